From an optimization exercise on the open Yosys and OpenROAD flow, aimed at small area, a short achievable clock period and few clock cycles; shortcuts taken in it are not production practice. Only simulation tests tie the RTL to the original design; equivalence was not proved. Order is by start time. A run may have started before the one above it ended, and the first run may already hold edits. Some runs may be left out. An edit can pass the tests and still lose a function that they never use. Power is estimated from default activity; no workload was simulated.

==> flow/config.mk <==
export PLATFORM = sky130hd
export DESIGN_NAME = matvec_top
export DESIGN_NICKNAME = matvec_top
export VERILOG_FILES = /design/flow/design.v
export SDC_FILE = /design/flow/constraint.sdc
export NUM_CORES = 4
export LEC_CHECK = 0
export CAP_MARGIN = 20
export CORE_MARGIN = 2
export CORE_UTILIZATION = 40
export SLEW_MARGIN = 20
==> flow/constraint.sdc <==
create_clock -name core_clock -period 8.0 [get_ports {clk}]
set_input_delay 1.6000 -clock core_clock [delete_from_list [all_inputs] [get_ports {clk}]]
set_output_delay 1.6000 -clock core_clock [all_outputs]
set_load 0.01 [all_outputs]
==> flow/design.v <==
package matvec_pkg;
    typedef logic signed [14-1:0] elem_t;
    typedef logic signed [28-1:0] acc_t;
    typedef logic [$clog2(8*8)-1:0] w_addr_t;
    typedef logic [$clog2(8)-1:0] x_addr_t;
endpackage
`timescale 1ns/1ps
module coeff_memory #(
    parameter int DEPTH = 8
) (
    input  logic                     clk,
    input  logic                     wr_en,
    input  logic [$clog2(DEPTH)-1:0] addr,
    input  matvec_pkg::elem_t        data_in,
    output matvec_pkg::elem_t        data_out
);
    matvec_pkg::elem_t mem [DEPTH];
    always_ff @(posedge clk) begin
        data_out <= mem[addr];
        if (wr_en) begin
            mem[addr] <= data_in;
        end
    end
endmodule
`timescale 1ns/1ps
module pipe_multiplier #(
    parameter int STAGES = 3
) (
    input  logic              clk,
    input  matvec_pkg::elem_t a,
    input  matvec_pkg::elem_t b,
    output matvec_pkg::acc_t  product
);
    matvec_pkg::acc_t full_product;
    matvec_pkg::acc_t stage_q [STAGES];
    assign full_product = matvec_pkg::acc_t'(a) * matvec_pkg::acc_t'(b);
    always_ff @(posedge clk) begin
        stage_q[0] <= full_product;
        for (int i = 1; i < STAGES; i++) begin
            stage_q[i] <= stage_q[i-1];
        end
    end
    assign product = stage_q[STAGES-1];
endmodule
`timescale 1ns/1ps
module mac_datapath (
    input  logic                clk,
    input  logic                reset,
    input  matvec_pkg::elem_t   input_data,
    input  logic                w_wr_en,
    input  logic                x_wr_en,
    input  matvec_pkg::w_addr_t w_addr,
    input  matvec_pkg::x_addr_t x_addr,
    input  logic                rd_en,
    input  logic                row_first,
    input  logic                row_last,
    output logic                output_valid,
    input  logic                output_ready,
    output matvec_pkg::acc_t    output_data,
    output logic                result_taken
);
    localparam int LAT = 1 + 3;
    localparam matvec_pkg::acc_t ACC_MAX = {1'b0, {(28-1){1'b1}}};
    localparam matvec_pkg::acc_t ACC_MIN = {1'b1, {(28-1){1'b0}}};
    matvec_pkg::elem_t w_q;
    matvec_pkg::elem_t x_q;
    matvec_pkg::acc_t  product;
    matvec_pkg::acc_t  acc;
    matvec_pkg::acc_t  acc_next;
    logic [LAT-1:0]    vld_q;
    logic [LAT-1:0]    first_q;
    logic [LAT-1:0]    last_q;
    function automatic matvec_pkg::acc_t sat_add(input matvec_pkg::acc_t x,
                                                 input matvec_pkg::acc_t y);
        logic signed [28:0] wide;
        wide = {x[28-1], x} + {y[28-1], y};
        if (wide[28] != wide[28-1]) begin
            sat_add = wide[28] ? ACC_MIN : ACC_MAX;
        end else begin
            sat_add = wide[28-1:0];
        end
    endfunction
    coeff_memory #(.DEPTH(8 * 8)) u_w_mem (
        .clk      (clk),
        .wr_en    (w_wr_en),
        .addr     (w_addr),
        .data_in  (input_data),
        .data_out (w_q)
    );
    coeff_memory #(.DEPTH(8)) u_x_mem (
        .clk      (clk),
        .wr_en    (x_wr_en),
        .addr     (x_addr),
        .data_in  (input_data),
        .data_out (x_q)
    );
    pipe_multiplier #(.STAGES(3)) u_mult (
        .clk     (clk),
        .a       (w_q),
        .b       (x_q),
        .product (product)
    );
    always_ff @(posedge clk) begin
        if (reset) begin
            vld_q   <= '0;
            first_q <= '0;
            last_q  <= '0;
        end else begin
            vld_q   <= {vld_q[LAT-2:0], rd_en};
            first_q <= {first_q[LAT-2:0], row_first};
            last_q  <= {last_q[LAT-2:0], row_last};
        end
    end
    assign acc_next = first_q[LAT-1] ? product : sat_add(acc, product);
    always_ff @(posedge clk) begin
        if (vld_q[LAT-1]) begin
            acc <= acc_next;
        end
        if (vld_q[LAT-1] && last_q[LAT-1]) begin
            output_data <= acc_next;    
        end
    end
    always_ff @(posedge clk) begin
        if (reset) begin
            output_valid <= 1'b0;
        end else if (vld_q[LAT-1] && last_q[LAT-1]) begin
            output_valid <= 1'b1;
        end else if (result_taken) begin
            output_valid <= 1'b0;
        end
    end
    assign result_taken = output_valid && output_ready;
endmodule
`timescale 1ns/1ps
module matvec_control (
    input  logic                clk,
    input  logic                reset,
    input  logic                input_valid,
    input  logic                new_matrix,
    output logic                input_ready,
    input  logic                result_taken,
    output logic                w_wr_en,
    output logic                x_wr_en,
    output matvec_pkg::w_addr_t w_addr,
    output matvec_pkg::x_addr_t x_addr,
    output logic                rd_en,
    output logic                row_first,
    output logic                row_last
);
    localparam matvec_pkg::x_addr_t LAST_IDX  = matvec_pkg::x_addr_t'(8 - 1);
    localparam matvec_pkg::w_addr_t LAST_ELEM =
        matvec_pkg::w_addr_t'(8 * 8 - 1);
    typedef enum logic [1:0] {
        ST_LOAD_W,
        ST_LOAD_X,
        ST_ISSUE,
        ST_WAIT
    } state_t;
    state_t              state;
    matvec_pkg::w_addr_t elem_cnt;      
    matvec_pkg::x_addr_t col;           
    matvec_pkg::x_addr_t row;           
    logic                accept;
    logic                matrix_word;
    always_comb begin
        input_ready = (state == ST_LOAD_W) || (state == ST_LOAD_X);
        accept      = input_valid && input_ready;
        matrix_word = (state == ST_LOAD_W) && ((elem_cnt != '0) || new_matrix);
        w_wr_en = accept && matrix_word;
        x_wr_en = accept && !matrix_word;
        w_addr = (state == ST_LOAD_W) ? elem_cnt : {row, col};
        x_addr = col;
        rd_en     = (state == ST_ISSUE);
        row_first = rd_en && (col == '0);
        row_last  = rd_en && (col == LAST_IDX);
    end
    always_ff @(posedge clk) begin
        if (reset) begin
            state    <= ST_LOAD_W;
            elem_cnt <= '0;
            col      <= '0;
            row      <= '0;
        end else begin
            case (state)
                ST_LOAD_W: begin
                    if (accept) begin
                        if (matrix_word) begin
                            elem_cnt <= elem_cnt + 1'b1;    
                            if (elem_cnt == LAST_ELEM) begin
                                state <= ST_LOAD_X;
                            end
                        end else begin
                            col   <= col + 1'b1;
                            state <= ST_LOAD_X;
                        end
                    end
                end
                ST_LOAD_X: begin
                    if (accept) begin
                        col <= col + 1'b1;
                        if (col == LAST_IDX) begin
                            state <= ST_ISSUE;    
                        end
                    end
                end
                ST_ISSUE: begin
                    col <= col + 1'b1;
                    if (col == LAST_IDX) begin
                        state <= ST_WAIT;
                    end
                end
                ST_WAIT: begin
                    if (result_taken) begin
                        row <= row + 1'b1;
                        if (row == LAST_IDX) begin
                            state <= ST_LOAD_W;    
                        end else begin
                            state <= ST_ISSUE;
                        end
                    end
                end
                default: begin
                    state <= ST_LOAD_W;
                end
            endcase
        end
    end
endmodule
`timescale 1ns/1ps
module matvec_top (
    input  logic               clk,
    input  logic               reset,
    input  logic               input_valid,
    output logic               input_ready,
    input  matvec_pkg::elem_t  input_data,
    input  logic               new_matrix,
    output logic               output_valid,
    input  logic               output_ready,
    output matvec_pkg::acc_t   output_data
);
    logic                w_wr_en;
    logic                x_wr_en;
    matvec_pkg::w_addr_t w_addr;
    matvec_pkg::x_addr_t x_addr;
    logic                rd_en;
    logic                row_first;
    logic                row_last;
    logic                result_taken;    
    matvec_control u_control (
        .clk          (clk),
        .reset        (reset),
        .input_valid  (input_valid),
        .new_matrix   (new_matrix),
        .input_ready  (input_ready),
        .result_taken (result_taken),
        .w_wr_en      (w_wr_en),
        .x_wr_en      (x_wr_en),
        .w_addr       (w_addr),
        .x_addr       (x_addr),
        .rd_en        (rd_en),
        .row_first    (row_first),
        .row_last     (row_last)
    );
    mac_datapath u_datapath (
        .clk          (clk),
        .reset        (reset),
        .input_data   (input_data),
        .w_wr_en      (w_wr_en),
        .x_wr_en      (x_wr_en),
        .w_addr       (w_addr),
        .x_addr       (x_addr),
        .rd_en        (rd_en),
        .row_first    (row_first),
        .row_last     (row_last),
        .output_valid (output_valid),
        .output_ready (output_ready),
        .output_data  (output_data),
        .result_taken (result_taken)
    );
endmodule
==> flow/run.sh <==
#!/bin/bash
# synth_recipe.tcl (not shown) runs the flow's synth.tcl, then flattens the netlist and writes it again
# the make line also repeats each setting of config.mk as NAME=value (left out here)
make -C /OpenROAD-flow-scripts/flow DESIGN_CONFIG=/design/flow/config.mk WORK_HOME=/design/flow/orfs CLKGATE_MAP_FILE= SYNTH_SCRIPT=/design/flow/synth_recipe.tcl finish
==> summary.md, run 1 <==
| Metric | Value |
|---|---|
| Status | `finished clean` |
| Synth area leaders | `edfxtp_1 62%, fa_1 7.6%, dfxtp_1 5.4%, a22oi_1 4.1%, ha_1 2.5%` |
| Die X | `363.6 um` |
| Syn_nets | `between 3000 and 4000` |
| Startpoint Class | `flop` |
| Relative slew slack | `approximately 23%` |
| DP HPWL | `approximately 80 mm` |
| Total length of routed wires | `between 100 and 150 mm` |
| Register area share after synthesis | `67.16%` |
| Worst-margin pin slew | `roughly 1.1 ns` |
| Top Ports | `49` |
| CP Class | `flop to flop` |
| # rows | `around 130` |
| H-tree depth | `3` |
| # nets final | `between 3000 and 4000` |
| Layout Area Growth over Synthesis | `13.28%` |
| Later-pin clock latency in the skew report | `approximately 0.76 ns` |
| Data arrival, critical path | `slightly below 7 ns` |
| Fin Clk Skew | `just over 0.07 ns` |
| Synthesized instance count | `between 3000 and 4000` |
| Total gr overflow | `0` |
| Library cells used by synthesis | `between 70 and 80` |
| Resized Gates After CTS | `0` |
| EDFF count, synth | `between 1000 and 1500` |
| Final Hold Vio Count | `0` |
| DR vias/cell | `about 5.6` |
| Async SR Flop Fraction | `0%` |
| RSZ-0062 raised after global routing | `false` |
| Final setup viols | `0` |
| HP Class | `flop to flop` |
| Global-route wire length before repair | `approximately 200 mm` |
| Core area | `~0.13 sq mm` |
| Via count | `30241` |
| CTS clk-pin slew, worst paths | `0.06 ns` |
| Worst path max stage delay | `~0.53 ns` |
| Total GRT Usage | `between 20% and 30%` |
| Maxcap violations | `0` |
| Final Max Tran Viols | `0` |
| Worst Path Required | `~8.6 ns` |
| Warnings from Yosys | `6` |
| Fin crit share | `about four fifths` |
| Post-Syn Area | `approximately 0.052 sq mm` |
| First drt pass iteration count | `5` |
| CP Capture Type | `flop` |
| I/O Buffers | `between 40 and 50` |
| Initial antenna violation count | `3` |
| Worst-path cell chain | `and2_1 > fa_1 > inv_1 > fa_1 > inv_1 > fa_1 > inv_1 > fa_1 > inv_1 > fa_1 > inv_1 > fa_1 > inv_1 > ha_1 > or4_1 > o22ai_1 > o22ai_1 > a21oi_1 > a211oi_1 > o31ai_1 > o21ai_1 > xnor2_1` |
| Synth area leader | `edfxtp_1` |
| Clock Sinks | `1203` |
| Achievable frequency | `~0.16 GHz` |
| Hold bufs inserted after CTS | `0` |
| Top_reg_cell synth | `edfxtp_1` |
| Die Y | `around 360 um` |
| CTS buffer count | `approximately 120` |
| Largest net degree at the start of global routing | `77` |
| Post-CTS Setup Inserts | `0` |
| Synthesized flop and latch total | `about 1200` |
| CTS root buf | `clkbuf_16` |
| Yosys top cell area share | `between 60% and 70%` |
| Initial detailed-routing violation count | `just over 3000` |
| Vias in the first global route | `between 30000 and 40000` |
| Die area | `0.1322 sq mm` |
| Crit path max fanout | `14` |
| WL/cell | `around 25 um` |
| GPL Wtd Cong | `0.8468` |
| CTS tree | `built` |
| CP top delay family | `adder cells` |
| Slowest CP cell | `fa_1` |
| Setup_tns | `0 ns` |
| Routed Antenna Nets | `0` |
| DRC | `0` |
| CP bufs+invs | `6` |
| Clock Path Buffers | `3` |
| Tmin final | `6.386 ns` |
| Starting Density | `roughly two fifths` |
| Share of layout cells above drive strength 1 | `10.40%` |
| Synthesized area per cell | `14.79 sq um` |
==> sequential cells by signal (all words and copies together), names as in the netlist <==
signal and cells:
u_control.col 3, u_datapath.u_x_mem.data_out 14, u_datapath.u_x_mem.mem 112, u_datapath.u_w_mem.mem 896, u_datapath.vld_q 4, u_datapath.output_valid 1
u_datapath.acc 28, u_control.elem_cnt 6, u_datapath.u_w_mem.data_out 14, u_datapath.output_data 28, u_datapath.last_q 4, u_control.row 3
u_datapath.u_mult.stage_q 84, u_control.state 2, u_datapath.first_q 4
==> Yosys cell counts, drive strengths merged, types with 15 or more instances <==
cell and number:
nand2 261, nor2 152, a31oi 54, xor2 16
nand3 27, mux2i 23, o21ai 81, buf 74
a41oi 44, nor3 18, dfxtp 139, a22oi 284
a22o 49, a221oi 61, fa 196, a21oi 120
a222oi 15, nor4 20, edfxtp 1064, and2 106
xnor2 41, inv 254, ha 102, a21o 17
clkbuf 103
==> placed cells by master (no fill, tap or decap), types with 12 or more instances in the layout <==
cell | Yosys | final
xor2_1 | 16 | 16
clkdlybuf4s50_1 | 0 | 34
clkinv_2 | 0 | 22
nor4_1 | 20 | 19
nor3_1 | 16 | 14
a41oi_1 | 44 | 44
a31oi_1 | 54 | 53
clkbuf_16 | 0 | 126
clkinv_1 | 1 | 22
a21oi_1 | 120 | 120
o21ai_1 | 37 | 35
mux4_2 | 12 | 12
fa_1 | 196 | 196
a221oi_1 | 61 | 61
o21a_1 | 13 | 13
xnor2_1 | 41 | 41
nor2_1 | 146 | 132
mux2i_1 | 22 | 22
nand2_1 | 261 | 261
ha_1 | 102 | 102
dfxtp_1 | 139 | 138
and2_1 | 106 | 106
a22oi_1 | 284 | 284
a22o_1 | 49 | 49
inv_1 | 253 | 253
a222oi_1 | 15 | 15
nor2b_1 | 14 | 14
clkbuf_1 | 102 | 18
a21o_1 | 17 | 17
edfxtp_1 | 1064 | 1064
o21ai_0 | 43 | 43
buf_2 | 50 | 14
nand3_1 | 27 | 27
buf_4 | 8 | 115
==> per-stage QoR <==
stage	cell area [sq um]	utilization, %	worst slack (ns)	hold WS, ns	std cells
5_1_grt	58580	45.76	1.198	0.3109	5440
4_1_cts	58580	45.76	1.595	0.3084	5440
3_3_place_gp	54640	42.68	1.632	0.3096	5219
3_5_place_dp	54640	42.68	1.636	0.3121	5219
6_report	58590	45.77	1.614	0.3081	5441
2_1_floorplan	51720	-	2.126	0.3096	3497
==> logic make-up after synthesis <==
kind of cell | after synthesis | share of synthesized area, %
flops | 1203 | 67.16
compound gates | 820 | 11.46
simple gates | 640 | 5.758
buf+inv | 432 | 3.375
fa+ha+maj | 299 | 10.07
xor+xnor | 57 | 0.9653
mux | 46 | 1.214
==> worst reg2reg max path, stage by stage, from the launching register on <==
cell and delay, ns:
dfxtp_1 0.48, and2_1 0.27, fa_1 0.53, inv_1 0.05, fa_1 0.47, inv_1 0.05, fa_1 0.49, inv_1 0.05
fa_1 0.53, inv_1 0.05, fa_1 0.47, inv_1 0.05, fa_1 0.47, inv_1 0.04, ha_1 0.22, or4_1 0.52
o22ai_1 0.27, o22ai_1 0.20, a21oi_1 0.30, a211oi_1 0.15, o31ai_1 0.29, o21ai_1 0.12, xnor2_1 0.13
==> layout make-up <==
type / instances / area, sq um
Multi-Input combinational cell: 1862 / 15370
Fill cell: 11206 / 69430
Antenna cell: 1 / 2.502
Inverter: 255 / 957.2
Tap cell: 1729 / 2163
Clock inverter: 71 / 659.4
Clock buffer: 150 / 3286
Sequential cell: 1203 / 34730
Timing Repair Buffer: 170 / 1414
==> layer usage <==
metal	share of wire, %	vias up	global-route usage [%]
li1	-	13398	-
met1	41	15438	26.75
met2	49	1152	34.67
met3	7.1	249	3.318
met4	3.5	4	7.298
met5	0.020	-	0
==> worst paths after layout <==
kind / slack [ns] / to / startpoint / cells after the start
setup / recovery: 1.61 / u_datapath.u_mult.stage_q[0][27] / u_datapath.u_w_mem.data_out[7] / 22
hold / removal: 0.31 / u_datapath.u_mult.stage_q[2][23] / u_datapath.u_mult.stage_q[1][23] / 0
setup reg to reg: 1.61 / u_datapath.u_mult.stage_q[0][27] / u_datapath.u_w_mem.data_out[7] / 22
hold reg to reg: 0.31 / u_datapath.u_mult.stage_q[2][23] / u_datapath.u_mult.stage_q[1][23] / 0
Testbench counts, summed over its fixed seeds: cycles 25,344.
Power of run 1 is not shown: default switching activity piles up to over one toggle a cycle in this logic, so the estimate is an artifact.
==> run 2, diff against run 1 <==
==> flow/design.v (replaced) <==
package matvec_pkg;
    typedef logic signed [14-1:0] elem_t;
    typedef logic signed [28-1:0] acc_t;
    typedef logic [$clog2(8*8)-1:0] w_addr_t;
    typedef logic [$clog2(8)-1:0] x_addr_t;
endpackage
`timescale 1ns/1ps
module matvec_top (
    input  logic               clk,
    input  logic               reset,
    input  logic               input_valid,
    output logic               input_ready,
    input  matvec_pkg::elem_t  input_data,
    input  logic               new_matrix,
    output logic               output_valid,
    input  logic               output_ready,
    output matvec_pkg::acc_t   output_data
);
    localparam int N  = 8;
    localparam int IW = 14;
    localparam int AW = 28;
    localparam int D  = 12;             
    localparam logic [AW-1:0] ACC_MAX = {1'b0, {(AW-1){1'b1}}};
    localparam logic [AW-1:0] ACC_MIN = {1'b1, {(AW-1){1'b0}}};
    logic [2:0] ph;        
    logic [2:0] col;       
    logic [2:0] row;       
    logic [1:0] mode;      
    logic [4:0] owed;      
    logic       accept;
    logic       x_word;
    logic       mat_word;
    logic       last_x;
    assign x_word   = (mode == 2'd2) || ((mode == 2'd0) && !new_matrix);
    assign mat_word = (mode == 2'd1) || ((mode == 2'd0) && new_matrix);
    assign input_ready = (ph == col) &&
                         !((mode == 2'd2) && (col == 3'd7) && (owed > 5'(D - N)));
    assign accept = input_valid && input_ready && !reset;
    assign last_x = accept && (mode == 2'd2) && (col == 3'd7);
    always_ff @(posedge clk) begin
        if (reset) begin
            ph   <= '0;
            col  <= '0;
            row  <= '0;
            mode <= 2'd0;
        end else begin
            ph <= ph + 3'd1;
            if (accept) begin
                col <= col + 3'd1;
                case (mode)
                    2'd0: mode <= new_matrix ? 2'd1 : 2'd2;
                    2'd1: begin
                        if (col == 3'd7) begin
                            row <= row + 3'd1;
                            if (row == 3'd7) mode <= 2'd2;
                        end
                    end
                    default: begin
                        if (col == 3'd7) mode <= 2'd0;
                    end
                endcase
            end
        end
    end
    logic [N-1:0][N-1:0][IW-1:0] ring;
    for (genvar r = 0; r < N; r++) begin : g_ring
        always_ff @(posedge clk) begin
            for (int k = 0; k < N - 1; k++) ring[r][k] <= ring[r][k+1];
            if (accept && mat_word && (row == 3'(r))) ring[r][N-1] <= input_data;
            else                                      ring[r][N-1] <= ring[r][0];
        end
    end
    logic [N-1:0][IW-1:0] xd;
    logic [N+1:0]         fl;      
    logic [N+1:0]         ll;      
    always_ff @(posedge clk) begin
        xd[0] <= (accept && x_word) ? input_data : '0;
        for (int k = 1; k < N; k++) xd[k] <= xd[k-1];
    end
    always_ff @(posedge clk) begin
        if (reset) begin
            fl <= '0;
            ll <= '0;
        end else begin
            fl <= {fl[N:0], accept && x_word && (col == 3'd0)};
            ll <= {ll[N:0], last_x};
        end
    end
    logic [N-1:0][AW-1:0] acc;
    logic [N-1:0][AW-1:0] push_terms;
    function automatic logic [AW-1:0] sat_add(input logic [AW-1:0] a, input logic [AW-1:0] b);
        logic [AW:0] wide;
        wide = {a[AW-1], a} + {b[AW-1], b};
        if (wide[AW] != wide[AW-1]) sat_add = wide[AW] ? ACC_MIN : ACC_MAX;
        else                        sat_add = wide[AW-1:0];
    endfunction
    for (genvar r = 0; r < N; r++) begin : g_row
        logic signed [AW-1:0] prod_q;
        logic signed [IW-1:0] w;
        logic signed [IW-1:0] x;
        assign w = ring[r][N-1-r];
        assign x = xd[r];
        always_ff @(posedge clk) begin
            prod_q <= AW'(w) * AW'(x);
            acc[r] <= fl[r+1] ? prod_q : sat_add(acc[r], prod_q);
        end
        assign push_terms[r] = ll[r+2] ? acc[r] : '0;
    end
    logic [D-1:0][AW-1:0] fq;
    logic [3:0]           cnt;
    logic                 push;
    logic                 pop;
    logic [AW-1:0]        din;
    logic [3:0]           wpos;
    always_comb begin
        din = '0;
        for (int r = 0; r < N; r++) din = din | push_terms[r];
    end
    assign push = |ll[N+1:2];
    assign pop  = output_valid && output_ready;
    assign wpos = pop ? cnt - 4'd1 : cnt;
    always_ff @(posedge clk) begin
        for (int i = 0; i < D; i++) begin
            if (push && (wpos == 4'(i)))  fq[i] <= din;
            else if (pop && (i < D - 1)) fq[i] <= fq[(i < D - 1) ? i + 1 : i];
        end
    end
    always_ff @(posedge clk) begin
        if (reset) begin
            cnt  <= '0;
            owed <= '0;
        end else begin
            cnt  <= cnt + 4'(push) - 4'(pop);
            owed <= owed + (last_x ? 5'd8 : 5'd0) - 5'(pop);
        end
    end
    assign output_valid = (cnt != 4'd0);
    assign output_data  = fq[0];
endmodule
==> summary.md, run 2 <==
| Metric | Value |
|---|---|
| Status | `finished clean (unchanged)` |
| Largest net degree at the start of global routing | `58 (was 77)` |
| HP Class | `flop to flop (unchanged)` |
| Total GRT Usage | `19.25% (was 20.50%)` |
| Synthesized area per cell | `10.14 sq um (was 14.79 sq um)` |
| Commonest cells after routing, fill and taps aside | `1936 x inv_1, 1570 x fa_1, 1491 x dfxtp_1 (was 1064 x edfxtp_1, 284 x a22oi_1, 261 x nand2_1)` |
| Data arrival, critical path | `7.78 ns (was 6.95 ns)` |
| Later-pin clock latency in the skew report | `0.93 ns (was 0.76 ns)` |
| CTS buffer count | `196 (was 118)` |
| Global-route wire length before repair | `464.6 mm (was 200.5 mm)` |
| Top Ports | `49 (unchanged)` |
| Yosys top cell area share | `25.78% (was 61.78%)` |
| Final Max Tran Viols | `0 (unchanged)` |
| Final setup viols | `0 (unchanged)` |
| Total gr overflow | `0 (unchanged)` |
| Final Non-Filler Cells | `16039 (was 5441)` |
| H-tree depth | `4 (was 3)` |
| Leakage power | `roughly 63 nW` |
| Largest family of logic cells by synthesized area | `adder cells (was compound AO/OA/AOI/OAI gates)` |
| I/O Buffers | `48 (unchanged)` |
| CP top delay family | `adder cells (unchanged)` |
| Relative slew slack | `28.60% (was 23.19%)` |
| Via count | `79272 (was 30241)` |
| CTS tree | `built (unchanged)` |
| Hold bufs inserted after CTS | `0 (unchanged)` |
| Final Hold Vio Count | `0 (unchanged)` |
| EDFF count, synth | `336 (was 1064)` |
| Register area share after synthesis | `32.82% (was 67.16%)` |
| Mux share of post-synthesis cell area | `1.213% (was 1.214%)` |
| Adder-cell share of the synthesized area | `33.89% (was 10.07%)` |
| Count leader, synth | `inv_1 (was edfxtp_1)` |
| Async SR Flop Fraction | `0% (unchanged)` |
| Switching share of total power | `between 30% and 40%` |
| Starting Density | `40.24% (was 40.40%)` |
| CP Class | `flop to flop (unchanged)` |
| Post-CTS Setup Inserts | `0 (unchanged)` |
| Xor/xnor share of the synthesized area | `3.045% (was 0.9653%)` |
| Achievable frequency | `0.1436 GHz (was 0.1566 GHz)` |
| CTS root buf | `clkbuf_16 (unchanged)` |
| PD cells | `201.4 mW/mm^2` |
| Resized Gates After CTS | `0 (unchanged)` |
| Syn_nets | `14400 (was 3814)` |
| Tmin final | `6.962 ns (was 6.386 ns)` |
| Synth area leaders | `fa_1 26%, dfxtp_1 25%, edfxtp_1 8.3%, ha_1 8.0%, inv_1 6.0% (was edfxtp_1 62%, fa_1 7.6%, dfxtp_1 5.4%, a22oi_1 4.1%, ha_1 2.5%)` |
| Clock Path Buffers | `4 (was 3)` |
| First drt pass iteration count | `6 (was 5)` |
| DP HPWL | `225.6 mm (was 80.17 mm)` |
| Fin Clk Skew | `0.1177 ns (was 0.07039 ns)` |
| Worst-margin pin slew | `1.068 ns (was 1.142 ns)` |
| GPL Wtd Cong | `0.9256 (was 0.8468)` |
| Warnings from Yosys | `1 (was 6)` |
| CP bufs+invs | `6 (unchanged)` |
| Reg power frac | `45.7%` |
| Compound-Gate Fraction of Synth Area | `9.503% (was 11.46%)` |
| Library cells used by synthesis | `96 (was 78)` |
| Total length of routed wires | `291.7 mm (was 135.4 mm)` |
| Die X | `556.1 um (was 363.6 um)` |
| Post-Syn Area | `0.1219 sq mm (was 0.05172 sq mm)` |
| Sw Pwr | `roughly 8.3 mW` |
| Die Y | `556.1 um (was 363.6 um)` |
| RSZ-0062 raised after global routing | `false (unchanged)` |
| Initial detailed-routing violation count | `5034 (was 3105)` |
| Max reg flops | `896 (unchanged)` |
| Vias in the first global route | `80630 (was 30383)` |
| WL/cell | `18.19 um (was 24.88 um)` |
| Slowest CP cell | `fa_1 (unchanged)` |
| DR vias/cell | `4.942 (was 5.558)` |
| Synthesized instance count | `12028 (was 3497)` |
| Worst-path cell chain | `and2_1 > fa_1 > inv_1 > fa_1 > inv_1 > fa_1 > inv_1 > fa_1 > inv_1 > fa_1 > inv_1 > fa_1 > inv_1 > ha_1 > a2111oi_0 > o21a_1 > o31ai_1 > a21oi_1 > a21oi_1 > o41a_1 > a211o_1 > a31o_2 > a21oi_1 > xnor2_1 (was and2_1 > fa_1 > inv_1 > fa_1 > inv_1 > fa_1 > inv_1 > fa_1 > inv_1 > fa_1 > inv_1 > fa_1 > inv_1 > ha_1 > or4_1 > o22ai_1 > o22ai_1 > a21oi_1 > a211oi_1 > o31ai_1 > o21ai_1 > xnor2_1)` |
| Commonest cells in the netlist | `1936 x inv_1, 1570 x fa_1, 1495 x dfxtp_1 (was 1064 x edfxtp_1, 284 x a22oi_1, 261 x nand2_1)` |
| Share of layout cells above drive strength 1 | `5.250% (was 10.40%)` |
| Routed Antenna Nets | `0 (unchanged)` |
| Dpl cells | `15660 (was 5219)` |
| # nets final | `14254 (was 3927)` |
| CP Capture Type | `flop (unchanged)` |
| Maxcap violations | `0 (unchanged)` |
| Simple-gate share of the synthesized area | `11.95% (was 5.758%)` |
| Synth area leader | `fa_1 (was edfxtp_1)` |
| Combinational fraction of design power | `19.2%` |
| Fin crit share | `87.03% (was 79.83%)` |
| Crit path max fanout | `15 (was 14)` |
| Worst path max stage delay | `0.54 ns (was 0.53 ns)` |
| Top_reg_cell synth | `dfxtp_1 (was edfxtp_1)` |
| Layout Area Growth over Synthesis | `9.068% (was 13.28%)` |
| Core area | `0.3030 sq mm (was 0.1280 sq mm)` |
| Setup_tns | `0 ns (unchanged)` |
| Peak supply drop | `239.0 uV` |
| Slack of the worst reg-to-reg path | `1.04 ns (was 1.61 ns)` |
| CTS clk-pin slew, worst paths | `0.07 ns (was 0.06 ns)` |
| Largest regs | `ring: 896 flops, fq: 336 flops (was u_datapath.u_w_mem.mem: 896 flops, u_datapath.u_x_mem.mem: 112 flops, u_datapath.u_mult.stage_q: 84 flops)` |
| Biggest register | `ring (was u_datapath.u_w_mem.mem)` |
| Synthesized flop and latch total | `1831 (was 1203)` |
| Internal | `~18 mW` |
| Most common cell after layout, fill and taps aside | `inv_1 (was edfxtp_1)` |
| # rows | `202 (was 131)` |
| Worst Path Required | `8.82 ns (was 8.56 ns)` |
| DRC | `0 (unchanged)` |
| Initial antenna violation count | `24 (was 3)` |
| Die area | `0.3093 sq mm (was 0.1322 sq mm)` |
| Startpoint Class | `flop (unchanged)` |
| Clock Sinks | `1831 (was 1203)` |
| Clk pwr share | `35.1%` |
==> run 2: cell count changes after synthesis, sizes merged, moves of 464 or more <==
cell    previous run  this run
fa               196      1570
a21oi            120       584
and2             106       851
nand2            261      1100
edfxtp          1064       336
ha               102       783
inv              254      1936
dfxtp            139      1495
==> run 2: final timing paths <==
kind / start / endpoint / depth (start not counted)
max reg2reg: xd[44] / g_row[3].prod_q[27] / 24
max: xd[44] / g_row[3].prod_q[27] / 24
min reg2reg: ring[663] / ring[649] / 0
min: ring[663] / ring[649] / 0
==> run 2: layout make-up <==
type	count	area, sq um
tap	3978	4977
clock buffer	256	5535
multi-input combinational	7773	72790
sequential	1831	40030
inverter	1940	7282
antenna	22	55.05
fill	28770	170000
clock inverter	99	1191
timing repair buffer	140	1141
==> run 2: routing by layer <==
| layer | vias up | routed length, um | track usage [%] |
|---|---|---|---|
| li1 | 37944 | - | - |
| met1 | 39197 | 135300 | 27.09 |
| met2 | 1740 | 128900 | 30.49 |
| met3 | 385 | 18020 | 3.023 |
| met4 | 6 | 9416 | 5.691 |
| met5 | - | 47 | 0 |
==> run 2: worst reg2reg max path, stage by stage (launching register included) <==
cell and delay [ns]:
dfxtp_1 0.51, and2_1 0.27, fa_1 0.54, inv_1 0.05, fa_1 0.47, inv_1 0.05
fa_1 0.50, inv_1 0.06, fa_1 0.53, inv_1 0.05, fa_1 0.47, inv_1 0.05
fa_1 0.47, inv_1 0.04, ha_1 0.19, a2111oi_0 0.52, o21a_1 0.24, o31ai_1 0.12
a21oi_1 0.33, a21oi_1 0.18, o41a_1 0.39, a211o_1 0.29, a31o_2 0.23, a21oi_1 0.17
xnor2_1 0.13
==> run 2: cell families after synthesis <==
family / after synthesis
muxes: 133
AOI/OAI and AO/OA: 1861
buffers and inverters: 2424
xor gates and xnor gates: 424
DFF: 1831
adders and majority gates: 2363
and+or+nand+nor: 2992
==> run 2: metrics by stage <==
stage	cell area [sq um]	power [mW]	hold WS (ns)	worst slack (ns)	util, %
floorplan	121900	15.58	0.3096	1.589	-
finish	133000	26.79	0.2750	1.038	43.89
CTS	132900	27.04	0.2743	1.005	43.85
detailed placement	126200	17.56	0.3121	1.076	41.63
global route	133000	28.18	0.2786	0.5456	43.87
global placement	126100	17.49	0.3096	1.139	41.62
==> run 2: power by group through the flow <==
stage	clock network, mW	logic (mW)	registers [mW]
after detailed placement	0	5.12	12.4
after floorplan	0	4.11	11.5
after global placement	0	5.07	12.4
after global routing	10.0	5.86	12.3
after CTS	9.64	5.15	12.3
final	9.39	5.15	12.2
Testbench counts for the RTL of run 2, summed over its fixed seeds: cycles 5,464.
==> run 3, diff against run 2 <==
--- a/flow/design.v
+++ b/flow/design.v
@@ -6,4 +6,308 @@
 endpackage
 `timescale 1ns/1ps
+module mul_csa (
+    input  logic [13:0] w,
+    input  logic [6:0] one,
+    input  logic [6:0] two,
+    input  logic [6:0] neg,
+    output logic [28:0] s,
+    output logic [28:0] c
+);
+    wire pp0_0 = ((one[0] & w[0]) | (two[0] & 1'b0)) ^ neg[0];
+    wire pp0_1 = ((one[0] & w[1]) | (two[0] & w[0])) ^ neg[0];
+    wire pp0_2 = ((one[0] & w[2]) | (two[0] & w[1])) ^ neg[0];
+    wire pp0_3 = ((one[0] & w[3]) | (two[0] & w[2])) ^ neg[0];
+    wire pp0_4 = ((one[0] & w[4]) | (two[0] & w[3])) ^ neg[0];
+    wire pp0_5 = ((one[0] & w[5]) | (two[0] & w[4])) ^ neg[0];
+    wire pp0_6 = ((one[0] & w[6]) | (two[0] & w[5])) ^ neg[0];
+    wire pp0_7 = ((one[0] & w[7]) | (two[0] & w[6])) ^ neg[0];
+    wire pp0_8 = ((one[0] & w[8]) | (two[0] & w[7])) ^ neg[0];
+    wire pp0_9 = ((one[0] & w[9]) | (two[0] & w[8])) ^ neg[0];
+    wire pp0_10 = ((one[0] & w[10]) | (two[0] & w[9])) ^ neg[0];
+    wire pp0_11 = ((one[0] & w[11]) | (two[0] & w[10])) ^ neg[0];
+    wire pp0_12 = ((one[0] & w[12]) | (two[0] & w[11])) ^ neg[0];
+    wire pp0_13 = ((one[0] & w[13]) | (two[0] & w[12])) ^ neg[0];
+    wire pp0_14 = ((one[0] & w[13]) | (two[0] & w[13])) ^ neg[0];
+    wire pp0_15 = ~(((one[0] & w[13]) | (two[0] & w[13])) ^ neg[0]);
+    wire pp1_0 = ((one[1] & w[0]) | (two[1] & 1'b0)) ^ neg[1];
+    wire pp1_1 = ((one[1] & w[1]) | (two[1] & w[0])) ^ neg[1];
+    wire pp1_2 = ((one[1] & w[2]) | (two[1] & w[1])) ^ neg[1];
+    wire pp1_3 = ((one[1] & w[3]) | (two[1] & w[2])) ^ neg[1];
+    wire pp1_4 = ((one[1] & w[4]) | (two[1] & w[3])) ^ neg[1];
+    wire pp1_5 = ((one[1] & w[5]) | (two[1] & w[4])) ^ neg[1];
+    wire pp1_6 = ((one[1] & w[6]) | (two[1] & w[5])) ^ neg[1];
+    wire pp1_7 = ((one[1] & w[7]) | (two[1] & w[6])) ^ neg[1];
+    wire pp1_8 = ((one[1] & w[8]) | (two[1] & w[7])) ^ neg[1];
+    wire pp1_9 = ((one[1] & w[9]) | (two[1] & w[8])) ^ neg[1];
+    wire pp1_10 = ((one[1] & w[10]) | (two[1] & w[9])) ^ neg[1];
+    wire pp1_11 = ((one[1] & w[11]) | (two[1] & w[10])) ^ neg[1];
+    wire pp1_12 = ((one[1] & w[12]) | (two[1] & w[11])) ^ neg[1];
+    wire pp1_13 = ((one[1] & w[13]) | (two[1] & w[12])) ^ neg[1];
+    wire pp1_14 = ((one[1] & w[13]) | (two[1] & w[13])) ^ neg[1];
+    wire pp1_15 = ~(((one[1] & w[13]) | (two[1] & w[13])) ^ neg[1]);
+    wire pp2_0 = ((one[2] & w[0]) | (two[2] & 1'b0)) ^ neg[2];
+    wire pp2_1 = ((one[2] & w[1]) | (two[2] & w[0])) ^ neg[2];
+    wire pp2_2 = ((one[2] & w[2]) | (two[2] & w[1])) ^ neg[2];
+    wire pp2_3 = ((one[2] & w[3]) | (two[2] & w[2])) ^ neg[2];
+    wire pp2_4 = ((one[2] & w[4]) | (two[2] & w[3])) ^ neg[2];
+    wire pp2_5 = ((one[2] & w[5]) | (two[2] & w[4])) ^ neg[2];
+    wire pp2_6 = ((one[2] & w[6]) | (two[2] & w[5])) ^ neg[2];
+    wire pp2_7 = ((one[2] & w[7]) | (two[2] & w[6])) ^ neg[2];
+    wire pp2_8 = ((one[2] & w[8]) | (two[2] & w[7])) ^ neg[2];
+    wire pp2_9 = ((one[2] & w[9]) | (two[2] & w[8])) ^ neg[2];
+    wire pp2_10 = ((one[2] & w[10]) | (two[2] & w[9])) ^ neg[2];
+    wire pp2_11 = ((one[2] & w[11]) | (two[2] & w[10])) ^ neg[2];
+    wire pp2_12 = ((one[2] & w[12]) | (two[2] & w[11])) ^ neg[2];
+    wire pp2_13 = ((one[2] & w[13]) | (two[2] & w[12])) ^ neg[2];
+    wire pp2_14 = ((one[2] & w[13]) | (two[2] & w[13])) ^ neg[2];
+    wire pp2_15 = ~(((one[2] & w[13]) | (two[2] & w[13])) ^ neg[2]);
+    wire pp3_0 = ((one[3] & w[0]) | (two[3] & 1'b0)) ^ neg[3];
+    wire pp3_1 = ((one[3] & w[1]) | (two[3] & w[0])) ^ neg[3];
+    wire pp3_2 = ((one[3] & w[2]) | (two[3] & w[1])) ^ neg[3];
+    wire pp3_3 = ((one[3] & w[3]) | (two[3] & w[2])) ^ neg[3];
+    wire pp3_4 = ((one[3] & w[4]) | (two[3] & w[3])) ^ neg[3];
+    wire pp3_5 = ((one[3] & w[5]) | (two[3] & w[4])) ^ neg[3];
+    wire pp3_6 = ((one[3] & w[6]) | (two[3] & w[5])) ^ neg[3];
+    wire pp3_7 = ((one[3] & w[7]) | (two[3] & w[6])) ^ neg[3];
+    wire pp3_8 = ((one[3] & w[8]) | (two[3] & w[7])) ^ neg[3];
+    wire pp3_9 = ((one[3] & w[9]) | (two[3] & w[8])) ^ neg[3];
+    wire pp3_10 = ((one[3] & w[10]) | (two[3] & w[9])) ^ neg[3];
+    wire pp3_11 = ((one[3] & w[11]) | (two[3] & w[10])) ^ neg[3];
+    wire pp3_12 = ((one[3] & w[12]) | (two[3] & w[11])) ^ neg[3];
+    wire pp3_13 = ((one[3] & w[13]) | (two[3] & w[12])) ^ neg[3];
+    wire pp3_14 = ((one[3] & w[13]) | (two[3] & w[13])) ^ neg[3];
+    wire pp3_15 = ~(((one[3] & w[13]) | (two[3] & w[13])) ^ neg[3]);
+    wire pp4_0 = ((one[4] & w[0]) | (two[4] & 1'b0)) ^ neg[4];
+    wire pp4_1 = ((one[4] & w[1]) | (two[4] & w[0])) ^ neg[4];
+    wire pp4_2 = ((one[4] & w[2]) | (two[4] & w[1])) ^ neg[4];
+    wire pp4_3 = ((one[4] & w[3]) | (two[4] & w[2])) ^ neg[4];
+    wire pp4_4 = ((one[4] & w[4]) | (two[4] & w[3])) ^ neg[4];
+    wire pp4_5 = ((one[4] & w[5]) | (two[4] & w[4])) ^ neg[4];
+    wire pp4_6 = ((one[4] & w[6]) | (two[4] & w[5])) ^ neg[4];
+    wire pp4_7 = ((one[4] & w[7]) | (two[4] & w[6])) ^ neg[4];
+    wire pp4_8 = ((one[4] & w[8]) | (two[4] & w[7])) ^ neg[4];
+    wire pp4_9 = ((one[4] & w[9]) | (two[4] & w[8])) ^ neg[4];
+    wire pp4_10 = ((one[4] & w[10]) | (two[4] & w[9])) ^ neg[4];
+    wire pp4_11 = ((one[4] & w[11]) | (two[4] & w[10])) ^ neg[4];
+    wire pp4_12 = ((one[4] & w[12]) | (two[4] & w[11])) ^ neg[4];
+    wire pp4_13 = ((one[4] & w[13]) | (two[4] & w[12])) ^ neg[4];
+    wire pp4_14 = ((one[4] & w[13]) | (two[4] & w[13])) ^ neg[4];
+    wire pp4_15 = ~(((one[4] & w[13]) | (two[4] & w[13])) ^ neg[4]);
+    wire pp5_0 = ((one[5] & w[0]) | (two[5] & 1'b0)) ^ neg[5];
+    wire pp5_1 = ((one[5] & w[1]) | (two[5] & w[0])) ^ neg[5];
+    wire pp5_2 = ((one[5] & w[2]) | (two[5] & w[1])) ^ neg[5];
+    wire pp5_3 = ((one[5] & w[3]) | (two[5] & w[2])) ^ neg[5];
+    wire pp5_4 = ((one[5] & w[4]) | (two[5] & w[3])) ^ neg[5];
+    wire pp5_5 = ((one[5] & w[5]) | (two[5] & w[4])) ^ neg[5];
+    wire pp5_6 = ((one[5] & w[6]) | (two[5] & w[5])) ^ neg[5];
+    wire pp5_7 = ((one[5] & w[7]) | (two[5] & w[6])) ^ neg[5];
+    wire pp5_8 = ((one[5] & w[8]) | (two[5] & w[7])) ^ neg[5];
+    wire pp5_9 = ((one[5] & w[9]) | (two[5] & w[8])) ^ neg[5];
+    wire pp5_10 = ((one[5] & w[10]) | (two[5] & w[9])) ^ neg[5];
+    wire pp5_11 = ((one[5] & w[11]) | (two[5] & w[10])) ^ neg[5];
+    wire pp5_12 = ((one[5] & w[12]) | (two[5] & w[11])) ^ neg[5];
+    wire pp5_13 = ((one[5] & w[13]) | (two[5] & w[12])) ^ neg[5];
+    wire pp5_14 = ((one[5] & w[13]) | (two[5] & w[13])) ^ neg[5];
+    wire pp5_15 = ~(((one[5] & w[13]) | (two[5] & w[13])) ^ neg[5]);
+    wire pp6_0 = ((one[6] & w[0]) | (two[6] & 1'b0)) ^ neg[6];
+    wire pp6_1 = ((one[6] & w[1]) | (two[6] & w[0])) ^ neg[6];
+    wire pp6_2 = ((one[6] & w[2]) | (two[6] & w[1])) ^ neg[6];
+    wire pp6_3 = ((one[6] & w[3]) | (two[6] & w[2])) ^ neg[6];
+    wire pp6_4 = ((one[6] & w[4]) | (two[6] & w[3])) ^ neg[6];
+    wire pp6_5 = ((one[6] & w[5]) | (two[6] & w[4])) ^ neg[6];
+    wire pp6_6 = ((one[6] & w[6]) | (two[6] & w[5])) ^ neg[6];
+    wire pp6_7 = ((one[6] & w[7]) | (two[6] & w[6])) ^ neg[6];
+    wire pp6_8 = ((one[6] & w[8]) | (two[6] & w[7])) ^ neg[6];
+    wire pp6_9 = ((one[6] & w[9]) | (two[6] & w[8])) ^ neg[6];
+    wire pp6_10 = ((one[6] & w[10]) | (two[6] & w[9])) ^ neg[6];
+    wire pp6_11 = ((one[6] & w[11]) | (two[6] & w[10])) ^ neg[6];
+    wire pp6_12 = ((one[6] & w[12]) | (two[6] & w[11])) ^ neg[6];
+    wire pp6_13 = ((one[6] & w[13]) | (two[6] & w[12])) ^ neg[6];
+    wire pp6_14 = ((one[6] & w[13]) | (two[6] & w[13])) ^ neg[6];
+    wire pp6_15 = ~(((one[6] & w[13]) | (two[6] & w[13])) ^ neg[6]);
+    wire s1 = pp0_10 ^ pp1_8;
+    wire c2 = pp0_10 & pp1_8;
+    wire s3 = pp0_11 ^ pp1_9;
+    wire c4 = pp0_11 & pp1_9;
+    wire s5 = pp0_12 ^ pp1_10 ^ pp2_8;
+    wire c6 = (pp0_12 & pp1_10) | (pp2_8 & (pp0_12 ^ pp1_10));
+    wire s7 = pp3_6 ^ pp4_4;
+    wire c8 = pp3_6 & pp4_4;
+    wire s9 = pp0_13 ^ pp1_11 ^ pp2_9;
+    wire c10 = (pp0_13 & pp1_11) | (pp2_9 & (pp0_13 ^ pp1_11));
+    wire s11 = pp3_7 ^ pp4_5;
+    wire c12 = pp3_7 & pp4_5;
+    wire s13 = pp0_14 ^ pp1_12 ^ pp2_10;
+    wire c14 = (pp0_14 & pp1_12) | (pp2_10 & (pp0_14 ^ pp1_12));
+    wire s15 = pp3_8 ^ pp4_6;
+    wire c16 = pp3_8 & pp4_6;
+    wire s17 = pp0_15 ^ pp1_13 ^ pp2_11;
+    wire c18 = (pp0_15 & pp1_13) | (pp2_11 & (pp0_15 ^ pp1_13));
+    wire s19 = pp3_9 ^ pp4_7 ^ pp5_5;
+    wire c20 = (pp3_9 & pp4_7) | (pp5_5 & (pp3_9 ^ pp4_7));
+    wire s21 = pp1_14 ^ pp2_12 ^ pp3_10;
+    wire c22 = (pp1_14 & pp2_12) | (pp3_10 & (pp1_14 ^ pp2_12));
+    wire s23 = pp4_8 ^ pp5_6;
+    wire c24 = pp4_8 & pp5_6;
+    wire s25 = pp1_15 ^ pp2_13 ^ pp3_11;
+    wire c26 = (pp1_15 & pp2_13) | (pp3_11 & (pp1_15 ^ pp2_13));
+    wire s27 = pp2_14 ^ pp3_12;
+    wire c28 = pp2_14 & pp3_12;
+    wire s29 = pp0_6 ^ pp1_4;
+    wire c30 = pp0_6 & pp1_4;
+    wire s31 = pp0_7 ^ pp1_5;
+    wire c32 = pp0_7 & pp1_5;
+    wire s33 = pp0_8 ^ pp1_6 ^ pp2_4;
+    wire c34 = (pp0_8 & pp1_6) | (pp2_4 & (pp0_8 ^ pp1_6));
+    wire s35 = pp3_2 ^ pp4_0;
+    wire c36 = pp3_2 & pp4_0;
+    wire s37 = pp0_9 ^ pp1_7 ^ pp2_5;
+    wire c38 = (pp0_9 & pp1_7) | (pp2_5 & (pp0_9 ^ pp1_7));
+    wire s39 = pp3_3 ^ pp4_1;
+    wire c40 = pp3_3 & pp4_1;
+    wire s41 = pp2_6 ^ pp3_4 ^ pp4_2;
+    wire c42 = (pp2_6 & pp3_4) | (pp4_2 & (pp2_6 ^ pp3_4));
+    wire s43 = pp5_0 ^ neg[5] ^ s1;
+    wire c44 = (pp5_0 & neg[5]) | (s1 & (pp5_0 ^ neg[5]));
+    wire s45 = pp2_7 ^ pp3_5 ^ pp4_3;
+    wire c46 = (pp2_7 & pp3_5) | (pp4_3 & (pp2_7 ^ pp3_5));
+    wire s47 = pp5_1 ^ s3 ^ c2;
+    wire c48 = (pp5_1 & s3) | (c2 & (pp5_1 ^ s3));
+    wire s49 = pp5_2 ^ pp6_0 ^ neg[6];
+    wire c50 = (pp5_2 & pp6_0) | (neg[6] & (pp5_2 ^ pp6_0));
+    wire s51 = s5 ^ s7 ^ c4;
+    wire c52 = (s5 & s7) | (c4 & (s5 ^ s7));
+    wire s53 = pp5_3 ^ pp6_1 ^ s9;
+    wire c54 = (pp5_3 & pp6_1) | (s9 & (pp5_3 ^ pp6_1));
+    wire s55 = s11 ^ c6 ^ c8;
+    wire c56 = (s11 & c6) | (c8 & (s11 ^ c6));
+    wire s57 = pp5_4 ^ pp6_2 ^ s13;
+    wire c58 = (pp5_4 & pp6_2) | (s13 & (pp5_4 ^ pp6_2));
+    wire s59 = s15 ^ c10 ^ c12;
+    wire c60 = (s15 & c10) | (c12 & (s15 ^ c10));
+    wire s61 = pp6_3 ^ 1'b1 ^ s17;
+    wire c62 = (pp6_3 & 1'b1) | (s17 & (pp6_3 ^ 1'b1));
+    wire s63 = s19 ^ c14 ^ c16;
+    wire c64 = (s19 & c14) | (c16 & (s19 ^ c14));
+    wire s65 = pp6_4 ^ 1'b1 ^ s21;
+    wire c66 = (pp6_4 & 1'b1) | (s21 & (pp6_4 ^ 1'b1));
+    wire s67 = s23 ^ c18 ^ c20;
+    wire c68 = (s23 & c18) | (c20 & (s23 ^ c18));
+    wire s69 = pp4_9 ^ pp5_7 ^ pp6_5;
+    wire c70 = (pp4_9 & pp5_7) | (pp6_5 & (pp4_9 ^ pp5_7));
+    wire s71 = s25 ^ c22 ^ c24;
+    wire c72 = (s25 & c22) | (c24 & (s25 ^ c22));
+    wire s73 = pp4_10 ^ pp5_8 ^ pp6_6;
+    wire c74 = (pp4_10 & pp5_8) | (pp6_6 & (pp4_10 ^ pp5_8));
+    wire s75 = 1'b1 ^ s27 ^ c26;
+    wire c76 = (1'b1 & s27) | (c26 & (1'b1 ^ s27));
+    wire s77 = pp2_15 ^ pp3_13 ^ pp4_11;
+    wire c78 = (pp2_15 & pp3_13) | (pp4_11 & (pp2_15 ^ pp3_13));
+    wire s79 = pp5_9 ^ pp6_7 ^ c28;
+    wire c80 = (pp5_9 & pp6_7) | (c28 & (pp5_9 ^ pp6_7));
+    wire s81 = pp3_14 ^ pp4_12 ^ pp5_10;
+    wire c82 = (pp3_14 & pp4_12) | (pp5_10 & (pp3_14 ^ pp4_12));
+    wire s83 = pp6_8 ^ 1'b1;
+    wire c84 = pp6_8 & 1'b1;
+    wire s85 = pp3_15 ^ pp4_13 ^ pp5_11;
+    wire c86 = (pp3_15 & pp4_13) | (pp5_11 & (pp3_15 ^ pp4_13));
+    wire s87 = pp4_14 ^ pp5_12;
+    wire c88 = pp4_14 & pp5_12;
+    wire s89 = pp0_4 ^ pp1_2;
+    wire c90 = pp0_4 & pp1_2;
+    wire s91 = pp0_5 ^ pp1_3;
+    wire c92 = pp0_5 & pp1_3;
+    wire s93 = pp2_2 ^ pp3_0 ^ neg[3];
+    wire c94 = (pp2_2 & pp3_0) | (neg[3] & (pp2_2 ^ pp3_0));
+    wire s95 = pp2_3 ^ pp3_1 ^ s31;
+    wire c96 = (pp2_3 & pp3_1) | (s31 & (pp2_3 ^ pp3_1));
+    wire s97 = neg[4] ^ s33 ^ s35;
+    wire c98 = (neg[4] & s33) | (s35 & (neg[4] ^ s33));
+    wire s99 = s37 ^ s39 ^ c34;
+    wire c100 = (s37 & s39) | (c34 & (s37 ^ s39));
+    wire s101 = s41 ^ s43 ^ c38;
+    wire c102 = (s41 & s43) | (c38 & (s41 ^ s43));
+    wire s103 = s45 ^ s47 ^ c42;
+    wire c104 = (s45 & s47) | (c42 & (s45 ^ s47));
+    wire s105 = s49 ^ s51 ^ c46;
+    wire c106 = (s49 & s51) | (c46 & (s49 ^ s51));
+    wire s107 = s53 ^ s55 ^ c50;
+    wire c108 = (s53 & s55) | (c50 & (s53 ^ s55));
+    wire s109 = s57 ^ s59 ^ c54;
+    wire c110 = (s57 & s59) | (c54 & (s57 ^ s59));
+    wire s111 = s61 ^ s63 ^ c58;
+    wire c112 = (s61 & s63) | (c58 & (s61 ^ s63));
+    wire s113 = s65 ^ s67 ^ c62;
+    wire c114 = (s65 & s67) | (c62 & (s65 ^ s67));
+    wire s115 = s69 ^ s71 ^ c66;
+    wire c116 = (s69 & s71) | (c66 & (s69 ^ s71));
+    wire s117 = s73 ^ s75 ^ c70;
+    wire c118 = (s73 & s75) | (c70 & (s73 ^ s75));
+    wire s119 = s77 ^ s79 ^ c74;
+    wire c120 = (s77 & s79) | (c74 & (s77 ^ s79));
+    wire s121 = s81 ^ s83 ^ c78;
+    wire c122 = (s81 & s83) | (c78 & (s81 ^ s83));
+    wire s123 = pp6_9 ^ s85 ^ c82;
+    wire c124 = (pp6_9 & s85) | (c82 & (pp6_9 ^ s85));
+    wire s125 = pp6_10 ^ 1'b1 ^ s87;
+    wire c126 = (pp6_10 & 1'b1) | (s87 & (pp6_10 ^ 1'b1));
+    wire s127 = pp4_15 ^ pp5_13 ^ pp6_11;
+    wire c128 = (pp4_15 & pp5_13) | (pp6_11 & (pp4_15 ^ pp5_13));
+    wire s129 = pp5_14 ^ pp6_12;
+    wire c130 = pp5_14 & pp6_12;
+    wire s131 = pp0_2 ^ pp1_0;
+    wire c132 = pp0_2 & pp1_0;
+    wire s133 = pp0_3 ^ pp1_1;
+    wire c134 = pp0_3 & pp1_1;
+    wire s135 = pp2_0 ^ neg[2] ^ s89;
+    wire c136 = (pp2_0 & neg[2]) | (s89 & (pp2_0 ^ neg[2]));
+    wire s137 = pp2_1 ^ s91 ^ c90;
+    wire c138 = (pp2_1 & s91) | (c90 & (pp2_1 ^ s91));
+    wire s139 = s29 ^ s93 ^ c92;
+    wire c140 = (s29 & s93) | (c92 & (s29 ^ s93));
+    wire s141 = c30 ^ s95 ^ c94;
+    wire c142 = (c30 & s95) | (c94 & (c30 ^ s95));
+    wire s143 = c32 ^ s97 ^ c96;
+    wire c144 = (c32 & s97) | (c96 & (c32 ^ s97));
+    wire s145 = c36 ^ s99 ^ c98;
+    wire c146 = (c36 & s99) | (c98 & (c36 ^ s99));
+    wire s147 = c40 ^ s101 ^ c100;
+    wire c148 = (c40 & s101) | (c100 & (c40 ^ s101));
+    wire s149 = c44 ^ s103 ^ c102;
+    wire c150 = (c44 & s103) | (c102 & (c44 ^ s103));
+    wire s151 = c48 ^ s105 ^ c104;
+    wire c152 = (c48 & s105) | (c104 & (c48 ^ s105));
+    wire s153 = c52 ^ s107 ^ c106;
+    wire c154 = (c52 & s107) | (c106 & (c52 ^ s107));
+    wire s155 = c56 ^ s109 ^ c108;
+    wire c156 = (c56 & s109) | (c108 & (c56 ^ s109));
+    wire s157 = c60 ^ s111 ^ c110;
+    wire c158 = (c60 & s111) | (c110 & (c60 ^ s111));
+    wire s159 = c64 ^ s113 ^ c112;
+    wire c160 = (c64 & s113) | (c112 & (c64 ^ s113));
+    wire s161 = c68 ^ s115 ^ c114;
+    wire c162 = (c68 & s115) | (c114 & (c68 ^ s115));
+    wire s163 = c72 ^ s117 ^ c116;
+    wire c164 = (c72 & s117) | (c116 & (c72 ^ s117));
+    wire s165 = c76 ^ s119 ^ c118;
+    wire c166 = (c76 & s119) | (c118 & (c76 ^ s119));
+    wire s167 = c80 ^ s121 ^ c120;
+    wire c168 = (c80 & s121) | (c120 & (c80 ^ s121));
+    wire s169 = c84 ^ s123 ^ c122;
+    wire c170 = (c84 & s123) | (c122 & (c84 ^ s123));
+    wire s171 = c86 ^ s125 ^ c124;
+    wire c172 = (c86 & s125) | (c124 & (c86 ^ s125));
+    wire s173 = c88 ^ s127 ^ c126;
+    wire c174 = (c88 & s127) | (c126 & (c88 ^ s127));
+    wire s175 = 1'b1 ^ s129 ^ c128;
+    wire c176 = (1'b1 & s129) | (c128 & (1'b1 ^ s129));
+    wire s177 = pp5_15 ^ pp6_13 ^ c130;
+    wire c178 = (pp5_15 & pp6_13) | (c130 & (pp5_15 ^ pp6_13));
+    wire s179 = pp6_14 ^ 1'b1;
+    wire c180 = pp6_14 & 1'b1;
+    assign s = {1'b1, pp6_15, s179, s177, s175, s173, s171, s169, s167, s165, s163, s161, s159, s157, s155, s153, s151, s149, s147, s145, s143, s141, s139, s137, s135, s133, neg[1], pp0_1, pp0_0};
+    assign c = {1'b0, c180, c178, c176, c174, c172, c170, c168, c166, c164, c162, c160, c158, c156, c154, c152, c150, c148, c146, c144, c142, c140, c138, c136, c134, c132, s131, 1'b0, neg[0]};
+endmodule
+`timescale 1ns/1ps
 module matvec_top (
     input  logic               clk,
@@ -71,10 +375,25 @@
         end
     end
-    logic [N-1:0][IW-1:0] xd;
-    logic [N+1:0]         fl;      
-    logic [N+1:0]         ll;      
+    logic [N-1:0][6:0] xone, xtwo, xneg;
+    logic [N+1:0]      fl;      
+    logic [N+1:0]      ll;      
+    logic [IW:0]       xb;
+    logic [6:0]        one_in, two_in, neg_in;
+    assign xb = {input_data, 1'b0};
+    for (genvar i = 0; i < 7; i++) begin : g_rec
+        assign one_in[i] = xb[2*i+1] ^ xb[2*i];
+        assign two_in[i] = (xb[2*i+2] & ~xb[2*i+1] & ~xb[2*i]) |
+                           (~xb[2*i+2] & xb[2*i+1] & xb[2*i]);
+        assign neg_in[i] = xb[2*i+2];
+    end
     always_ff @(posedge clk) begin
-        xd[0] <= (accept && x_word) ? input_data : '0;
-        for (int k = 1; k < N; k++) xd[k] <= xd[k-1];
+        xone[0] <= (accept && x_word) ? one_in : '0;
+        xtwo[0] <= (accept && x_word) ? two_in : '0;
+        xneg[0] <= (accept && x_word) ? neg_in : '0;
+        for (int k = 1; k < N; k++) begin
+            xone[k] <= xone[k-1];
+            xtwo[k] <= xtwo[k-1];
+            xneg[k] <= xneg[k-1];
+        end
     end
     always_ff @(posedge clk) begin
@@ -89,51 +408,78 @@
     logic [N-1:0][AW-1:0] acc;
     logic [N-1:0][AW-1:0] push_terms;
-    function automatic logic [AW-1:0] sat_add(input logic [AW-1:0] a, input logic [AW-1:0] b);
-        logic [AW:0] wide;
-        wide = {a[AW-1], a} + {b[AW-1], b};
-        if (wide[AW] != wide[AW-1]) sat_add = wide[AW] ? ACC_MIN : ACC_MAX;
-        else                        sat_add = wide[AW-1:0];
-    endfunction
     for (genvar r = 0; r < N; r++) begin : g_row
-        logic signed [AW-1:0] prod_q;
-        logic signed [IW-1:0] w;
-        logic signed [IW-1:0] x;
+        logic [IW-1:0] w;
+        logic [AW:0]   s, c, s_q, c_q;
+        logic [AW:0]   a, hs, hc, sum;
         assign w = ring[r][N-1-r];
-        assign x = xd[r];
+        mul_csa u_mul (
+            .w   (w),
+            .one (xone[r]),
+            .two (xtwo[r]),
+            .neg (xneg[r]),
+            .s (s),
+            .c (c)
+        );
+        assign a  = fl[r+1] ? '0 : {acc[r][AW-1], acc[r]};
+        assign hs = a ^ s_q ^ c_q;
+        assign hc = ((a & s_q) | (a & c_q) | (s_q & c_q)) << 1;
+        assign sum = hs + hc;
         always_ff @(posedge clk) begin
-            prod_q <= AW'(w) * AW'(x);
-            acc[r] <= fl[r+1] ? prod_q : sat_add(acc[r], prod_q);
+            s_q <= s;
+            c_q <= c;
+            if (sum[AW] != sum[AW-1]) acc[r] <= sum[AW] ? ACC_MIN : ACC_MAX;
+            else                      acc[r] <= sum[AW-1:0];
         end
         assign push_terms[r] = ll[r+2] ? acc[r] : '0;
     end
-    logic [D-1:0][AW-1:0] fq;
-    logic [3:0]           cnt;
-    logic                 push;
-    logic                 pop;
-    logic [AW-1:0]        din;
-    logic [3:0]           wpos;
+    localparam int NE = D - 1;
+    logic [NE-1:0][AW-1:0] fe;
+    logic [NE-1:0]         wp, rp;      
+    logic [3:0]            n;           
+    logic                  ov;
+    logic [AW-1:0]         oq;
+    logic                  push, pop, load, take;
+    logic [AW-1:0]         din, head, nextval;
     always_comb begin
         din = '0;
         for (int r = 0; r < N; r++) din = din | push_terms[r];
+        head = '0;
+        for (int i = 0; i < NE; i++) head = head | (rp[i] ? fe[i] : '0);
     end
-    assign push = |ll[N+1:2];
-    assign pop  = output_valid && output_ready;
-    assign wpos = pop ? cnt - 4'd1 : cnt;
+    logic       avail;
+    logic [3:0] n_keep, n_take;
+    logic [4:0] owed_keep, owed_pop;
+    assign push      = |ll[N+1:2];
+    assign avail     = (n != 4'd0) || push;
+    assign load      = !ov || output_ready;
+    assign pop       = ov && output_ready;
+    assign take      = load && avail;
+    assign nextval   = (n != 4'd0) ? head : din;
+    assign n_keep    = n + 4'(push);
+    assign n_take    = n_keep - 4'd1;
+    assign owed_keep = owed + (last_x ? 5'd8 : 5'd0);
+    assign owed_pop  = owed_keep - 5'd1;
     always_ff @(posedge clk) begin
-        for (int i = 0; i < D; i++) begin
-            if (push && (wpos == 4'(i)))  fq[i] <= din;
-            else if (pop && (i < D - 1)) fq[i] <= fq[(i < D - 1) ? i + 1 : i];
+        for (int i = 0; i < NE; i++) begin
+            if (push && wp[i]) fe[i] <= din;
         end
+        if (load) oq <= nextval;
     end
     always_ff @(posedge clk) begin
         if (reset) begin
-            cnt  <= '0;
+            wp   <= NE'(1);
+            rp   <= NE'(1);
+            n    <= '0;
+            ov   <= 1'b0;
             owed <= '0;
         end else begin
-            cnt  <= cnt + 4'(push) - 4'(pop);
-            owed <= owed + (last_x ? 5'd8 : 5'd0) - 5'(pop);
+            if (push) wp <= {wp[NE-2:0], wp[NE-1]};
+            if (take) rp <= {rp[NE-2:0], rp[NE-1]};
+            n    <= take ? n_take : n_keep;
+            ov   <= avail || (ov && !output_ready);
+            owed <= pop ? owed_pop : owed_keep;
         end
     end
-    assign output_valid = (cnt != 4'd0);
-    assign output_data  = fq[0];
+    assign output_valid = ov;
+    assign output_data  = oq;
 endmodule
==> summary.md, run 3 <==
| Metric | Value |
|---|---|
| Tmin final | `5.432 ns (was 6.962 ns)` |
| Synth area leaders | `dfxtp_1 34%, fa_1 14%, edfxtp_1 9.8%, a22oi_1 6.5%, inv_1 6.1% (was fa_1 26%, dfxtp_1 25%, edfxtp_1 8.3%, ha_1 8.0%, inv_1 6.0%)` |
| EDFF count, synth | `336 (unchanged)` |
| DP HPWL | `205.7 mm (was 225.6 mm)` |
| Hold_ws | `0.2815 ns (was 0.2750 ns)` |
| Clock Path Buffers | `3 (was 4)` |
| Resized Gates After CTS | `0 (unchanged)` |
| H-tree depth | `4 (unchanged)` |
| Setup_tns | `0 ns (unchanged)` |
| Warnings from Yosys | `1 (unchanged)` |
| RSZ-0062 raised after global routing | `false (unchanged)` |
| Design area | `0.1145 sq mm (was 0.1330 sq mm)` |
| Max reg flops | `896 (unchanged)` |
| Final Max Tran Viols | `0 (unchanged)` |
| Total gr overflow | `0 (unchanged)` |
| Later-pin clock latency in the skew report | `0.89 ns (was 0.93 ns)` |
| Leakage power | `46.85 nW (was 62.63 nW)` |
| Largest regs | `ring: 896 flops, fe: 308 flops, acc: 224 flops (was ring: 896 flops, fq: 336 flops)` |
| Post-Syn Area | `0.1032 sq mm (was 0.1219 sq mm)` |
| Dpl cells | `12585 (was 15660)` |
| Startpoint Class | `flop (unchanged)` |
| Top_reg_cell synth | `dfxtp_1 (unchanged)` |
| DRC | `0 (unchanged)` |
| Total GRT Usage | `21.71% (was 19.25%)` |
| Peak supply drop | `378.2 uV (was 239.0 uV)` |
| Crit path max fanout | `29 (was 15)` |
| I/O Buffers | `48 (unchanged)` |
| CTS clk-pin slew, worst paths | `0.07 ns (about the same)` |
| Syn_nets | `10731 (was 14400)` |
| Final setup viols | `0 (unchanged)` |
| Layout Area Growth over Synthesis | `10.99% (was 9.068%)` |
| Global-route wire length before repair | `433.6 mm (was 464.6 mm)` |
| WL/cell | `22.17 um (was 18.19 um)` |
| Synthesized instance count | `9576 (was 12028)` |
| Post-CTS Setup Inserts | `0 (unchanged)` |
| CTS buffer count | `215 (was 196)` |
| Top Ports | `49 (unchanged)` |
| Hold bufs inserted after CTS | `0 (unchanged)` |
| Fin Clk Skew | `0.05581 ns (was 0.1177 ns)` |
| Async SR Flop Fraction | `0% (unchanged)` |
| Final Non-Filler Cells | `13016 (was 16039)` |
| PD cells | `365.8 mW/mm^2 (was 201.4 mW/mm^2)` |
| First drt pass iteration count | `8 (was 6)` |
| Die area | `0.2620 sq mm (was 0.3093 sq mm)` |
| R2r worst-path depth | `13 (was 24)` |
| Die Y | `511.8 um (was 556.1 um)` |
| Via count | `68015 (was 79272)` |
| Status | `finished clean (unchanged)` |
| Dpl cell area | `0.1066 sq mm (was 0.1262 sq mm)` |
| Worst-margin pin slew | `1.155 ns (was 1.068 ns)` |
| # nets final | `10573 (was 14254)` |
| Share of layout cells above drive strength 1 | `7.257% (was 5.250%)` |
| Commonest cells after routing, fill and taps aside | `1763 x dfxtp_1, 1669 x inv_1, 898 x a22oi_1 (was 1936 x inv_1, 1570 x fa_1, 1491 x dfxtp_1)` |
| Commonest cells in the netlist | `1768 x dfxtp_1, 1669 x inv_1, 898 x a22oi_1 (was 1936 x inv_1, 1570 x fa_1, 1495 x dfxtp_1)` |
| Initial detailed-routing violation count | `5986 (was 5034)` |
| Most common cell after layout, fill and taps aside | `dfxtp_1 (was inv_1)` |
| Synthesized flop and latch total | `2104 (was 1831)` |
| Biggest register | `ring (unchanged)` |
| GPL Wtd Cong | `0.9394 (was 0.9256)` |
| Synth area leader | `dfxtp_1 (was fa_1)` |
| Die X | `511.8 um (was 556.1 um)` |
| Initial antenna violation count | `19 (was 24)` |
| Slack of the worst reg-to-reg path | `2.57 ns (was 1.04 ns)` |
| Routed Antenna Nets | `0 (unchanged)` |
| Maxcap violations | `0 (unchanged)` |
| Fin crit share | `67.90% (was 87.03%)` |
| HP Class | `flop to flop (unchanged)` |
| CP Capture Type | `flop (unchanged)` |
| Hold path startpoint | `ring[424] (was ring[663])` |
| Core area | `0.2567 sq mm (was 0.3030 sq mm)` |
| Relative slew slack | `22.91% (was 28.60%)` |
| # rows | `186 (was 202)` |
| Final Hold Vio Count | `0 (unchanged)` |
| Reg2Reg Launch Point | `fl[7] (was xd[44])` |
| CTS tree | `built (unchanged)` |
| DR vias/cell | `5.225 (was 4.942)` |
| Register area share after synthesis | `44.09% (was 32.82%)` |
| Achievable frequency | `0.1841 GHz (was 0.1436 GHz)` |
| Worst Path Required | `8.78 ns (was 8.82 ns)` |
| WHS Endpoint | `ring[410] (was ring[649])` |
| R2R Path End | `acc[177] (was g_row[3].prod_q[27])` |
| Vias in the first global route | `68313 (was 80630)` |
| Starting Density | `40.18% (was 40.24%)` |
| Data arrival, critical path | `6.21 ns (was 7.78 ns)` |
| Synthesized area per cell | `10.77 sq um (was 10.14 sq um)` |
| CTS root buf | `clkbuf_16 (unchanged)` |
| Yosys top cell area share | `34.31% (was 25.78%)` |
| Largest net degree at the start of global routing | `60 (was 58)` |
| Crit path launch | `fl[7] (was xd[44])` |
| Library cells used by synthesis | `102 (was 96)` |
| Worst Hold Depth | `0 (unchanged)` |
| Count leader, synth | `dfxtp_1 (was inv_1)` |
| Clock Sinks | `2104 (was 1831)` |
| Total length of routed wires | `288.6 mm (was 291.7 mm)` |
| CP Class | `flop to flop (unchanged)` |
==> run 3: cell type report <==
cell class                      instances  area (sq um)
Clock inverter                        122          1774
Timing Repair Buffer                  148          1206
Multi-Input combinational cell       5273         49410
Fill cell                           23789        142200
Sequential cell                      2104         45490
Inverter                             1676          6291
Clock buffer                          281          6011
Antenna cell                           28         70.07
Tap cell                             3384          4234
==> run 3: per-layer routing <==
layer / track usage, % / routed length [um]
met5: 0 / 11
met4: 7.367 / 10570
met3: 3.607 / 19840
met2: 34.08 / 129000
met1: 30.30 / 129200
==> run 3: power breakdown <==
| group | internal [mW] | switching (mW) | leakage (nW) |
|---|---|---|---|
| combinational | 6.78 | 10.2 | 26.1 |
| sequential | 12.3 | 1.73 | 17.0 |
| clock | 6.42 | 4.43 | 3.76 |
==> run 3: cell families (layout without fill, tap and decap cells) <==
kind of cell	count (synthesis)	count (layout)	synth area share [%]
xor+xnor	1051	1051	8.992
other cells	0	28	0
buf+inv	2199	2227	8.063
compound gates	1934	1934	12.96
simple gates	957	957	4.782
fa+ha+maj	1179	1179	19.46
mux	152	152	1.650
flops	2104	2104	44.09
==> run 3: worst max path at each step <==
stage / to / slack (ns) / cells past startpoint
finish: acc[177] / 2.57 / 13
global route: acc[155] / 2.20 / 13
CTS: acc[155] / 2.68 / 13
detailed placement: acc[38] / 2.75 / 13
global placement: acc[31] / 2.91 / 13
floorplan: acc[77] / 3.91 / 13
==> run 3: critical path: stages, from the launching register on <==
cell and delay (ns):
dfxtp_1 0.97, nor2b_1 0.14, fa_1 0.40, ha_1 0.24, fa_1 0.49, a211oi_1 0.41, o21a_1 0.20, o2bb2ai_1 0.12
a311oi_2 0.41, o21ai_1 0.13, a21oi_1 0.18, xnor2_1 0.28, nand4_1 0.95, a21oi_1 0.40
==> run 3: metrics by stage <==
| step | util, % | setup WS [ns] | total power [mW] |
|---|---|---|---|
| after floorplan | - | 3.907 | 26.23 |
| after global placement | 41.53 | 2.907 | 30.81 |
| after detailed placement | 41.54 | 2.752 | 31.07 |
| after CTS | 44.57 | 2.679 | 42.04 |
| after global routing | 44.58 | 2.197 | 44.67 |
| final | 44.60 | 2.568 | 41.88 |
Testbench counts for the RTL of run 3, summed over its fixed seeds: cycles 5,464.
==> run 4, diff against run 3 <==
--- a/flow/config.mk
+++ b/flow/config.mk
@@ -9,3 +9,4 @@
 export CORE_MARGIN = 2
 export CORE_UTILIZATION = 40
+export SETUP_SLACK_MARGIN = 4.5
 export SLEW_MARGIN = 20
==> summary.md, run 4 <==
| Metric | Value |
|---|---|
| Core area | `0.2567 sq mm (unchanged)` |
| Combinational fraction of design power | `52.6% (was 40.5%)` |
| Startpoint Class | `flop (unchanged)` |
| First drt pass iteration count | `9 (was 8)` |
| Clock Sinks | `2104 (unchanged)` |
| Synthesized area per cell | `10.77 sq um (unchanged)` |
| HP Class | `flop to flop (unchanged)` |
| Vias in the first global route | `72289 (was 68313)` |
| Worst-margin pin slew | `1.031 ns (was 1.155 ns)` |
| CP Class | `flop to flop (unchanged)` |
| Final Max Tran Viols | `0 (unchanged)` |
| DR vias/cell | `5.331 (was 5.225)` |
| Synth area leader | `dfxtp_1 (unchanged)` |
| Die Y | `511.8 um (unchanged)` |
| R2R Path End | `acc[77] (was acc[177])` |
| Synth area leaders | `dfxtp_1 34%, fa_1 14%, edfxtp_1 9.8%, a22oi_1 6.5%, inv_1 6.1% (unchanged)` |
| Synthesized flop and latch total | `2104 (unchanged)` |
| Top Ports | `49 (unchanged)` |
| Syn_nets | `10731 (unchanged)` |
| # rows | `186 (unchanged)` |
| CTS tree | `built (unchanged)` |
| Slowest CP cell | `fa_1 (was dfxtp_1)` |
| Reg power frac | `27.1% (was 33.6%)` |
| WHS Endpoint | `ring[591] (was ring[410])` |
| Tmin final | `3.867 ns (was 5.432 ns)` |
| Largest regs | `ring: 896 flops, fe: 308 flops, acc: 224 flops (unchanged)` |
| Post-Syn Area | `0.1032 sq mm (unchanged)` |
| Biggest register | `ring (unchanged)` |
| CTS clk-pin slew, worst paths | `0.06 ns (was 0.07 ns)` |
| Total length of routed wires | `303.2 mm (was 288.6 mm)` |
| Internal | `31.05 mW (was 25.54 mW)` |
| Peak supply drop | `398.9 uV (was 378.2 uV)` |
| Tot Pwr | `51.85 mW (was 41.88 mW)` |
| RSZ-0062 raised after global routing | `true (was false)` |
| Later-pin clock latency in the skew report | `0.87 ns (was 0.89 ns)` |
| GPL Wtd Cong | `0.9259 (was 0.9394)` |
| Total GRT Usage | `22.59% (was 21.71%)` |
| CP Capture Type | `flop (unchanged)` |
| Fin Clk Skew | `0.04126 ns (was 0.05581 ns)` |
| Worst Hold Depth | `0 (unchanged)` |
| Total gr overflow | `0 (unchanged)` |
| DRC | `0 (unchanged)` |
| Commonest cells in the netlist | `1768 x dfxtp_1, 1669 x inv_1, 898 x a22oi_1 (unchanged)` |
| Yosys top cell area share | `34.31% (unchanged)` |
| Count leader, synth | `dfxtp_1 (unchanged)` |
| Worst-path cell chain | `buf_12 > nand2b_4 > fa_1 > inv_2 > fa_2 > a211o_4 > a211oi_4 > o32ai_4 > buf_4 > or3_4 > a31o_4 > a211oi_2 > xnor2_1 > maj3_2 (was nor2b_1 > fa_1 > ha_1 > fa_1 > a211oi_1 > o21a_1 > o2bb2ai_1 > a311oi_2 > o21ai_1 > a21oi_1 > xnor2_1 > nand4_1 > a21oi_1)` |
| Top Usage Layer GRT | `met2 (unchanged)` |
| Maxcap violations | `0 (unchanged)` |
| H-tree depth | `4 (unchanged)` |
| DP HPWL | `202.4 mm (was 205.7 mm)` |
| Worst path max stage delay | `0.52 ns (was 0.97 ns)` |
| Reg2Reg Launch Point | `fl[3] (was fl[7])` |
| Share of layout cells above drive strength 1 | `18.72% (was 7.257%)` |
| Achievable frequency | `0.2586 GHz (was 0.1841 GHz)` |
| Leakage power | `49.16 nW (was 46.85 nW)` |
| Die area | `0.2620 sq mm (unchanged)` |
| Data arrival, critical path | `4.60 ns (was 6.21 ns)` |
| Final Hold Vio Count | `0 (unchanged)` |
| Register area share after synthesis | `44.09% (unchanged)` |
| PD cells | `423.3 mW/mm^2 (was 365.8 mW/mm^2)` |
| Global-route wire length before repair | `451.1 mm (was 433.6 mm)` |
| WL/cell | `22.72 um (was 22.17 um)` |
| Hold path startpoint | `ring[605] (was ring[424])` |
| CTS buffer count | `208 (was 215)` |
| Layout Area Growth over Synthesis | `18.76% (was 10.99%)` |
| Starting Density | `40.18% (unchanged)` |
| Clk pwr share | `20.3% (was 25.9%)` |
| Worst Path Required | `8.73 ns (was 8.78 ns)` |
| Clock Path Buffers | `3 (unchanged)` |
| Met1 Usage GRT | `30.64% (was 30.30%)` |
| Async SR Flop Fraction | `0% (unchanged)` |
| Via count | `71156 (was 68015)` |
| Most common cell after layout, fill and taps aside | `inv_1 (was dfxtp_1)` |
| Crit path max fanout | `4 (was 29)` |
| Status | `finished clean (unchanged)` |
| Final setup viols | `0 (unchanged)` |
| Relative slew slack | `31.28% (was 22.91%)` |
| Dpl cell area | `0.1071 sq mm (was 0.1066 sq mm)` |
| Switching share of total power | `40.12% (was 39.02%)` |
| Warnings from Yosys | `1 (unchanged)` |
| Design area | `0.1225 sq mm (was 0.1145 sq mm)` |
| Sw Pwr | `20.80 mW (was 16.34 mW)` |
| R2r worst-path depth | `14 (was 13)` |
| Commonest cells after routing, fill and taps aside | `1643 x inv_1, 1548 x dfxtp_1, 898 x a22oi_1 (was 1763 x dfxtp_1, 1669 x inv_1, 898 x a22oi_1)` |
| Max reg flops | `896 (unchanged)` |
| I/O Buffers | `48 (unchanged)` |
| EDFF count, synth | `336 (unchanged)` |
| Initial antenna violation count | `21 (was 19)` |
| Fin crit share | `48.34% (was 67.90%)` |
| # nets final | `10921 (was 10573)` |
| Slack of the worst reg-to-reg path | `4.13 ns (was 2.57 ns)` |
| Routed Antenna Nets | `0 (unchanged)` |
| Synthesized instance count | `9576 (unchanged)` |
| Met2 Usage GRT | `34.65% (was 34.08%)` |
| CTS root buf | `clkbuf_16 (unchanged)` |
| Initial detailed-routing violation count | `6451 (was 5986)` |
| Top_reg_cell synth | `dfxtp_1 (unchanged)` |
| Library cells used by synthesis | `102 (unchanged)` |
| Setup_tns | `0 ns (unchanged)` |
| Die X | `511.8 um (unchanged)` |
| Largest net degree at the start of global routing | `66 (was 60)` |
| GR Layer Usage met3 | `4.963% (was 3.607%)` |
-- run 4: final cells by class --
cell class | count | area, sq um
diodes | 25 | 62.56
clock buffers | 268 | 5804
clock inverters | 114 | 1670
fillers | 22880 | 134200
inverters | 1676 | 6309
multi-input cells | 5304 | 54140
flip-flops and latches | 2104 | 45810
well taps | 3384 | 4234
repair buffers | 472 | 4477
-- run 4: power groups by stage --
stage | logic, mW | clock network (mW) | registers (mW)
after floorplan | 13.9 | 0 | 13.0
after global placement | 16.8 | 0 | 14.2
after detailed placement | 17.0 | 0 | 14.2
after CTS | 22.9 | 10.7 | 14.0
after global routing | 29.5 | 11.1 | 14.1
final | 27.3 | 10.5 | 14.1
-- run 4: kinds of logic (layout without fill, tap and decap cells) --
group / after synthesis / count (layout) / share of synthesized area, %
flip-flops: 2104 / 2104 / 44.09
AO/OA/AOI/OAI: 1934 / 1935 / 12.96
multiplexers: 152 / 152 / 1.650
adder cells (fa/ha/maj): 1179 / 1179 / 19.46
other: 0 / 25 / 0
XOR/XNOR: 1051 / 1060 / 8.992
buffers and inverters: 2199 / 2530 / 8.063
AND/OR/NAND/NOR: 957 / 978 / 4.782
-- run 4: how the worst max path moves through the flow --
stage | from | slack (ns) | cells after the start | endpoint
after floorplan | fl[3] | 4.34 | 16 | acc[56]
after global placement | fl[5] | 2.93 | 13 | acc[117]
after detailed placement | fl[5] | 2.86 | 13 | acc[122]
after CTS | col[0] | 4.20 | 7 | input_ready
after global routing | fl[3] | 4.05 | 16 | acc[73]
final | fl[3] | 4.13 | 14 | acc[77]
-- run 4: stage by stage --
| step | utilization (%) | instances | hold WS (ns) | setup WS, ns |
|---|---|---|---|---|
| after global routing | 47.70 | 13324 | 0.3059 | 4.051 |
| final | 47.73 | 13347 | 0.2975 | 4.133 |
| after floorplan | - | 9576 | 0.3096 | 4.341 |
| after detailed placement | 41.71 | 12597 | 0.3121 | 2.864 |
| after CTS | 46.63 | 13228 | 0.2946 | 4.197 |
| after global placement | 41.71 | 12597 | 0.3095 | 2.931 |
-- run 4: repair_timing --
| action | in CTS | in global routing |
|---|---|---|
| setup buffers | 218 | 84 |
| pin swaps | 204 | 212 |
| hold buffers | 0 | 0 |
| setup endpoints to repair | 387 | 367 |
| gates cloned | 31 | 10 |
| resized for setup | 686 | 479 |
-- run 4: layer usage --
metal / up-vias / wire (um)
met1: 35653 / 130600
met4: 10 / 12900
met5: - / 59
li1: 31917 / -
met3: 639 / 25490
met2: 2937 / 134200
-- run 4: worst max-delay path, delay by kind of cell (launching register included) --
kind / cells / cell delay [ns]
AO/OA/AOI/OAI: 5 / 1.29
XOR/XNOR: 1 / 0.10
adder cells (fa/ha/maj): 3 / 1.17
buffers and inverters: 3 / 0.34
flip-flops: 1 / 0.37
AND/OR/NAND/NOR: 2 / 0.47
==> run 5, diff against run 4 <==
--- a/flow/design.v
+++ b/flow/design.v
@@ -310,4 +310,32 @@
 endmodule
 `timescale 1ns/1ps
+module add_sk #(
+    parameter int W = 29
+) (
+    input  logic [W-1:0] a,
+    input  logic [W-1:0] b,
+    output logic [W-1:0] y
+);
+    localparam int L = $clog2(W);
+    logic [L:0][W-1:0] g;
+    logic [L:0][W-1:0] p;
+    always_comb begin
+        g[0] = a & b;
+        p[0] = a ^ b;
+        for (int l = 0; l < L; l++) begin
+            for (int i = 0; i < W; i++) begin
+                if (((i >> l) & 1) == 1) begin
+                    g[l+1][i] = g[l][i] | (p[l][i] & g[l][((i >> l) << l) - 1]);
+                    p[l+1][i] = p[l][i] & p[l][((i >> l) << l) - 1];
+                end else begin
+                    g[l+1][i] = g[l][i];
+                    p[l+1][i] = p[l][i];
+                end
+            end
+        end
+    end
+    assign y = p[0] ^ {g[L][W-2:0], 1'b0};
+endmodule
+`timescale 1ns/1ps
 module matvec_top (
     input  logic               clk,
@@ -336,34 +364,47 @@
     logic       mat_word;
     logic       last_x;
+    logic [2:0] ph_n, col_n, row_n;
+    logic [1:0] mode_n;
+    logic [4:0] owed_n;
+    logic       ready_q;
     assign x_word   = (mode == 2'd2) || ((mode == 2'd0) && !new_matrix);
     assign mat_word = (mode == 2'd1) || ((mode == 2'd0) && new_matrix);
-    assign input_ready = (ph == col) &&
-                         !((mode == 2'd2) && (col == 3'd7) && (owed > 5'(D - N)));
-    assign accept = input_valid && input_ready && !reset;
+    assign input_ready = ready_q;
+    assign accept = input_valid && ready_q && !reset;
     assign last_x = accept && (mode == 2'd2) && (col == 3'd7);
-    always_ff @(posedge clk) begin
-        if (reset) begin
-            ph   <= '0;
-            col  <= '0;
-            row  <= '0;
-            mode <= 2'd0;
-        end else begin
-            ph <= ph + 3'd1;
-            if (accept) begin
-                col <= col + 3'd1;
-                case (mode)
-                    2'd0: mode <= new_matrix ? 2'd1 : 2'd2;
-                    2'd1: begin
-                        if (col == 3'd7) begin
-                            row <= row + 3'd1;
-                            if (row == 3'd7) mode <= 2'd2;
-                        end
-                    end
-                    default: begin
-                        if (col == 3'd7) mode <= 2'd0;
+    always_comb begin
+        ph_n   = ph + 3'd1;
+        col_n  = col;
+        row_n  = row;
+        mode_n = mode;
+        if (accept) begin
+            col_n = col + 3'd1;
+            case (mode)
+                2'd0: mode_n = new_matrix ? 2'd1 : 2'd2;
+                2'd1: begin
+                    if (col == 3'd7) begin
+                        row_n = row + 3'd1;
+                        if (row == 3'd7) mode_n = 2'd2;
                     end
-                endcase
-            end
+                end
+                default: begin
+                    if (col == 3'd7) mode_n = 2'd0;
+                end
+            endcase
         end
+        if (reset) begin
+            ph_n   = '0;
+            col_n  = '0;
+            row_n  = '0;
+            mode_n = 2'd0;
+        end
+    end
+    always_ff @(posedge clk) begin
+        ph      <= ph_n;
+        col     <= col_n;
+        row     <= row_n;
+        mode    <= mode_n;
+        ready_q <= (ph_n == col_n) &&
+                   !((mode_n == 2'd2) && (col_n == 3'd7) && (owed_n > 5'(D - N)));
     end
     logic [N-1:0][N-1:0][IW-1:0] ring;
@@ -410,5 +451,5 @@
     for (genvar r = 0; r < N; r++) begin : g_row
         logic [IW-1:0] w;
-        logic [AW:0]   s, c, s_q, c_q;
+        logic [AW:0]   s, c, t_q, u_q;
         logic [AW:0]   a, hs, hc, sum;
         assign w = ring[r][N-1-r];
@@ -422,10 +463,14 @@
         );
         assign a  = fl[r+1] ? '0 : {acc[r][AW-1], acc[r]};
-        assign hs = a ^ s_q ^ c_q;
-        assign hc = ((a & s_q) | (a & c_q) | (s_q & c_q)) << 1;
-        assign sum = hs + hc;
+        assign hs = a ^ t_q;
+        assign hc = (u_q | (a & t_q)) << 1;
+        add_sk #(.W(AW + 1)) u_add (
+            .a (hs),
+            .b (hc),
+            .y (sum)
+        );
         always_ff @(posedge clk) begin
-            s_q <= s;
-            c_q <= c;
+            t_q <= s ^ c;
+            u_q <= s & c;
             if (sum[AW] != sum[AW-1]) acc[r] <= sum[AW] ? ACC_MIN : ACC_MAX;
             else                      acc[r] <= sum[AW-1:0];
@@ -456,4 +501,5 @@
     assign take      = load && avail;
     assign nextval   = (n != 4'd0) ? head : din;
+    assign owed_n    = reset ? 5'd0 : (pop ? owed_pop : owed_keep);
     assign n_keep    = n + 4'(push);
     assign n_take    = n_keep - 4'd1;
@@ -478,5 +524,5 @@
             n    <= take ? n_take : n_keep;
             ov   <= avail || (ov && !output_ready);
-            owed <= pop ? owed_pop : owed_keep;
+            owed <= owed_n;
         end
     end
--- a/flow/config.mk
+++ b/flow/config.mk
@@ -8,5 +8,5 @@
 export CAP_MARGIN = 20
 export CORE_MARGIN = 2
-export CORE_UTILIZATION = 40
+export CORE_UTILIZATION = 60
 export SETUP_SLACK_MARGIN = 4.5
 export SLEW_MARGIN = 20
==> summary.md, run 5 <==
| Metric | Value |
|---|---|
| Status | `finished clean (unchanged)` |
| Peak supply drop | `523.4 uV (was 398.9 uV)` |
| Total length of routed wires | `281.8 mm (was 303.2 mm)` |
| Tmin final | `3.548 ns (was 3.867 ns)` |
| Met2 Usage GRT | `51.29% (was 34.65%)` |
| WL/cell | `25.45 um (was 22.72 um)` |
| Vias in the first global route | `65795 (was 72289)` |
| Fin Clk Skew | `0.05221 ns (was 0.04126 ns)` |
| Commonest cells in the netlist | `1775 x dfxtp_1, 901 x a22oi_1, 829 x ha_1 (was 1768 x dfxtp_1, 1669 x inv_1, 898 x a22oi_1)` |
| Core area | `0.1644 sq mm (was 0.2567 sq mm)` |
| Dpl cell area | `0.1013 sq mm (was 0.1071 sq mm)` |
| Library cells used by synthesis | `75 (was 102)` |
| Met1 Usage GRT | `42.59% (was 30.64%)` |
| Sequential cell area | `0.04630 sq mm (was 0.04581 sq mm)` |
| Top Usage Layer GRT | `met2 (unchanged)` |
| Later-pin clock latency in the skew report | `0.90 ns (was 0.87 ns)` |
| Post-Syn Area | `0.09900 sq mm (was 0.1032 sq mm)` |
| Syn_nets | `9890 (was 10731)` |
| Warnings from Yosys | `2 (was 1)` |
| Layout Area Growth over Synthesis | `16.26% (was 18.76%)` |
| Hold bufs inserted after CTS | `0 (unchanged)` |
| CP Class | `flop to flop (unchanged)` |
| GPL Wtd Cong | `0.9477 (was 0.9259)` |
| Tot Pwr | `35.44 mW (was 51.85 mW)` |
| Synth area leaders | `dfxtp_1 36%, fa_1 11%, ha_1 10%, edfxtp_1 10%, a22oi_1 6.8% (was dfxtp_1 34%, fa_1 14%, edfxtp_1 9.8%, a22oi_1 6.5%, inv_1 6.1%)` |
| Worst path max stage delay | `0.55 ns (was 0.52 ns)` |
| CTS tree | `built (unchanged)` |
| CTS buffer count | `208 (unchanged)` |
| Starting Density | `60.21% (was 40.18%)` |
| Maxcap violations | `0 (unchanged)` |
| Synthesized area per cell | `11.63 sq um (was 10.77 sq um)` |
| Initial detailed-routing violation count | `6012 (was 6451)` |
| Relative slew slack | `27.91% (was 31.28%)` |
| Routed Antenna Nets | `0 (unchanged)` |
| Worst-path cell chain | `buf_12 > buf_12 > nor2b_4 > ha_4 > ha_4 > a21o_1 > a21oi_4 > a31oi_4 > a2111o_2 > a221oi_4 > a21oi_4 > buf_6 > nor3_4 > buf_6 > buf_12 > o21ai_1 (was buf_12 > nand2b_4 > fa_1 > inv_2 > fa_2 > a211o_4 > a211oi_4 > o32ai_4 > buf_4 > or3_4 > a31o_4 > a211oi_2 > xnor2_1 > maj3_2)` |
| Die Y | `410.2 um (was 511.8 um)` |
| Hold_ws | `0.3004 ns (was 0.2975 ns)` |
| Count leader, synth | `dfxtp_1 (unchanged)` |
| Design area | `0.1151 sq mm (was 0.1225 sq mm)` |
| Final Max Tran Viols | `0 (unchanged)` |
| Final setup viols | `0 (unchanged)` |
| Yosys top cell area share | `35.89% (was 34.31%)` |
| Final Hold Vio Count | `0 (unchanged)` |
| Synth area leader | `dfxtp_1 (unchanged)` |
| Biggest register | `ring (unchanged)` |
| Setup_tns | `0 ns (unchanged)` |
| Initial antenna violation count | `22 (was 21)` |
| Fin crit share | `44.35% (was 48.34%)` |
| # rows | `149 (was 186)` |
| # nets final | `10046 (was 10921)` |
| Commonest cells after routing, fill and taps aside | `1558 x dfxtp_1, 871 x a22oi_1, 723 x ha_1 (was 1643 x inv_1, 1548 x dfxtp_1, 898 x a22oi_1)` |
| Top_reg_cell synth | `dfxtp_1 (unchanged)` |
| Most common cell after layout, fill and taps aside | `dfxtp_1 (was inv_1)` |
| Max reg flops | `896 (unchanged)` |
| Global-route wire length before repair | `410.8 mm (was 451.1 mm)` |
| Crit path max fanout | `7 (was 4)` |
| Die X | `410.2 um (was 511.8 um)` |
| First drt pass iteration count | `6 (was 9)` |
| CTS clk-pin slew, worst paths | `0.07 ns (was 0.06 ns)` |
| Slowest CP cell | `a2111o_2 (was fa_1)` |
| Largest regs | `ring: 896 flops, fe: 308 flops, acc: 224 flops (unchanged)` |
| Async SR Flop Fraction | `0% (unchanged)` |
| DP HPWL | `186.7 mm (was 202.4 mm)` |
| DR vias/cell | `5.958 (was 5.331)` |
| DRC | `0 (unchanged)` |
| CTS root buf | `clkbuf_16 (unchanged)` |
| Synthesized flop and latch total | `2111 (was 2104)` |
| Area of the multi-input gates | `0.05153 sq mm (was 0.05414 sq mm)` |
| Clock Path Buffers | `3 (unchanged)` |
| EDFF count, synth | `336 (unchanged)` |
| PD cells | `307.9 mW/mm^2 (was 423.3 mW/mm^2)` |
| Setup WS pre-CTS | `3.304 ns (was 2.864 ns)` |
| Worst-margin pin slew | `1.078 ns (was 1.031 ns)` |
| Startpoint Class | `flop (unchanged)` |
| Final Non-Filler Cells | `11075 (was 13347)` |
| I/O Buffers | `48 (unchanged)` |
| Setup ws final | `4.452 ns (was 4.133 ns)` |
| Cell repeated most along the worst path | `buf_12` |
| Data arrival, critical path | `4.29 ns (was 4.60 ns)` |
| RSZ-0062 raised after global routing | `true (unchanged)` |
| HP Class | `flop to flop (unchanged)` |
| Largest net degree at the start of global routing | `60 (was 66)` |
| CP Capture Type | `flop (unchanged)` |
| Die area | `0.1683 sq mm (was 0.2620 sq mm)` |
| Number of fill cells | `11984 (was 22880)` |
| Register area share after synthesis | `46.09% (was 44.09%)` |
| Via count | `65980 (was 71156)` |
| Worst Path Required | `8.75 ns (was 8.73 ns)` |
| Share of layout cells above drive strength 1 | `18.69% (was 18.72%)` |
| Clock Sinks | `2111 (was 2104)` |
| Achievable frequency | `0.2818 GHz (was 0.2586 GHz)` |
| GR Layer Usage met3 | `7.395% (was 4.963%)` |
| Total GRT Usage | `32.53% (was 22.59%)` |
| Leakage power | `47.18 nW (was 49.16 nW)` |
| Total gr overflow | `0 (unchanged)` |
| Top Ports | `49 (unchanged)` |
| Dpl cells | `10370 (was 12597)` |
| H-tree depth | `4 (unchanged)` |
| Synthesized instance count | `8514 (was 9576)` |
| Final core occ | `70.00% (was 47.73%)` |
run 5: changes by cell type in the layout (fill, tap and decap cells not counted), moves of 44 or more:
cell,previous run,this run
inv_1,1643,665
nand2b_4,45,1
a21oi_1,187,101
nand2b_1,182,19
nor2b_1,50,239
dfxtp_4,21,162
dfxtp_2,199,55
a21o_1,103,49
xor2_1,495,443
o21ai_0,139,194
a21oi_2,135,25
fa_1,707,528
ha_1,278,723
or2_2,3,185
run 5: power by group:
part	total (mW)	switching, mW	internal, mW
sequential	13.2	1.25	11.9
combinational	11.8	6.21	5.58
clock	10.5	4.39	6.08
run 5: worst paths after layout:
path	depth (start not counted)	slack (ns)	end	from
setup / recovery	16	4.45	acc[210]	fl[8]
setup reg to reg	16	4.45	acc[210]	fl[8]
hold reg to reg	0	0.30	ring[561]	ring[575]
hold / removal	0	0.30	ring[561]	ring[575]
run 5: area by class of cell:
cell class              count  area share, %
flip-flops and latches   2111          40.23
clock inverters           125          1.507
well taps                2189          2.380
inverters                 669          2.182
multi-input cells        5247          44.78
diodes                     32        0.06957
clock buffers             269          5.046
repair buffers            433          3.812
run 5: kinds of logic (layout without fill, tap and decap cells):
kind of cell	count (synthesis)	after routing	synth area share [%]
mux	153	160	1.721
buf+inv	1171	1496	4.472
flops	2111	2111	46.09
other cells	0	32	0
compound gates	1663	1664	11.81
xor+xnor	1011	1011	8.944
simple gates	1048	1055	5.818
fa+ha+maj	1357	1357	21.15
run 5: what timing repair did:
action / 4_1_cts / 5_1_grt
resized for setup: 396 / 596
endpoints found under the setup margin: 356 / 313
cloned: 15 / 23
setup buffers: 79 / 162
pin swaps: 44 / 182
run 5: layer usage:
layer	routed length, um	up-vias
met5	40	-
met4	13330	6
met3	24230	610
met2	128300	2790
met1	116000	32908
li1	-	29666
run 5: critical path: cells and delay by family, from the launching register on:
family          cells  cell delay, ns
compound gates      7            1.59
fa+ha+maj           2            0.46
buf+inv             5            0.69
flops               1            0.37
simple gates        2            0.28
Testbench counts for the RTL of run 5, summed over its fixed seeds: cycles 5,464.
==> run 6, diff against run 5 <==
--- a/flow/config.mk
+++ b/flow/config.mk
@@ -9,4 +9,5 @@
 export CORE_MARGIN = 2
 export CORE_UTILIZATION = 60
+export CTS_BUF_LIST = sky130_fd_sc_hd__clkbuf_4 sky130_fd_sc_hd__clkbuf_8
 export SETUP_SLACK_MARGIN = 4.5
 export SLEW_MARGIN = 20
==> summary.md, run 6 <==
| Metric | Value |
|---|---|
| Internal | `23.04 mW (was 23.59 mW)` |
| Final Max Tran Viols | `0 (unchanged)` |
| Syn_nets | `9890 (unchanged)` |
| CTS tree | `built (unchanged)` |
| Total gr overflow | `0 (unchanged)` |
| First drt pass iteration count | `6 (unchanged)` |
| Top_reg_cell synth | `dfxtp_1 (unchanged)` |
| GPL Wtd Cong | `0.9477 (unchanged)` |
| Maxcap violations | `0 (unchanged)` |
| Max reg flops | `896 (unchanged)` |
| Global-route wire length before repair | `413.5 mm (was 410.8 mm)` |
| Largest net degree at the start of global routing | `60 (unchanged)` |
| Data arrival, critical path | `4.53 ns (was 4.29 ns)` |
| Final core occ | `70.05% (was 70.00%)` |
| Setup WS pre-CTS | `3.304 ns (unchanged)` |
| Fin Clk Skew | `0.08189 ns (was 0.05221 ns)` |
| Worst-margin pin slew | `1.082 ns (was 1.078 ns)` |
| Reg power frac | `37.9% (was 37.2%)` |
| Switching share of total power | `33.72% (was 33.43%)` |
| Cell repeated most along the worst path | `buf_6 (was buf_12)` |
| # nets final | `10219 (was 10046)` |
| Startpoint Class | `flop (unchanged)` |
| Share of layout cells above drive strength 1 | `21.02% (was 18.69%)` |
| CTS root buf | `clkbuf_8 (was clkbuf_16)` |
| Slowest CP cell | `a2111o_1 (was a2111o_2)` |
| Count leader, synth | `dfxtp_1 (unchanged)` |
| Yosys top cell area share | `35.89% (unchanged)` |
| Met1 Usage GRT | `42.44% (was 42.59%)` |
| Commonest cells in the netlist | `1775 x dfxtp_1, 901 x a22oi_1, 829 x ha_1 (unchanged)` |
| Clock Path Buffers | `4 (was 3)` |
| EDFF count, synth | `336 (unchanged)` |
| Tot Pwr | `34.77 mW (was 35.44 mW)` |
| Initial antenna violation count | `29 (was 22)` |
| Synthesized area per cell | `11.63 sq um (unchanged)` |
| WL/cell | `25.06 um (was 25.45 um)` |
| Met2 Usage GRT | `51.36% (was 51.29%)` |
| Worst path max stage delay | `0.52 ns (was 0.55 ns)` |
| Synth area leaders | `dfxtp_1 36%, fa_1 11%, ha_1 10%, edfxtp_1 10%, a22oi_1 6.8% (unchanged)` |
| Crit path max fanout | `7 (unchanged)` |
| Final Hold Vio Count | `0 (unchanged)` |
| Clk pwr share | `28.4% (was 29.5%)` |
| PD cells | `301.9 mW/mm^2 (was 307.9 mW/mm^2)` |
| Fin crit share | `44.25% (was 44.35%)` |
| Most common cell after layout, fill and taps aside | `dfxtp_1 (unchanged)` |
| CP Capture Type | `flop (unchanged)` |
| DR vias/cell | `5.909 (was 5.958)` |
| Synthesized flop and latch total | `2111 (unchanged)` |
| Synth area leader | `dfxtp_1 (unchanged)` |
| Library cells used by synthesis | `75 (unchanged)` |
| Status | `finished clean (unchanged)` |
| Layout Area Growth over Synthesis | `16.34% (was 16.26%)` |
| Async SR Flop Fraction | `0% (unchanged)` |
| Biggest register | `ring (unchanged)` |
| Worst-path cell chain | `buf_12 > buf_16 > buf_6 > nor2b_1 > ha_1 > ha_4 > a21o_1 > a21oi_2 > a31oi_1 > a2111o_1 > a221oi_4 > a21oi_4 > buf_6 > mux2_4 > o21ai_2 (was buf_12 > buf_12 > nor2b_4 > ha_4 > ha_4 > a21o_1 > a21oi_4 > a31oi_4 > a2111o_2 > a221oi_4 > a21oi_4 > buf_6 > nor3_4 > buf_6 > buf_12 > o21ai_1)` |
| Largest regs | `ring: 896 flops, fe: 308 flops, acc: 224 flops (unchanged)` |
| Starting Density | `60.21% (unchanged)` |
| Sequential cell area | `0.04631 sq mm (was 0.04630 sq mm)` |
| H-tree depth | `5 (was 4)` |
| Total length of routed wires | `283.7 mm (was 281.8 mm)` |
| Setup ws final | `4.460 ns (was 4.452 ns)` |
| Setup_tns | `0 ns (unchanged)` |
| Later-pin clock latency in the skew report | `1.10 ns (was 0.90 ns)` |
| Combinational fraction of design power | `33.7% (was 33.3%)` |
| CTS buffer count | `349 (was 208)` |
| CP bufs+invs | `4 (was 5)` |
| Synthesized instance count | `8514 (unchanged)` |
| Via count | `66899 (was 65980)` |
| Tmin final | `3.540 ns (was 3.548 ns)` |
| Leakage power | `47.64 nW (was 47.18 nW)` |
| I/O Buffers | `48 (unchanged)` |
| RSZ-0062 raised after global routing | `true (unchanged)` |
| Post-Syn Area | `0.09900 sq mm (unchanged)` |
| Commonest cells after routing, fill and taps aside | `1560 x dfxtp_1, 871 x a22oi_1, 724 x ha_1 (was 1558 x dfxtp_1, 871 x a22oi_1, 723 x ha_1)` |
| Total GRT Usage | `32.70% (was 32.53%)` |
| Top Ports | `49 (unchanged)` |
| Warnings from Yosys | `2 (unchanged)` |
| Sw Pwr | `11.72 mW (was 11.85 mW)` |
| Clock Sinks | `2111 (unchanged)` |
| Number of fill cells | `12101 (was 11984)` |
| # rows | `149 (unchanged)` |
| Achievable frequency | `0.2825 GHz (was 0.2818 GHz)` |
| DRC | `0 (unchanged)` |
| Final setup viols | `0 (unchanged)` |
| DP HPWL | `186.7 mm (unchanged)` |
| Hold_ws | `0.2679 ns (was 0.3004 ns)` |
| CP Class | `flop to flop (unchanged)` |
| HP Class | `flop to flop (unchanged)` |
| Die X | `410.2 um (unchanged)` |
| Top Usage Layer GRT | `met2 (unchanged)` |
| Core area | `0.1644 sq mm (unchanged)` |
| Relative slew slack | `27.72% (was 27.91%)` |
| Vias in the first global route | `66954 (was 65795)` |
| Initial detailed-routing violation count | `5651 (was 6012)` |
| Register area share after synthesis | `46.09% (unchanged)` |
| Die area | `0.1683 sq mm (unchanged)` |
| Routed Antenna Nets | `0 (unchanged)` |
| Peak supply drop | `498.3 uV (was 523.4 uV)` |
| GR Layer Usage met3 | `7.598% (was 7.395%)` |
| CP top delay family | `compound AO/OA/AOI/OAI gates (unchanged)` |
| Worst Path Required | `8.99 ns (was 8.75 ns)` |
| Area of the multi-input gates | `0.05152 sq mm (was 0.05153 sq mm)` |
| Die Y | `410.2 um (unchanged)` |
| CTS clk-pin slew, worst paths | `0.06 ns (was 0.07 ns)` |
run 6: cell counts after synthesis:
No cell type changed its count.
run 6: worst paths after layout:
check,startpoint,endpoint,slack (ns),depth (start not counted)
hold / removal,ring[744],ring[730],0.27,0
setup reg to reg,fl[6],acc[159],4.46,15
hold reg to reg,ring[744],ring[730],0.27,0
setup / recovery,fl[6],acc[159],4.46,15
run 6: metal layers:
layer,share of wire [%],wire (um)
met1,41,116500
met2,46,129400
met3,8.6,24440
met4,4.7,13230
met5,0.018,51
run 6: stage by stage:
step,area (sq um),std cells
after floorplan,99170,8514
after detailed placement,101300,10370
after global routing,115100,11292
after CTS,110700,11058
after global placement,101300,10369
final,115200,11321
run 6: worst register-to-register path, cell delays in order (launching register included):
cell and delay (ns):
dfxtp_4 0.37, buf_12 0.13, buf_16 0.13, buf_6 0.11, nor2b_1 0.10, ha_1 0.29
ha_4 0.26, a21o_1 0.17, a21oi_2 0.15, a31oi_1 0.10, a2111o_1 0.52, a221oi_4 0.39
a21oi_4 0.11, buf_6 0.16, mux2_4 0.39, o21ai_2 0.09
run 6: final cells by class:
type,count,area share (%)
diodes,33,0.07170
clock buffers,527,5.738
clock inverters,80,0.6355
inverters,669,2.180
multi-input cells,5249,44.73
flip-flops and latches,2111,40.21
well taps,2189,2.378
repair buffers,463,4.056
run 6: power by group through the flow:
stage | clock network, mW | logic, mW | registers, mW
finish | 9.86 | 11.7 | 13.2
global route | 10.5 | 12.9 | 13.2
CTS | 10.0 | 9.98 | 13.2
detailed placement | 0 | 9.00 | 13.4
global placement | 0 | 8.81 | 13.4
floorplan | 0 | 7.08 | 12.5
run 6: cell families after synthesis:
logic type / share of synthesized area, %
DFF: 46.09
AOI/OAI and AO/OA: 11.81
adders and majority gates: 21.15
buffers and inverters: 4.472
and+or+nand+nor: 5.818
xor gates and xnor gates: 8.944
muxes: 1.721
run 6: what timing repair did:
action / 4_1_cts / 5_1_grt
hold buffers: 0 / 0
hold endpoints to repair: 0 / 0
resized for setup: 422 / 605
setup buffers: 60 / 208
gates cloned: 21 / 21
pin swaps: 37 / 162
setup endpoints to repair: 383 / 290
==> run 7, diff against run 6 <==
--- a/flow/config.mk
+++ b/flow/config.mk
@@ -8,6 +8,7 @@
 export CAP_MARGIN = 20
 export CORE_MARGIN = 2
-export CORE_UTILIZATION = 60
-export CTS_BUF_LIST = sky130_fd_sc_hd__clkbuf_4 sky130_fd_sc_hd__clkbuf_8
+export CORE_UTILIZATION = 70
+export CTS_CLUSTER_DIAMETER = 150
+export CTS_CLUSTER_SIZE = 30
 export SETUP_SLACK_MARGIN = 4.5
 export SLEW_MARGIN = 20
==> summary.md, run 7 <==
| Metric | Value |
|---|---|
| Top Ports | `49 (unchanged)` |
| DRC | `0 (unchanged)` |
| Design area | `0.1088 sq mm (was 0.1152 sq mm)` |
| Count leader, synth | `dfxtp_1 (unchanged)` |
| Global-route wire length before repair | `400.7 mm (was 413.5 mm)` |
| CP Class | `flop to flop (unchanged)` |
| Initial antenna violation count | `21 (was 29)` |
| Most common cell after layout, fill and taps aside | `dfxtp_1 (unchanged)` |
| Yosys top cell area share | `35.89% (unchanged)` |
| Syn_nets | `9890 (unchanged)` |
| Initial detailed-routing violation count | `7249 (was 5651)` |
| Tmin final | `3.619 ns (was 3.540 ns)` |
| Starting Density | `70.78% (was 60.21%)` |
| Setup WS pre-CTS | `3.234 ns (was 3.304 ns)` |
| Crit path max fanout | `6 (was 7)` |
| Register area share after synthesis | `46.09% (unchanged)` |
| Hold bufs inserted after CTS | `0 (unchanged)` |
| Die X | `380.1 um (was 410.2 um)` |
| Share of layout cells above drive strength 1 | `15.85% (was 21.02%)` |
| Achievable frequency | `0.2764 GHz (was 0.2825 GHz)` |
| Total GRT Usage | `36.35% (was 32.70%)` |
| Post-Syn Area | `0.09900 sq mm (unchanged)` |
| Startpoint Class | `flop (unchanged)` |
| Commonest cells in the netlist | `1775 x dfxtp_1, 901 x a22oi_1, 829 x ha_1 (unchanged)` |
| Layout Area Growth over Synthesis | `9.924% (was 16.34%)` |
| Largest regs | `ring: 896 flops, fe: 308 flops, acc: 224 flops (unchanged)` |
| Clock Path Buffers | `3 (was 4)` |
| RSZ-0062 raised after global routing | `true (unchanged)` |
| Via count | `66257 (was 66899)` |
| Top_reg_cell synth | `dfxtp_1 (unchanged)` |
| Routed Antenna Nets | `0 (unchanged)` |
| First drt pass iteration count | `9 (was 6)` |
| Total length of routed wires | `271.2 mm (was 283.7 mm)` |
| CP Capture Type | `flop (unchanged)` |
| Final Max Tran Viols | `0 (unchanged)` |
| PD cells | `276.5 mW/mm^2 (was 301.9 mW/mm^2)` |
| Vias in the first global route | `66492 (was 66954)` |
| Synthesized instance count | `8514 (unchanged)` |
| DR vias/cell | `6.367 (was 5.909)` |
| CTS buffer count | `80 (was 349)` |
| GPL Wtd Cong | `0.9771 (was 0.9477)` |
| Max reg flops | `896 (unchanged)` |
| Relative slew slack | `27.33% (was 27.72%)` |
| Peak supply drop | `375.3 uV (was 498.3 uV)` |
| Warnings from Yosys | `2 (unchanged)` |
| Total gr overflow | `0 (unchanged)` |
| Leakage power | `44.34 nW (was 47.64 nW)` |
| Fin Clk Skew | `0.03844 ns (was 0.08189 ns)` |
| Setup ws final | `4.382 ns (was 4.460 ns)` |
| EDFF count, synth | `336 (unchanged)` |
| Core area | `0.1399 sq mm (was 0.1644 sq mm)` |
| Die Y | `380.1 um (was 410.2 um)` |
| Commonest cells after routing, fill and taps aside | `1561 x dfxtp_1, 881 x a22oi_1, 722 x ha_1 (was 1560 x dfxtp_1, 871 x a22oi_1, 724 x ha_1)` |
| WL/cell | `26.06 um (was 25.06 um)` |
| Setup_tns | `0 ns (unchanged)` |
| # rows | `137 (was 149)` |
| Worst Path Required | `8.67 ns (was 8.99 ns)` |
| Maxcap violations | `0 (unchanged)` |
| Synth area leader | `dfxtp_1 (unchanged)` |
| Data arrival, critical path | `4.29 ns (was 4.53 ns)` |
| Synthesized area per cell | `11.63 sq um (unchanged)` |
| Biggest register | `ring (unchanged)` |
| CTS clk-pin slew, worst paths | `0.12 ns (was 0.06 ns)` |
| Async SR Flop Fraction | `0% (unchanged)` |
| CTS tree | `built (unchanged)` |
| Worst-margin pin slew | `1.090 ns (was 1.082 ns)` |
| Status | `finished clean (unchanged)` |
| Final setup viols | `0 (unchanged)` |
| Synthesized flop and latch total | `2111 (unchanged)` |
| H-tree depth | `3 (was 5)` |
| Largest net degree at the start of global routing | `65 (was 60)` |
| Later-pin clock latency in the skew report | `0.76 ns (was 1.10 ns)` |
| Clock Sinks | `2111 (unchanged)` |
| Dpl cell area | `0.1008 sq mm (was 0.1013 sq mm)` |
| Synth area leaders | `dfxtp_1 36%, fa_1 11%, ha_1 10%, edfxtp_1 10%, a22oi_1 6.8% (unchanged)` |
| Fin crit share | `45.23% (was 44.25%)` |
| # nets final | `9870 (was 10219)` |
| Tot Pwr | `30.09 mW (was 34.77 mW)` |
| CTS root buf | `clkbuf_16 (was clkbuf_8)` |
| HP Class | `flop to flop (unchanged)` |
| Die area | `0.1444 sq mm (was 0.1683 sq mm)` |
| Final Hold Vio Count | `0 (unchanged)` |
| I/O Buffers | `48 (unchanged)` |
| DP HPWL | `181.8 mm (was 186.7 mm)` |
| Library cells used by synthesis | `75 (unchanged)` |
## run 7: cell counts after synthesis
No cell type changed its count.
## run 7: area by class of cell
class / instances / area, sq um
diodes: 14 / 35.03
clock buffers: 99 / 2116
clock inverters: 6 / 97.59
fillers: 8874 / 31050
inverters: 669 / 2511
multi-input cells: 5250 / 51680
flip-flops and latches: 2111 / 46270
well taps: 1876 / 2347
repair buffers: 382 / 3765
## run 7: repair_timing
item,4_1_cts,5_1_grt
resized for setup,396,583
pin swaps,38,153
cloned,23,16
endpoints found under the setup margin,435,294
setup buffers,46,150
## run 7: worst paths after layout
kind	cells after the start	from	to	slack (ns)
max	15	fl[6]	acc[143]	4.38
min	0	ring[803]	ring[789]	0.32
min reg2reg	0	ring[803]	ring[789]	0.32
max reg2reg	15	fl[6]	acc[143]	4.38
## run 7: metrics by stage
step,hold slack (ns),util (%),std cells
2_1_floorplan,0.3096,-,8514
4_1_cts,0.3189,75.12,10227
6_report,0.3183,77.80,10407
3_3_place_gp,0.3095,72.08,10053
5_1_grt,0.3224,77.78,10398
3_5_place_dp,0.3121,72.08,10053
## run 7: kinds of logic after synthesis
kind of cell	after synthesis	share of synthesized area, %
DFF	2111	46.09
buffers and inverters	1171	4.472
muxes	153	1.721
AOI/OAI and AO/OA	1663	11.81
adders and majority gates	1357	21.15
xor gates and xnor gates	1011	8.944
and+or+nand+nor	1048	5.818
## run 7: worst max-delay path, stage by stage, from the launching register on
cell and delay (ns):
dfxtp_2 0.38, buf_12 0.14, buf_8 0.14, nor2b_1 0.06, ha_1 0.34, ha_4 0.23
a21o_1 0.18, a21oi_4 0.17, a31oi_2 0.12, a2111o_1 0.48, a221oi_4 0.40, a21oi_4 0.12
buf_6 0.14, buf_8 0.13, mux2_4 0.40, o21ai_1 0.10
## run 7: power by group
part           switching [mW]  internal, mW  total, mW
Combinational            6.35          5.50       11.8
Sequential               1.27          11.9       13.2
Clock                    3.14          1.91       5.06
Total                    10.8          19.3       30.1
## run 7: per-layer routing
layer | global-route usage [%] | wire length, um | vias up | part of all wire, %
met1 | 47.80 | 105200 | 32636 | 39
met5 | 0 | 138 | - | 0.051
met3 | 9.384 | 29400 | 814 | 11
met2 | 55.83 | 120000 | 3649 | 44
met4 | 18.50 | 16480 | 20 | 6.1
li1 | - | - | 29138 | -
==> run 8, diff against run 7 <==
--- a/flow/config.mk
+++ b/flow/config.mk
@@ -8,7 +8,7 @@
 export CAP_MARGIN = 20
 export CORE_MARGIN = 2
-export CORE_UTILIZATION = 70
+export CORE_UTILIZATION = 75
 export CTS_CLUSTER_DIAMETER = 150
-export CTS_CLUSTER_SIZE = 30
-export SETUP_SLACK_MARGIN = 4.5
+export CTS_CLUSTER_SIZE = 24
+export SETUP_SLACK_MARGIN = 4.7
 export SLEW_MARGIN = 20
==> summary.md, run 8 <==
| Metric | Value |
|---|---|
| Status | `finished clean (unchanged)` |
| Register area share after synthesis | `46.09% (unchanged)` |
| Later-pin clock latency in the skew report | `0.83 ns (was 0.76 ns)` |
| # nets final | `10422 (was 9870)` |
| Largest net degree at the start of global routing | `65 (unchanged)` |
| Share of layout cells above drive strength 1 | `26.31% (was 15.85%)` |
| Met1 WL | `110.2 mm (was 105.2 mm)` |
| DRC | `0 (unchanged)` |
| Startpoint Class | `flop (unchanged)` |
| HP Class | `flop to flop (unchanged)` |
| Achievable frequency | `0.2735 GHz (was 0.2764 GHz)` |
| Die area | `0.1349 sq mm (was 0.1444 sq mm)` |
| CP top delay family | `compound AO/OA/AOI/OAI gates (unchanged)` |
| PD cells | `289.4 mW/mm^2 (was 276.5 mW/mm^2)` |
| Peak supply drop | `318.4 uV (was 375.3 uV)` |
| Via count | `76653 (was 66257)` |
| Syn_nets | `9890 (unchanged)` |
| CTS root buf | `clkbuf_16 (unchanged)` |
| Final setup viols | `0 (unchanged)` |
| EDFF count, synth | `336 (unchanged)` |
| DR vias/cell | `7.064 (was 6.367)` |
| Worst-margin pin slew | `1.117 ns (was 1.090 ns)` |
| CTS clk-pin slew, worst paths | `0.10 ns (was 0.12 ns)` |
| Fin crit share | `45.70% (was 45.23%)` |
| Total gr overflow | `0 (unchanged)` |
| Top Ports | `49 (unchanged)` |
| RSZ-0062 raised after global routing | `true (unchanged)` |
| Metal2 WL | `150.1 mm (was 120.0 mm)` |
| I/O Buffers | `48 (unchanged)` |
| Max reg flops | `896 (unchanged)` |
| Top_reg_cell synth | `dfxtp_1 (unchanged)` |
| Synth area leaders | `dfxtp_1 36%, fa_1 11%, ha_1 10%, edfxtp_1 10%, a22oi_1 6.8% (unchanged)` |
| Total length of routed wires | `349.1 mm (was 271.2 mm)` |
| Crit path max fanout | `8 (was 6)` |
| CP Class | `flop to flop (unchanged)` |
| Count leader, synth | `dfxtp_1 (unchanged)` |
| Library cells used by synthesis | `75 (unchanged)` |
| Sw Pwr | `12.69 mW (was 10.76 mW)` |
| Async SR Flop Fraction | `0% (unchanged)` |
| WL/cell | `32.17 um (was 26.06 um)` |
| Synth area leader | `dfxtp_1 (unchanged)` |
| Clock Sinks | `2111 (unchanged)` |
| Core area | `0.1313 sq mm (was 0.1399 sq mm)` |
| Fin Clk Skew | `0.06406 ns (was 0.03844 ns)` |
| Hold bufs inserted after CTS | `0 (unchanged)` |
| Setup WS pre-CTS | `3.420 ns (was 3.234 ns)` |
| Layout Area Growth over Synthesis | `17.87% (was 9.924%)` |
| Global-route wire length before repair | `446.0 mm (was 400.7 mm)` |
| Total GRT Usage | `44.10% (was 36.35%)` |
| Clk pwr share | `16.9% (was 16.8%)` |
| Data arrival, critical path | `4.35 ns (was 4.29 ns)` |
| Initial detailed-routing violation count | `11547 (was 7249)` |
| CP Capture Type | `flop (unchanged)` |
| Top sig layer | `met5 (unchanged)` |
| Routed Antenna Nets | `0 (unchanged)` |
| H-tree depth | `3 (unchanged)` |
| Synthesized area per cell | `11.63 sq um (unchanged)` |
| Leakage power | `47.92 nW (was 44.34 nW)` |
| Maxcap violations | `0 (unchanged)` |
| Relative slew slack | `24.89% (was 27.33%)` |
| Most common cell after layout, fill and taps aside | `dfxtp_1 (unchanged)` |
| Commonest cells in the netlist | `1775 x dfxtp_1, 901 x a22oi_1, 829 x ha_1 (unchanged)` |
| Worst-path cell chain | `buf_8 > nor2b_1 > ha_1 > or2_2 > ha_1 > a21oi_2 > o21ai_0 > nor2b_1 > a2111o_1 > a221oi_4 > a211o_4 > buf_12 > mux2i_4 > buf_12 > buf_16 > o21ai_2 (was buf_12 > buf_8 > nor2b_1 > ha_1 > ha_4 > a21o_1 > a21oi_4 > a31oi_2 > a2111o_1 > a221oi_4 > a21oi_4 > buf_6 > buf_8 > mux2_4 > o21ai_1)` |
| Yosys top cell area share | `35.89% (unchanged)` |
| Reg power frac | `39.1% (was 43.8%)` |
| Die Y | `367.3 um (was 380.1 um)` |
| Post-Syn Area | `0.09900 sq mm (unchanged)` |
| Warnings from Yosys | `2 (unchanged)` |
| Synthesized flop and latch total | `2111 (unchanged)` |
| Switching share of total power | `37.59% (was 35.76%)` |
| Worst path max stage delay | `0.41 ns (was 0.48 ns)` |
| Biggest register | `ring (unchanged)` |
| Slowest CP cell | `dfxtp_4 (was a2111o_1)` |
| Final Hold Vio Count | `0 (unchanged)` |
| # rows | `133 (was 137)` |
| CP bufs+invs | `4 (unchanged)` |
| Setup ws final | `4.344 ns (was 4.382 ns)` |
| Worst Path Required | `8.69 ns (was 8.67 ns)` |
| Synthesized instance count | `8514 (unchanged)` |
| Vias in the first global route | `72679 (was 66492)` |
| Internal | `21.07 mW (was 19.33 mW)` |
| Final Max Tran Viols | `0 (unchanged)` |
| Die X | `367.3 um (was 380.1 um)` |
| Largest regs | `ring: 896 flops, fe: 308 flops, acc: 224 flops (unchanged)` |
| First drt pass iteration count | `13 (was 9)` |
| Detail Route met3 WL | `47.85 mm (was 29.40 mm)` |
| Combinational fraction of design power | `44.0% (was 39.4%)` |
| Setup_tns | `0 ns (unchanged)` |
| DP HPWL | `182.9 mm (was 181.8 mm)` |
| CTS buffer count | `97 (was 80)` |
| GPL Wtd Cong | `0.9961 (was 0.9771)` |
| Starting Density | `75.40% (was 70.78%)` |
| CTS tree | `built (unchanged)` |
| Tmin final | `3.656 ns (was 3.619 ns)` |
| Commonest cells after routing, fill and taps aside | `1515 x dfxtp_1, 736 x a22oi_1, 665 x ha_1 (was 1561 x dfxtp_1, 881 x a22oi_1, 722 x ha_1)` |
| Initial antenna violation count | `35 (was 21)` |
| Clock Path Buffers | `3 (unchanged)` |
[run 8: final timing paths]
path	startpoint	end	slack [ns]	depth (start not counted)
worst max register to register	fl[3]	acc[61]	4.34	16
worst min register to register	ring[517]	ring[503]	0.32	0
worst max-delay path	fl[3]	acc[61]	4.34	16
worst min-delay path	ring[517]	ring[503]	0.32	0
[run 8: layout make-up]
type / count / area (sq um)
Sequential cell: 2111 / 46430
Timing Repair Buffer: 914 / 8452
Antenna cell: 24 / 60.06
Clock buffer: 120 / 2556
Fill cell: 5043 / 14610
Multi-Input combinational cell: 5253 / 54370
Inverter: 669 / 2514
Clock inverter: 5 / 108.9
Tap cell: 1755 / 2196
[run 8: kinds of logic (layout without fill, tap and decap cells)]
| family | after synthesis | count (layout) | share of synthesized area [%] |
|---|---|---|---|
| compound gates | 1663 | 1664 | 11.81 |
| xor+xnor | 1011 | 1011 | 8.944 |
| fa+ha+maj | 1357 | 1357 | 21.15 |
| buf+inv | 1171 | 1708 | 4.472 |
| flops | 2111 | 2111 | 46.09 |
| mux | 153 | 165 | 1.721 |
| other cells | 0 | 24 | 0 |
| simple gates | 1048 | 1056 | 5.818 |
[run 8: repair_timing]
action,4_1_cts,5_1_grt
gates resized for setup,870,863
cloned,29,11
setup buffers,446,298
endpoints found under the setup margin,510,402
pin swaps,242,499
[run 8: through the flow]
step / total power [mW] / cells / cell area, sq um / hold slack (ns) / utilization (%)
global placement: 22.17 / 9917 / 101000 / 0.3095 / 76.90
finish: 33.77 / 10851 / 116700 / 0.3192 / 88.88
global route: 34.88 / 10836 / 116700 / 0.3211 / 88.85
CTS: 30.03 / 10517 / 110500 / 0.3007 / 84.20
floorplan: 19.78 / 8514 / 100300 / 0.3096 / -
detailed placement: 22.52 / 9917 / 101000 / 0.3121 / 76.90
[run 8: metal layers]
| metal | global-route usage [%] | up-vias |
|---|---|---|
| met3 | 12.63 | 2844 |
| met4 | 33.04 | 22 |
| met1 | 52.75 | 36526 |
| li1 | - | 30256 |
| met5 | 0 | - |
| met2 | 67.91 | 7005 |
[run 8: power groups by stage]
stage	logic [mW]	clock network [mW]	registers [mW]
floorplan	7.27	0	12.5
detailed placement	9.20	0	13.3
global route	15.7	6.01	13.2
CTS	11.5	5.55	13.0
global placement	8.84	0	13.3
finish	14.9	5.71	13.2
==> run 9, diff against run 8 <==
--- a/flow/design.v
+++ b/flow/design.v
@@ -337,4 +337,31 @@
     assign y = p[0] ^ {g[L][W-2:0], 1'b0};
 endmodule
+module add_ks #(
+    parameter int W = 29
+) (
+    input  logic [W-1:0] a,
+    input  logic [W-1:0] b,
+    output logic [W-1:0] y
+);
+    localparam int L = $clog2(W);
+    logic [L:0][W-1:0] g;
+    logic [L:0][W-1:0] p;
+    always_comb begin
+        g[0] = a & b;
+        p[0] = a ^ b;
+        for (int l = 0; l < L; l++) begin
+            for (int i = 0; i < W; i++) begin
+                if (i >= (1 << l)) begin
+                    g[l+1][i] = g[l][i] | (p[l][i] & g[l][i - (1 << l)]);
+                    p[l+1][i] = p[l][i] & p[l][i - (1 << l)];
+                end else begin
+                    g[l+1][i] = g[l][i];
+                    p[l+1][i] = p[l][i];
+                end
+            end
+        end
+    end
+    assign y = p[0] ^ {g[L][W-2:0], 1'b0};
+endmodule
 `timescale 1ns/1ps
 module matvec_top (
@@ -462,7 +489,7 @@
             .c (c)
         );
-        assign a  = fl[r+1] ? '0 : {acc[r][AW-1], acc[r]};
-        assign hs = a ^ t_q;
-        assign hc = (u_q | (a & t_q)) << 1;
+        assign a  = {acc[r][AW-1], acc[r]};
+        assign hs = fl[r+1] ? t_q : (a ^ t_q);
+        assign hc = (u_q | (a & t_q & {(AW+1){!fl[r+1]}})) << 1;
         add_sk #(.W(AW + 1)) u_add (
             .a (hs),
==> summary.md, run 9 <==
| Metric | Value |
|---|---|
| CTS tree | `built (unchanged)` |
| WHS Endpoint | `ring[805] (was ring[503])` |
| Crit path max fanout | `9 (was 8)` |
| Worst path max stage delay | `0.79 ns (was 0.41 ns)` |
| Most common cell after layout, fill and taps aside | `dfxtp_1 (unchanged)` |
| Maxcap violations | `0 (unchanged)` |
| Synthesized area per cell | `11.78 sq um (was 11.63 sq um)` |
| Slowest CP cell | `xor2_1 (was dfxtp_4)` |
| Startpoint Class | `flop (unchanged)` |
| # nets final | `10257 (was 10422)` |
| Largest net degree at the start of global routing | `60 (was 65)` |
| Async SR Flop Fraction | `0% (unchanged)` |
| Register area share after synthesis | `45.38% (was 46.09%)` |
| DR vias/cell | `6.887 (was 7.064)` |
| Post-Syn Area | `0.1005 sq mm (was 0.09900 sq mm)` |
| Peak supply drop | `330.8 uV (was 318.4 uV)` |
| Initial antenna violation count | `37 (was 35)` |
| CP Capture Type | `flop (unchanged)` |
| Xor/xnor share of the synthesized area | `8.833% (was 8.944%)` |
| Worst-path cell chain | `buf_6 > buf_4 > a22oi_1 > xor2_1 > fa_1 > fa_2 > inv_2 > fa_2 > ha_4 (was buf_8 > nor2b_1 > ha_1 > or2_2 > ha_1 > a21oi_2 > o21ai_0 > nor2b_1 > a2111o_1 > a221oi_4 > a211o_4 > buf_12 > mux2i_4 > buf_12 > buf_16 > o21ai_2)` |
| Top Ports | `49 (unchanged)` |
| Initial detailed-routing violation count | `10055 (was 11547)` |
| Clock Sinks | `2111 (unchanged)` |
| Synthesized instance count | `8536 (was 8514)` |
| WL/cell | `30.33 um (was 32.17 um)` |
| Reg2Reg Launch Point | `ring[596] (was fl[3])` |
| Status | `finished clean (unchanged)` |
| Tmin final | `3.874 ns (was 3.656 ns)` |
| Compound-Gate Fraction of Synth Area | `13.30% (was 11.81%)` |
| Yosys top cell area share | `35.34% (was 35.89%)` |
| Setup WS pre-CTS | `3.197 ns (was 3.420 ns)` |
| Clock Path Buffers | `3 (unchanged)` |
| CTS root buf | `clkbuf_16 (unchanged)` |
| Largest family of logic cells by synthesized area | `adder cells (unchanged)` |
| Worst Hold Depth | `0 (unchanged)` |
| I/O Buffers | `48 (unchanged)` |
| Largest regs | `ring: 896 flops, fe: 308 flops, acc: 224 flops (unchanged)` |
| Starting Density | `75.43% (was 75.40%)` |
| Later-pin clock latency in the skew report | `0.80 ns (was 0.83 ns)` |
| Reg power frac | `42.9% (was 39.1%)` |
| Switching share of total power | `36.32% (was 37.59%)` |
| Adder-cell share of the synthesized area | `20.83% (was 21.15%)` |
| DRC | `0 (unchanged)` |
| Count leader, synth | `dfxtp_1 (unchanged)` |
| Syn_nets | `9912 (was 9890)` |
| Combinational fraction of design power | `38.8% (was 44.0%)` |
| Slack of the worst reg-to-reg path | `4.13 ns (was 4.34 ns)` |
| CTS buffer count | `97 (unchanged)` |
| HP Class | `flop to flop (unchanged)` |
| Final Hold Vio Count | `0 (unchanged)` |
| First drt pass iteration count | `10 (was 13)` |
| R2R Path End | `g_row[5].t_q[17] (was acc[61])` |
| Synth area leaders | `dfxtp_1 35%, fa_1 11%, ha_1 10%, edfxtp_1 10%, a22oi_1 6.7% (was dfxtp_1 36%, fa_1 11%, ha_1 10%, edfxtp_1 10%, a22oi_1 6.8%)` |
| Sw Pwr | `11.14 mW (was 12.69 mW)` |
| Library cells used by synthesis | `72 (was 75)` |
| Final Max Tran Viols | `0 (unchanged)` |
| Commonest cells after routing, fill and taps aside | `1473 x dfxtp_1, 765 x ha_1, 735 x a22oi_1 (was 1515 x dfxtp_1, 736 x a22oi_1, 665 x ha_1)` |
| Top_reg_cell synth | `dfxtp_1 (unchanged)` |
| Die Y | `370.1 um (was 367.3 um)` |
| Worst-margin pin slew | `1.303 ns (was 1.117 ns)` |
| Total length of routed wires | `324.9 mm (was 349.1 mm)` |
| R2r worst-path depth | `9 (was 16)` |
| Vias in the first global route | `70722 (was 72679)` |
| Share of layout cells above drive strength 1 | `22.87% (was 26.31%)` |
| GPL Wtd Cong | `0.9734 (was 0.9961)` |
| PD cells | `267.5 mW/mm^2 (was 289.4 mW/mm^2)` |
| Cell repeated most along the worst path | `fa_2` |
| Global-route wire length before repair | `435.0 mm (was 446.0 mm)` |
| Leakage power | `48.32 nW (was 47.92 nW)` |
| Die area | `0.1370 sq mm (was 0.1349 sq mm)` |
| Total GRT Usage | `42.43% (was 44.10%)` |
| Worst Path Required | `8.69 ns (about the same)` |
| Max reg flops | `896 (unchanged)` |
| # rows | `134 (was 133)` |
| Setup_tns | `0 ns (unchanged)` |
| Mux share of post-synthesis cell area | `4.176% (was 1.721%)` |
| Final setup viols | `0 (unchanged)` |
| DP HPWL | `187.2 mm (was 182.9 mm)` |
| H-tree depth | `3 (unchanged)` |
| Clk pwr share | `18.3% (was 16.9%)` |
| Via count | `73758 (was 76653)` |
| Hold path startpoint | `ring[819] (was ring[517])` |
| RSZ-0062 raised after global routing | `true (unchanged)` |
| Biggest register | `ring (unchanged)` |
| Internal | `19.53 mW (was 21.07 mW)` |
| Core area | `0.1333 sq mm (was 0.1313 sq mm)` |
| Warnings from Yosys | `2 (unchanged)` |
| Simple-gate share of the synthesized area | `2.914% (was 5.818%)` |
| EDFF count, synth | `336 (unchanged)` |
| Layout Area Growth over Synthesis | `14.04% (was 17.87%)` |
| Fin crit share | `48.43% (was 45.70%)` |
| Die X | `370.1 um (was 367.3 um)` |
| Total gr overflow | `0 (unchanged)` |
| CP Class | `flop to flop (unchanged)` |
| Achievable frequency | `0.2581 GHz (was 0.2735 GHz)` |
| Commonest cells in the netlist | `1775 x dfxtp_1, 899 x a22oi_1, 829 x ha_1 (was 1775 x dfxtp_1, 901 x a22oi_1, 829 x ha_1)` |
| Synthesized flop and latch total | `2111 (unchanged)` |
| Number of fill cells | `6274 (was 5043)` |
| Fin Clk Skew | `0.04201 ns (was 0.06406 ns)` |
| Routed Antenna Nets | `0 (unchanged)` |
| CTS clk-pin slew, worst paths | `0.10 ns (about the same)` |
| Setup ws final | `4.126 ns (was 4.344 ns)` |
| Relative slew slack | `12.84% (was 24.89%)` |
| Synth area leader | `dfxtp_1 (unchanged)` |
| Data arrival, critical path | `4.56 ns (was 4.35 ns)` |
run 9: cell count changes in the layout (fill, tap and decap cells not counted), sizes merged, moves of 18 or more:
cell	delta
mux2	+205
mux2i	+18
buf	-165
or2	-210
a21o	+209
nor2b	-223
run 9: logic make-up after synthesis:
family	after synthesis
DFF	2111
AOI/OAI and AO/OA	1881
adders and majority gates	1357
buffers and inverters	1201
xor gates and xnor gates	1014
and+or+nand+nor	597
muxes	375
run 9: per-stage QoR:
step	utilization (%)	instances	area [sq um]	power [mW]	hold slack (ns)
finish	86.02	10710	114700	30.67	0.3126
global route	85.98	10690	114600	31.94	0.3151
CTS	82.17	10394	109500	28.53	0.3054
detailed placement	76.57	9933	102100	22.29	0.3121
global placement	76.57	9933	102100	21.87	0.3095
floorplan	-	8536	101400	19.64	0.3096
run 9: cell type report:
class                   instances  area, sq um  area share (%)
repair buffers                749         6880           6.001
clock inverters                 5        73.82         0.06438
multi-input cells            5246        53740           46.87
diodes                         36        90.09         0.07857
inverters                     674         2611           2.277
repair inverters                2        20.02         0.01746
clock buffers                 119         2531           2.208
well taps                    1768         2212           1.929
flip-flops and latches       2111        46500           40.56
run 9: power by group through the flow:
stage                     logic (mW)  registers (mW)  clock network [mW]
after floorplan                 7.10            12.5                   0
after global placement          8.55            13.3                   0
after detailed placement        8.95            13.3                   0
after CTS                       9.97            13.0                5.53
after global routing            12.9            13.1                5.94
final                           11.9            13.1                5.63
run 9: repair_timing:
item | in CTS | in global routing
pin swaps | 124 | 376
resized for setup | 733 | 722
setup buffers | 314 | 265
gates cloned | 23 | 15
hold buffers | 0 | 0
setup endpoints to repair | 535 | 446
run 9: worst max-delay path by stage:
stage                            start          endpoint  slack (ns)
after floorplan                  fl[5]          acc[135]        4.63
after global placement    output_ready              n[3]        3.32
after detailed placement         fl[8]          acc[199]        3.20
after CTS                    ring[597]  g_row[5].t_q[15]        4.61
after global routing         ring[596]  g_row[5].t_q[17]        4.01
final                        ring[596]  g_row[5].t_q[17]        4.13
run 9: worst max-delay path: cells and delay by family, from the launching register on:
kind,cells,cell delay [ns]
xor+xnor,1,0.79
buf+inv,3,0.39
compound gates,1,0.22
fa+ha+maj,4,2.02
flops,1,0.37
run 9: layer usage:
metal  global-route usage [%]  up-vias  routed length (um)
met5                        0        -                 392
met4                    29.51       34               31320
met3                    12.33     1947               40980
met2                    64.99     5722              141400
met1                    51.87    35644              110700
li1                         -    30411                   -
Testbench counts for the RTL of run 9, summed over its fixed seeds: cycles 5,464.
==> run 10, diff against run 9 <==
--- a/flow/design.v
+++ b/flow/design.v
@@ -337,31 +337,4 @@
     assign y = p[0] ^ {g[L][W-2:0], 1'b0};
 endmodule
-module add_ks #(
-    parameter int W = 29
-) (
-    input  logic [W-1:0] a,
-    input  logic [W-1:0] b,
-    output logic [W-1:0] y
-);
-    localparam int L = $clog2(W);
-    logic [L:0][W-1:0] g;
-    logic [L:0][W-1:0] p;
-    always_comb begin
-        g[0] = a & b;
-        p[0] = a ^ b;
-        for (int l = 0; l < L; l++) begin
-            for (int i = 0; i < W; i++) begin
-                if (i >= (1 << l)) begin
-                    g[l+1][i] = g[l][i] | (p[l][i] & g[l][i - (1 << l)]);
-                    p[l+1][i] = p[l][i] & p[l][i - (1 << l)];
-                end else begin
-                    g[l+1][i] = g[l][i];
-                    p[l+1][i] = p[l][i];
-                end
-            end
-        end
-    end
-    assign y = p[0] ^ {g[L][W-2:0], 1'b0};
-endmodule
 `timescale 1ns/1ps
 module matvec_top (
@@ -475,4 +448,6 @@
     end
     logic [N-1:0][AW-1:0] acc;
+    logic [N-1:0]         sat_q;       
+    logic [N-1:0]         sgn_q;       
     logic [N-1:0][AW-1:0] push_terms;
     for (genvar r = 0; r < N; r++) begin : g_row
@@ -489,7 +464,9 @@
             .c (c)
         );
-        assign a  = {acc[r][AW-1], acc[r]};
-        assign hs = fl[r+1] ? t_q : (a ^ t_q);
-        assign hc = (u_q | (a & t_q & {(AW+1){!fl[r+1]}})) << 1;
+        logic [AW-1:0] eff;
+        assign eff = sat_q[r] ? (sgn_q[r] ? ACC_MIN : ACC_MAX) : acc[r];
+        assign a   = fl[r+1] ? '0 : {eff[AW-1], eff};
+        assign hs = a ^ t_q;
+        assign hc = (u_q | (a & t_q)) << 1;
         add_sk #(.W(AW + 1)) u_add (
             .a (hs),
@@ -500,8 +477,9 @@
             t_q <= s ^ c;
             u_q <= s & c;
-            if (sum[AW] != sum[AW-1]) acc[r] <= sum[AW] ? ACC_MIN : ACC_MAX;
-            else                      acc[r] <= sum[AW-1:0];
+            acc[r]   <= sum[AW-1:0];
+            sat_q[r] <= sum[AW] != sum[AW-1];
+            sgn_q[r] <= sum[AW];
         end
-        assign push_terms[r] = ll[r+2] ? acc[r] : '0;
+        assign push_terms[r] = ll[r+2] ? eff : '0;
     end
     localparam int NE = D - 1;
--- a/flow/config.mk
+++ b/flow/config.mk
@@ -8,7 +8,7 @@
 export CAP_MARGIN = 20
 export CORE_MARGIN = 2
-export CORE_UTILIZATION = 75
-export CTS_CLUSTER_DIAMETER = 150
+export CORE_UTILIZATION = 70
+export CTS_CLUSTER_DIAMETER = 120
 export CTS_CLUSTER_SIZE = 24
-export SETUP_SLACK_MARGIN = 4.7
+export SETUP_SLACK_MARGIN = 4.5
 export SLEW_MARGIN = 20
==> summary.md, run 10 <==
| Metric | Value |
|---|---|
| Count leader, synth | `dfxtp_1 (unchanged)` |
| First drt pass iteration count | `6 (was 10)` |
| HP Class | `flop to flop (unchanged)` |
| RSZ-0062 raised after global routing | `true (unchanged)` |
| Xor/xnor share of the synthesized area | `8.840% (was 8.833%)` |
| Die Y | `382.7 um (was 370.1 um)` |
| Syn_nets | `10187 (was 9912)` |
| H-tree depth | `3 (unchanged)` |
| Commonest cells in the netlist | `1791 x dfxtp_1, 903 x inv_1, 829 x ha_1 (was 1775 x dfxtp_1, 899 x a22oi_1, 829 x ha_1)` |
| PD cells | `309.6 mW/mm^2 (was 267.5 mW/mm^2)` |
| Clock Sinks | `2127 (was 2111)` |
| Synthesized flop and latch total | `2127 (was 2111)` |
| Relative slew slack | `18.36% (was 12.84%)` |
| DP HPWL | `190.6 mm (was 187.2 mm)` |
| Dpl cell area | `0.1022 sq mm (was 0.1021 sq mm)` |
| Achievable frequency | `0.2797 GHz (was 0.2581 GHz)` |
| Design area | `0.1099 sq mm (was 0.1147 sq mm)` |
| GPL Wtd Cong | `1.012 (was 0.9734)` |
| Clock Path Buffers | `3 (unchanged)` |
| EDFF count, synth | `336 (unchanged)` |
| Via count | `67373 (was 73758)` |
| Top Ports | `49 (unchanged)` |
| Register area share after synthesis | `45.78% (was 45.38%)` |
| Compound-Gate Fraction of Synth Area | `11.86% (was 13.30%)` |
| Setup_tns | `0 ns (unchanged)` |
| Final setup viols | `0 (unchanged)` |
| Final Hold Vio Count | `0 (unchanged)` |
| Routed Antenna Nets | `0 (unchanged)` |
| Data arrival, critical path | `4.24 ns (was 4.56 ns)` |
| CTS tree | `built (unchanged)` |
| Status | `finished clean (unchanged)` |
| Yosys top cell area share | `35.72% (was 35.34%)` |
| Number of fill cells | `9078 (was 6274)` |
| Total length of routed wires | `279.1 mm (was 324.9 mm)` |
| Worst-margin pin slew | `1.212 ns (was 1.303 ns)` |
| Sw Pwr | `12.68 mW (was 11.14 mW)` |
| Final Max Tran Viols | `0 (unchanged)` |
| Maxcap violations | `0 (unchanged)` |
| Die X | `382.7 um (was 370.1 um)` |
| Combinational fraction of design power | `45.3% (was 38.8%)` |
| Startpoint Class | `flop (unchanged)` |
| Internal | `21.35 mW (was 19.53 mW)` |
| Global-route wire length before repair | `411.0 mm (was 435.0 mm)` |
| Async SR Flop Fraction | `0% (unchanged)` |
| Total gr overflow | `0 (unchanged)` |
| Synthesized instance count | `8811 (was 8536)` |
| Warnings from Yosys | `2 (unchanged)` |
| Reg power frac | `38.3% (was 42.9%)` |
| CP Capture Type | `flop (unchanged)` |
| DR vias/cell | `6.256 (was 6.887)` |
| CTS root buf | `clkbuf_16 (unchanged)` |
| Mux share of post-synthesis cell area | `1.769% (was 4.176%)` |
| CTS buffer count | `98 (was 97)` |
| Tmin final | `3.575 ns (was 3.874 ns)` |
| # nets final | `10203 (was 10257)` |
| Post-Syn Area | `0.1004 sq mm (was 0.1005 sq mm)` |
| Simple-gate share of the synthesized area | `5.605% (was 2.914%)` |
| Starting Density | `70.71% (was 75.43%)` |
| Largest regs | `ring: 896 flops, fe: 308 flops, acc: 224 flops (unchanged)` |
| Vias in the first global route | `67599 (was 70722)` |
| Layout Area Growth over Synthesis | `9.531% (was 14.04%)` |
| Synth area leader | `dfxtp_1 (unchanged)` |
| Adder-cell share of the synthesized area | `20.87% (was 20.83%)` |
| CP Class | `flop to flop (unchanged)` |
| Library cells used by synthesis | `82 (was 72)` |
| Synthesized area per cell | `11.39 sq um (was 11.78 sq um)` |
| Max reg flops | `896 (unchanged)` |
| Core area | `0.1419 sq mm (was 0.1333 sq mm)` |
| R2r worst-path depth | `17 (was 9)` |
| Initial antenna violation count | `22 (was 37)` |
| Later-pin clock latency in the skew report | `0.78 ns (was 0.80 ns)` |
| Worst Path Required | `8.67 ns (was 8.69 ns)` |
| Peak supply drop | `298.4 uV (was 330.8 uV)` |
| I/O Buffers | `48 (unchanged)` |
| Synth area leaders | `dfxtp_1 36%, fa_1 11%, ha_1 10%, edfxtp_1 10%, a22oi_1 5.9% (was dfxtp_1 35%, fa_1 11%, ha_1 10%, edfxtp_1 10%, a22oi_1 6.7%)` |
| # rows | `138 (was 134)` |
| Largest net degree at the start of global routing | `64 (was 60)` |
| Commonest cells after routing, fill and taps aside | `1579 x dfxtp_1, 902 x inv_1, 781 x a22oi_1 (was 1473 x dfxtp_1, 765 x ha_1, 735 x a22oi_1)` |
| Biggest register | `ring (unchanged)` |
| CTS clk-pin slew, worst paths | `0.10 ns (about the same)` |
| Top_reg_cell synth | `dfxtp_1 (unchanged)` |
| Crit path max fanout | `7 (was 9)` |
| Share of layout cells above drive strength 1 | `15.37% (was 22.87%)` |
| Switching share of total power | `37.26% (was 36.32%)` |
| Most common cell after layout, fill and taps aside | `dfxtp_1 (unchanged)` |
| WL/cell | `25.91 um (was 30.33 um)` |
| Largest family of logic cells by synthesized area | `adder cells (unchanged)` |
| Total GRT Usage | `37.19% (was 42.43%)` |
| Die area | `0.1464 sq mm (was 0.1370 sq mm)` |
| Worst Hold Depth | `0 (unchanged)` |
| Leakage power | `46.76 nW (was 48.32 nW)` |
| DRC | `0 (unchanged)` |
| Clk pwr share | `16.5% (was 18.3%)` |
| Fin crit share | `44.68% (was 48.43%)` |
| Initial detailed-routing violation count | `6766 (was 10055)` |
| Fin Clk Skew | `0.03765 ns (was 0.04201 ns)` |
## run 10: cell count changes after synthesis, moves of 58 or more
| cell | change |
|---|---|
| or2_2 | +205 |
| a22oi_1 | -105 |
| mux2_2 | -201 |
| o21ai_0 | +58 |
| inv_1 | +237 |
| nor2b_1 | +213 |
| a21o_1 | -237 |
## run 10: logic make-up (layout without fill, tap and decap cells)
logic type      Yosys count  count (layout)
simple gates           1063            1077
other cells               0              26
flops                  2127            2127
buf+inv                1407            1435
compound gates         1684            1684
xor+xnor               1013            1013
fa+ha+maj              1357            1357
mux                     160             160
## run 10: timing repair
item,CTS,global route
pin swaps,19,101
setup endpoints to repair,653,345
resized for setup,432,538
setup buffers,48,189
hold buffers,0,0
cloned,11,7
## run 10: area by class of cell
cell class / count / area [sq um] / share of cell area [%]
multi-input cells: 5291 / 51220 / 46.59
flip-flops and latches: 2127 / 46630 / 42.42
repair buffers: 406 / 3577 / 3.254
inverters: 903 / 3390 / 3.083
clock buffers: 119 / 2562 / 2.331
well taps: 1890 / 2365 / 2.151
clock inverters: 7 / 122.6 / 0.1115
diodes: 26 / 65.06 / 0.05919
## run 10: critical path, cell delays in order, from the launching register on
cell	delay, ns
dfxtp_4	0.40
buf_4	0.17
nand2b_4	0.10
buf_4	0.12
o21ai_1	0.07
nor2b_2	0.16
ha_2	0.20
or2_4	0.25
ha_4	0.28
nand2_2	0.07
or3_4	0.38
nor3_4	0.34
nor3_4	0.08
buf_4	0.17
buf_6	0.12
o31ai_4	0.32
a21oi_2	0.11
xnor2_1	0.13
## run 10: worst paths after layout
path               endpoint  startpoint  slack [ns]
setup reg to reg   acc[194]    sat_q[6]        4.43
hold reg to reg   ring[616]   ring[630]        0.31
setup / recovery   acc[194]    sat_q[6]        4.43
hold / removal    ring[616]   ring[630]        0.31
## run 10: through the flow
step / hold WS (ns) / std cells / utilization (%) / setup WS [ns] / total power, mW
2_1_floorplan: 0.3096 / 8811 / - / 4.465 / 22.12
3_3_place_gp: 0.3095 / 10359 / 71.98 / 2.815 / 25.42
3_5_place_dp: 0.3121 / 10362 / 72.00 / 2.709 / 25.80
4_1_cts: 0.3231 / 10547 / 74.84 / 4.376 / 31.89
5_1_grt: 0.3265 / 10755 / 77.43 / 4.330 / 36.00
6_report: 0.3127 / 10769 / 77.45 / 4.425 / 34.04
## run 10: metal layers
| metal | part of all wire (%) | up-vias | GRT usage, % |
|---|---|---|---|
| met5 | 0.037 | - | 0 |
| li1 | - | 29848 | - |
| met1 | 38 | 33270 | 47.35 |
| met2 | 46 | 3434 | 58.93 |
| met4 | 6.1 | 16 | 20.44 |
| met3 | 9.6 | 805 | 8.557 |
## run 10: power groups by stage
stage	clock (mW)	sequential, mW	combinational [mW]
2_1_floorplan	0	12.8	9.27
3_3_place_gp	0	13.3	12.2
3_5_place_dp	0	13.3	12.5
4_1_cts	5.65	13.0	13.2
5_1_grt	6.01	13.1	16.9
6_report	5.61	13.0	15.4
Testbench counts for the RTL of run 10, summed over its fixed seeds: cycles 5,464.
==> run 11, diff against run 10 <==
--- a/flow/design.v
+++ b/flow/design.v
@@ -448,6 +448,4 @@
     end
     logic [N-1:0][AW-1:0] acc;
-    logic [N-1:0]         sat_q;       
-    logic [N-1:0]         sgn_q;       
     logic [N-1:0][AW-1:0] push_terms;
     for (genvar r = 0; r < N; r++) begin : g_row
@@ -464,7 +462,5 @@
             .c (c)
         );
-        logic [AW-1:0] eff;
-        assign eff = sat_q[r] ? (sgn_q[r] ? ACC_MIN : ACC_MAX) : acc[r];
-        assign a   = fl[r+1] ? '0 : {eff[AW-1], eff};
+        assign a  = fl[r+1] ? '0 : {acc[r][AW-1], acc[r]};
         assign hs = a ^ t_q;
         assign hc = (u_q | (a & t_q)) << 1;
@@ -477,9 +473,8 @@
             t_q <= s ^ c;
             u_q <= s & c;
-            acc[r]   <= sum[AW-1:0];
-            sat_q[r] <= sum[AW] != sum[AW-1];
-            sgn_q[r] <= sum[AW];
+            if (sum[AW] != sum[AW-1]) acc[r] <= sum[AW] ? ACC_MIN : ACC_MAX;
+            else                      acc[r] <= sum[AW-1:0];
         end
-        assign push_terms[r] = ll[r+2] ? eff : '0;
+        assign push_terms[r] = ll[r+2] ? acc[r] : '0;
     end
     localparam int NE = D - 1;
==> summary.md, run 11 <==
| Metric | Value |
|---|---|
| Status | `finished clean (unchanged)` |
| Number of fill cells | `8875 (was 9078)` |
| Most common cell after layout, fill and taps aside | `dfxtp_1 (unchanged)` |
| Starting Density | `70.78% (was 70.71%)` |
| Tmin final | `3.583 ns (was 3.575 ns)` |
| Crit path launch | `fl[1] (was sat_q[6])` |
| Slowest CP cell | `o41a_1 (was dfxtp_4)` |
| Async SR Flop Fraction | `0% (unchanged)` |
| Slack of the worst reg-to-reg path | `4.42 ns (was 4.43 ns)` |
| Reg power frac | `43.6% (was 38.3%)` |
| Final Max Tran Viols | `0 (unchanged)` |
| Worst-path cell chain | `buf_12 > buf_16 > nor2b_1 > ha_1 > ha_4 > nor3_4 > o21ai_2 > o211ai_1 > a21oi_2 > o41a_1 > o21ai_4 > nand3_2 > o21ai_0 (was buf_4 > nand2b_4 > buf_4 > o21ai_1 > nor2b_2 > ha_2 > or2_4 > ha_4 > nand2_2 > or3_4 > nor3_4 > nor3_4 > buf_4 > buf_6 > o31ai_4 > a21oi_2 > xnor2_1)` |
| Post-Syn Area | `0.09900 sq mm (was 0.1004 sq mm)` |
| Synthesized flop and latch total | `2111 (was 2127)` |
| DP HPWL | `181.8 mm (was 190.6 mm)` |
| Area of the multi-input gates | `0.05130 sq mm (was 0.05122 sq mm)` |
| Syn_nets | `9890 (was 10187)` |
| CTS tree | `built (unchanged)` |
| Count leader, synth | `dfxtp_1 (unchanged)` |
| Met1 Usage GRT | `47.77% (was 47.35%)` |
| R2R Path End | `acc[18] (was acc[194])` |
| Final setup viols | `0 (unchanged)` |
| Synthesized instance count | `8514 (was 8811)` |
| Die X | `380.1 um (was 382.7 um)` |
| Commonest cells after routing, fill and taps aside | `1571 x dfxtp_1, 884 x a22oi_1, 740 x ha_1 (was 1579 x dfxtp_1, 902 x inv_1, 781 x a22oi_1)` |
| Commonest cells in the netlist | `1775 x dfxtp_1, 901 x a22oi_1, 829 x ha_1 (was 1791 x dfxtp_1, 903 x inv_1, 829 x ha_1)` |
| Reg2Reg Launch Point | `fl[1] (was sat_q[6])` |
| Switching share of total power | `35.37% (was 37.26%)` |
| Hold bufs inserted after CTS | `0 (unchanged)` |
| Synthesized area per cell | `11.63 sq um (was 11.39 sq um)` |
| GPL Wtd Cong | `0.9771 (was 1.012)` |
| Via count | `66532 (was 67373)` |
| Relative slew slack | `22.87% (was 18.36%)` |
| Hold path startpoint | `ring[727] (was ring[630])` |
| Sequential cell area | `0.04626 sq mm (was 0.04663 sq mm)` |
| Clock Path Buffers | `3 (unchanged)` |
| Combinational fraction of design power | `38.2% (was 45.3%)` |
| Top_reg_cell synth | `dfxtp_1 (unchanged)` |
| Worst Hold Depth | `0 (unchanged)` |
| Synth area leaders | `dfxtp_1 36%, fa_1 11%, ha_1 10%, edfxtp_1 10%, a22oi_1 6.8% (was dfxtp_1 36%, fa_1 11%, ha_1 10%, edfxtp_1 10%, a22oi_1 5.9%)` |
| Vias in the first global route | `66637 (was 67599)` |
| RSZ-0062 raised after global routing | `true (unchanged)` |
| Yosys top cell area share | `35.89% (was 35.72%)` |
| Data arrival, critical path | `4.25 ns (was 4.24 ns)` |
| Global-route wire length before repair | `401.8 mm (was 411.0 mm)` |
| Library cells used by synthesis | `75 (was 82)` |
| Fin Clk Skew | `0.03435 ns (was 0.03765 ns)` |
| Final Hold Vio Count | `0 (unchanged)` |
| Sw Pwr | `10.68 mW (was 12.68 mW)` |
| Leakage power | `44.56 nW (was 46.76 nW)` |
| Clock Sinks | `2111 (was 2127)` |
| Startpoint Class | `flop (unchanged)` |
| DR vias/cell | `6.375 (was 6.256)` |
| Final core occ | `77.88% (was 77.45%)` |
| EDFF count, synth | `336 (unchanged)` |
| CP Capture Type | `flop (unchanged)` |
| Max reg flops | `896 (unchanged)` |
| Initial antenna violation count | `22 (unchanged)` |
| Top Ports | `49 (unchanged)` |
| Die Y | `380.1 um (was 382.7 um)` |
| GR Layer Usage met3 | `9.681% (was 8.557%)` |
| Internal | `19.52 mW (was 21.35 mW)` |
| Maxcap violations | `0 (unchanged)` |
| Core area | `0.1399 sq mm (was 0.1419 sq mm)` |
| R2r worst-path depth | `13 (was 17)` |
| CP Class | `flop to flop (unchanged)` |
| Total gr overflow | `0 (unchanged)` |
| Largest net degree at the start of global routing | `65 (was 64)` |
| Initial detailed-routing violation count | `7145 (was 6766)` |
| Warnings from Yosys | `2 (unchanged)` |
| DRC | `0 (unchanged)` |
| PD cells | `277.3 mW/mm^2 (was 309.6 mW/mm^2)` |
| Fin crit share | `44.79% (was 44.68%)` |
| First drt pass iteration count | `7 (was 6)` |
| CTS buffer count | `97 (was 98)` |
| Biggest register | `ring (unchanged)` |
| WL/cell | `26.05 um (was 25.91 um)` |
| Register area share after synthesis | `46.09% (was 45.78%)` |
| Met2 Usage GRT | `55.66% (was 58.93%)` |
| CP bufs+invs | `2 (was 4)` |
| Routed Antenna Nets | `0 (unchanged)` |
| Achievable frequency | `0.2791 GHz (was 0.2797 GHz)` |
| Later-pin clock latency in the skew report | `0.77 ns (was 0.78 ns)` |
| Top Usage Layer GRT | `met2 (unchanged)` |
| Layout Area Growth over Synthesis | `10.03% (was 9.531%)` |
| HP Class | `flop to flop (unchanged)` |
| CP top delay family | `compound AO/OA/AOI/OAI gates (was simple AND/OR/NAND/NOR gates)` |
| WHS Endpoint | `ring[713] (was ring[616])` |
| Largest regs | `ring: 896 flops, fe: 308 flops, acc: 224 flops (unchanged)` |
| Worst path max stage delay | `0.51 ns (was 0.40 ns)` |
| Worst Path Required | `8.66 ns (was 8.67 ns)` |
| Crit path max fanout | `10 (was 7)` |
| Total length of routed wires | `271.9 mm (was 279.1 mm)` |
| Worst-margin pin slew | `1.155 ns (was 1.212 ns)` |
| CTS root buf | `clkbuf_16 (unchanged)` |
| Setup_tns | `0 ns (unchanged)` |
| Share of layout cells above drive strength 1 | `15.31% (was 15.37%)` |
| # nets final | `9897 (was 10203)` |
| Synth area leader | `dfxtp_1 (unchanged)` |
| Die area | `0.1444 sq mm (was 0.1464 sq mm)` |
| # rows | `137 (was 138)` |
| Peak supply drop | `331.7 uV (was 298.4 uV)` |
| H-tree depth | `3 (unchanged)` |
| Total GRT Usage | `36.48% (was 37.19%)` |
| CTS clk-pin slew, worst paths | `0.10 ns (about the same)` |
| I/O Buffers | `48 (unchanged)` |
| Clk pwr share | `18.2% (was 16.5%)` |
==> run 11: cell count changes in the layout (fill, tap and decap cells not counted), moves of 37 or more <==
cell	previous run	this run
nor2_1	193	156
a22oi_1	781	884
nand4_1	10	49
a221oi_1	81	31
inv_1	902	666
o21ai_2	72	31
buf_4	298	251
o21ai_0	178	218
a22o_1	80	27
==> run 11: power groups by stage <==
stage	Sequential (mW)	Combinational, mW	Clock (mW)
floorplan	12.5	7.08	0
global placement	13.4	8.70	0
detailed placement	13.4	9.01	0
CTS	13.1	10.1	5.55
global route	13.2	12.7	5.91
finish	13.2	11.5	5.49
==> run 11: stage by stage <==
stage / std cells / instance area [sq um] / hold slack [ns] / total power [mW] / setup slack [ns]
6_report: 10437 / 108900 / 0.3217 / 30.21 / 4.417
5_1_grt: 10423 / 108900 / 0.3292 / 31.76 / 4.278
4_1_cts: 10252 / 105400 / 0.3212 / 28.79 / 4.495
3_5_place_dp: 10053 / 100800 / 0.3121 / 22.40 / 3.234
3_3_place_gp: 10053 / 100800 / 0.3095 / 22.10 / 3.423
2_1_floorplan: 8514 / 99170 / 0.3096 / 19.59 / 4.500
==> run 11: worst max path at each step <==
stage	depth (start not counted)	slack (ns)	endpoint
after floorplan	15	4.50	acc[184]
after global placement	12	3.42	acc[216]
after detailed placement	12	3.23	acc[201]
after CTS	9	4.50	g_row[2].t_q[15]
after global routing	13	4.28	acc[18]
final	13	4.42	acc[18]
==> run 11: logic make-up (layout without fill, tap and decap cells) <==
logic type | count (synthesis) | count (layout) | share of synthesized area, %
buffers and inverters | 1171 | 1184 | 4.472
AOI/OAI and AO/OA | 1663 | 1664 | 11.81
muxes | 153 | 162 | 1.721
xor gates and xnor gates | 1011 | 1011 | 8.944
adders and majority gates | 1357 | 1357 | 21.15
other | 0 | 15 | 0
and+or+nand+nor | 1048 | 1057 | 5.818
DFF | 2111 | 2111 | 46.09
==> run 11: area by class of cell <==
cell class / instances / area share [%]
multi-input cells: 5251 / 47.09
flip-flops and latches: 2111 / 42.47
repair buffers: 391 / 3.537
clock buffers: 119 / 2.343
inverters: 669 / 2.305
well taps: 1876 / 2.155
clock inverters: 5 / 0.06432
diodes: 15 / 0.03446
==> run 11: layer usage <==
layer	wire length [um]	part of all wire (%)	up-vias
met5	77	0.028	-
met4	16480	6.1	12
met3	30100	11	849
met2	120000	44	3802
met1	105200	39	32669
li1	-	-	29200
==> run 11: what timing repair did <==
item	in CTS	in global routing
gates resized for setup	369	506
setup buffers	51	157
endpoints found under the setup margin	437	290
pin swaps	34	112
cloned	24	13
Testbench counts for the RTL of run 11, summed over its fixed seeds: cycles 5,464.
==> run 12, diff against run 11 <==
--- a/flow/design.v
+++ b/flow/design.v
@@ -448,4 +448,6 @@
     end
     logic [N-1:0][AW-1:0] acc;
+    logic [N-1:0]         sat_q;       
+    logic [N-1:0]         sgn_q;       
     logic [N-1:0][AW-1:0] push_terms;
     for (genvar r = 0; r < N; r++) begin : g_row
@@ -462,5 +464,7 @@
             .c (c)
         );
-        assign a  = fl[r+1] ? '0 : {acc[r][AW-1], acc[r]};
+        logic [AW-1:0] eff;
+        assign eff = sat_q[r] ? (sgn_q[r] ? ACC_MIN : ACC_MAX) : acc[r];
+        assign a   = fl[r+1] ? '0 : {eff[AW-1], eff};
         assign hs = a ^ t_q;
         assign hc = (u_q | (a & t_q)) << 1;
@@ -473,8 +477,9 @@
             t_q <= s ^ c;
             u_q <= s & c;
-            if (sum[AW] != sum[AW-1]) acc[r] <= sum[AW] ? ACC_MIN : ACC_MAX;
-            else                      acc[r] <= sum[AW-1:0];
+            acc[r]   <= sum[AW-1:0];
+            sat_q[r] <= sum[AW] != sum[AW-1];
+            sgn_q[r] <= sum[AW];
         end
-        assign push_terms[r] = ll[r+2] ? acc[r] : '0;
+        assign push_terms[r] = ll[r+2] ? eff : '0;
     end
     localparam int NE = D - 1;
--- a/flow/config.mk
+++ b/flow/config.mk
@@ -11,4 +11,4 @@
 export CTS_CLUSTER_DIAMETER = 120
 export CTS_CLUSTER_SIZE = 24
-export SETUP_SLACK_MARGIN = 4.5
+export SETUP_SLACK_MARGIN = 4.3
 export SLEW_MARGIN = 20
==> summary.md, run 12 <==
| Metric | Value |
|---|---|
| First drt pass iteration count | `8 (was 7)` |
| Synthesized area per cell | `11.39 sq um (was 11.63 sq um)` |
| Startpoint Class | `flop (unchanged)` |
| Async SR Flop Fraction | `0% (unchanged)` |
| Warnings from Yosys | `2 (unchanged)` |
| Via count | `66236 (was 66532)` |
| # nets final | `10010 (was 9897)` |
| Design area | `0.1065 sq mm (was 0.1089 sq mm)` |
| Starting Density | `70.71% (was 70.78%)` |
| Share of layout cells above drive strength 1 | `10.97% (was 15.31%)` |
| Later-pin clock latency in the skew report | `0.77 ns (about the same)` |
| Final core occ | `75.01% (was 77.88%)` |
| Top_reg_cell synth | `dfxtp_1 (unchanged)` |
| DR vias/cell | `6.271 (was 6.375)` |
| CP Class | `flop to flop (unchanged)` |
| Internal | `20.34 mW (was 19.52 mW)` |
| EDFF count, synth | `336 (unchanged)` |
| GPL Wtd Cong | `1.001 (was 0.9771)` |
| Synthesized flop and latch total | `2127 (was 2111)` |
| CP Capture Type | `flop (unchanged)` |
| Syn_nets | `10187 (was 9890)` |
| Relative slew slack | `25.68% (was 22.87%)` |
| Largest net degree at the start of global routing | `59 (was 65)` |
| Register area share after synthesis | `45.78% (was 46.09%)` |
| Initial antenna violation count | `30 (was 22)` |
| Count leader, synth | `dfxtp_1 (unchanged)` |
| # rows | `138 (was 137)` |
| Reg power frac | `40.4% (was 43.6%)` |
| Hold_ws | `0.3139 ns (was 0.3217 ns)` |
| Initial detailed-routing violation count | `6741 (was 7145)` |
| Peak supply drop | `339.7 uV (was 331.7 uV)` |
| Sw Pwr | `12.03 mW (was 10.68 mW)` |
| Dpl cell area | `0.1022 sq mm (was 0.1008 sq mm)` |
| CTS buffer count | `99 (was 97)` |
| Yosys top cell area share | `35.72% (was 35.89%)` |
| Layout Area Growth over Synthesis | `6.081% (was 10.03%)` |
| WL/cell | `25.95 um (was 26.05 um)` |
| Switching share of total power | `37.17% (was 35.37%)` |
| Setup WS pre-CTS | `2.902 ns (was 3.234 ns)` |
| Worst-margin pin slew | `1.113 ns (was 1.155 ns)` |
| RSZ-0062 raised after global routing | `true (unchanged)` |
| DP HPWL | `190.7 mm (was 181.8 mm)` |
| Routed Antenna Nets | `0 (unchanged)` |
| Die X | `382.7 um (was 380.1 um)` |
| DRC | `0 (unchanged)` |
| Vias in the first global route | `67041 (was 66637)` |
| I/O Buffers | `48 (unchanged)` |
| Fin crit share | `45.87% (was 44.79%)` |
| Total gr overflow | `0 (unchanged)` |
| Library cells used by synthesis | `82 (was 75)` |
| CTS clk-pin slew, worst paths | `0.10 ns (about the same)` |
| CTS tree | `built (unchanged)` |
| Die area | `0.1464 sq mm (was 0.1444 sq mm)` |
| Leakage power | `45.58 nW (was 44.56 nW)` |
| Tmin final | `3.670 ns (was 3.583 ns)` |
| Global-route wire length before repair | `409.2 mm (was 401.8 mm)` |
| Largest regs | `ring: 896 flops, fe: 308 flops, acc: 224 flops (unchanged)` |
| Setup_tns | `0 ns (unchanged)` |
| Total GRT Usage | `37.03% (was 36.48%)` |
| Combinational fraction of design power | `42.3% (was 38.2%)` |
| PD cells | `304.1 mW/mm^2 (was 277.3 mW/mm^2)` |
| Post-Syn Area | `0.1004 sq mm (was 0.09900 sq mm)` |
| Status | `finished clean (unchanged)` |
| Hold bufs inserted after CTS | `0 (unchanged)` |
| Total length of routed wires | `274.1 mm (was 271.9 mm)` |
| Biggest register | `ring (unchanged)` |
| CTS root buf | `clkbuf_16 (unchanged)` |
| Core area | `0.1419 sq mm (was 0.1399 sq mm)` |
| Worst Path Required | `8.66 ns (about the same)` |
| Commonest cells after routing, fill and taps aside | `1603 x dfxtp_1, 903 x inv_1, 821 x ha_1 (was 1571 x dfxtp_1, 884 x a22oi_1, 740 x ha_1)` |
| Commonest cells in the netlist | `1791 x dfxtp_1, 903 x inv_1, 829 x ha_1 (was 1775 x dfxtp_1, 901 x a22oi_1, 829 x ha_1)` |
| Die Y | `382.7 um (was 380.1 um)` |
| Final Hold Vio Count | `0 (unchanged)` |
| Most common cell after layout, fill and taps aside | `dfxtp_1 (unchanged)` |
| HP Class | `flop to flop (unchanged)` |
| Max reg flops | `896 (unchanged)` |
| H-tree depth | `3 (unchanged)` |
| Setup ws final | `4.330 ns (was 4.417 ns)` |
| Data arrival, critical path | `4.33 ns (was 4.25 ns)` |
| Clk pwr share | `17.4% (was 18.2%)` |
| Clock Path Buffers | `3 (unchanged)` |
| Maxcap violations | `0 (unchanged)` |
| Clock Sinks | `2127 (was 2111)` |
| Final Max Tran Viols | `0 (unchanged)` |
| Crit path max fanout | `10 (unchanged)` |
| Synthesized instance count | `8811 (was 8514)` |
| Top Ports | `49 (unchanged)` |
| Achievable frequency | `0.2725 GHz (was 0.2791 GHz)` |
| Final setup viols | `0 (unchanged)` |
| Fin Clk Skew | `0.02856 ns (was 0.03435 ns)` |
| Synth area leader | `dfxtp_1 (unchanged)` |
| Synth area leaders | `dfxtp_1 36%, fa_1 11%, ha_1 10%, edfxtp_1 10%, a22oi_1 5.9% (was dfxtp_1 36%, fa_1 11%, ha_1 10%, edfxtp_1 10%, a22oi_1 6.8%)` |
==> run 12: cell count changes after synthesis, sizes merged, moves of 16 or more <==
cell | before | now
a21o | 51 | 24
a221oi | 37 | 87
a22oi | 901 | 794
nand4 | 49 | 10
nor2 | 158 | 197
a22o | 27 | 80
dfxtp | 1775 | 1791
inv | 669 | 903
o21ai | 292 | 344
nand2 | 167 | 192
==> run 12: final cells by class <==
type / count / area [sq um]
inverter: 903 / 3390
timing repair buffer: 213 / 1818
antenna: 15 / 37.54
tap: 1890 / 2365
clock inverter: 7 / 150.1
sequential: 2127 / 46220
fill: 9607 / 35470
clock buffer: 118 / 2570
multi-input combinational: 5290 / 49920
==> run 12: what timing repair did <==
item,4_1_cts,5_1_grt
cloned,6,8
pin swaps,5,20
gates resized for setup,226,206
hold endpoints to repair,0,0
setup endpoints to repair,395,222
setup buffers,5,39
==> run 12: layer usage <==
| metal | track usage, % | routed length, um | vias to the layer above |
|---|---|---|---|
| li1 | - | - | 29454 |
| met1 | 47.93 | 107500 | 32633 |
| met2 | 59.23 | 124700 | 3350 |
| met3 | 7.196 | 24370 | 773 |
| met4 | 19.44 | 17290 | 26 |
| met5 | 0 | 172 | - |
==> run 12: kinds of logic (layout without fill, tap and decap cells) <==
family	Yosys count	in the layout	share of synthesized area [%]
AO/OA/AOI/OAI	1684	1684	11.86
XOR/XNOR	1013	1013	8.840
adder cells (fa/ha/maj)	1357	1357	20.87
buffers and inverters	1407	1241	5.282
flip-flops	2127	2127	45.78
multiplexers	160	160	1.769
other	0	15	0
AND/OR/NAND/NOR	1063	1076	5.605
==> run 12: worst max-delay path: stages, from the launching register on <==
cell and delay (ns):
dfxtp_4 0.42, buf_4 0.20, nand2b_4 0.13, o21ai_0 0.26
nor2b_1 0.24, ha_1 0.21, or2_2 0.32, ha_1 0.28
nand2_1 0.07, or3_1 0.41, nor3_4 0.25, nor3_2 0.11
nor3_1 0.34, a2111oi_4 0.09, o21ba_2 0.21
==> run 12: per-stage QoR <==
step	instances	power [mW]
after floorplan	8811	22.11
after global placement	10364	25.42
after detailed placement	10365	25.82
after CTS	10501	31.63
after global routing	10549	34.30
final	10563	32.37
==> run 12: power by group through the flow <==
stage	registers (mW)	logic, mW	clock network, mW
after floorplan	12.8	9.27	0
after global placement	13.2	12.2	0
after detailed placement	13.3	12.5	0
after CTS	13.1	12.9	5.69
after global routing	13.2	15.1	6.04
final	13.1	13.7	5.62
==> run 12: path summary, 6_finish.rpt <==
| kind | end | cells after the start | from | slack, ns |
|---|---|---|---|---|
| hold / removal | ring[698] | 0 | ring[712] | 0.31 |
| setup / recovery | sgn_q[6] | 14 | sat_q[6] | 4.33 |
| setup reg to reg | sgn_q[6] | 14 | sat_q[6] | 4.33 |
| hold reg to reg | ring[698] | 0 | ring[712] | 0.31 |
Testbench counts for the RTL of run 12, summed over its fixed seeds: cycles 5,464.
==> run 13, diff against run 12 <==
--- a/flow/design.v
+++ b/flow/design.v
@@ -448,6 +448,4 @@
     end
     logic [N-1:0][AW-1:0] acc;
-    logic [N-1:0]         sat_q;       
-    logic [N-1:0]         sgn_q;       
     logic [N-1:0][AW-1:0] push_terms;
     for (genvar r = 0; r < N; r++) begin : g_row
@@ -464,7 +462,5 @@
             .c (c)
         );
-        logic [AW-1:0] eff;
-        assign eff = sat_q[r] ? (sgn_q[r] ? ACC_MIN : ACC_MAX) : acc[r];
-        assign a   = fl[r+1] ? '0 : {eff[AW-1], eff};
+        assign a  = fl[r+1] ? '0 : {acc[r][AW-1], acc[r]};
         assign hs = a ^ t_q;
         assign hc = (u_q | (a & t_q)) << 1;
@@ -477,9 +473,8 @@
             t_q <= s ^ c;
             u_q <= s & c;
-            acc[r]   <= sum[AW-1:0];
-            sat_q[r] <= sum[AW] != sum[AW-1];
-            sgn_q[r] <= sum[AW];
+            if (sum[AW] != sum[AW-1]) acc[r] <= sum[AW] ? ACC_MIN : ACC_MAX;
+            else                      acc[r] <= sum[AW-1:0];
         end
-        assign push_terms[r] = ll[r+2] ? eff : '0;
+        assign push_terms[r] = ll[r+2] ? acc[r] : '0;
     end
     localparam int NE = D - 1;
--- a/flow/config.mk
+++ b/flow/config.mk
@@ -11,4 +11,5 @@
 export CTS_CLUSTER_DIAMETER = 120
 export CTS_CLUSTER_SIZE = 24
-export SETUP_SLACK_MARGIN = 4.3
+export SETUP_SLACK_MARGIN = 4.5
 export SLEW_MARGIN = 20
+export TNS_END_PERCENT = 0
==> summary.md, run 13 <==
| Metric | Value |
|---|---|
| Most common cell after layout, fill and taps aside | `dfxtp_1 (unchanged)` |
| CTS tree | `built (unchanged)` |
| Library cells used by synthesis | `75 (was 82)` |
| Hold path startpoint | `ring[807] (was ring[712])` |
| HP Class | `flop to flop (unchanged)` |
| CP Capture Type | `flop (unchanged)` |
| Warnings from Yosys | `2 (unchanged)` |
| Post-Syn Area | `0.09900 sq mm (was 0.1004 sq mm)` |
| Share of layout cells above drive strength 1 | `10.20% (was 10.97%)` |
| Leakage power | `43.31 nW (was 45.58 nW)` |
| Achievable frequency | `0.2664 GHz (was 0.2725 GHz)` |
| Total length of routed wires | `262.9 mm (was 274.1 mm)` |
| Biggest register | `ring (unchanged)` |
| Clk pwr share | `19.3% (was 17.4%)` |
| Worst path max stage delay | `0.80 ns (was 0.42 ns)` |
| Fin Clk Skew | `0.03501 ns (was 0.02856 ns)` |
| PD cells | `274.7 mW/mm^2 (was 304.1 mW/mm^2)` |
| Clock Path Buffers | `3 (unchanged)` |
| GPL Wtd Cong | `0.9951 (was 1.001)` |
| Syn_nets | `9890 (was 10187)` |
| CP top delay family | `adder cells (was simple AND/OR/NAND/NOR gates)` |
| Largest regs | `ring: 896 flops, fe: 308 flops, acc: 224 flops (unchanged)` |
| Tmin final | `3.754 ns (was 3.670 ns)` |
| Tot Pwr | `28.74 mW (was 32.37 mW)` |
| Die X | `380.1 um (was 382.7 um)` |
| Register area share after synthesis | `46.09% (was 45.78%)` |
| Synth area leaders | `dfxtp_1 36%, fa_1 11%, ha_1 10%, edfxtp_1 10%, a22oi_1 6.8% (was dfxtp_1 36%, fa_1 11%, ha_1 10%, edfxtp_1 10%, a22oi_1 5.9%)` |
| Data arrival, critical path | `4.41 ns (was 4.33 ns)` |
| Synth area leader | `dfxtp_1 (unchanged)` |
| DP HPWL | `181.9 mm (was 190.7 mm)` |
| Worst-path cell chain | `a22oi_1 > xor2_1 > fa_1 > inv_1 > fa_1 > inv_1 > fa_1 > inv_1 > fa_1 > ha_1 (was buf_4 > nand2b_4 > o21ai_0 > nor2b_1 > ha_1 > or2_2 > ha_1 > nand2_1 > or3_1 > nor3_4 > nor3_2 > nor3_1 > a2111oi_4 > o21ba_2)` |
| Top Ports | `49 (unchanged)` |
| Startpoint Class | `flop (unchanged)` |
| Global-route wire length before repair | `395.5 mm (was 409.2 mm)` |
| Clock Sinks | `2111 (was 2127)` |
| Routed Antenna Nets | `0 (unchanged)` |
| Largest net degree at the start of global routing | `64 (was 59)` |
| Yosys top cell area share | `35.89% (was 35.72%)` |
| # rows | `137 (was 138)` |
| Combinational fraction of design power | `34.5% (was 42.3%)` |
| Worst Path Required | `8.65 ns (was 8.66 ns)` |
| Total GRT Usage | `36.01% (was 37.03%)` |
| Synthesized instance count | `8514 (was 8811)` |
| RSZ-0062 raised after global routing | `true (unchanged)` |
| Initial antenna violation count | `22 (was 30)` |
| Count leader, synth | `dfxtp_1 (unchanged)` |
| Later-pin clock latency in the skew report | `0.76 ns (was 0.77 ns)` |
| Synthesized flop and latch total | `2111 (was 2127)` |
| Via count | `64938 (was 66236)` |
| Die Y | `380.1 um (was 382.7 um)` |
| Core area | `0.1399 sq mm (was 0.1419 sq mm)` |
| Commonest cells after routing, fill and taps aside | `1608 x dfxtp_1, 901 x a22oi_1, 827 x ha_1 (was 1603 x dfxtp_1, 903 x inv_1, 821 x ha_1)` |
| Top_reg_cell synth | `dfxtp_1 (unchanged)` |
| Initial detailed-routing violation count | `6808 (was 6741)` |
| Reg2Reg Launch Point | `ring[304] (was sat_q[6])` |
| CTS clk-pin slew, worst paths | `0.11 ns (was 0.10 ns)` |
| Maxcap violations | `0 (unchanged)` |
| EDFF count, synth | `336 (unchanged)` |
| Switching share of total power | `34.87% (was 37.17%)` |
| Layout Area Growth over Synthesis | `5.687% (was 6.081%)` |
| Commonest cells in the netlist | `1775 x dfxtp_1, 901 x a22oi_1, 829 x ha_1 (was 1791 x dfxtp_1, 903 x inv_1, 829 x ha_1)` |
| CP Class | `flop to flop (unchanged)` |
| First drt pass iteration count | `7 (was 8)` |
| Die area | `0.1444 sq mm (was 0.1464 sq mm)` |
| Worst-margin pin slew | `1.198 ns (was 1.113 ns)` |
| Synthesized area per cell | `11.63 sq um (was 11.39 sq um)` |
| Max reg flops | `896 (unchanged)` |
| Fin crit share | `46.92% (was 45.87%)` |
| Status | `finished clean (unchanged)` |
| Starting Density | `70.78% (was 70.71%)` |
| Peak supply drop | `406.6 uV (was 339.7 uV)` |
| Total gr overflow | `0 (unchanged)` |
| Crit path max fanout | `15 (was 10)` |
| H-tree depth | `3 (unchanged)` |
| Final Hold Vio Count | `0 (unchanged)` |
| Slowest CP cell | `dfxtp_1 (was dfxtp_4)` |
| Cell repeated most along the worst path | `fa_1 (was ha_1)` |
| CP bufs+invs | `3 (was 1)` |
| Sw Pwr | `10.02 mW (was 12.03 mW)` |
| # nets final | `9693 (was 10010)` |
| Final setup viols | `0 (unchanged)` |
| DRC | `0 (unchanged)` |
| I/O Buffers | `48 (unchanged)` |
| DR vias/cell | `6.342 (was 6.271)` |
| CTS root buf | `clkbuf_16 (unchanged)` |
| Vias in the first global route | `65701 (was 67041)` |
| Relative slew slack | `20.00% (was 25.68%)` |
| Final Max Tran Viols | `0 (unchanged)` |
| Crit path launch | `ring[304] (was sat_q[6])` |
| Async SR Flop Fraction | `0% (unchanged)` |
| CTS buffer count | `98 (was 99)` |
| WL/cell | `25.68 um (was 25.95 um)` |
| Reg power frac | `46.2% (was 40.4%)` |
| Setup_tns | `0 ns (unchanged)` |
| Internal | `18.72 mW (was 20.34 mW)` |
-- run 13: cell count changes in the layout (fill, tap and decap cells not counted), sizes merged, moves of 16 or more --
| cell | before | now |
|---|---|---|
| inv | 907 | 675 |
| a22oi | 794 | 901 |
| a22o | 80 | 27 |
| o21ai | 344 | 292 |
| a221oi | 87 | 37 |
| nand4 | 10 | 49 |
| nor2 | 197 | 158 |
| a21o | 24 | 51 |
| nand2 | 192 | 167 |
| buf | 172 | 149 |
| dfxtp | 1791 | 1775 |
| nand2b | 36 | 20 |
-- run 13: worst reg2reg max path: stages, from the launching register on --
cell and delay (ns):
dfxtp_1 0.80, a22oi_1 0.19, xor2_1 0.20, fa_1 0.56
inv_1 0.06, fa_1 0.50, inv_1 0.06, fa_1 0.50
inv_1 0.05, fa_1 0.46, ha_1 0.27
-- run 13: logic make-up (layout without fill, tap and decap cells) --
family / after synthesis / count (layout) / share of synthesized area [%]
adder cells (fa/ha/maj): 1357 / 1357 / 21.15
buffers and inverters: 1171 / 991 / 4.472
AND/OR/NAND/NOR: 1048 / 1055 / 5.818
multiplexers: 153 / 157 / 1.721
flip-flops: 2111 / 2111 / 46.09
AO/OA/AOI/OAI: 1663 / 1663 / 11.81
other: 0 / 18 / 0
XOR/XNOR: 1011 / 1011 / 8.944
-- run 13: final cells by class --
cell class / count / area, sq um
Tap cell: 1876 / 2347
Fill cell: 9453 / 35250
Clock buffer: 120 / 2609
Multi-Input combinational cell: 5243 / 49450
Inverter: 669 / 2511
Clock inverter: 8 / 87.58
Antenna cell: 18 / 45.04
Sequential cell: 2111 / 45850
Timing Repair Buffer: 194 / 1737
-- run 13: final timing paths --
| check | slack, ns | cells after the start | end |
|---|---|---|---|
| max | 4.25 | 10 | g_row[2].t_q[17] |
| min | 0.31 | 0 | ring[793] |
| max reg2reg | 4.25 | 10 | g_row[2].t_q[17] |
| min reg2reg | 0.31 | 0 | ring[793] |
-- run 13: routing by layer --
layer,track usage (%),vias up,routed length [um]
met5,0,-,150
met4,17.42,22,13330
met3,10.12,735,28560
met2,55.76,3471,117500
met1,46.78,31948,103400
li1,-,28762,-
-- run 13: timing repair --
item	4_1_cts	5_1_grt
gates resized for setup	158	77
endpoints found under the setup margin	396	423
gates cloned	9	4
hold buffers	0	0
pin swaps	19	8
setup buffers	27	7
-- run 13: power groups by stage --
stage          Sequential, mW  Clock, mW  Combinational (mW)
3_3_place_gp             13.5          0                8.63
3_5_place_dp             13.5          0                8.93
4_1_cts                  13.2       5.63                9.62
5_1_grt                  13.3       5.98                11.0
6_report                 13.3       5.56                9.91
2_1_floorplan            12.5          0                7.07
-- run 13: per-stage QoR --
stage	hold slack [ns]	utilization [%]	cells	cell area [sq um]	worst slack [ns]
2_1_floorplan	0.3096	-	8514	99080	4.387
3_3_place_gp	0.3095	72.04	10044	100800	3.334
3_5_place_dp	0.3121	72.06	10046	100800	3.195
4_1_cts	0.3088	74.53	10210	104300	4.294
5_1_grt	0.3150	74.77	10221	104600	4.163
6_report	0.3061	74.80	10239	104600	4.246
Testbench counts for the RTL of run 13, summed over its fixed seeds: cycles 5,464.
==> run 14, diff against run 13 <==
--- a/flow/config.mk
+++ b/flow/config.mk
@@ -11,5 +11,5 @@
 export CTS_CLUSTER_DIAMETER = 120
 export CTS_CLUSTER_SIZE = 24
-export SETUP_SLACK_MARGIN = 4.5
+export SETUP_SLACK_MARGIN = 4.7
 export SLEW_MARGIN = 20
 export TNS_END_PERCENT = 0
==> summary.md, run 14 <==
| Metric | Value |
|---|---|
| Status | `finished clean (unchanged)` |
| PD cells | `278.0 mW/mm^2 (was 274.7 mW/mm^2)` |
| Final Max Tran Viols | `0 (unchanged)` |
| Switching share of total power | `35.19% (was 34.87%)` |
| Maxcap violations | `0 (unchanged)` |
| Initial detailed-routing violation count | `6989 (was 6808)` |
| Async SR Flop Fraction | `0% (unchanged)` |
| # nets final | `9759 (was 9693)` |
| # rows | `137 (unchanged)` |
| Total GRT Usage | `36.98% (was 36.01%)` |
| Count leader, synth | `dfxtp_1 (unchanged)` |
| DR vias/cell | `6.324 (was 6.342)` |
| Routed Antenna Nets | `0 (unchanged)` |
| WHS Endpoint | `ring[11] (was ring[793])` |
| H-tree depth | `3 (unchanged)` |
| Starting Density | `70.78% (unchanged)` |
| Commonest cells after routing, fill and taps aside | `1582 x dfxtp_1, 900 x a22oi_1, 796 x ha_1 (was 1608 x dfxtp_1, 901 x a22oi_1, 827 x ha_1)` |
| Final Non-Filler Cells | `10292 (was 10239)` |
| Worst Path Required | `8.64 ns (was 8.65 ns)` |
| Library cells used by synthesis | `75 (unchanged)` |
| CTS tree | `built (unchanged)` |
| Worst Hold Depth | `0 (unchanged)` |
| R2r worst-path depth | `14 (was 10)` |
| Top_reg_cell synth | `dfxtp_1 (unchanged)` |
| Commonest cells in the netlist | `1775 x dfxtp_1, 901 x a22oi_1, 829 x ha_1 (unchanged)` |
| First drt pass iteration count | `6 (was 7)` |
| Syn_nets | `9890 (unchanged)` |
| Vias in the first global route | `65741 (was 65701)` |
| Synth area leader | `dfxtp_1 (unchanged)` |
| Clk pwr share | `18.7% (was 19.3%)` |
| Worst-margin pin slew | `1.137 ns (was 1.198 ns)` |
| Achievable frequency | `0.2750 GHz (was 0.2664 GHz)` |
| Yosys top cell area share | `35.89% (unchanged)` |
| DRC | `0 (unchanged)` |
| R2R Path End | `acc[161] (was g_row[2].t_q[17])` |
| Slack of the worst reg-to-reg path | `4.36 ns (was 4.25 ns)` |
| Relative slew slack | `24.06% (was 20.00%)` |
| Leakage power | `43.69 nW (was 43.31 nW)` |
| Internal | `19.11 mW (was 18.72 mW)` |
| Total gr overflow | `0 (unchanged)` |
| Fin crit share | `45.45% (was 46.92%)` |
| Synth area leaders | `dfxtp_1 36%, fa_1 11%, ha_1 10%, edfxtp_1 10%, a22oi_1 6.8% (unchanged)` |
| Share of layout cells above drive strength 1 | `12.02% (was 10.20%)` |
| Peak supply drop | `463.1 uV (was 406.6 uV)` |
| Sw Pwr | `10.37 mW (was 10.02 mW)` |
| Warnings from Yosys | `2 (unchanged)` |
| Hold path startpoint | `ring[25] (was ring[807])` |
| Dpl cells | `10050 (was 10046)` |
| Reg power frac | `45.1% (was 46.2%)` |
| Post-Syn Area | `0.09900 sq mm (unchanged)` |
| Hold bufs inserted after CTS | `0 (unchanged)` |
| Data arrival, critical path | `4.28 ns (was 4.41 ns)` |
| Tot Pwr | `29.48 mW (was 28.74 mW)` |
| Biggest register | `ring (unchanged)` |
| RSZ-0062 raised after global routing | `true (unchanged)` |
| HP Class | `flop to flop (unchanged)` |
| CTS root buf | `clkbuf_16 (unchanged)` |
| Final Hold Vio Count | `0 (unchanged)` |
| Crit path max fanout | `6 (was 15)` |
| CTS clk-pin slew, worst paths | `0.11 ns (about the same)` |
| Global-route wire length before repair | `404.5 mm (was 395.5 mm)` |
| Die Y | `380.1 um (unchanged)` |
| Die X | `380.1 um (unchanged)` |
| Most common cell after layout, fill and taps aside | `dfxtp_1 (unchanged)` |
| Register area share after synthesis | `46.09% (unchanged)` |
| Later-pin clock latency in the skew report | `0.76 ns (about the same)` |
| Largest regs | `ring: 896 flops, fe: 308 flops, acc: 224 flops (unchanged)` |
| CP Class | `flop to flop (unchanged)` |
| Number of fill cells | `9199 (was 9453)` |
| CTS buffer count | `98 (unchanged)` |
| Initial antenna violation count | `28 (was 22)` |
| Synthesized instance count | `8514 (unchanged)` |
| Via count | `65085 (was 64938)` |
| Synthesized flop and latch total | `2111 (unchanged)` |
| Total length of routed wires | `271.7 mm (was 262.9 mm)` |
| Die area | `0.1444 sq mm (unchanged)` |
| WL/cell | `26.40 um (was 25.68 um)` |
| Final setup viols | `0 (unchanged)` |
| Combinational fraction of design power | `36.1% (was 34.5%)` |
| Largest net degree at the start of global routing | `65 (was 64)` |
| Reg2Reg Launch Point | `fl[6] (was ring[304])` |
| CP Capture Type | `flop (unchanged)` |
| DP HPWL | `185.4 mm (was 181.9 mm)` |
| Setup_tns | `0 ns (unchanged)` |
| Layout Area Growth over Synthesis | `7.095% (was 5.687%)` |
| Synthesized area per cell | `11.63 sq um (unchanged)` |
| Fin Clk Skew | `0.03883 ns (was 0.03501 ns)` |
| GPL Wtd Cong | `0.9631 (was 0.9951)` |
| Tmin final | `3.636 ns (was 3.754 ns)` |
| Clock Path Buffers | `3 (unchanged)` |
| EDFF count, synth | `336 (unchanged)` |
| Startpoint Class | `flop (unchanged)` |
| Max reg flops | `896 (unchanged)` |
| I/O Buffers | `48 (unchanged)` |
| Top Ports | `49 (unchanged)` |
| Core area | `0.1399 sq mm (unchanged)` |
| Clock Sinks | `2111 (unchanged)` |
==> run 14: changes by cell type in the layout (fill, tap and decap cells not counted), moves of 21 or more <==
cell | previous run | this run
dfxtp_2 | 162 | 125
dfxtp_1 | 1608 | 1582
dfxtp_4 | 5 | 68
ha_4 | 1 | 24
o21ai_1 | 10 | 31
ha_1 | 827 | 796
buf_4 | 128 | 166
o21ai_0 | 274 | 249
==> run 14: critical path: stages, from the launching register on <==
cell	delay [ns]
dfxtp_4	0.41
buf_12	0.15
buf_8	0.15
nor2b_1	0.06
ha_1	0.34
ha_4	0.23
a21o_1	0.19
a21oi_4	0.19
a31oi_2	0.14
a2111o_1	0.53
a221oi_4	0.35
a21oi_4	0.13
buf_12	0.16
mux2_2	0.36
o21ai_0	0.12
==> run 14: what timing repair did <==
item | CTS | global route
setup buffers | 39 | 47
setup endpoints to repair | 530 | 515
cloned | 12 | 11
resized for setup | 249 | 185
hold endpoints to repair | 0 | 0
pin swaps | 20 | 54
==> run 14: power groups by stage <==
stage          registers (mW)  clock network (mW)  logic, mW
3_5_place_dp             13.5                   0       9.03
6_report                 13.3                5.52       10.7
2_1_floorplan            12.5                   0       7.16
5_1_grt                  13.3                5.91       11.8
3_3_place_gp             13.5                   0       8.74
4_1_cts                  13.3                5.57       9.79
==> run 14: cell type report <==
class | count | area [sq um] | share of cell area, %
antenna | 10 | 25.02 | 0.02360
tap | 1876 | 2347 | 2.214
inverter | 669 | 2511 | 2.369
sequential | 2111 | 46040 | 43.42
multi-input combinational | 5247 | 50040 | 47.20
timing repair buffer | 256 | 2422 | 2.285
clock inverter | 7 | 102.6 | 0.09677
clock buffer | 116 | 2541 | 2.397
==> run 14: cells by family (layout without fill, tap and decap cells) <==
| kind of cell | Yosys count | after routing | share of synthesized area (%) |
|---|---|---|---|
| AND/OR/NAND/NOR | 1048 | 1053 | 5.818 |
| adder cells (fa/ha/maj) | 1357 | 1357 | 21.15 |
| XOR/XNOR | 1011 | 1011 | 8.944 |
| multiplexers | 153 | 162 | 1.721 |
| flip-flops | 2111 | 2111 | 46.09 |
| other | 0 | 10 | 0 |
| AO/OA/AOI/OAI | 1663 | 1664 | 11.81 |
| buffers and inverters | 1171 | 1048 | 4.472 |
==> run 14: how the worst max path moves through the flow <==
stage	start	end	slack, ns
floorplan	reset	ready_q	4.64
global placement	fl[1]	acc[7]	3.44
detailed placement	fl[1]	acc[12]	3.24
CTS	xtwo[18]	g_row[2].t_q[15]	4.41
global route	fl[3]	acc[72]	4.29
finish	fl[6]	acc[161]	4.36
==> run 14: layer usage <==
| metal | vias to the layer above | track usage [%] | routed length [um] |
|---|---|---|---|
| li1 | 28910 | - | - |
| met1 | 32135 | 49.53 | 108400 |
| met2 | 3330 | 56.93 | 120900 |
| met3 | 690 | 9.011 | 28120 |
| met4 | 20 | 17.24 | 14130 |
| met5 | - | 0 | 149 |
==> run 14: stage by stage <==
step / setup WS, ns / hold WS (ns) / instance area, sq um / utilization, %
2_1_floorplan: 4.645 / 0.3096 / 99740 / -
3_3_place_gp: 3.440 / 0.3095 / 101000 / 72.22
3_5_place_dp: 3.238 / 0.3121 / 101000 / 72.22
4_1_cts: 4.411 / 0.3210 / 104800 / 74.92
5_1_grt: 4.286 / 0.3164 / 106000 / 75.78
6_report: 4.364 / 0.3188 / 106000 / 75.80
==> run 15, diff against run 14 <==
--- a/flow/design.v
+++ b/flow/design.v
@@ -448,4 +448,6 @@
     end
     logic [N-1:0][AW-1:0] acc;
+    logic [N-1:0]         sat_q;       
+    logic [N-1:0]         sgn_q;       
     logic [N-1:0][AW-1:0] push_terms;
     for (genvar r = 0; r < N; r++) begin : g_row
@@ -462,5 +464,7 @@
             .c (c)
         );
-        assign a  = fl[r+1] ? '0 : {acc[r][AW-1], acc[r]};
+        logic [AW-1:0] eff;
+        assign eff = sat_q[r] ? (sgn_q[r] ? ACC_MIN : ACC_MAX) : acc[r];
+        assign a   = fl[r+1] ? '0 : {eff[AW-1], eff};
         assign hs = a ^ t_q;
         assign hc = (u_q | (a & t_q)) << 1;
@@ -473,8 +477,9 @@
             t_q <= s ^ c;
             u_q <= s & c;
-            if (sum[AW] != sum[AW-1]) acc[r] <= sum[AW] ? ACC_MIN : ACC_MAX;
-            else                      acc[r] <= sum[AW-1:0];
+            acc[r]   <= sum[AW-1:0];
+            sat_q[r] <= sum[AW] != sum[AW-1];
+            sgn_q[r] <= sum[AW];
         end
-        assign push_terms[r] = ll[r+2] ? acc[r] : '0;
+        assign push_terms[r] = ll[r+2] ? eff : '0;
     end
     localparam int NE = D - 1;
--- a/flow/config.mk
+++ b/flow/config.mk
@@ -11,5 +11,5 @@
 export CTS_CLUSTER_DIAMETER = 120
 export CTS_CLUSTER_SIZE = 24
-export SETUP_SLACK_MARGIN = 4.7
+export SETUP_SLACK_MARGIN = 4.6
 export SLEW_MARGIN = 20
 export TNS_END_PERCENT = 0
==> summary.md, run 15 <==
| Metric | Value |
|---|---|
| Status | `finished clean (unchanged)` |
| Global-route wire length before repair | `407.2 mm (was 404.5 mm)` |
| Synthesized flop and latch total | `2127 (was 2111)` |
| Total GRT Usage | `36.71% (was 36.98%)` |
| Crit path launch | `sat_q[1] (was fl[6])` |
| Yosys top cell area share | `35.72% (was 35.89%)` |
| Worst Path Required | `8.67 ns (was 8.64 ns)` |
| Synth area leaders | `dfxtp_1 36%, fa_1 11%, ha_1 10%, edfxtp_1 10%, a22oi_1 5.9% (was dfxtp_1 36%, fa_1 11%, ha_1 10%, edfxtp_1 10%, a22oi_1 6.8%)` |
| Post-Syn Area | `0.1004 sq mm (was 0.09900 sq mm)` |
| Via count | `66493 (was 65085)` |
| Register area share after synthesis | `45.78% (was 46.09%)` |
| CTS tree | `built (unchanged)` |
| Area of the multi-input gates | `0.05030 sq mm (was 0.05004 sq mm)` |
| Initial detailed-routing violation count | `6321 (was 6989)` |
| Die Y | `382.7 um (was 380.1 um)` |
| R2R Path End | `sat_q[1] (was acc[161])` |
| EDFF count, synth | `336 (unchanged)` |
| Worst-path cell chain | `buf_12 > o21ai_4 > nor2b_1 > ha_1 > ha_4 > a2111o_1 > a21oi_4 > o31ai_4 > a211oi_4 > nor3_2 > a2111oi_4 > mux2i_1 (was buf_12 > buf_8 > nor2b_1 > ha_1 > ha_4 > a21o_1 > a21oi_4 > a31oi_2 > a2111o_1 > a221oi_4 > a21oi_4 > buf_12 > mux2_2 > o21ai_0)` |
| PD cells | `305.6 mW/mm^2 (was 278.0 mW/mm^2)` |
| WL/cell | `25.75 um (was 26.40 um)` |
| Number of fill cells | `9338 (was 9199)` |
| Library cells used by synthesis | `82 (was 75)` |
| Vias in the first global route | `66957 (was 65741)` |
| Commonest cells in the netlist | `1791 x dfxtp_1, 903 x inv_1, 829 x ha_1 (was 1775 x dfxtp_1, 901 x a22oi_1, 829 x ha_1)` |
| Xor/xnor share of the synthesized area | `8.840% (was 8.944%)` |
| CTS clk-pin slew, worst paths | `0.10 ns (was 0.11 ns)` |
| Tmin final | `3.550 ns (was 3.636 ns)` |
| Switching share of total power | `37.31% (was 35.19%)` |
| Design area | `0.1075 sq mm (was 0.1060 sq mm)` |
| DRC | `0 (unchanged)` |
| Max reg flops | `896 (unchanged)` |
| Async SR Flop Fraction | `0% (unchanged)` |
| Startpoint Class | `flop (unchanged)` |
| Peak supply drop | `289.0 uV (was 463.1 uV)` |
| Sw Pwr | `12.26 mW (was 10.37 mW)` |
| Hold_ws | `0.3128 ns (was 0.3188 ns)` |
| DP HPWL | `187.8 mm (was 185.4 mm)` |
| Crit path max fanout | `8 (was 6)` |
| CP Class | `flop to flop (unchanged)` |
| Maxcap violations | `0 (unchanged)` |
| # rows | `138 (was 137)` |
| Setup_tns | `0 ns (unchanged)` |
| Total gr overflow | `0 (unchanged)` |
| Simple-gate share of the synthesized area | `5.605% (was 5.818%)` |
| Combinational fraction of design power | `43.4% (was 36.1%)` |
| Total length of routed wires | `273.4 mm (was 271.7 mm)` |
| Die X | `382.7 um (was 380.1 um)` |
| Later-pin clock latency in the skew report | `0.79 ns (was 0.76 ns)` |
| Count leader, synth | `dfxtp_1 (unchanged)` |
| Final Max Tran Viols | `0 (unchanged)` |
| H-tree depth | `3 (unchanged)` |
| DR vias/cell | `6.263 (was 6.324)` |
| Starting Density | `70.71% (was 70.78%)` |
| I/O Buffers | `48 (unchanged)` |
| Initial antenna violation count | `24 (was 28)` |
| Relative slew slack | `21.03% (was 24.06%)` |
| Synthesized instance count | `8811 (was 8514)` |
| Final setup viols | `0 (unchanged)` |
| Hold path startpoint | `ring[436] (was ring[25])` |
| Routed Antenna Nets | `0 (unchanged)` |
| GPL Wtd Cong | `0.9765 (was 0.9631)` |
| # nets final | `10062 (was 9759)` |
| Mux share of post-synthesis cell area | `1.769% (was 1.721%)` |
| First drt pass iteration count | `9 (was 6)` |
| Top Ports | `49 (unchanged)` |
| Worst path max stage delay | `0.45 ns (was 0.53 ns)` |
| Achievable frequency | `0.2817 GHz (was 0.2750 GHz)` |
| Synthesized area per cell | `11.39 sq um (was 11.63 sq um)` |
| Largest family of logic cells by synthesized area | `adder cells (unchanged)` |
| Clock Sinks | `2127 (was 2111)` |
| WHS Endpoint | `ring[422] (was ring[11])` |
| Slack of the worst reg-to-reg path | `4.45 ns (was 4.36 ns)` |
| Adder-cell share of the synthesized area | `20.87% (was 21.15%)` |
| Largest net degree at the start of global routing | `59 (was 65)` |
| Fin crit share | `44.38% (was 45.45%)` |
| Setup ws final | `4.450 ns (was 4.364 ns)` |
| Warnings from Yosys | `2 (unchanged)` |
| Setup WS pre-CTS | `2.712 ns (was 3.238 ns)` |
| RSZ-0062 raised after global routing | `true (unchanged)` |
| Largest regs | `ring: 896 flops, fe: 308 flops, acc: 224 flops (unchanged)` |
| CTS root buf | `clkbuf_16 (unchanged)` |
| CP Capture Type | `flop (unchanged)` |
| Clock Path Buffers | `3 (unchanged)` |
| Commonest cells after routing, fill and taps aside | `1594 x dfxtp_1, 903 x inv_1, 812 x ha_1 (was 1582 x dfxtp_1, 900 x a22oi_1, 796 x ha_1)` |
| Most common cell after layout, fill and taps aside | `dfxtp_1 (unchanged)` |
| CTS buffer count | `99 (was 98)` |
| Data arrival, critical path | `4.22 ns (was 4.28 ns)` |
| R2r worst-path depth | `12 (was 14)` |
| Sequential cell area | `0.04645 sq mm (was 0.04604 sq mm)` |
| Fin Clk Skew | `0.04376 ns (was 0.03883 ns)` |
| HP Class | `flop to flop (unchanged)` |
| Top_reg_cell synth | `dfxtp_1 (unchanged)` |
| Clk pwr share | `17.2% (was 18.7%)` |
| Worst Hold Depth | `0 (unchanged)` |
| Reg2Reg Launch Point | `sat_q[1] (was fl[6])` |
| Synth area leader | `dfxtp_1 (unchanged)` |
| Dpl cell area | `0.1022 sq mm (was 0.1010 sq mm)` |
| Biggest register | `ring (unchanged)` |
| Layout Area Growth over Synthesis | `7.128% (was 7.095%)` |
| Share of layout cells above drive strength 1 | `12.31% (was 12.02%)` |
| Die area | `0.1464 sq mm (was 0.1444 sq mm)` |
| Syn_nets | `10187 (was 9890)` |
| Reg power frac | `39.4% (was 45.1%)` |
| Leakage power | `45.93 nW (was 43.69 nW)` |
| Slowest CP cell | `a2111o_1 (unchanged)` |
| Internal | `20.60 mW (was 19.11 mW)` |
| Worst-margin pin slew | `1.185 ns (was 1.137 ns)` |
| Core area | `0.1419 sq mm (was 0.1399 sq mm)` |
| Compound-Gate Fraction of Synth Area | `11.86% (was 11.81%)` |
| Final Hold Vio Count | `0 (unchanged)` |
==> run 15: cell count changes after synthesis, moves of 16 or more <==
cell,before,now
nand4_1,49,10
inv_1,669,903
a22oi_1,901,794
a221oi_1,33,84
nor2_1,158,197
dfxtp_1,1775,1791
a21o_1,51,23
o21ai_0,278,339
a22o_1,27,80
nand2_1,167,192
==> run 15: per-stage QoR <==
step                      instances  util (%)  power [mW]
after floorplan                8811         -       22.12
after global placement        10367     72.00       25.41
after detailed placement      10372     72.02       25.81
after CTS                     10514     74.35       31.69
after global routing          10600     75.72       34.82
final                         10617     75.75       32.86
==> run 15: cell type report <==
cell class,instances,area share (%)
Multi-Input combinational cell,5294,46.79
Sequential cell,2127,43.20
Inverter,903,3.153
Clock buffer,118,2.390
Tap cell,1890,2.199
Timing Repair Buffer,261,2.091
Clock inverter,7,0.1408
Antenna cell,17,0.03957
==> run 15: critical path: cells and delay by family (launching register included) <==
family | cells | cell delay, ns
AOI/OAI and AO/OA | 6 | 1.75
adders and majority gates | 2 | 0.55
buffers and inverters | 1 | 0.16
DFF | 1 | 0.42
muxes | 1 | 0.26
and+or+nand+nor | 2 | 0.31
==> run 15: power by group through the flow <==
stage               sequential (mW)  combinational, mW  clock [mW]
floorplan                      12.8               9.27           0
global placement               13.2               12.2           0
detailed placement             13.2               12.6           0
CTS                            13.0               13.0        5.71
global route                   13.0               15.7        6.06
finish                         12.9               14.3        5.65
==> run 15: worst max path at each step <==
stage | end | depth (start not counted) | slack, ns
2_1_floorplan | g_row[2].t_q[12] | 10 | 4.46
3_3_place_gp | acc[106] | 13 | 2.63
3_5_place_dp | acc[134] | 12 | 2.71
4_1_cts | acc[219] | 14 | 4.33
5_1_grt | acc[27] | 13 | 4.28
6_report | sat_q[1] | 12 | 4.45
==> run 15: kinds of logic (layout without fill, tap and decap cells) <==
kind of cell | Yosys count | in the layout
flip-flops | 2127 | 2127
buffers and inverters | 1407 | 1289
XOR/XNOR | 1013 | 1013
adder cells (fa/ha/maj) | 1357 | 1357
multiplexers | 160 | 160
AND/OR/NAND/NOR | 1063 | 1080
AO/OA/AOI/OAI | 1684 | 1684
other | 0 | 17
==> run 15: what timing repair did <==
action / 4_1_cts / 5_1_grt
hold buffers: 0 / 0
pin swaps: 8 / 42
setup endpoints to repair: 764 / 404
cloned: 8 / 11
setup buffers: 9 / 74
gates resized for setup: 248 / 391
==> run 15: per-layer routing <==
metal | vias up | global-route usage [%] | share of wire, %
li1 | 29554 | - | -
met1 | 32715 | 47.32 | 39
met2 | 3498 | 57.60 | 45
met3 | 706 | 8.790 | 10
met4 | 20 | 19.42 | 5.6
met5 | - | 0 | 0.053
Testbench counts for the RTL of run 15, summed over its fixed seeds: cycles 5,464.
==> run 16, diff against run 15 <==
--- a/flow/design.v
+++ b/flow/design.v
@@ -448,6 +448,4 @@
     end
     logic [N-1:0][AW-1:0] acc;
-    logic [N-1:0]         sat_q;       
-    logic [N-1:0]         sgn_q;       
     logic [N-1:0][AW-1:0] push_terms;
     for (genvar r = 0; r < N; r++) begin : g_row
@@ -464,7 +462,5 @@
             .c (c)
         );
-        logic [AW-1:0] eff;
-        assign eff = sat_q[r] ? (sgn_q[r] ? ACC_MIN : ACC_MAX) : acc[r];
-        assign a   = fl[r+1] ? '0 : {eff[AW-1], eff};
+        assign a  = fl[r+1] ? '0 : {acc[r][AW-1], acc[r]};
         assign hs = a ^ t_q;
         assign hc = (u_q | (a & t_q)) << 1;
@@ -477,9 +473,8 @@
             t_q <= s ^ c;
             u_q <= s & c;
-            acc[r]   <= sum[AW-1:0];
-            sat_q[r] <= sum[AW] != sum[AW-1];
-            sgn_q[r] <= sum[AW];
+            if (sum[AW] != sum[AW-1]) acc[r] <= sum[AW] ? ACC_MIN : ACC_MAX;
+            else                      acc[r] <= sum[AW-1:0];
         end
-        assign push_terms[r] = ll[r+2] ? eff : '0;
+        assign push_terms[r] = ll[r+2] ? acc[r] : '0;
     end
     localparam int NE = D - 1;
--- a/flow/config.mk
+++ b/flow/config.mk
@@ -11,5 +11,5 @@
 export CTS_CLUSTER_DIAMETER = 120
 export CTS_CLUSTER_SIZE = 24
-export SETUP_SLACK_MARGIN = 4.6
+export SETUP_SLACK_MARGIN = 4.9
 export SLEW_MARGIN = 20
 export TNS_END_PERCENT = 0
==> summary.md, run 16 <==
| Metric | Value |
|---|---|
| Clock Sinks | `2111 (was 2127)` |
| Slowest CP cell | `a2111o_1 (unchanged)` |
| Async SR Flop Fraction | `0% (unchanged)` |
| Global-route wire length before repair | `405.9 mm (was 407.2 mm)` |
| Biggest register | `ring (unchanged)` |
| Synth area leader | `dfxtp_1 (unchanged)` |
| Warnings from Yosys | `2 (unchanged)` |
| Fin crit share | `44.27% (was 44.38%)` |
| Final core occ | `76.89% (was 75.75%)` |
| DP HPWL | `181.2 mm (was 187.8 mm)` |
| Met2 Usage GRT | `57.33% (was 57.60%)` |
| Met1 Usage GRT | `48.22% (was 47.32%)` |
| Top Usage Layer GRT | `met2 (unchanged)` |
| DR vias/cell | `6.334 (was 6.263)` |
| CP Capture Type | `flop (unchanged)` |
| Initial antenna violation count | `26 (was 24)` |
| Final setup viols | `0 (unchanged)` |
| Status | `finished clean (unchanged)` |
| Maxcap violations | `0 (unchanged)` |
| Commonest cells in the netlist | `1775 x dfxtp_1, 901 x a22oi_1, 829 x ha_1 (was 1791 x dfxtp_1, 903 x inv_1, 829 x ha_1)` |
| Top Ports | `49 (unchanged)` |
| Via count | `65587 (was 66493)` |
| PD cells | `279.1 mW/mm^2 (was 305.6 mW/mm^2)` |
| DRC | `0 (unchanged)` |
| Die area | `0.1444 sq mm (was 0.1464 sq mm)` |
| Starting Density | `70.78% (was 70.71%)` |
| GR Layer Usage met3 | `10.15% (was 8.790%)` |
| Reg2Reg Launch Point | `fl[3] (was sat_q[1])` |
| CP Class | `flop to flop (unchanged)` |
| RSZ-0062 raised after global routing | `true (unchanged)` |
| Clock Path Buffers | `3 (unchanged)` |
| Worst Path Required | `8.64 ns (was 8.67 ns)` |
| Tot Pwr | `30.01 mW (was 32.86 mW)` |
| Die X | `380.1 um (was 382.7 um)` |
| Startpoint Class | `flop (unchanged)` |
| Worst-margin pin slew | `1.179 ns (was 1.185 ns)` |
| Worst-path cell chain | `buf_12 > nor2b_1 > ha_1 > ha_1 > a21o_1 > nand4_1 > a31oi_1 > a2111o_1 > a221oi_4 > a211o_4 > mux2i_4 > buf_12 > o21ai_0 (was buf_12 > o21ai_4 > nor2b_1 > ha_1 > ha_4 > a2111o_1 > a21oi_4 > o31ai_4 > a211oi_4 > nor3_2 > a2111oi_4 > mux2i_1)` |
| Largest regs | `ring: 896 flops, fe: 308 flops, acc: 224 flops (unchanged)` |
| Total GRT Usage | `37.00% (was 36.71%)` |
| Library cells used by synthesis | `75 (was 82)` |
| GPL Wtd Cong | `1.017 (was 0.9765)` |
| Crit path max fanout | `7 (was 8)` |
| Layout Area Growth over Synthesis | `8.642% (was 7.128%)` |
| Final Non-Filler Cells | `10354 (was 10617)` |
| Commonest cells after routing, fill and taps aside | `1545 x dfxtp_1, 894 x a22oi_1, 774 x ha_1 (was 1594 x dfxtp_1, 903 x inv_1, 812 x ha_1)` |
| Final Max Tran Viols | `0 (unchanged)` |
| Routed Antenna Nets | `0 (unchanged)` |
| Hold_ws | `0.3075 ns (was 0.3128 ns)` |
| Peak supply drop | `266.0 uV (was 289.0 uV)` |
| Vias in the first global route | `66296 (was 66957)` |
| Syn_nets | `9890 (was 10187)` |
| Worst path max stage delay | `0.46 ns (was 0.45 ns)` |
| HP Class | `flop to flop (unchanged)` |
| Register area share after synthesis | `46.09% (was 45.78%)` |
| # nets final | `9814 (was 10062)` |
| Synthesized area per cell | `11.63 sq um (was 11.39 sq um)` |
| Synthesized flop and latch total | `2111 (was 2127)` |
| Core area | `0.1399 sq mm (was 0.1419 sq mm)` |
| Total gr overflow | `0 (unchanged)` |
| CTS buffer count | `98 (was 99)` |
| Data arrival, critical path | `4.18 ns (was 4.22 ns)` |
| Fin Clk Skew | `0.04863 ns (was 0.04376 ns)` |
| Top_reg_cell synth | `dfxtp_1 (unchanged)` |
| Setup_tns | `0 ns (unchanged)` |
| CTS tree | `built (unchanged)` |
| Total length of routed wires | `268.8 mm (was 273.4 mm)` |
| CTS clk-pin slew, worst paths | `0.11 ns (was 0.10 ns)` |
| I/O Buffers | `48 (unchanged)` |
| Hold path startpoint | `ring[312] (was ring[436])` |
| Initial detailed-routing violation count | `7438 (was 6321)` |
| Largest net degree at the start of global routing | `60 (was 59)` |
| CP bufs+invs | `2 (was 1)` |
| Relative slew slack | `21.30% (was 21.03%)` |
| Final Hold Vio Count | `0 (unchanged)` |
| Share of layout cells above drive strength 1 | `13.66% (was 12.31%)` |
| Achievable frequency | `0.2824 GHz (was 0.2817 GHz)` |
| WL/cell | `25.96 um (was 25.75 um)` |
| Crit path launch | `fl[3] (was sat_q[1])` |
| Most common cell after layout, fill and taps aside | `dfxtp_1 (unchanged)` |
| EDFF count, synth | `336 (unchanged)` |
| Max reg flops | `896 (unchanged)` |
| CTS root buf | `clkbuf_16 (unchanged)` |
| Leakage power | `44.14 nW (was 45.93 nW)` |
| Count leader, synth | `dfxtp_1 (unchanged)` |
| Later-pin clock latency in the skew report | `0.80 ns (was 0.79 ns)` |
| Post-Syn Area | `0.09900 sq mm (was 0.1004 sq mm)` |
| H-tree depth | `3 (unchanged)` |
| # rows | `137 (was 138)` |
| Synth area leaders | `dfxtp_1 36%, fa_1 11%, ha_1 10%, edfxtp_1 10%, a22oi_1 6.8% (was dfxtp_1 36%, fa_1 11%, ha_1 10%, edfxtp_1 10%, a22oi_1 5.9%)` |
| First drt pass iteration count | `7 (was 9)` |
| Tmin final | `3.541 ns (was 3.550 ns)` |
| Dpl cells | `10022 (was 10372)` |
| Die Y | `380.1 um (was 382.7 um)` |
| CP top delay family | `compound AO/OA/AOI/OAI gates (unchanged)` |
| Yosys top cell area share | `35.89% (was 35.72%)` |
| Synthesized instance count | `8514 (was 8811)` |
-- run 16: per-layer routing --
layer / up-vias / routed length (um) / share of wire, %
met5: - / 23 / 0.0086
met4: 4 / 15230 / 5.7
met3: 802 / 30880 / 11
met2: 3641 / 118000 / 44
met1: 32114 / 104600 / 39
li1: 29026 / - / -
-- run 16: worst register-to-register path: stages, from the launching register on --
cell,delay (ns)
dfxtp_4,0.40
buf_12,0.14
nor2b_1,0.13
ha_1,0.29
ha_1,0.33
a21o_1,0.20
nand4_1,0.15
a31oi_1,0.11
a2111o_1,0.46
a221oi_4,0.36
a211o_4,0.23
mux2i_4,0.36
buf_12,0.17
o21ai_0,0.09
-- run 16: repair_timing --
action,in CTS,in global routing
setup buffers,142,20
resized for setup,567,89
endpoints found under the setup margin,618,595
cloned,27,3
pin swaps,72,51
hold buffers,0,0
-- run 16: kinds of logic after synthesis --
| group | after synthesis | share of synthesized area [%] |
|---|---|---|
| adder cells (fa/ha/maj) | 1357 | 21.15 |
| buffers and inverters | 1171 | 4.472 |
| AND/OR/NAND/NOR | 1048 | 5.818 |
| AO/OA/AOI/OAI | 1663 | 11.81 |
| flip-flops | 2111 | 46.09 |
| multiplexers | 153 | 1.721 |
| XOR/XNOR | 1011 | 8.944 |
-- run 16: power by group --
part           internal, mW  switching, mW
Clock                  2.27           3.31
Combinational          5.23           5.99
Sequential             11.9           1.30
Total                  19.4           10.6
-- run 16: cell type report --
type	count	area (sq um)
multi-input combinational	5247	50470
sequential	2111	46310
fill	8913	32320
timing repair buffer	311	3171
clock buffer	117	2524
inverter	669	2511
tap	1876	2347
clock inverter	10	188.9
antenna	13	32.53
-- run 16: per-stage QoR --
stage | setup WS, ns | cell area [sq um]
after floorplan | 4.670 | 99870
after global placement | 3.608 | 100900
after detailed placement | 3.428 | 100900
after CTS | 4.597 | 106900
after global routing | 4.379 | 107500
final | 4.459 | 107600
-- run 16: worst paths after layout --
check,endpoint,slack [ns],cells past startpoint
worst max-delay path,acc[56],4.46,13
worst min-delay path,ring[298],0.31,0
worst max register to register,acc[56],4.46,13
worst min register to register,ring[298],0.31,0
Testbench counts for the RTL of run 16, summed over its fixed seeds: cycles 5,464.
==> run 17, diff against run 16 <==
--- a/flow/design.v
+++ b/flow/design.v
@@ -448,4 +448,6 @@
     end
     logic [N-1:0][AW-1:0] acc;
+    logic [N-1:0]         sat_q;       
+    logic [N-1:0]         sgn_q;       
     logic [N-1:0][AW-1:0] push_terms;
     for (genvar r = 0; r < N; r++) begin : g_row
@@ -462,5 +464,7 @@
             .c (c)
         );
-        assign a  = fl[r+1] ? '0 : {acc[r][AW-1], acc[r]};
+        logic [AW-1:0] eff;
+        assign eff = sat_q[r] ? (sgn_q[r] ? ACC_MIN : ACC_MAX) : acc[r];
+        assign a   = fl[r+1] ? '0 : {eff[AW-1], eff};
         assign hs = a ^ t_q;
         assign hc = (u_q | (a & t_q)) << 1;
@@ -473,8 +477,9 @@
             t_q <= s ^ c;
             u_q <= s & c;
-            if (sum[AW] != sum[AW-1]) acc[r] <= sum[AW] ? ACC_MIN : ACC_MAX;
-            else                      acc[r] <= sum[AW-1:0];
+            acc[r]   <= sum[AW-1:0];
+            sat_q[r] <= sum[AW] != sum[AW-1];
+            sgn_q[r] <= sum[AW];
         end
-        assign push_terms[r] = ll[r+2] ? acc[r] : '0;
+        assign push_terms[r] = ll[r+2] ? eff : '0;
     end
     localparam int NE = D - 1;
--- a/flow/config.mk
+++ b/flow/config.mk
@@ -11,5 +11,5 @@
 export CTS_CLUSTER_DIAMETER = 120
 export CTS_CLUSTER_SIZE = 24
-export SETUP_SLACK_MARGIN = 4.9
+export SETUP_SLACK_MARGIN = 4.8
 export SLEW_MARGIN = 20
 export TNS_END_PERCENT = 0
==> summary.md, run 17 <==
| Metric | Value |
|---|---|
| Status | `finished clean (unchanged)` |
| GPL Wtd Cong | `0.9994 (was 1.017)` |
| CTS root buf | `clkbuf_16 (unchanged)` |
| H-tree depth | `3 (unchanged)` |
| Met2 Usage GRT | `59.19% (was 57.33%)` |
| Async SR Flop Fraction | `0% (unchanged)` |
| Synth area leader | `dfxtp_1 (unchanged)` |
| Initial detailed-routing violation count | `7258 (was 7438)` |
| WL/cell | `26.27 um (was 25.96 um)` |
| PD cells | `309.6 mW/mm^2 (was 279.1 mW/mm^2)` |
| Later-pin clock latency in the skew report | `0.78 ns (was 0.80 ns)` |
| Yosys top cell area share | `35.72% (was 35.89%)` |
| CP Capture Type | `flop (unchanged)` |
| Relative slew slack | `22.77% (was 21.30%)` |
| Clock Path Buffers | `3 (unchanged)` |
| Largest regs | `ring: 896 flops, fe: 308 flops, acc: 224 flops (unchanged)` |
| RSZ-0062 raised after global routing | `true (unchanged)` |
| CTS tree | `built (unchanged)` |
| Cell repeated most along the worst path | `nor3_4` |
| Syn_nets | `10187 (was 9890)` |
| Fin crit share | `43.76% (was 44.27%)` |
| Worst-margin pin slew | `1.146 ns (was 1.179 ns)` |
| Die Y | `382.7 um (was 380.1 um)` |
| Hold bufs inserted after CTS | `0 (unchanged)` |
| Die area | `0.1464 sq mm (was 0.1444 sq mm)` |
| Largest net degree at the start of global routing | `59 (was 60)` |
| Commonest cells after routing, fill and taps aside | `1587 x dfxtp_1, 903 x inv_1, 787 x a22oi_1 (was 1545 x dfxtp_1, 894 x a22oi_1, 774 x ha_1)` |
| Total length of routed wires | `281.0 mm (was 268.8 mm)` |
| CP Class | `flop to flop (unchanged)` |
| Achievable frequency | `0.2857 GHz (was 0.2824 GHz)` |
| Library cells used by synthesis | `82 (was 75)` |
| Top Ports | `49 (unchanged)` |
| HP Class | `flop to flop (unchanged)` |
| Starting Density | `70.71% (was 70.78%)` |
| Startpoint Class | `flop (unchanged)` |
| Total GRT Usage | `37.64% (was 37.00%)` |
| Layout Area Growth over Synthesis | `9.159% (was 8.642%)` |
| Most common cell after layout, fill and taps aside | `dfxtp_1 (unchanged)` |
| CTS clk-pin slew, worst paths | `0.10 ns (was 0.11 ns)` |
| First drt pass iteration count | `7 (unchanged)` |
| Count leader, synth | `dfxtp_1 (unchanged)` |
| Max reg flops | `896 (unchanged)` |
| Maxcap violations | `0 (unchanged)` |
| Biggest register | `ring (unchanged)` |
| Data arrival, critical path | `4.14 ns (was 4.18 ns)` |
| Synthesized area per cell | `11.39 sq um (was 11.63 sq um)` |
| DRC | `0 (unchanged)` |
| # rows | `138 (was 137)` |
| I/O Buffers | `48 (unchanged)` |
| Register area share after synthesis | `45.78% (was 46.09%)` |
| Synthesized instance count | `8811 (was 8514)` |
| Top_reg_cell synth | `dfxtp_1 (unchanged)` |
| CP top delay family | `simple AND/OR/NAND/NOR gates (was compound AO/OA/AOI/OAI gates)` |
| DP HPWL | `189.2 mm (was 181.2 mm)` |
| Worst Path Required | `8.64 ns (about the same)` |
| Met1 Usage GRT | `47.47% (was 48.22%)` |
| Synth area leaders | `dfxtp_1 36%, fa_1 11%, ha_1 10%, edfxtp_1 10%, a22oi_1 5.9% (was dfxtp_1 36%, fa_1 11%, ha_1 10%, edfxtp_1 10%, a22oi_1 6.8%)` |
| Commonest cells in the netlist | `1791 x dfxtp_1, 903 x inv_1, 829 x ha_1 (was 1775 x dfxtp_1, 901 x a22oi_1, 829 x ha_1)` |
| # nets final | `10139 (was 9814)` |
| Crit path max fanout | `9 (was 7)` |
| Worst-path cell chain | `buf_12 > nand2b_4 > o21ai_2 > nor2b_1 > ha_1 > or2_2 > ha_4 > nand4_1 > or3_4 > nor3_4 > buf_6 > nor3_4 > buf_4 > o31ai_4 > a21oi_2 > xnor2_1 (was buf_12 > nor2b_1 > ha_1 > ha_1 > a21o_1 > nand4_1 > a31oi_1 > a2111o_1 > a221oi_4 > a211o_4 > mux2i_4 > buf_12 > o21ai_0)` |
| Setup WS pre-CTS | `2.790 ns (was 3.428 ns)` |
| Top Usage Layer GRT | `met2 (unchanged)` |
| Initial antenna violation count | `21 (was 26)` |
| Global-route wire length before repair | `413.6 mm (was 405.9 mm)` |
| Post-Syn Area | `0.1004 sq mm (was 0.09900 sq mm)` |
| Fin Clk Skew | `0.04668 ns (was 0.04863 ns)` |
| GR Layer Usage met3 | `8.002% (was 10.15%)` |
| Total gr overflow | `0 (unchanged)` |
| Die X | `382.7 um (was 380.1 um)` |
| Design area | `0.1096 sq mm (was 0.1076 sq mm)` |
| Final setup viols | `0 (unchanged)` |
| Setup ws final | `4.500 ns (was 4.459 ns)` |
| Via count | `67202 (was 65587)` |
| Peak supply drop | `482.9 uV (was 266.0 uV)` |
| Tmin final | `3.500 ns (was 3.541 ns)` |
| Synthesized flop and latch total | `2127 (was 2111)` |
| Warnings from Yosys | `2 (unchanged)` |
| EDFF count, synth | `336 (unchanged)` |
| Routed Antenna Nets | `0 (unchanged)` |
| CTS buffer count | `98 (unchanged)` |
| Slowest CP cell | `dfxtp_4 (was a2111o_1)` |
| Share of layout cells above drive strength 1 | `14.63% (was 13.66%)` |
| CP bufs+invs | `3 (was 2)` |
| Final Max Tran Viols | `0 (unchanged)` |
| Worst path max stage delay | `0.40 ns (was 0.46 ns)` |
| Core area | `0.1419 sq mm (was 0.1399 sq mm)` |
| Dpl cell area | `0.1023 sq mm (was 0.1009 sq mm)` |
| DR vias/cell | `6.283 (was 6.334)` |
| Vias in the first global route | `68299 (was 66296)` |
| Setup_tns | `0 ns (unchanged)` |
| Clock Sinks | `2127 (was 2111)` |
| Tot Pwr | `33.92 mW (was 30.01 mW)` |
| Leakage power | `46.48 nW (was 44.14 nW)` |
| Final Hold Vio Count | `0 (unchanged)` |
==> run 17: routing by layer <==
metal | wire, um | up-vias
met3 | 28060 | 851
met4 | 19340 | 14
li1 | - | 29708
met2 | 128000 | 3558
met5 | 204 | -
met1 | 105300 | 33071
==> run 17: cell families (layout without fill, tap and decap cells) <==
family	Yosys count	count (layout)	synth area share [%]
and+or+nand+nor	1063	1079	5.605
buffers and inverters	1407	1369	5.282
muxes	160	160	1.769
AOI/OAI and AO/OA	1684	1684	11.86
adders and majority gates	1357	1357	20.87
xor gates and xnor gates	1013	1013	8.840
DFF	2127	2127	45.78
other	0	17	0
==> run 17: repair_timing <==
item                       in CTS  in global routing
pin swaps                      25                 85
setup buffers                  75                 94
setup endpoints to repair    1056                664
resized for setup             513                421
gates cloned                   14                  5
==> run 17: per-stage QoR <==
step | hold WS [ns] | std cells | utilization (%)
floorplan | 0.3095 | 8811 | -
global placement | 0.3095 | 10360 | 72.03
detailed placement | 0.3121 | 10365 | 72.06
CTS | 0.3032 | 10580 | 75.30
global route | 0.3171 | 10687 | 77.17
finish | 0.3142 | 10696 | 77.19
==> run 17: worst paths after layout <==
| kind | cells after the start | to | from | slack [ns] |
|---|---|---|---|---|
| max | 16 | acc[194] | sat_q[6] | 4.50 |
| min | 0 | ring[642] | ring[656] | 0.31 |
| max reg2reg | 16 | acc[194] | sat_q[6] | 4.50 |
| min reg2reg | 0 | ring[642] | ring[656] | 0.31 |
==> run 17: layout make-up <==
class | count | area [sq um]
Multi-Input combinational cell | 5293 | 51400
Sequential cell | 2127 | 46580
Fill cell | 9028 | 32380
Inverter | 903 | 3390
Timing Repair Buffer | 340 | 3102
Clock buffer | 119 | 2552
Tap cell | 1890 | 2365
Clock inverter | 7 | 122.6
Antenna cell | 17 | 42.54
==> run 17: report_power, final <==
group | switching, mW | internal [mW] | leakage, nW
combinational | 8.58 | 6.71 | 27.0
sequential | 0.770 | 12.3 | 18.2
clock | 3.32 | 2.28 | 1.30
Testbench counts for the RTL of run 17, summed over its fixed seeds: cycles 5,464.

==> re-timing with driven ports <==
In the flow no input, the clock included, has a driving cell. The finished layouts below were timed again as built, in two steps.
Step 1 assumes that a clkbuf_16 drives the clock port and a buf_2 every other input.
Step 2 also shifts input and output timing later by t, the mid clock arrival at the registers, as if the neighbouring blocks saw the same clock.
Three values: no drivers, after step 1, after step 2; two values: the first two.
run	t, ns	setup slack, ns	hold slack, ns	slew at the worst register clock pin (ns)	worst slew at a driven data input, ns
run 1	0.798	1.614 / 1.614 / 1.614	0.308 / 0.308 / 0.308	0.07 / 0.07	0.04
run 2	0.981	1.038 / 1.038 / 1.038	0.275 / 0.275 / 0.275	0.07 / 0.07	0.07
run 3	0.958	2.568 / 2.568 / 2.568	0.282 / 0.282 / 0.282	0.07 / 0.07	0.04
run 4	0.940	4.133 / 4.133 / 3.659	0.297 / 0.297 / 0.297	0.07 / 0.07	0.03
run 5	0.959	4.452 / 4.452 / 3.661	0.300 / 0.300 / 0.300	0.08 / 0.08	0.30
run 6	1.133	4.460 / 4.460 / 3.438	0.268 / 0.268 / 0.268	0.07 / 0.07	0.30
run 7	0.821	4.381 / 4.381 / 3.897	0.318 / 0.318 / 0.318	0.12 / 0.12	0.03
run 8	0.883	4.344 / 4.344 / 3.908	0.319 / 0.319 / 0.319	0.11 / 0.11	0.04
run 9	0.873	4.126 / 4.126 / 3.847	0.313 / 0.313 / 0.313	0.12 / 0.12	0.24
run 10	0.843	4.425 / 4.425 / 3.767	0.313 / 0.313 / 0.313	0.11 / 0.11	0.11
run 11	0.846	4.417 / 4.417 / 3.910	0.322 / 0.322 / 0.322	0.11 / 0.11	0.03
run 12	0.840	4.330 / 4.270 / 3.656	0.314 / 0.314 / 0.314	0.11 / 0.11	0.14
run 13	0.835	4.246 / 4.246 / 3.563	0.306 / 0.306 / 0.306	0.11 / 0.11	0.03
run 14	0.833	4.364 / 4.364 / 3.795	0.319 / 0.319 / 0.319	0.11 / 0.11	0.05
run 15	0.851	4.450 / 4.384 / 3.755	0.313 / 0.313 / 0.313	0.11 / 0.11	0.21
run 16	0.861	4.459 / 4.459 / 3.840	0.307 / 0.307 / 0.307	0.11 / 0.11	0.09
run 17	0.841	4.500 / 4.492 / 3.721	0.314 / 0.314 / 0.314	0.11 / 0.11	0.13
After both steps every run listed still meets setup and hold. For run 6, which loses most, drivers alone change the setup slack by 0.000 ns; drivers and shift together by -1.022 ns.
